Source: an optimization exercise on an open RTL-to-GDS flow (aim: small area). Production flows keep margins and buffers that such runs may drop.
Function was checked by simulation only, so behaviour that the tests miss may differ from the original.
The runs stand in the order in which they began. Some may have run side by side, so a run need not build on the results above it, and the first need not be the original design.
The series may have gaps, and a smaller design here may also do less where the tests do not look.
No activity file was given, so power comes from the tool's default toggle rates.

==> flow/design.v <==
package id_pkg;
    localparam int NUM_REGS = 32;
    typedef logic [31:0] word_t;
    typedef logic [4:0]  reg_idx_t;
    typedef logic [31:0] reg_mask_t;    
    typedef logic [5:0]  opcode_t;
    localparam word_t PC_STEP = 32'd4;   
    localparam opcode_t OP_RTYPE = 6'b000000;
    localparam opcode_t OP_LW    = 6'b100011;
    localparam opcode_t OP_SW    = 6'b101011;
    localparam opcode_t OP_BEQ   = 6'b000100;
    localparam opcode_t OP_ADDI  = 6'b001000;
    localparam opcode_t OP_ORI   = 6'b001101;
    localparam opcode_t OP_LUI   = 6'b001111;
    localparam opcode_t OP_J     = 6'b000010;
    localparam logic [5:0] FN_ADD  = 6'b100000;
    localparam logic [5:0] FN_ADDU = 6'b100001;
    localparam logic [5:0] FN_SUB  = 6'b100010;
    localparam logic [5:0] FN_SUBU = 6'b100011;
    typedef enum logic [1:0] {
        ST_FREE   = 2'b00,
        ST_RETIRE = 2'b01,    
        ST_LOAD   = 2'b10,    
        ST_ALU    = 2'b11     
    } reg_state_t;
    typedef enum logic [2:0] {
        BP_NONE   = 3'b000,
        BP_ST_WB  = 3'b001,
        BP_A_WB   = 3'b010,
        BP_B_WB   = 3'b011,
        BP_A_ALU  = 3'b100,
        BP_B_ALU  = 3'b101,
        BP_ST_ALU = 3'b110
    } bypass_sel_t;
    typedef struct packed {
        logic        slot;    
        bypass_sel_t sel;
    } bypass_t;
    typedef enum logic [3:0] {
        ALU_OR  = 4'b0001,
        ALU_ADD = 4'b0010,
        ALU_SUB = 4'b0110
    } alu_op_t;
    typedef struct packed {
        logic [2:0] pc_src;
        logic [3:0] src_sel;     
        alu_op_t    alu_op;
        logic       dmem_en;
        logic       dsrc;        
        logic       dmem_read;
        logic       reg_write;
        reg_idx_t   dest;
        bypass_t    bypass;
        logic [7:0] reserved;
    } ctrl_word_t;
    typedef struct packed {
        word_t pc1;      
        word_t pc2;
        word_t inst1;
        word_t inst2;
    } fetch_bundle_t;
    typedef struct packed {
        logic       launch;
        reg_idx_t   dest;
        reg_state_t kind;
    } issue_rec_t;
    typedef struct packed {
        reg_state_t [NUM_REGS-1:0] state;
        reg_mask_t                 slot;    
    } sb_state_t;
    function automatic logic [5:0] op_of(input logic [31:0] inst);
        op_of = inst[31:26];
    endfunction
    function automatic logic [4:0] rs_of(input logic [31:0] inst);
        rs_of = inst[25:21];
    endfunction
    function automatic logic [4:0] rt_of(input logic [31:0] inst);
        rt_of = inst[20:16];
    endfunction
    function automatic logic [5:0] funct_of(input logic [31:0] inst);
        funct_of = inst[5:0];
    endfunction
    function automatic logic [4:0] dest_of(input logic [31:0] inst);
        case (inst[31:26])
            OP_RTYPE:                       dest_of = inst[15:11];
            OP_ADDI, OP_LW, OP_ORI, OP_LUI: dest_of = inst[20:16];
            default:                        dest_of = '0;
        endcase
    endfunction
endpackage
module scoreboard (
    input  logic               CLK,
    input  logic               RST,
    input  id_pkg::issue_rec_t issue1,
    input  id_pkg::issue_rec_t issue2,
    input  id_pkg::reg_mask_t  clr_w_mask,
    output id_pkg::reg_mask_t  busy,
    output id_pkg::sb_state_t  sb_state
);
    id_pkg::reg_mask_t busy_nxt;
    id_pkg::sb_state_t state_nxt;
    always_comb begin
        busy_nxt  = busy;
        state_nxt = sb_state;
        for (int r = 0; r < id_pkg::NUM_REGS; r++) begin
            case (sb_state.state[r])
                id_pkg::ST_ALU, id_pkg::ST_LOAD: begin
                    state_nxt.state[r] = id_pkg::ST_RETIRE;
                end
                id_pkg::ST_RETIRE: begin
                    state_nxt.state[r] = id_pkg::ST_FREE;
                    busy_nxt[r]        = 1'b0;    
                end
                default: ;
            endcase
        end
        if (issue1.launch && issue1.dest != '0) begin
            busy_nxt[issue1.dest]        = 1'b1;
            state_nxt.state[issue1.dest] = issue1.kind;
            state_nxt.slot[issue1.dest]  = 1'b0;
        end
        if (issue2.launch && issue2.dest != '0) begin
            busy_nxt[issue2.dest]        = 1'b1;
            state_nxt.state[issue2.dest] = issue2.kind;
            state_nxt.slot[issue2.dest]  = 1'b1;
        end
        busy_nxt           = busy_nxt & ~clr_w_mask;   
        busy_nxt[0]        = 1'b0;                     
        state_nxt.state[0] = id_pkg::ST_FREE;
        state_nxt.slot[0]  = 1'b0;
    end
    always_ff @(posedge CLK) begin
        if (RST) begin
            busy     <= '0;
            sb_state <= '0;
        end else begin
            busy     <= busy_nxt;
            sb_state <= state_nxt;
        end
    end
endmodule
module operand_check (
    input  id_pkg::word_t      inst,
    input  id_pkg::reg_mask_t  busy,
    input  id_pkg::sb_state_t  sb_state,
    output logic               ok,
    output id_pkg::reg_idx_t   dest,
    output id_pkg::reg_state_t kind,
    output id_pkg::bypass_t    bypass
);
    id_pkg::opcode_t  opcode;
    id_pkg::reg_idx_t rs;
    id_pkg::reg_idx_t rt;
    id_pkg::bypass_t  bp_a;
    id_pkg::bypass_t  bp_b;
    logic             stall_a;
    logic             stall_b;
    logic             src_stall;
    assign opcode = id_pkg::op_of(inst);
    assign rs     = id_pkg::rs_of(inst);
    assign rt     = id_pkg::rt_of(inst);
    assign dest   = id_pkg::dest_of(inst);
    function automatic logic route_src(input id_pkg::reg_idx_t r, input logic to_b,
                                       output id_pkg::bypass_t bp);
        bp.slot   = sb_state.slot[r];
        bp.sel    = id_pkg::BP_NONE;
        route_src = 1'b0;
        case (sb_state.state[r])
            id_pkg::ST_ALU: begin
                if (to_b) bp.sel = id_pkg::BP_B_ALU;
                else      bp.sel = id_pkg::BP_A_ALU;
            end
            id_pkg::ST_RETIRE: begin
                if (to_b) bp.sel = id_pkg::BP_B_WB;
                else      bp.sel = id_pkg::BP_A_WB;
            end
            default: route_src = 1'b1;    
        endcase
    endfunction
    always_comb begin
        stall_a = route_src(rs, 1'b0, bp_a);
        stall_b = route_src(rt, 1'b1, bp_b);
    end
    always_comb begin
        src_stall = 1'b0;
        bypass    = '0;
        case (opcode)
            id_pkg::OP_RTYPE, id_pkg::OP_BEQ: begin
                if (busy[rs] && busy[rt]) begin
                    src_stall = 1'b1;    
                end else if (busy[rs]) begin
                    src_stall = stall_a;
                    bypass    = bp_a;
                end else if (busy[rt]) begin
                    src_stall = stall_b;
                    bypass    = bp_b;
                end
            end
            id_pkg::OP_ADDI, id_pkg::OP_ORI, id_pkg::OP_LW: begin
                if (busy[rs]) begin
                    src_stall = stall_a;
                    bypass    = bp_a;
                end
            end
            id_pkg::OP_SW: begin
                if (busy[rs]) begin
                    src_stall = 1'b1;    
                end else if (busy[rt]) begin
                    bypass.slot = sb_state.slot[rt];
                    case (sb_state.state[rt])
                        id_pkg::ST_ALU, id_pkg::ST_LOAD: bypass.sel = id_pkg::BP_ST_ALU;
                        id_pkg::ST_RETIRE:               bypass.sel = id_pkg::BP_ST_WB;
                        default:                         src_stall  = 1'b1;
                    endcase
                end
            end
            default: ;    
        endcase
    end
    always_comb begin
        case (opcode)
            id_pkg::OP_LW: kind = id_pkg::ST_LOAD;
            id_pkg::OP_RTYPE, id_pkg::OP_ADDI, id_pkg::OP_ORI, id_pkg::OP_LUI: begin
                kind = id_pkg::ST_ALU;
            end
            default: kind = id_pkg::ST_FREE;
        endcase
    end
    assign ok = !busy[dest] && !src_stall;    
endmodule
module main_decoder (
    input  id_pkg::word_t      inst,
    input  id_pkg::bypass_t    bypass,
    output id_pkg::ctrl_word_t ctrl
);
    id_pkg::opcode_t opcode;
    logic            legal;
    logic            writer;
    assign opcode = id_pkg::op_of(inst);
    always_comb begin
        ctrl   = '0;
        legal  = 1'b1;
        writer = 1'b0;
        case (opcode)
            id_pkg::OP_RTYPE: begin
                legal        = (inst != '0);    
                writer       = 1'b1;
                ctrl.pc_src  = 3'd1;
                ctrl.src_sel = 4'd5;            
                case (id_pkg::funct_of(inst))
                    id_pkg::FN_ADD, id_pkg::FN_ADDU: ctrl.alu_op = id_pkg::ALU_ADD;
                    id_pkg::FN_SUB, id_pkg::FN_SUBU: ctrl.alu_op = id_pkg::ALU_SUB;
                    default:                         ctrl.alu_op = id_pkg::ALU_ADD;
                endcase
            end
            id_pkg::OP_LW, id_pkg::OP_ADDI: begin
                writer       = 1'b1;
                ctrl.pc_src  = 3'd1;
                ctrl.src_sel = 4'd6;            
                ctrl.alu_op  = id_pkg::ALU_ADD;
            end
            id_pkg::OP_SW: begin
                ctrl.pc_src  = 3'd1;
                ctrl.src_sel = 4'd6;
                ctrl.alu_op  = id_pkg::ALU_ADD;
            end
            id_pkg::OP_BEQ: begin
                ctrl.pc_src  = 3'd3;            
                ctrl.src_sel = 4'd5;
                ctrl.alu_op  = id_pkg::ALU_SUB;
            end
            id_pkg::OP_ORI: begin
                writer       = 1'b1;
                ctrl.pc_src  = 3'd0;            
                ctrl.src_sel = 4'd6;
                ctrl.alu_op  = id_pkg::ALU_OR;
            end
            id_pkg::OP_LUI: begin
                writer       = 1'b1;
                ctrl.pc_src  = 3'd1;
                ctrl.src_sel = 4'd2;            
                ctrl.alu_op  = id_pkg::ALU_ADD;
            end
            id_pkg::OP_J: begin
                ctrl.pc_src  = 3'd5;
                ctrl.alu_op  = id_pkg::ALU_ADD;
            end
            default: legal = 1'b0;
        endcase
        ctrl.dmem_en   = (opcode == id_pkg::OP_LW) || (opcode == id_pkg::OP_SW);
        ctrl.dmem_read = (opcode != id_pkg::OP_SW);
        ctrl.reg_write = writer;
        ctrl.dest      = id_pkg::dest_of(inst);
        ctrl.bypass    = bypass;
        case (bypass.sel)
            id_pkg::BP_A_WB, id_pkg::BP_A_ALU: ctrl.src_sel[3:2] = 2'b11;
            id_pkg::BP_B_WB, id_pkg::BP_B_ALU: ctrl.src_sel[1:0] = 2'b11;
            id_pkg::BP_ST_ALU:                 ctrl.dsrc         = 1'b1;
            default: ;
        endcase
        if (!legal) begin
            ctrl = '0;
        end
    end
endmodule
module issue_ctrl (
    input  logic                  CLK,
    input  logic                  RST,
    input  id_pkg::fetch_bundle_t fetch,
    input  logic                  ok1,
    input  logic                  ok2,
    input  id_pkg::reg_idx_t      dest1,
    input  id_pkg::reg_idx_t      dest2,
    input  id_pkg::reg_state_t    kind1,
    input  id_pkg::reg_state_t    kind2,
    input  id_pkg::ctrl_word_t    ctrl_in1,
    input  id_pkg::ctrl_word_t    ctrl_in2,
    input  logic                  ex_set_pc,
    input  id_pkg::word_t         ex_pc,
    output id_pkg::fetch_bundle_t bundle,
    output id_pkg::issue_rec_t    issue1,
    output id_pkg::issue_rec_t    issue2,
    output id_pkg::ctrl_word_t    ctrl1,
    output id_pkg::ctrl_word_t    ctrl2,
    output logic                  id_set_pc,
    output id_pkg::word_t         id_pc
);
    logic          launch1;
    logic          launch2;
    logic          pair_dep;
    logic          set_pc_nxt;
    id_pkg::word_t pc_nxt;
    always_ff @(posedge CLK) begin
        if (RST) begin
            bundle <= '0;
        end else begin
            bundle <= fetch;
        end
    end
    assign pair_dep = (dest1 != '0) &&
                      ((dest2 == dest1) ||
                       (id_pkg::rs_of(bundle.inst2) == dest1) ||
                       (id_pkg::rt_of(bundle.inst2) == dest1));
    assign launch1 = ok1 && !ex_set_pc;            
    assign launch2 = launch1 && ok2 && !pair_dep;
    assign issue1 = {launch1, dest1, kind1};
    assign issue2 = {launch2, dest2, kind2};
    always_comb begin
        if (ex_set_pc) begin
            set_pc_nxt = 1'b1;
            pc_nxt     = ex_pc;
        end else if (launch2) begin
            set_pc_nxt = 1'b0;
            pc_nxt     = bundle.pc2;    
        end else if (launch1) begin
            set_pc_nxt = 1'b1;
            pc_nxt     = bundle.pc1;    
        end else begin
            set_pc_nxt = 1'b1;
            pc_nxt     = bundle.pc1 - id_pkg::PC_STEP;    
        end
    end
    always_ff @(posedge CLK) begin
        if (RST) begin
            ctrl1     <= '0;
            ctrl2     <= '0;
            id_set_pc <= 1'b0;
        end else begin
            ctrl1     <= launch1 ? ctrl_in1 : '0;
            ctrl2     <= launch2 ? ctrl_in2 : '0;
            id_set_pc <= set_pc_nxt;
        end
    end
    always_ff @(posedge CLK) begin
        id_pc <= pc_nxt;
    end
endmodule
module id_stage (
    input  logic                  CLK,
    input  logic                  RST,
    input  id_pkg::fetch_bundle_t fetch,
    input  id_pkg::reg_mask_t     clr_w_mask,
    input  logic                  ex_set_pc,
    input  id_pkg::word_t         ex_pc,
    output id_pkg::ctrl_word_t    ctrl1,
    output id_pkg::ctrl_word_t    ctrl2,
    output logic                  id_set_pc,
    output id_pkg::word_t         id_pc
);
    id_pkg::fetch_bundle_t bundle;
    id_pkg::reg_mask_t     busy;
    id_pkg::sb_state_t     sb_state;
    id_pkg::issue_rec_t    issue1;
    id_pkg::issue_rec_t    issue2;
    logic                  ok1;
    logic                  ok2;
    id_pkg::reg_idx_t      dest1;
    id_pkg::reg_idx_t      dest2;
    id_pkg::reg_state_t    kind1;
    id_pkg::reg_state_t    kind2;
    id_pkg::bypass_t       bp1;
    id_pkg::bypass_t       bp2;
    id_pkg::ctrl_word_t    dec1;
    id_pkg::ctrl_word_t    dec2;
    issue_ctrl u_issue (
        .CLK       (CLK),
        .RST       (RST),
        .fetch     (fetch),
        .ok1       (ok1),
        .ok2       (ok2),
        .dest1     (dest1),
        .dest2     (dest2),
        .kind1     (kind1),
        .kind2     (kind2),
        .ctrl_in1  (dec1),
        .ctrl_in2  (dec2),
        .ex_set_pc (ex_set_pc),
        .ex_pc     (ex_pc),
        .bundle    (bundle),
        .issue1    (issue1),
        .issue2    (issue2),
        .ctrl1     (ctrl1),
        .ctrl2     (ctrl2),
        .id_set_pc (id_set_pc),
        .id_pc     (id_pc)
    );
    scoreboard u_sb (
        .CLK        (CLK),
        .RST        (RST),
        .issue1     (issue1),
        .issue2     (issue2),
        .clr_w_mask (clr_w_mask),
        .busy       (busy),
        .sb_state   (sb_state)
    );
    operand_check u_chk1 (.inst(bundle.inst1), .busy(busy), .sb_state(sb_state),
                          .ok(ok1), .dest(dest1), .kind(kind1), .bypass(bp1));
    operand_check u_chk2 (.inst(bundle.inst2), .busy(busy), .sb_state(sb_state),
                          .ok(ok2), .dest(dest2), .kind(kind2), .bypass(bp2));
    main_decoder u_dec1 (.inst(bundle.inst1), .bypass(bp1), .ctrl(dec1));
    main_decoder u_dec2 (.inst(bundle.inst2), .bypass(bp2), .ctrl(dec2));
endmodule
module id_stage_top (
    input  logic        CLK,
    input  logic        RST,
    input  logic [31:0] fetch_pc1,
    input  logic [31:0] fetch_pc2,
    input  logic [31:0] fetch_inst1,
    input  logic [31:0] fetch_inst2,
    input  logic [31:0] clr_w_mask,
    input  logic        ex_set_pc,
    input  logic [31:0] ex_pc,
    output logic [31:0] ctrl1,
    output logic [31:0] ctrl2,
    output logic        id_set_pc,
    output logic [31:0] id_pc
);
    id_pkg::fetch_bundle_t fetch;
    id_pkg::ctrl_word_t    c1;
    id_pkg::ctrl_word_t    c2;
    assign fetch = {fetch_pc1, fetch_pc2, fetch_inst1, fetch_inst2};
    id_stage u_id (
        .CLK        (CLK),
        .RST        (RST),
        .fetch      (fetch),
        .clr_w_mask (clr_w_mask),
        .ex_set_pc  (ex_set_pc),
        .ex_pc      (ex_pc),
        .ctrl1      (c1),
        .ctrl2      (c2),
        .id_set_pc  (id_set_pc),
        .id_pc      (id_pc)
    );
    assign ctrl1 = c1;
    assign ctrl2 = c2;
endmodule
==> flow/run.sh <==
#!/bin/bash
# synth_recipe.tcl (not shown) runs the flow's synth.tcl, then flattens the netlist and writes it again
# the make line also repeats each setting of config.mk as NAME=value (left out here)
make -C /OpenROAD-flow-scripts/flow DESIGN_CONFIG=/design/flow/config.mk WORK_HOME=/design/flow/orfs CLKGATE_MAP_FILE= SYNTH_SCRIPT=/design/flow/synth_recipe.tcl finish
==> flow/config.mk <==
export PLATFORM = sky130hd
export DESIGN_NAME = id_stage_top
export DESIGN_NICKNAME = id_stage_top
export VERILOG_FILES = /design/flow/design.v
export SDC_FILE = /design/flow/constraint.sdc
export NUM_CORES = 4
export LEC_CHECK = 0
export CAP_MARGIN = 20
export CORE_MARGIN = 2
export CORE_UTILIZATION = 40
export SLEW_MARGIN = 20
==> flow/constraint.sdc <==
create_clock -name core_clock -period 5.5 [get_ports {CLK}]
set_input_delay 1.1000 -clock core_clock [delete_from_list [all_inputs] [get_ports {CLK}]]
set_output_delay 1.1000 -clock core_clock [all_outputs]
set_load 0.01 [all_outputs]
==> results of run 1 <==
cell type report:
cell class,instances,area (um2)
diodes,1,2.50
clock buffers,46,1050
clock inverters,22,255
fillers,4581,23500
inverters,59,221
multi-input cells,1518,11600
flip-flops and latches,331,6630
well taps,615,769
repair buffers,369,3460
metrics by stage:
step,hold slack (ps),std cells
after floorplan,420,2070
after global placement,430,2892
after detailed placement,433,2892
after CTS,443,2960
after global routing,475,2960
final,441,2961
worst reg2reg max path, cell delays in order (launching register included):
cell and delay [ps]:
dfxtp_1 440, nor2_1 610, nand3_1 480, nand3_4 290, inv_2 210, nor3_1 290
a221oi_1 160, a2111o_1 450, o31ai_4 910, nand2_2 360, or3_1 410, xor2_1 250
o21ai_1 80
flip-flops by register name (all words and copies together) (netlist names):
signal,count
u_id.u_sb.sb_state,93
u_id.u_issue.ctrl1,23
u_id.u_sb.busy,31
u_id.u_issue.id_pc,32
u_id.u_issue.id_set_pc,1
u_id.u_issue.ctrl2,23
u_id.u_issue.bundle,128
layout by cell type, fill, tap and decap left out, types with 57 or more instances in the layout:
cell and count:
mux2i_1 57, mux4_2 125, nor2_1 110, a21oi_1 127, buf_4 96, dfxtp_1 325
nand2_1 134, clkdlybuf4s50_1 271, nand3_1 83, o21ai_0 85, nor2b_1 146
path summary, 6_finish.rpt:
kind                           end  slack [ps]  depth (start not counted)
max          u_id.u_issue.id_pc[6]         440                         12
min          u_id.u_issue.id_pc[1]         440                          2
max reg2reg  u_id.u_issue.id_pc[6]         440                         12
min reg2reg  u_id.u_issue.id_pc[1]         440                          2
metal layers:
layer	GRT usage	up-vias	part of all wire
met5	0	-	0.00022
met3	0.0811	348	0.10
met1	0.429	9287	0.37
met2	0.549	1237	0.44
li1	-	8204	-
met4	0.244	2	0.080
where the power goes:
part / switching (W) / total (W) / internal (W) / leakage (nW)
logic: 0.000575 / 0.00102 / 0.000443 / 4.84
clock network: 0.00113 / 0.00269 / 0.00157 / 0.631
registers: 0.000103 / 0.00260 / 0.00249 / 2.72
total: 0.00180 / 0.00631 / 0.00450 / 8.18
Yosys cell counts, types with 6 or more instances:
| cell type | number |
|---|---|
| buf_1 | 13 |
| mux2i_1 | 57 |
| nand2b_1 | 21 |
| mux4_2 | 125 |
| a211oi_1 | 36 |
| xor2_1 | 15 |
| a21oi_1 | 127 |
| a32o_1 | 8 |
| a211o_1 | 7 |
| nor3_2 | 6 |
| mux2_2 | 17 |
| and3_1 | 29 |
| or3_1 | 26 |
| nor3_1 | 52 |
| nand4_1 | 45 |
| o21ai_0 | 85 |
| o2bb2ai_1 | 7 |
| ha_1 | 10 |
| and4_1 | 8 |
| a32oi_1 | 7 |
| a22oi_1 | 8 |
| o32ai_1 | 14 |
| o211ai_1 | 12 |
| a31oi_1 | 18 |
| inv_1 | 51 |
| nor2b_1 | 146 |
| o22ai_1 | 44 |
| nand2_1 | 134 |
| o21ai_1 | 12 |
| dfxtp_1 | 331 |
| nand3_1 | 83 |
| a22o_1 | 10 |
| a311oi_1 | 14 |
| nor4_1 | 25 |
| o31ai_1 | 14 |
| buf_4 | 27 |
| a221oi_1 | 6 |
| clkbuf_1 | 79 |
| xnor2_1 | 39 |
| nor4b_1 | 6 |
| nor3b_1 | 6 |
| or2_2 | 12 |
| nor2_1 | 111 |
| and2_1 | 13 |
| buf_2 | 38 |
cells by family after synthesis:
kind of cell / synth area share
and+or+nand+nor: 0.211
AOI/OAI and AO/OA: 0.171
buffers and inverters: 0.0531
DFF: 0.346
adders and majority gates: 0.00706
other: 0.000196
muxes: 0.187
xor gates and xnor gates: 0.0247
==> flow_summary.html, run 1 <==
<table>
<tr><th>Metric</th><th>Value</th></tr>
<tr><th colspan="2">Run status</th></tr>
<tr><td>Status</td><td>timing/DRC/antenna clean</td></tr>
<tr><th colspan="2">Drt</th></tr>
<tr><td>Number of DRC markers after the initial detailed-route iteration</td><td>2266</td></tr>
<tr><td>Total Routed Length</td><td>88200 um</td></tr>
<tr><td>Via/cell ratio</td><td>6.44</td></tr>
<tr><td>Post-route DRC</td><td>0</td></tr>
<tr><td>Detail-routed net length per standard cell</td><td>29.8 um</td></tr>
<tr><td>Final ANT Viol Nets</td><td>0</td></tr>
<tr><td>Routed via count</td><td>19078</td></tr>
<tr><td>First-pass iteration count of the detailed router</td><td>6</td></tr>
<tr><th colspan="2">Timing</th></tr>
<tr><td>Crit path setup slack, layout</td><td>436 ps</td></tr>
<tr><td>Worst clock skew</td><td>28.3 ps</td></tr>
<tr><td>Setup-failing EPs final</td><td>0</td></tr>
<tr><td>FMAX</td><td>0.197 GHz</td></tr>
<tr><td>Slew Limit Headroom</td><td>0.249</td></tr>
<tr><td>Unrepaired setup endpoints after global routing</td><td>false</td></tr>
<tr><td>Final worst path period share</td><td>0.921</td></tr>
<tr><td>Shortest period the worst path allows</td><td>5060 ps</td></tr>
<tr><td>Final count of hold timing violations</td><td>0</td></tr>
<tr><td>Aggregate negative setup slack</td><td>0 ps</td></tr>
<tr><td>Final max-slew violation count</td><td>0</td></tr>
<tr><td>Worst Max-Slew Pin Slew</td><td>1130 ps</td></tr>
<tr><th colspan="2">Power and ir drop</th></tr>
<tr><td>Static Leakage</td><td>8.18 nW</td></tr>
<tr><td>Total Power Consumption</td><td>0.00631 W</td></tr>
<tr><td>Maximum vdd ir drop</td><td>0.000206 V</td></tr>
<tr><td>Power Dens Cells</td><td>263 nW/um2</td></tr>
<tr><th colspan="2">Yosys</th></tr>
<tr><td>Library cell occupying the most area in the post-synthesis netlist</td><td>dfxtp_1</td></tr>
<tr><td>EDFF count, synth</td><td>0</td></tr>
<tr><td>Cell types occupying the most area after synthesis</td><td>dfxtp_1 35%, mux4_2 15%, nor2b_1 4.8%</td></tr>
<tr><td>Area share of the largest cell type after synthesis</td><td>0.346</td></tr>
<tr><td>Synth warnings</td><td>4</td></tr>
<tr><td>Number of register bits inferred by synthesis</td><td>331</td></tr>
<tr><td>Register area share after synthesis</td><td>0.346</td></tr>
<tr><td>Synth unique cells</td><td>90</td></tr>
<tr><td>Leading register cell type out of synthesis</td><td>dfxtp_1</td></tr>
<tr><td>Syn Std Cell Area</td><td>19100 um2</td></tr>
<tr><td>Post-synthesis async set-or-reset flop share</td><td>0</td></tr>
<tr><td>Mean instance size in the synthesized netlist</td><td>9.33 um2</td></tr>
<tr><td>Cell count after synthesis</td><td>2053</td></tr>
<tr><th colspan="2">Critical path</th></tr>
<tr><td>Master of the slowest instance on the critical path</td><td>o31ai_4</td></tr>
<tr><td>Critical Path AT</td><td>5540 ps</td></tr>
<tr><td>Source of the worst register-to-register timing path</td><td>u_id.u_issue.bundle[62]</td></tr>
<tr><td>Delay contributed by the slowest stage of the critical path</td><td>910 ps</td></tr>
<tr><td>Data required time of the critical path</td><td>5970 ps</td></tr>
<tr><td>Top Family by Delay on Critical Path</td><td>simple AND/OR/NAND/NOR gates</td></tr>
<tr><td>Path type of the worst setup path</td><td>reg -&gt; reg</td></tr>
<tr><td>Crit. Startpoint</td><td>u_id.u_issue.bundle[62]</td></tr>
<tr><td>Count of buffer and inverter cells on the critical path</td><td>1</td></tr>
<tr><td>Sort of element at the start of the critical path</td><td>flip-flop</td></tr>
<tr><td>CP cell instances</td><td>nor2_1 -&gt; nand3_1 -&gt; nand3_4 -&gt; inv_2 -&gt; nor3_1 -&gt; a221oi_1 -&gt; a2111o_1 -&gt; o31ai_4 -&gt; nand2_2 -&gt; or3_1 -&gt; xor2_1 -&gt; o21ai_1</td></tr>
<tr><td>Nature of the critical path endpoint</td><td>flip-flop</td></tr>
<tr><td>Max FO, Critical Path</td><td>14</td></tr>
<tr><th colspan="2">Floorplanning</th></tr>
<tr><td>Count of standard-cell rows</td><td>80</td></tr>
<tr><td>Core Region</td><td>47400 um2</td></tr>
<tr><td>Chip Height</td><td>223 um</td></tr>
<tr><td>Die Footprint</td><td>49600 um2</td></tr>
<tr><td>Die X-Extent</td><td>223 um</td></tr>
<tr><td>Initial Utilization</td><td>0.404</td></tr>
<tr><td># IOs</td><td>292</td></tr>
<tr><th colspan="2">Clocking</th></tr>
<tr><td>Clock latency at the later pin of the worst-skew pair</td><td>590 ps</td></tr>
<tr><td>Number of resized instances in the post-cts repair step</td><td>0</td></tr>
<tr><td>CTS H-Tree Depth</td><td>2</td></tr>
<tr><td>Num CTS Buffers</td><td>39</td></tr>
<tr><td>CTS sink count</td><td>331</td></tr>
<tr><td>Buffers inserted by post-CTS timing repair</td><td>0</td></tr>
<tr><td>Root buffer cell</td><td>clkbuf_16</td></tr>
<tr><td>Clock transition time at the flip-flop clock pins of the worst setup and hold paths</td><td>60 ps</td></tr>
<tr><td># hold bufs at CTS</td><td>0</td></tr>
<tr><td>TritonCTS clock tree</td><td>built</td></tr>
<tr><td>Number of buffers between clock root and the deepest sink</td><td>3</td></tr>
<tr><th colspan="2">Placement</th></tr>
<tr><td>Worst slack at placement</td><td>599 ps</td></tr>
<tr><td>Global placement routability congestion</td><td>1.03</td></tr>
<tr><td>Placed wire-length estimate</td><td>67000 um</td></tr>
<tr><td>Placed standard-cell area</td><td>22700 um2</td></tr>
<tr><td>Count of buffers from port buffering</td><td>272</td></tr>
<tr><th colspan="2">Layout</th></tr>
<tr><td>Core utilization of the finished layout</td><td>0.505</td></tr>
<tr><td>Net total in the final layout</td><td>2523</td></tr>
<tr><td>Final std cell area, no fill</td><td>24000 um2</td></tr>
<tr><td>Layout cell share with drive strength beyond 1</td><td>0.155</td></tr>
<tr><td>Area Overhead vs Synth</td><td>25.2%</td></tr>
<tr><th colspan="2">Global routing</th></tr>
<tr><td>Total congestion overflow after global routing</td><td>0</td></tr>
<tr><td>Initial antenna violation count</td><td>2</td></tr>
<tr><td>Pin count of the biggest net entering global routing</td><td>93</td></tr>
<tr><td>GRT Total Usage</td><td>0.351</td></tr>
<tr><td>First-pass GRT wire length</td><td>128000 um</td></tr>
<tr><td>Number of global-route vias before repair</td><td>18834</td></tr>
<tr><th colspan="2">Min path</th></tr>
<tr><td>Start point of the worst min-delay path</td><td>u_id.u_issue.bundle[97]</td></tr>
<tr><td>Classification of the worst-slack hold path</td><td>reg -&gt; reg</td></tr>
<tr><th colspan="2">Job</th></tr>
<tr><td>Max-capacitance violation count</td><td>0</td></tr>
</table>
==> run 2: changes to the inputs <==
==> flow/design.v (replaced) <==
package id_pkg;
    localparam int NUM_REGS = 32;
    typedef logic [31:0] word_t;
    typedef logic [4:0]  reg_idx_t;
    typedef logic [31:0] reg_mask_t;    
    typedef logic [5:0]  opcode_t;
    localparam word_t PC_STEP = 32'd4;   
    localparam opcode_t OP_RTYPE = 6'b000000;
    localparam opcode_t OP_LW    = 6'b100011;
    localparam opcode_t OP_SW    = 6'b101011;
    localparam opcode_t OP_BEQ   = 6'b000100;
    localparam opcode_t OP_ADDI  = 6'b001000;
    localparam opcode_t OP_ORI   = 6'b001101;
    localparam opcode_t OP_LUI   = 6'b001111;
    localparam opcode_t OP_J     = 6'b000010;
    localparam logic [5:0] FN_ADD  = 6'b100000;
    localparam logic [5:0] FN_ADDU = 6'b100001;
    localparam logic [5:0] FN_SUB  = 6'b100010;
    localparam logic [5:0] FN_SUBU = 6'b100011;
    typedef enum logic [1:0] {
        ST_FREE   = 2'b00,
        ST_RETIRE = 2'b01,    
        ST_LOAD   = 2'b10,    
        ST_ALU    = 2'b11     
    } reg_state_t;
    typedef enum logic [2:0] {
        BP_NONE   = 3'b000,
        BP_ST_WB  = 3'b001,
        BP_A_WB   = 3'b010,
        BP_B_WB   = 3'b011,
        BP_A_ALU  = 3'b100,
        BP_B_ALU  = 3'b101,
        BP_ST_ALU = 3'b110
    } bypass_sel_t;
    typedef struct packed {
        logic        slot;    
        bypass_sel_t sel;
    } bypass_t;
    typedef enum logic [3:0] {
        ALU_OR  = 4'b0001,
        ALU_ADD = 4'b0010,
        ALU_SUB = 4'b0110
    } alu_op_t;
    typedef struct packed {
        logic [2:0] pc_src;
        logic [3:0] src_sel;     
        alu_op_t    alu_op;
        logic       dmem_en;
        logic       dsrc;        
        logic       dmem_read;
        logic       reg_write;
        reg_idx_t   dest;
        bypass_t    bypass;
        logic [7:0] reserved;
    } ctrl_word_t;
    typedef struct packed {
        word_t pc1;      
        word_t pc2;
        word_t inst1;
        word_t inst2;
    } fetch_bundle_t;
    typedef struct packed {
        logic       launch;
        reg_idx_t   dest;
        reg_state_t kind;
    } issue_rec_t;
    typedef struct packed {
        reg_state_t [NUM_REGS-1:0] state;
        reg_mask_t                 slot;    
    } sb_state_t;
    function automatic logic [5:0] op_of(input logic [31:0] inst);
        op_of = inst[31:26];
    endfunction
    function automatic logic [4:0] rs_of(input logic [31:0] inst);
        rs_of = inst[25:21];
    endfunction
    function automatic logic [4:0] rt_of(input logic [31:0] inst);
        rt_of = inst[20:16];
    endfunction
    function automatic logic [5:0] funct_of(input logic [31:0] inst);
        funct_of = inst[5:0];
    endfunction
    function automatic logic [4:0] dest_of(input logic [31:0] inst);
        case (inst[31:26])
            OP_RTYPE:                       dest_of = inst[15:11];
            OP_ADDI, OP_LW, OP_ORI, OP_LUI: dest_of = inst[20:16];
            default:                        dest_of = '0;
        endcase
    endfunction
endpackage
module id_stage_top (
    input  logic        CLK,
    input  logic        RST,
    input  logic [31:0] fetch_pc1,
    input  logic [31:0] fetch_pc2,
    input  logic [31:0] fetch_inst1,
    input  logic [31:0] fetch_inst2,
    input  logic [31:0] clr_w_mask,
    input  logic        ex_set_pc,
    input  logic [31:0] ex_pc,
    output logic [31:0] ctrl1,
    output logic [31:0] ctrl2,
    output logic        id_set_pc,
    output logic [31:0] id_pc
);
    localparam logic [3:0] C_NONE = 4'b0000;    
    localparam logic [3:0] C_LUI  = 4'b0001;
    localparam logic [3:0] C_J    = 4'b0010;
    localparam logic [3:0] C_ADDI = 4'b0100;    
    localparam logic [3:0] C_LW   = 4'b0101;
    localparam logic [3:0] C_ORI  = 4'b0110;
    localparam logic [3:0] C_RADD = 4'b1000;    
    localparam logic [3:0] C_RSUB = 4'b1001;
    localparam logic [3:0] C_BEQ  = 4'b1010;
    localparam logic [3:0] C_SW   = 4'b1100;    
    function automatic logic [3:0] class_of(input logic [31:0] inst);
        case (inst[31:26])
            6'b000000: class_of = (inst[25:0] == '0) ? C_NONE :
                                  (inst[5:1] == 5'b10001) ? C_RSUB : C_RADD;
            6'b100011: class_of = C_LW;
            6'b101011: class_of = C_SW;
            6'b000100: class_of = C_BEQ;
            6'b001000: class_of = C_ADDI;
            6'b001101: class_of = C_ORI;
            6'b001111: class_of = C_LUI;
            6'b000010: class_of = C_J;
            default:   class_of = C_NONE;
        endcase
    endfunction
    function automatic logic [4:0] dest_of(input logic [31:0] inst);
        case (inst[31:26])
            6'b000000:                             dest_of = inst[15:11];
            6'b001000, 6'b100011, 6'b001101, 6'b001111: dest_of = inst[20:16];
            default:                               dest_of = '0;
        endcase
    endfunction
    logic        rst_q;                  
    logic [31:0] pc1, pc2;
    logic [3:0]  cls1, cls2;
    logic [4:0]  rs1, rt1, rd1, rs2, rt2, rd2;    
    logic [3:0]  o_cls1, o_cls2;         
    logic [4:0]  o_dst1, o_dst2;
    logic [3:0]  o_bp1, o_bp2;           
    logic        va1, va2;               
    logic        vb1, vb2;               
    logic [4:0]  db1, db2;
    always_ff @(posedge CLK) begin
        rst_q <= RST;
        pc1   <= fetch_pc1;
        pc2   <= fetch_pc2;
        cls1  <= class_of(fetch_inst1);
        cls2  <= class_of(fetch_inst2);
        rs1   <= fetch_inst1[25:21];
        rt1   <= fetch_inst1[20:16];
        rd1   <= dest_of(fetch_inst1);
        rs2   <= fetch_inst2[25:21];
        rt2   <= fetch_inst2[20:16];
        rd2   <= dest_of(fetch_inst2);
    end
    function automatic logic [3:0] query(input logic [4:0] r);
        logic ha1, ha2, hb1, hb2;
        ha1 = va1 && (r == o_dst1);
        ha2 = va2 && (r == o_dst2);
        hb1 = vb1 && (r == db1);
        hb2 = vb2 && (r == db2);
        query = {ha1 | ha2 | hb1 | hb2,
                 ha1 | ha2,
                 (ha1 && o_cls1 == C_LW) || (ha2 && o_cls2 == C_LW),
                 ha2 | hb2};
    endfunction
    function automatic logic [4:0] check(input logic [3:0] cls, input logic [3:0] qs,
                                         input logic [3:0] qt);
        logic       stall;
        logic [3:0] bp;
        stall = 1'b0;
        bp    = 4'b0;
        case (cls[3:2])
            2'b10: begin
                if (qs[3] && qt[3]) begin
                    stall = 1'b1;
                end else if (qs[3]) begin
                    stall = qs[1];
                    bp    = {qs[0], qs[2] ? 3'b100 : 3'b010};
                end else if (qt[3]) begin
                    stall = qt[1];
                    bp    = {qt[0], qt[2] ? 3'b101 : 3'b011};
                end
            end
            2'b01: begin
                if (qs[3]) begin
                    stall = qs[1];
                    bp    = {qs[0], qs[2] ? 3'b100 : 3'b010};
                end
            end
            2'b11: begin
                if (qs[3]) begin
                    stall = 1'b1;
                end else if (qt[3]) begin
                    bp    = {qt[0], qt[2] ? 3'b110 : 3'b001};
                end
            end
            default: ;
        endcase
        check = {stall, bp};
    endfunction
    logic [3:0] qs1, qt1, qd1, qs2, qt2, qd2;
    logic [4:0] chk1, chk2;
    logic       ok1, ok2, pair_dep, l1, l2;
    assign qs1  = query(rs1);
    assign qt1  = query(rt1);
    assign qd1  = query(rd1);
    assign qs2  = query(rs2);
    assign qt2  = query(rt2);
    assign qd2  = query(rd2);
    assign chk1 = check(cls1, qs1, qt1);
    assign chk2 = check(cls2, qs2, qt2);
    assign ok1  = !qd1[3] && !chk1[4];
    assign ok2  = !qd2[3] && !chk2[4];
    assign pair_dep = (rd1 != '0) && ((rd2 == rd1) || (rs2 == rd1) || (rt2 == rd1));
    assign l1 = !rst_q && ok1 && !ex_set_pc;
    assign l2 = l1 && ok2 && !pair_dep;
    always_ff @(posedge CLK) begin
        if (RST) begin
            o_cls1    <= '0;
            o_cls2    <= '0;
            o_dst1    <= '0;
            o_dst2    <= '0;
            o_bp1     <= '0;
            o_bp2     <= '0;
            va1       <= 1'b0;
            va2       <= 1'b0;
            vb1       <= 1'b0;
            vb2       <= 1'b0;
            id_set_pc <= 1'b0;
        end else begin
            o_cls1    <= l1 ? cls1 : C_NONE;
            o_cls2    <= l2 ? cls2 : C_NONE;
            o_dst1    <= l1 ? rd1 : 5'd0;
            o_dst2    <= l2 ? rd2 : 5'd0;
            o_bp1     <= l1 ? chk1[3:0] : 4'd0;
            o_bp2     <= l2 ? chk2[3:0] : 4'd0;
            va1       <= l1 && (rd1 != '0) && !clr_w_mask[rd1];
            va2       <= l2 && (rd2 != '0) && !clr_w_mask[rd2];
            vb1       <= va1 && !clr_w_mask[o_dst1];
            vb2       <= va2 && !clr_w_mask[o_dst2];
            id_set_pc <= ex_set_pc || (!rst_q && !l2);
        end
    end
    always_ff @(posedge CLK) begin
        db1 <= o_dst1;
        db2 <= o_dst2;
    end
    always_ff @(posedge CLK) begin
        if (ex_set_pc)  id_pc <= ex_pc;
        else if (l2)    id_pc <= pc2;
        else if (l1)    id_pc <= pc1;
        else if (rst_q) id_pc <= 32'd0;
        else            id_pc <= pc1 - 32'd4;
    end
    function automatic logic [31:0] ctrl_of(input logic [3:0] c, input logic [4:0] d,
                                            input logic [3:0] bp);
        logic [2:0] pc_src;
        logic [3:0] src_sel;
        logic [3:0] alu_op;
        logic       bp_a, bp_b;
        pc_src  = {c == C_J, c == C_BEQ, c != C_NONE && c != C_ORI};
        bp_a    = (bp[2:0] == 3'b010) || (bp[2:0] == 3'b100);
        bp_b    = (bp[2:0] == 3'b011) || (bp[2:0] == 3'b101);
        src_sel = {bp_a,
                   bp_a || c[3] || c[2],
                   bp_b || c[2] || c == C_LUI,
                   bp_b || (c[3] && !c[2])};
        alu_op  = {1'b0, c == C_RSUB || c == C_BEQ,
                   c != C_NONE && c != C_ORI, c == C_ORI};
        ctrl_of = {pc_src, src_sel, alu_op,
                   c == C_LW || c == C_SW,                  
                   bp[2:0] == 3'b110,                       
                   c != C_NONE && c != C_SW,                
                   c == C_RADD || c == C_RSUB || c == C_ADDI || c == C_LW ||
                   c == C_ORI || c == C_LUI,                
                   d, bp, 8'd0};
    endfunction
    assign ctrl1 = ctrl_of(o_cls1, o_dst1, o_bp1);
    assign ctrl2 = ctrl_of(o_cls2, o_dst2, o_bp2);
endmodule
==> flow_summary.html, run 2 <==
<table>
<tr><th>Metric</th><th>Value</th></tr>
<tr><th colspan="2">Critical path</th></tr>
<tr><td>Data required time of the critical path</td><td>5850 ps</td></tr>
<tr><td>Nature of the critical path endpoint</td><td>flip-flop</td></tr>
<tr><td>Critical Path AT</td><td>4130 ps</td></tr>
<tr><td>Sort of element at the start of the critical path</td><td>flip-flop</td></tr>
<tr><td>Max FO, Critical Path</td><td>35</td></tr>
<tr><td>Path type of the worst setup path</td><td>reg -&gt; reg</td></tr>
<tr><th colspan="2">Global routing</th></tr>
<tr><td>GRT Total Usage</td><td>0.233</td></tr>
<tr><td>Total congestion overflow after global routing</td><td>0</td></tr>
<tr><td>Initial antenna violation count</td><td>2</td></tr>
<tr><td>Number of global-route vias before repair</td><td>7726</td></tr>
<tr><td>First-pass GRT wire length</td><td>43900 um</td></tr>
<tr><td>Pin count of the biggest net entering global routing</td><td>39</td></tr>
<tr><th colspan="2">Placement</th></tr>
<tr><td>Count of buffers from port buffering</td><td>273</td></tr>
<tr><td>Placed standard-cell area</td><td>12000 um2</td></tr>
<tr><td>Worst slack at placement</td><td>1440 ps</td></tr>
<tr><td>Placed wire-length estimate</td><td>22000 um</td></tr>
<tr><td>Global placement routability congestion</td><td>0.902</td></tr>
<tr><td>Total placed cells including tap cells</td><td>1462</td></tr>
<tr><th colspan="2">Timing</th></tr>
<tr><td>Worst clock skew</td><td>9.15 ps</td></tr>
<tr><td>Shortest period the worst path allows</td><td>3780 ps</td></tr>
<tr><td>Worst hold slack</td><td>424 ps</td></tr>
<tr><td>Aggregate negative setup slack</td><td>0 ps</td></tr>
<tr><td>FMAX</td><td>0.265 GHz</td></tr>
<tr><td>Final worst path period share</td><td>0.687</td></tr>
<tr><td>Worst Max-Slew Pin Slew</td><td>974 ps</td></tr>
<tr><td>Setup-failing EPs final</td><td>0</td></tr>
<tr><td>Final count of hold timing violations</td><td>0</td></tr>
<tr><td>Unrepaired setup endpoints after global routing</td><td>false</td></tr>
<tr><td>Crit path setup slack, layout</td><td>1720 ps</td></tr>
<tr><td>Final max-slew violation count</td><td>0</td></tr>
<tr><td>Slew Limit Headroom</td><td>0.350</td></tr>
<tr><th colspan="2">Yosys</th></tr>
<tr><td>Cell count after synthesis</td><td>945</td></tr>
<tr><td>Synth warnings</td><td>1</td></tr>
<tr><td>Area share of the largest cell type after synthesis</td><td>0.378</td></tr>
<tr><td>Register area share after synthesis</td><td>0.378</td></tr>
<tr><td>Cell types occupying the most area after synthesis</td><td>dfxtp_1 38%, mux4_2 9.2%, xor2_1 8.8%</td></tr>
<tr><td>EDFF count, synth</td><td>0</td></tr>
<tr><td>Post-synthesis async set-or-reset flop share</td><td>0</td></tr>
<tr><td>Synth unique cells</td><td>76</td></tr>
<tr><td>Mean instance size in the synthesized netlist</td><td>9.86 um2</td></tr>
<tr><td>Number of register bits inferred by synthesis</td><td>176</td></tr>
<tr><td>Most repeated cell in the gate-level netlist after synthesis</td><td>dfxtp_1</td></tr>
<tr><td>Library cell occupying the most area in the post-synthesis netlist</td><td>dfxtp_1</td></tr>
<tr><td>Syn Std Cell Area</td><td>9320 um2</td></tr>
<tr><td>Synth top cells by count</td><td>176 x dfxtp_1, 94 x xor2_1, 69 x xnor2_1, 49 x nor2_1, 42 x nand2_1</td></tr>
<tr><td>Leading register cell type out of synthesis</td><td>dfxtp_1</td></tr>
<tr><th colspan="2">Clocking</th></tr>
<tr><td>Buffers inserted by post-CTS timing repair</td><td>0</td></tr>
<tr><td>Clock latency at the later pin of the worst-skew pair</td><td>440 ps</td></tr>
<tr><td>Num CTS Buffers</td><td>17</td></tr>
<tr><td>Number of buffers between clock root and the deepest sink</td><td>2</td></tr>
<tr><td>CTS H-Tree Depth</td><td>4</td></tr>
<tr><td># hold bufs at CTS</td><td>0</td></tr>
<tr><td>CTS sink count</td><td>176</td></tr>
<tr><td>TritonCTS clock tree</td><td>built</td></tr>
<tr><td>Number of resized instances in the post-cts repair step</td><td>0</td></tr>
<tr><td>Clock transition time at the flip-flop clock pins of the worst setup and hold paths</td><td>80 ps</td></tr>
<tr><td>Root buffer cell</td><td>clkbuf_16</td></tr>
<tr><th colspan="2">Layout</th></tr>
<tr><td>Leading cell types in the layout, fill and taps excluded</td><td>273 x clkdlybuf4s50_1, 176 x dfxtp_1, 94 x xor2_1</td></tr>
<tr><td>Number of standard cells in the final layout excluding fillers</td><td>1495</td></tr>
<tr><td>Final std cell area, no fill</td><td>12600 um2</td></tr>
<tr><td>Fill cell instance count of the final layout</td><td>2057</td></tr>
<tr><td>Net total in the final layout</td><td>1364</td></tr>
<tr><td>Largest regs</td><td>id_pc (32), pc1 (32), pc2 (32)</td></tr>
<tr><td>Most common cell after layout, fill and taps aside</td><td>clkdlybuf4s50_1</td></tr>
<tr><td>Area Overhead vs Synth</td><td>35.4%</td></tr>
<tr><td>Layout cell share with drive strength beyond 1</td><td>0.0982</td></tr>
<tr><th colspan="2">Power and ir drop</th></tr>
<tr><td>Maximum vdd ir drop</td><td>0.000179 V</td></tr>
<tr><td>Static Leakage</td><td>4.77 nW</td></tr>
<tr><td>Power Dens Cells</td><td>240 nW/um2</td></tr>
<tr><th colspan="2">Floorplanning</th></tr>
<tr><td>Count of standard-cell rows</td><td>55</td></tr>
<tr><td>Initial Utilization</td><td>0.409</td></tr>
<tr><td>Chip Height</td><td>157 um</td></tr>
<tr><td># IOs</td><td>292</td></tr>
<tr><td>Core Region</td><td>22800 um2</td></tr>
<tr><td>Die X-Extent</td><td>157 um</td></tr>
<tr><td>Die Footprint</td><td>24500 um2</td></tr>
<tr><th colspan="2">Drt</th></tr>
<tr><td>Via/cell ratio</td><td>5.30</td></tr>
<tr><td>Detail-routed net length per standard cell</td><td>19.2 um</td></tr>
<tr><td>Post-route DRC</td><td>0</td></tr>
<tr><td>First-pass iteration count of the detailed router</td><td>4</td></tr>
<tr><td>Final ANT Viol Nets</td><td>0</td></tr>
<tr><td>Number of DRC markers after the initial detailed-route iteration</td><td>475</td></tr>
<tr><td>Routed via count</td><td>7929</td></tr>
<tr><td>Total Routed Length</td><td>28700 um</td></tr>
<tr><th colspan="2">Min path</th></tr>
<tr><td>Classification of the worst-slack hold path</td><td>reg -&gt; reg</td></tr>
<tr><th colspan="2">Run status</th></tr>
<tr><td>Status</td><td>timing/DRC/antenna clean</td></tr>
<tr><th colspan="2">Job</th></tr>
<tr><td>Max-capacitance violation count</td><td>0</td></tr>
</table>
run 2: cell types whose count changed after synthesis, moves of 51 or more:
cell,previous run,this run
a21oi_1,127,21
clkbuf_1,79,14
dfxtp_1,331,176
mux2i_1,57,6
mux4_2,125,38
nand2_1,134,42
nand3_1,83,20
nor2_1,111,49
nor2b_1,146,5
o21ai_0,85,20
xor2_1,15,94
run 2: final cells by class:
cell class | instances | area (um2) | area share
Tap cell | 313 | 392 | 0.0310
Antenna cell | 1 | 2.50 | 0.000198
Inverter | 18 | 67.6 | 0.00536
Multi-Input combinational cell | 673 | 5230 | 0.415
Sequential cell | 176 | 3520 | 0.279
Timing Repair Buffer | 282 | 2800 | 0.222
Clock buffer | 17 | 425 | 0.0337
Clock inverter | 15 | 175 | 0.0139
run 2: worst paths after layout:
path | from | endpoint | slack [ps] | cells past startpoint
min reg2reg | cls1[1] | o_cls1[1] | 420 | 1
max reg2reg | rd1[1] | id_pc[13] | 1720 | 9
min | cls1[1] | o_cls1[1] | 420 | 1
max | rd1[1] | id_pc[13] | 1720 | 9
run 2: through the flow:
step | total power (W) | util
after CTS | 0.00306 | 0.554
after floorplan | 0.00161 | -
after global routing | 0.00315 | 0.554
after detailed placement | 0.00185 | 0.527
after global placement | 0.00185 | 0.527
final | 0.00303 | 0.554
run 2: logic make-up after synthesis:
family | share of synthesized area
xor gates and xnor gates | 0.153
muxes | 0.102
other | 0.000402
and+or+nand+nor | 0.180
adders and majority gates | 0.00134
buffers and inverters | 0.0678
DFF | 0.378
AOI/OAI and AO/OA | 0.117
run 2: power breakdown:
part	switching, W	internal [W]
combinational	0.000168	0.000261
clock	0.000591	0.000613
sequential	0.0000598	0.00134
total	0.000820	0.00221
run 2: worst max-delay path, stage by stage, from the launching register on:
cell and delay (ps):
dfxtp_1 930, xor2_1 200, nor4_1 70, and3_1 170, nor3_1 310, nand3_1 230
or2_1 540, nor2_4 840, a211oi_1 110, o31ai_1 270
run 2: layer usage:
metal | vias to the layer above | track usage | part of all wire | wire length (um)
met5 | - | 0 | 0.00042 | 12
met4 | 2 | 0.0655 | 0.015 | 442
met3 | 38 | 0.0496 | 0.058 | 1670
met2 | 262 | 0.407 | 0.50 | 14300
met1 | 3806 | 0.290 | 0.43 | 12300
li1 | 3821 | - | - | -
==> run 3: changes to the inputs <==
--- a/flow/design.v
+++ b/flow/design.v
@@ -139,31 +139,29 @@
     logic [3:0]  cls1, cls2;
-    logic [4:0]  rs1, rt1, rd1, rs2, rt2, rd2;    
+    logic [4:0]  rd1, rd2;               
+    logic        ok1, ok2;               
+    logic [3:0]  bp1, bp2;               
     logic [3:0]  o_cls1, o_cls2;         
     logic [4:0]  o_dst1, o_dst2;
-    logic [3:0]  o_bp1, o_bp2;           
+    logic [3:0]  o_bp1, o_bp2;
     logic        va1, va2;               
-    logic        vb1, vb2;               
-    logic [4:0]  db1, db2;
-    always_ff @(posedge CLK) begin
-        rst_q <= RST;
-        pc1   <= fetch_pc1;
-        pc2   <= fetch_pc2;
-        cls1  <= class_of(fetch_inst1);
-        cls2  <= class_of(fetch_inst2);
-        rs1   <= fetch_inst1[25:21];
-        rt1   <= fetch_inst1[20:16];
-        rd1   <= dest_of(fetch_inst1);
-        rs2   <= fetch_inst2[25:21];
-        rt2   <= fetch_inst2[20:16];
-        rd2   <= dest_of(fetch_inst2);
-    end
+    logic        l1, l2;
+    assign l1 = !rst_q && ok1 && !ex_set_pc;
+    assign l2 = l1 && ok2;
+    logic na1, na2, nb1, nb2;            
+    logic na1_ld, na2_ld;
+    assign na1    = l1 && (rd1 != '0) && !clr_w_mask[rd1];
+    assign na2    = l2 && (rd2 != '0) && !clr_w_mask[rd2];
+    assign nb1    = va1 && !clr_w_mask[o_dst1];
+    assign nb2    = va2 && !clr_w_mask[o_dst2];
+    assign na1_ld = (cls1 == C_LW);
+    assign na2_ld = (cls2 == C_LW);
     function automatic logic [3:0] query(input logic [4:0] r);
         logic ha1, ha2, hb1, hb2;
-        ha1 = va1 && (r == o_dst1);
-        ha2 = va2 && (r == o_dst2);
-        hb1 = vb1 && (r == db1);
-        hb2 = vb2 && (r == db2);
+        ha1 = na1 && (r == rd1);
+        ha2 = na2 && (r == rd2);
+        hb1 = nb1 && (r == o_dst1);
+        hb2 = nb2 && (r == o_dst2);
         query = {ha1 | ha2 | hb1 | hb2,
                  ha1 | ha2,
-                 (ha1 && o_cls1 == C_LW) || (ha2 && o_cls2 == C_LW),
+                 (ha1 && na1_ld) || (ha2 && na2_ld),
                  ha2 | hb2};
@@ -205,18 +203,32 @@
     endfunction
-    logic [3:0] qs1, qt1, qd1, qs2, qt2, qd2;
-    logic [4:0] chk1, chk2;
-    logic       ok1, ok2, pair_dep, l1, l2;
-    assign qs1  = query(rs1);
-    assign qt1  = query(rt1);
-    assign qd1  = query(rd1);
-    assign qs2  = query(rs2);
-    assign qt2  = query(rt2);
-    assign qd2  = query(rd2);
-    assign chk1 = check(cls1, qs1, qt1);
-    assign chk2 = check(cls2, qs2, qt2);
-    assign ok1  = !qd1[3] && !chk1[4];
-    assign ok2  = !qd2[3] && !chk2[4];
-    assign pair_dep = (rd1 != '0) && ((rd2 == rd1) || (rs2 == rd1) || (rt2 == rd1));
-    assign l1 = !rst_q && ok1 && !ex_set_pc;
-    assign l2 = l1 && ok2 && !pair_dep;
+    logic [3:0] f_cls1, f_cls2;
+    logic [4:0] f_rd1, f_rd2;
+    logic [4:0] f_chk1, f_chk2;
+    logic [3:0] f_qd1, f_qd2;
+    logic       f_ok1, f_ok2, f_dep;
+    assign f_cls1 = class_of(fetch_inst1);
+    assign f_cls2 = class_of(fetch_inst2);
+    assign f_rd1  = dest_of(fetch_inst1);
+    assign f_rd2  = dest_of(fetch_inst2);
+    assign f_chk1 = check(f_cls1, query(fetch_inst1[25:21]), query(fetch_inst1[20:16]));
+    assign f_chk2 = check(f_cls2, query(fetch_inst2[25:21]), query(fetch_inst2[20:16]));
+    assign f_qd1  = query(f_rd1);
+    assign f_qd2  = query(f_rd2);
+    assign f_ok1  = !f_qd1[3] && !f_chk1[4];
+    assign f_ok2  = !f_qd2[3] && !f_chk2[4];
+    assign f_dep  = (f_rd1 != '0) && ((f_rd2 == f_rd1) || (fetch_inst2[25:21] == f_rd1) ||
+                                      (fetch_inst2[20:16] == f_rd1));
+    always_ff @(posedge CLK) begin
+        rst_q <= RST;
+        pc1   <= fetch_pc1;
+        pc2   <= fetch_pc2;
+        cls1  <= f_cls1;
+        cls2  <= f_cls2;
+        rd1   <= f_rd1;
+        rd2   <= f_rd2;
+        ok1   <= f_ok1;
+        ok2   <= f_ok2 && !f_dep;
+        bp1   <= f_chk1[3:0];
+        bp2   <= f_chk2[3:0];
+    end
     always_ff @(posedge CLK) begin
@@ -231,4 +243,2 @@
             va2       <= 1'b0;
-            vb1       <= 1'b0;
-            vb2       <= 1'b0;
             id_set_pc <= 1'b0;
@@ -239,8 +249,6 @@
             o_dst2    <= l2 ? rd2 : 5'd0;
-            o_bp1     <= l1 ? chk1[3:0] : 4'd0;
-            o_bp2     <= l2 ? chk2[3:0] : 4'd0;
-            va1       <= l1 && (rd1 != '0) && !clr_w_mask[rd1];
-            va2       <= l2 && (rd2 != '0) && !clr_w_mask[rd2];
-            vb1       <= va1 && !clr_w_mask[o_dst1];
-            vb2       <= va2 && !clr_w_mask[o_dst2];
+            o_bp1     <= l1 ? bp1 : 4'd0;
+            o_bp2     <= l2 ? bp2 : 4'd0;
+            va1       <= na1;
+            va2       <= na2;
             id_set_pc <= ex_set_pc || (!rst_q && !l2);
@@ -248,12 +256,16 @@
     end
+    logic [31:0] pc1_dec;
+    logic [31:0] borrow;
+    logic        sel_ex, sel_p2, sel_p1;
+    assign borrow[1:0] = 2'b00;
+    assign borrow[2]   = !l1;
+    for (genvar i = 3; i < 32; i++) begin : g_borrow
+        assign borrow[i] = borrow[i-1] && !pc1[i-1];
+    end
+    assign pc1_dec = pc1 ^ borrow;
+    assign sel_ex  = ex_set_pc;
+    assign sel_p2  = !ex_set_pc && l2;
+    assign sel_p1  = !ex_set_pc && !l2 && !rst_q;
     always_ff @(posedge CLK) begin
-        db1 <= o_dst1;
-        db2 <= o_dst2;
-    end
-    always_ff @(posedge CLK) begin
-        if (ex_set_pc)  id_pc <= ex_pc;
-        else if (l2)    id_pc <= pc2;
-        else if (l1)    id_pc <= pc1;
-        else if (rst_q) id_pc <= 32'd0;
-        else            id_pc <= pc1 - 32'd4;
+        id_pc <= ({32{sel_ex}} & ex_pc) | ({32{sel_p2}} & pc2) | ({32{sel_p1}} & pc1_dec);
     end
==> flow_summary.html, run 3 <==
<table>
<tr><th>Metric</th><th>Value</th></tr>
<tr><th colspan="2">Critical path</th></tr>
<tr><td>Delay contributed by the slowest stage of the critical path</td><td>190 ps</td></tr>
<tr><td>Path type of the worst setup path</td><td>in -&gt; reg</td></tr>
<tr><td>Source of the worst register-to-register timing path</td><td>rst_q</td></tr>
<tr><td>Master of the slowest instance on the critical path</td><td>nor3b_4</td></tr>
<tr><td>Critical Path AT</td><td>6120 ps</td></tr>
<tr><td>Data required time of the critical path</td><td>5780 ps</td></tr>
<tr><td>Worst-case register-to-register setup slack</td><td>80 ps</td></tr>
<tr><td>Max FO, Critical Path</td><td>2</td></tr>
<tr><td>Nature of the critical path endpoint</td><td>flip-flop</td></tr>
<tr><td>Sort of element at the start of the critical path</td><td>input port</td></tr>
<tr><td>Crit. Startpoint</td><td>ex_set_pc</td></tr>
<tr><td>Most numerous cell on the critical path</td><td>ha_4</td></tr>
<tr><th colspan="2">Clocking</th></tr>
<tr><td>Clock transition time at the flip-flop clock pins of the worst setup and hold paths</td><td>70 ps</td></tr>
<tr><td>Number of buffers between clock root and the deepest sink</td><td>2</td></tr>
<tr><td>CTS sink count</td><td>154</td></tr>
<tr><td>Num CTS Buffers</td><td>17</td></tr>
<tr><td>Clock latency at the later pin of the worst-skew pair</td><td>430 ps</td></tr>
<tr><td>TritonCTS clock tree</td><td>built</td></tr>
<tr><td># hold bufs at CTS</td><td>0</td></tr>
<tr><td>CTS H-Tree Depth</td><td>4</td></tr>
<tr><td>Root buffer cell</td><td>clkbuf_16</td></tr>
<tr><th colspan="2">Global routing</th></tr>
<tr><td>Initial antenna violation count</td><td>1</td></tr>
<tr><td>Number of global-route vias before repair</td><td>7839</td></tr>
<tr><td>Total congestion overflow after global routing</td><td>0</td></tr>
<tr><td>GRT Total Usage</td><td>0.250</td></tr>
<tr><td>First-pass GRT wire length</td><td>46300 um</td></tr>
<tr><td>Pin count of the biggest net entering global routing</td><td>38</td></tr>
<tr><th colspan="2">Timing</th></tr>
<tr><td>Unrepaired setup endpoints after global routing</td><td>true</td></tr>
<tr><td>Final count of hold timing violations</td><td>0</td></tr>
<tr><td>FMAX</td><td>0.171 GHz</td></tr>
<tr><td>Crit path setup slack, layout</td><td>-344 ps</td></tr>
<tr><td>Setup-failing EPs final</td><td>4</td></tr>
<tr><td>Shortest period the worst path allows</td><td>5840 ps</td></tr>
<tr><td>Worst clock skew</td><td>13.2 ps</td></tr>
<tr><td>Final max-slew violation count</td><td>0</td></tr>
<tr><td>Worst Max-Slew Pin Slew</td><td>999 ps</td></tr>
<tr><td>Slew Limit Headroom</td><td>0.333</td></tr>
<tr><td>Final worst path period share</td><td>1.06</td></tr>
<tr><th colspan="2">Job</th></tr>
<tr><td>Max-capacitance violation count</td><td>0</td></tr>
<tr><th colspan="2">Yosys</th></tr>
<tr><td>Cell count after synthesis</td><td>989</td></tr>
<tr><td>EDFF count, synth</td><td>0</td></tr>
<tr><td>Library cell occupying the most area in the post-synthesis netlist</td><td>dfxtp_1</td></tr>
<tr><td>Synth top cells by count</td><td>154 x dfxtp_1, 75 x xnor2_1, 63 x inv_1, 63 x xor2_1, 49 x clkbuf_1</td></tr>
<tr><td>Area share of the largest cell type after synthesis</td><td>0.341</td></tr>
<tr><td>Most repeated cell in the gate-level netlist after synthesis</td><td>dfxtp_1</td></tr>
<tr><td>Post-synthesis async set-or-reset flop share</td><td>0</td></tr>
<tr><td>Syn Std Cell Area</td><td>9050 um2</td></tr>
<tr><td>Synth warnings</td><td>1</td></tr>
<tr><td>Leading register cell type out of synthesis</td><td>dfxtp_1</td></tr>
<tr><td>Mean instance size in the synthesized netlist</td><td>9.15 um2</td></tr>
<tr><td>Synth unique cells</td><td>75</td></tr>
<tr><td>Register area share after synthesis</td><td>0.341</td></tr>
<tr><td>Number of register bits inferred by synthesis</td><td>154</td></tr>
<tr><td>Cell types occupying the most area after synthesis</td><td>dfxtp_1 34%, xnor2_1 7.3%, xor2_1 6.1%</td></tr>
<tr><th colspan="2">Min path</th></tr>
<tr><td>Classification of the worst-slack hold path</td><td>reg -&gt; reg</td></tr>
<tr><td>Start point of the worst min-delay path</td><td>bp1[3]</td></tr>
<tr><th colspan="2">Layout</th></tr>
<tr><td>Area Overhead vs Synth</td><td>41.2%</td></tr>
<tr><td>Layout cell share with drive strength beyond 1</td><td>0.100</td></tr>
<tr><td>Largest regs</td><td>id_pc (32), pc1 (32), pc2 (32)</td></tr>
<tr><td>Core utilization of the finished layout</td><td>0.570</td></tr>
<tr><td>Net total in the final layout</td><td>1441</td></tr>
<tr><td>Final std cell area, no fill</td><td>12800 um2</td></tr>
<tr><td>Fill cell instance count of the final layout</td><td>2016</td></tr>
<tr><td>Leading cell types in the layout, fill and taps excluded</td><td>272 x clkdlybuf4s50_1, 154 x dfxtp_1, 74 x xnor2_1</td></tr>
<tr><td>Most common cell after layout, fill and taps aside</td><td>clkdlybuf4s50_1</td></tr>
<tr><th colspan="2">Floorplanning</th></tr>
<tr><td>Chip Height</td><td>154 um</td></tr>
<tr><td>Count of standard-cell rows</td><td>55</td></tr>
<tr><td># IOs</td><td>292</td></tr>
<tr><td>Initial Utilization</td><td>0.403</td></tr>
<tr><td>Core Region</td><td>22400 um2</td></tr>
<tr><td>Die X-Extent</td><td>154 um</td></tr>
<tr><td>Die Footprint</td><td>23800 um2</td></tr>
<tr><th colspan="2">Placement</th></tr>
<tr><td>Worst slack at placement</td><td>-1280 ps</td></tr>
<tr><td>Placed wire-length estimate</td><td>22800 um</td></tr>
<tr><td>Global placement routability congestion</td><td>0.862</td></tr>
<tr><td>Placed standard-cell area</td><td>12100 um2</td></tr>
<tr><td>Count of buffers from port buffering</td><td>273</td></tr>
<tr><th colspan="2">Power and ir drop</th></tr>
<tr><td>Power Dens Cells</td><td>226 nW/um2</td></tr>
<tr><td>Maximum vdd ir drop</td><td>0.000170 V</td></tr>
<tr><td>Static Leakage</td><td>4.86 nW</td></tr>
<tr><th colspan="2">Drt</th></tr>
<tr><td>Routed via count</td><td>8174</td></tr>
<tr><td>Final ANT Viol Nets</td><td>0</td></tr>
<tr><td>Via/cell ratio</td><td>5.39</td></tr>
<tr><td>Detail-routed net length per standard cell</td><td>19.8 um</td></tr>
<tr><td>Number of DRC markers after the initial detailed-route iteration</td><td>513</td></tr>
<tr><td>Total Routed Length</td><td>30100 um</td></tr>
<tr><td>First-pass iteration count of the detailed router</td><td>5</td></tr>
<tr><td>Post-route DRC</td><td>0</td></tr>
<tr><th colspan="2">Run status</th></tr>
<tr><td>Status</td><td>complete, but fails checks</td></tr>
<tr><td>Failing Checks</td><td>setup timing</td></tr>
</table>
run 3: kinds of logic (layout without fill, tap and decap cells):
logic type               after synthesis  count (layout)  synth area share
AO/OA/AOI/OAI                        174             174             0.140
adder cells (fa/ha/maj)               29              29            0.0401
multiplexers                          59              59            0.0936
AND/OR/NAND/NOR                      271             271             0.165
buffers and inverters                163             387            0.0875
XOR/XNOR                             138             138             0.134
flip-flops                           154             154             0.341
other                                  1              19          0.000414
run 3: power by group:
group          internal [W]  leakage [nW]  switching, W
Sequential          0.00117          1.28     0.0000274
Clock              0.000652         0.290      0.000537
Combinational      0.000278          3.30      0.000225
Total               0.00210          4.86      0.000789
run 3: cell type report:
class,instances,area [um2],share of cell area
tap,285,357,0.0279
multi-input combinational,689,5620,0.440
sequential,154,3080,0.241
clock inverter,15,178,0.0139
clock buffer,17,425,0.0333
timing repair buffer,292,2880,0.225
inverter,63,236,0.0185
antenna,1,2.50,0.000196
run 3: critical path: cells and delay by family:
family	cells	cell delay, ps
compound gates	1	60
simple gates	1	190
xor+xnor	1	100
fa+ha+maj	29	4420
buf+inv	2	180
run 3: worst paths after layout:
check | endpoint | cells past startpoint
worst min-delay path | o_bp1[3] | 1
worst max register to register | id_pc[31] | 33
worst min register to register | o_bp1[3] | 1
worst max-delay path | id_pc[31] | 34
run 3: through the flow:
step,hold WS (ps),setup TNS [ps],power (W),std cells
finish,426,-837,0.00289,1516
floorplan,406,-2550,0.00147,1006
detailed placement,413,-6990,0.00172,1481
global placement,407,-6300,0.00172,1481
global route,448,-1310,0.00301,1515
CTS,432,-873,0.00292,1514
run 3: layer usage:
metal / share of wire / track usage
met1: 0.43 / 0.322
met2: 0.47 / 0.419
met3: 0.081 / 0.0664
met4: 0.013 / 0.0564
met5: 0.00040 / 0
run 3: what timing repair did:
item                       CTS  global route
pin swaps                    2             0
setup endpoints to repair    7             4
setup buffers                1             1
resized for setup            9             1
==> run 4: changes to the inputs <==
--- a/flow/design.v
+++ b/flow/design.v
@@ -256,16 +256,8 @@
     end
-    logic [31:0] pc1_dec;
-    logic [31:0] borrow;
-    logic        sel_ex, sel_p2, sel_p1;
-    assign borrow[1:0] = 2'b00;
-    assign borrow[2]   = !l1;
-    for (genvar i = 3; i < 32; i++) begin : g_borrow
-        assign borrow[i] = borrow[i-1] && !pc1[i-1];
-    end
-    assign pc1_dec = pc1 ^ borrow;
-    assign sel_ex  = ex_set_pc;
-    assign sel_p2  = !ex_set_pc && l2;
-    assign sel_p1  = !ex_set_pc && !l2 && !rst_q;
     always_ff @(posedge CLK) begin
-        id_pc <= ({32{sel_ex}} & ex_pc) | ({32{sel_p2}} & pc2) | ({32{sel_p1}} & pc1_dec);
+        if (ex_set_pc)  id_pc <= ex_pc;
+        else if (l2)    id_pc <= pc2;
+        else if (l1)    id_pc <= pc1;
+        else if (rst_q) id_pc <= 32'd0;
+        else            id_pc <= pc1 - 32'd4;
     end
==> flow/flow/run.sh (new file) <==
#!/bin/bash
set -euo pipefail
export BUFFER_PORTS_ARGS="-buffer_cell sky130_fd_sc_hd__buf_1"
bash standard.sh > standard.log 2>&1
==> flow/standard.sh (new file) <==
#!/bin/bash
# synth_recipe.tcl (not shown) runs the flow's synth.tcl, then flattens the netlist and writes it again
# the make line also repeats each setting of config.mk as NAME=value (left out here)
make -C /OpenROAD-flow-scripts/flow DESIGN_CONFIG=/design/flow/config.mk WORK_HOME=/design/flow/orfs CLKGATE_MAP_FILE= SYNTH_SCRIPT=/design/flow/synth_recipe.tcl "${@:-finish}"
removed: flow/run.sh
==> flow_summary.html, run 4 <==
<table>
<tr><th>Metric</th><th>Value</th></tr>
<tr><th colspan="2">Drt</th></tr>
<tr><td>Post-route DRC</td><td>0</td></tr>
<tr><td>Number of DRC markers after the initial detailed-route iteration</td><td>627</td></tr>
<tr><td>Final ANT Viol Nets</td><td>0</td></tr>
<tr><td>Total Routed Length</td><td>28800 um</td></tr>
<tr><td>Detail-routed net length per standard cell</td><td>18.2 um</td></tr>
<tr><td>Top layer in use</td><td>met4</td></tr>
<tr><td>Via/cell ratio</td><td>5.33</td></tr>
<tr><td>WL met1</td><td>13000 um</td></tr>
<tr><td>Met2 layer wire length in the routed design</td><td>13100 um</td></tr>
<tr><td>Met3 routed wirelength</td><td>2190 um</td></tr>
<tr><td>Routed via count</td><td>8451</td></tr>
<tr><td>First-pass iteration count of the detailed router</td><td>5</td></tr>
<tr><th colspan="2">Layout</th></tr>
<tr><td>Most common cell after layout, fill and taps aside</td><td>buf_1</td></tr>
<tr><td>Layout cell share with drive strength beyond 1</td><td>0.0683</td></tr>
<tr><td>Number of standard cells in the final layout excluding fillers</td><td>1587</td></tr>
<tr><td>Net total in the final layout</td><td>1457</td></tr>
<tr><td>Leading cell types in the layout, fill and taps excluded</td><td>272 x buf_1, 153 x dfxtp_1, 93 x xor2_1</td></tr>
<tr><td>Largest regs</td><td>id_pc (32), pc1 (32), pc2 (32)</td></tr>
<tr><td>Area Overhead vs Synth</td><td>16.8%</td></tr>
<tr><td>N_diodes</td><td>0</td></tr>
<tr><th colspan="2">Clocking</th></tr>
<tr><td>TritonCTS clock tree</td><td>built</td></tr>
<tr><td>CTS sink count</td><td>154</td></tr>
<tr><td>Root buffer cell</td><td>clkbuf_16</td></tr>
<tr><td>Buffers inserted by post-CTS timing repair</td><td>0</td></tr>
<tr><td>CTS H-Tree Depth</td><td>4</td></tr>
<tr><td>Clock latency at the later pin of the worst-skew pair</td><td>430 ps</td></tr>
<tr><td>Clock transition time at the flip-flop clock pins of the worst setup and hold paths</td><td>70 ps</td></tr>
<tr><td># hold bufs at CTS</td><td>0</td></tr>
<tr><td>Number of resized instances in the post-cts repair step</td><td>0</td></tr>
<tr><td>Num CTS Buffers</td><td>17</td></tr>
<tr><td>Number of buffers between clock root and the deepest sink</td><td>2</td></tr>
<tr><th colspan="2">Critical path</th></tr>
<tr><td>Data required time of the critical path</td><td>5800 ps</td></tr>
<tr><td>CP cell instances</td><td>clkbuf_2 -&gt; nor3b_1 -&gt; o41a_1 -&gt; o21ai_0 -&gt; o22ai_4 -&gt; a2bb2oi_2 -&gt; and2_1 -&gt; a21oi_2 -&gt; o221ai_1</td></tr>
<tr><td>Path type of the worst setup path</td><td>in -&gt; reg</td></tr>
<tr><td>Worst Reg-to-Reg Cells</td><td>8</td></tr>
<tr><td>Source of the worst register-to-register timing path</td><td>o_dst1[2]</td></tr>
<tr><td>Setup crit end</td><td>bp2[1]</td></tr>
<tr><td>Sort of element at the start of the critical path</td><td>input port</td></tr>
<tr><td>Crit. Startpoint</td><td>ex_set_pc</td></tr>
<tr><td>Worst-case register-to-register setup slack</td><td>2270 ps</td></tr>
<tr><td>Master of the slowest instance on the critical path</td><td>nor3b_1</td></tr>
<tr><td>Critical Path AT</td><td>3910 ps</td></tr>
<tr><td>Max FO, Critical Path</td><td>32</td></tr>
<tr><td>Delay contributed by the slowest stage of the critical path</td><td>910 ps</td></tr>
<tr><td>End of the worst register-to-register path</td><td>bp2[3]</td></tr>
<tr><td>Nature of the critical path endpoint</td><td>flip-flop</td></tr>
<tr><th colspan="2">Floorplanning</th></tr>
<tr><td>Initial Utilization</td><td>0.411</td></tr>
<tr><td># IOs</td><td>292</td></tr>
<tr><td>Die X-Extent</td><td>157 um</td></tr>
<tr><td>Count of standard-cell rows</td><td>55</td></tr>
<tr><td>Chip Height</td><td>157 um</td></tr>
<tr><td>Die Footprint</td><td>24600 um2</td></tr>
<tr><td>Core Region</td><td>22800 um2</td></tr>
<tr><th colspan="2">Yosys</th></tr>
<tr><td>Post-synthesis async set-or-reset flop share</td><td>0</td></tr>
<tr><td>Synth top cells by count</td><td>154 x dfxtp_1, 93 x xor2_1, 74 x xnor2_1, 68 x nand2_1, 49 x nand3_1</td></tr>
<tr><td>Cell types occupying the most area after synthesis</td><td>dfxtp_1 33%, xor2_1 8.7%, xnor2_1 6.9%</td></tr>
<tr><td>Cell count after synthesis</td><td>1051</td></tr>
<tr><td>Area share of the largest cell type after synthesis</td><td>0.329</td></tr>
<tr><td>Syn Std Cell Area</td><td>9360 um2</td></tr>
<tr><td>Number of register bits inferred by synthesis</td><td>154</td></tr>
<tr><td>Synth unique cells</td><td>93</td></tr>
<tr><td>Synth warnings</td><td>1</td></tr>
<tr><td>Mean instance size in the synthesized netlist</td><td>8.90 um2</td></tr>
<tr><td>Most repeated cell in the gate-level netlist after synthesis</td><td>dfxtp_1</td></tr>
<tr><td>Register area share after synthesis</td><td>0.329</td></tr>
<tr><td>Library cell occupying the most area in the post-synthesis netlist</td><td>dfxtp_1</td></tr>
<tr><td>EDFF count, synth</td><td>0</td></tr>
<tr><td>Leading register cell type out of synthesis</td><td>dfxtp_1</td></tr>
<tr><th colspan="2">Placement</th></tr>
<tr><td>Total placed cells including tap cells</td><td>1555</td></tr>
<tr><td>Placed wire-length estimate</td><td>21700 um</td></tr>
<tr><td>Count of buffers from port buffering</td><td>273</td></tr>
<tr><td>Global placement routability congestion</td><td>0.878</td></tr>
<tr><th colspan="2">Min path</th></tr>
<tr><td>Hold Path Stages</td><td>1</td></tr>
<tr><td>Classification of the worst-slack hold path</td><td>reg -&gt; reg</td></tr>
<tr><th colspan="2">Timing</th></tr>
<tr><td>FMAX</td><td>0.277 GHz</td></tr>
<tr><td>Shortest period the worst path allows</td><td>3610 ps</td></tr>
<tr><td>Final worst path period share</td><td>0.657</td></tr>
<tr><td>Worst clock skew</td><td>14.1 ps</td></tr>
<tr><td>Final count of hold timing violations</td><td>0</td></tr>
<tr><td>Slew Limit Headroom</td><td>0.331</td></tr>
<tr><td>Worst hold slack</td><td>423 ps</td></tr>
<tr><td>Aggregate negative setup slack</td><td>0 ps</td></tr>
<tr><td>Worst Max-Slew Pin Slew</td><td>1000 ps</td></tr>
<tr><td>Final max-slew violation count</td><td>0</td></tr>
<tr><td>Setup-failing EPs final</td><td>0</td></tr>
<tr><td>Unrepaired setup endpoints after global routing</td><td>false</td></tr>
<tr><th colspan="2">Global routing</th></tr>
<tr><td>Number of global-route vias before repair</td><td>7880</td></tr>
<tr><td>First-pass GRT wire length</td><td>43600 um</td></tr>
<tr><td>GRT Total Usage</td><td>0.230</td></tr>
<tr><td>Total congestion overflow after global routing</td><td>0</td></tr>
<tr><td>Pin count of the biggest net entering global routing</td><td>39</td></tr>
<tr><td>Initial antenna violation count</td><td>0</td></tr>
<tr><th colspan="2">Job</th></tr>
<tr><td>Max-capacitance violation count</td><td>0</td></tr>
<tr><th colspan="2">Power and ir drop</th></tr>
<tr><td>Power Dens Cells</td><td>255 nW/um2</td></tr>
<tr><td>Static Leakage</td><td>4.07 nW</td></tr>
<tr><td>Maximum vdd ir drop</td><td>0.000167 V</td></tr>
<tr><th colspan="2">Run status</th></tr>
<tr><td>Status</td><td>timing/DRC/antenna clean</td></tr>
</table>
[run 4: changes by cell type in the layout (fill, tap and decap cells not counted), sizes merged, moves of 11 or more]
cell / previous run / this run
a21oi: 13 / 38
buf: 20 / 279
clkdlybuf4s50: 272 / 0
ha: 29 / 1
inv: 71 / 37
nand2: 40 / 68
o21ai: 44 / 33
xor2: 63 / 93
[run 4: area by class of cell]
type	count	area [um2]
Fill cell	2268	11800
Multi-Input combinational cell	777	5630
Sequential cell	154	3080
Timing Repair Buffer	280	1080
Clock buffer	17	425
Tap cell	313	392
Clock inverter	15	201
Inverter	31	116
[run 4: critical path: cells and delay by family]
family | cells | cell delay [ps]
AO/OA/AOI/OAI | 6 | 1310
AND/OR/NAND/NOR | 2 | 1130
buffers and inverters | 1 | 350
[run 4: report_power, final]
part / total [W] / switching (W) / leakage, nW / internal [W]
clock: 0.00121 / 0.000554 / 0.300 / 0.000659
sequential: 0.00121 / 0.0000400 / 1.28 / 0.00117
combinational: 0.000362 / 0.000214 / 2.49 / 0.000148
[run 4: kinds of logic (layout without fill, tap and decap cells)]
group	Yosys count	after routing	share of synthesized area
buffers and inverters	137	343	0.0770
and+or+nand+nor	352	352	0.211
muxes	55	55	0.0816
adders and majority gates	1	1	0.00134
other	1	18	0.000401
xor gates and xnor gates	167	167	0.156
AOI/OAI and AO/OA	184	184	0.142
DFF	154	154	0.330
[run 4: per-stage QoR]
| stage | utilization | setup slack (ps) | cell area (um2) | total power (W) |
|---|---|---|---|---|
| final | 0.480 | 1890 | 10900 | 0.00279 |
| after global routing | 0.480 | 1680 | 10900 | 0.00290 |
| after CTS | 0.480 | 1950 | 10900 | 0.00281 |
| after detailed placement | 0.452 | 1490 | 10300 | 0.00159 |
| after global placement | 0.452 | 1630 | 10300 | 0.00159 |
| after floorplan | - | 2310 | 9420 | 0.00147 |
[run 4: layer usage]
metal / track usage / up-vias
met1: 0.310 / 3926
met4: 0.0721 / 0
met3: 0.0490 / 44
li1: - / 4112
met5: 0 / -
met2: 0.369 / 369
[run 4: worst min path at each step]
| stage | start | endpoint | slack (ps) |
|---|---|---|---|
| floorplan | bp1[0] | o_bp1[0] | 410 |
| global placement | bp1[3] | o_bp1[3] | 410 |
| detailed placement | bp1[3] | o_bp1[3] | 410 |
| CTS | bp1[3] | o_bp1[3] | 430 |
| global route | bp1[3] | o_bp1[3] | 440 |
| finish | bp1[3] | o_bp1[3] | 420 |
==> run 5: changes to the inputs <==
--- a/flow/design.v
+++ b/flow/design.v
@@ -137,3 +137,3 @@
     logic        rst_q;                  
-    logic [31:0] pc1, pc2;
+    logic [31:0] pc_nx;                  
     logic [3:0]  cls1, cls2;
@@ -222,4 +222,5 @@
         rst_q <= RST;
-        pc1   <= fetch_pc1;
-        pc2   <= fetch_pc2;
+        if (!f_ok1)                pc_nx <= fetch_pc1 - 32'd4;
+        else if (f_ok2 && !f_dep)  pc_nx <= fetch_pc2;
+        else                       pc_nx <= fetch_pc1;
         cls1  <= f_cls1;
@@ -258,6 +259,4 @@
         if (ex_set_pc)  id_pc <= ex_pc;
-        else if (l2)    id_pc <= pc2;
-        else if (l1)    id_pc <= pc1;
         else if (rst_q) id_pc <= 32'd0;
-        else            id_pc <= pc1 - 32'd4;
+        else            id_pc <= pc_nx;
     end
--- a/flow/config.mk
+++ b/flow/config.mk
@@ -9,3 +9,4 @@
 export CORE_MARGIN = 2
-export CORE_UTILIZATION = 40
+export CORE_UTILIZATION = 60
+export CTS_BUF_LIST = sky130_fd_sc_hd__clkbuf_4
 export SLEW_MARGIN = 20
==> flow_summary.html, run 5 <==
<table>
<tr><th>Metric</th><th>Value</th></tr>
<tr><th colspan="2">Run status</th></tr>
<tr><td>Status</td><td>timing/DRC/antenna clean</td></tr>
<tr><th colspan="2">Critical path</th></tr>
<tr><td>Data required time of the critical path</td><td>5900 ps</td></tr>
<tr><td>Max FO, Critical Path</td><td>24</td></tr>
<tr><td>Worst Reg-to-Reg Cells</td><td>12</td></tr>
<tr><td>Worst-case register-to-register setup slack</td><td>700 ps</td></tr>
<tr><td>Source of the worst register-to-register timing path</td><td>rd2[0]</td></tr>
<tr><td>Nature of the critical path endpoint</td><td>flip-flop</td></tr>
<tr><td>Critical Path AT</td><td>5210 ps</td></tr>
<tr><td>Sort of element at the start of the critical path</td><td>flip-flop</td></tr>
<tr><td>Path type of the worst setup path</td><td>reg -&gt; reg</td></tr>
<tr><td>End of the worst register-to-register path</td><td>pc_nx[15]</td></tr>
<tr><th colspan="2">Yosys</th></tr>
<tr><td>EDFF count, synth</td><td>0</td></tr>
<tr><td>Area share of the largest cell type after synthesis</td><td>0.274</td></tr>
<tr><td>Leading register cell type out of synthesis</td><td>dfxtp_1</td></tr>
<tr><td>Library cell occupying the most area in the post-synthesis netlist</td><td>dfxtp_1</td></tr>
<tr><td>Post-synthesis async set-or-reset flop share</td><td>0</td></tr>
<tr><td>Synth warnings</td><td>1</td></tr>
<tr><td>Synth unique cells</td><td>78</td></tr>
<tr><td>Register area share after synthesis</td><td>0.274</td></tr>
<tr><td>Cell types occupying the most area after synthesis</td><td>dfxtp_1 27%, xnor2_1 7.8%, xor2_1 6.4%</td></tr>
<tr><td>Syn Std Cell Area</td><td>8930 um2</td></tr>
<tr><td>Cell count after synthesis</td><td>1065</td></tr>
<tr><td>Most repeated cell in the gate-level netlist after synthesis</td><td>dfxtp_1</td></tr>
<tr><td>Number of register bits inferred by synthesis</td><td>122</td></tr>
<tr><td>Mean instance size in the synthesized netlist</td><td>8.38 um2</td></tr>
<tr><td>Synth top cells by count</td><td>122 x dfxtp_1, 80 x xnor2_1, 66 x nor2_1, 65 x xor2_1, 55 x nand2_1</td></tr>
<tr><th colspan="2">Drt</th></tr>
<tr><td>Total Routed Length</td><td>27400 um</td></tr>
<tr><td>First-pass iteration count of the detailed router</td><td>9</td></tr>
<tr><td>Final ANT Viol Nets</td><td>0</td></tr>
<tr><td>Detail-routed net length per standard cell</td><td>18.5 um</td></tr>
<tr><td>Number of DRC markers after the initial detailed-route iteration</td><td>854</td></tr>
<tr><td>Post-route DRC</td><td>0</td></tr>
<tr><td>Routed via count</td><td>8938</td></tr>
<tr><td>Via/cell ratio</td><td>6.05</td></tr>
<tr><th colspan="2">Clocking</th></tr>
<tr><td>CTS H-Tree Depth</td><td>4</td></tr>
<tr><td>Root buffer cell</td><td>clkbuf_4</td></tr>
<tr><td># hold bufs at CTS</td><td>0</td></tr>
<tr><td>Number of resized instances in the post-cts repair step</td><td>0</td></tr>
<tr><td>Clock transition time at the flip-flop clock pins of the worst setup and hold paths</td><td>110 ps</td></tr>
<tr><td>TritonCTS clock tree</td><td>built</td></tr>
<tr><td>Num CTS Buffers</td><td>17</td></tr>
<tr><td>CTS sink count</td><td>122</td></tr>
<tr><td>Number of buffers between clock root and the deepest sink</td><td>2</td></tr>
<tr><td>Buffers inserted by post-CTS timing repair</td><td>0</td></tr>
<tr><td>Clock latency at the later pin of the worst-skew pair</td><td>560 ps</td></tr>
<tr><th colspan="2">Floorplanning</th></tr>
<tr><td>Initial Utilization</td><td>0.614</td></tr>
<tr><td>Count of standard-cell rows</td><td>44</td></tr>
<tr><td>Die Footprint</td><td>15900 um2</td></tr>
<tr><td>Die X-Extent</td><td>126 um</td></tr>
<tr><td># IOs</td><td>292</td></tr>
<tr><td>Core Region</td><td>14500 um2</td></tr>
<tr><td>Chip Height</td><td>126 um</td></tr>
<tr><th colspan="2">Timing</th></tr>
<tr><td>Unrepaired setup endpoints after global routing</td><td>false</td></tr>
<tr><td>Crit path setup slack, layout</td><td>698 ps</td></tr>
<tr><td>Setup-failing EPs final</td><td>0</td></tr>
<tr><td>Slew Limit Headroom</td><td>0.254</td></tr>
<tr><td>Final max-slew violation count</td><td>0</td></tr>
<tr><td>Shortest period the worst path allows</td><td>4800 ps</td></tr>
<tr><td>Final worst path period share</td><td>0.873</td></tr>
<tr><td>Final count of hold timing violations</td><td>0</td></tr>
<tr><td>Aggregate negative setup slack</td><td>0 ps</td></tr>
<tr><td>Worst Max-Slew Pin Slew</td><td>1120 ps</td></tr>
<tr><td>Worst clock skew</td><td>15.0 ps</td></tr>
<tr><td>FMAX</td><td>0.208 GHz</td></tr>
<tr><th colspan="2">Min path</th></tr>
<tr><td>Hold Path Stages</td><td>1</td></tr>
<tr><td>Classification of the worst-slack hold path</td><td>reg -&gt; reg</td></tr>
<tr><td>Start point of the worst min-delay path</td><td>bp1[0]</td></tr>
<tr><td>Worst hold path endpoint</td><td>o_bp1[0]</td></tr>
<tr><th colspan="2">Placement</th></tr>
<tr><td>Total placed cells including tap cells</td><td>1446</td></tr>
<tr><td>Global placement routability congestion</td><td>0.957</td></tr>
<tr><td>Count of buffers from port buffering</td><td>273</td></tr>
<tr><td>Worst slack at placement</td><td>519 ps</td></tr>
<tr><td>Placed wire-length estimate</td><td>20400 um</td></tr>
<tr><th colspan="2">Layout</th></tr>
<tr><td>Layout cell share with drive strength beyond 1</td><td>0.0781</td></tr>
<tr><td>Core utilization of the finished layout</td><td>0.697</td></tr>
<tr><td>Number of standard cells in the final layout excluding fillers</td><td>1478</td></tr>
<tr><td>Net total in the final layout</td><td>1477</td></tr>
<tr><td>Largest regs</td><td>id_pc (32), pc_nx (32)</td></tr>
<tr><td>N_diodes</td><td>0</td></tr>
<tr><td>Fill cell instance count of the final layout</td><td>1321</td></tr>
<tr><td>Leading cell types in the layout, fill and taps excluded</td><td>273 x buf_1, 121 x dfxtp_1, 80 x xnor2_1</td></tr>
<tr><td>Area Overhead vs Synth</td><td>13.5%</td></tr>
<tr><td>Most common cell after layout, fill and taps aside</td><td>buf_1</td></tr>
<tr><th colspan="2">Global routing</th></tr>
<tr><td>First-pass GRT wire length</td><td>42800 um</td></tr>
<tr><td>GRT Total Usage</td><td>0.336</td></tr>
<tr><td>Total congestion overflow after global routing</td><td>0</td></tr>
<tr><td>Number of global-route vias before repair</td><td>8162</td></tr>
<tr><td>Pin count of the biggest net entering global routing</td><td>36</td></tr>
<tr><td>Initial antenna violation count</td><td>0</td></tr>
<tr><th colspan="2">Power and ir drop</th></tr>
<tr><td>Total Power Consumption</td><td>0.00212 W</td></tr>
<tr><td>Static Leakage</td><td>3.81 nW</td></tr>
<tr><td>Maximum vdd ir drop</td><td>0.000145 V</td></tr>
<tr><td>Power Dens Cells</td><td>209 nW/um2</td></tr>
<tr><th colspan="2">Job</th></tr>
<tr><td>Max-capacitance violation count</td><td>0</td></tr>
</table>
[run 5: per-layer routing]
| metal | GRT usage | up-vias | routed length (um) |
|---|---|---|---|
| met3 | 0.0837 | 62 | 2840 |
| met5 | 0 | - | 0 |
| met1 | 0.468 | 4123 | 11700 |
| li1 | - | 4248 | - |
| met2 | 0.514 | 505 | 12100 |
| met4 | 0.109 | 0 | 738 |
[run 5: per-stage QoR]
| step | hold WS [ps] | area [um2] |
|---|---|---|
| after floorplan | 406 | 8990 |
| after global placement | 423 | 9830 |
| after detailed placement | 418 | 9830 |
| after CTS | 443 | 10100 |
| after global routing | 460 | 10100 |
| final | 443 | 10100 |
[run 5: where the power goes]
part | switching [W] | leakage [nW] | internal, W
clock network | 0.000385 | 0.153 | 0.000279
registers | 0.0000481 | 1.01 | 0.000960
logic | 0.000248 | 2.65 | 0.000200
total | 0.000681 | 3.81 | 0.00144
[run 5: how the worst max path moves through the flow]
| stage | from | end | slack [ps] | depth (start not counted) |
|---|---|---|---|---|
| floorplan | fetch_pc1[12] | pc_nx[31] | 1030 | 10 |
| global placement | fetch_inst1[29] | pc_nx[1] | 600 | 14 |
| detailed placement | fetch_inst1[29] | pc_nx[19] | 520 | 15 |
| CTS | rd2[0] | pc_nx[15] | 690 | 12 |
| global route | rd2[0] | pc_nx[15] | 310 | 12 |
| finish | rd2[0] | pc_nx[15] | 700 | 12 |
[run 5: critical path: stages (launching register included)]
cell and delay [ps]:
dfxtp_1 1030, mux4_2 390, nor2b_1 50, o311a_1 340, a32oi_1 160, buf_4 240, a2bb2oi_1 260, o221ai_1 360
a21o_1 300, a2111oi_4 280, buf_4 330, and2_1 680, a222oi_1 240
[run 5: layout make-up]
class | instances | area [um2] | share of cell area
Clock inverter | 15 | 168 | 0.0165
Clock buffer | 17 | 128 | 0.0126
Timing Repair Buffer | 284 | 1110 | 0.109
Tap cell | 184 | 230 | 0.0227
Inverter | 33 | 124 | 0.0122
Multi-Input combinational cell | 823 | 5930 | 0.585
Sequential cell | 122 | 2440 | 0.241
[run 5: cells by family after synthesis]
family	count (synthesis)	share of synthesized area
DFF	122	0.274
xor gates and xnor gates	145	0.142
and+or+nand+nor	396	0.241
other	1	0.000420
muxes	79	0.109
buffers and inverters	137	0.0698
adders and majority gates	2	0.00252
AOI/OAI and AO/OA	183	0.162
==> run 6: changes to the inputs <==
==> flow/flow/run.sh (replaced) <==
#!/bin/bash
# The standard layout (standard.sh) with these changes:
#  - synthesis: synth_recipe.tcl unchanged, except that ABC maps with the
#    area-oriented script flow/abc.script instead of ORFS's speed script;
#  - port buffers: the smallest buffer (buf_1) instead of buffer_ports' pick;
#  - clock tree: clkbuf_4 buffers, clusters of at most 12 sinks, no dummy loads;
#  - power recovery (downsizing off the critical paths) after global routing.
set -euo pipefail
here=$(pwd)
{
  echo 'proc abc {args} {'
  echo '  set i [lsearch $args -script]'
  echo "  if {\$i >= 0} { lset args [expr {\$i + 1}] $here/flow/abc.script }"
  echo '  yosys abc {*}$args'
  echo '}'
  cat synth_recipe.tcl
} > own_synth.tcl
sed "s|SYNTH_SCRIPT=[^ ]*|SYNTH_SCRIPT=$here/own_synth.tcl|" standard.sh > own_standard.sh
grep -q "SYNTH_SCRIPT=$here/own_synth.tcl" own_standard.sh
export BUFFER_PORTS_ARGS="-buffer_cell sky130_fd_sc_hd__buf_1"
export CTS_ARGS="-sink_clustering_enable -repair_clock_nets -buf_list sky130_fd_sc_hd__clkbuf_4 -sink_clustering_size 12 -dont_use_dummy_load"
export RECOVER_POWER=100
bash own_standard.sh > standard.log 2>&1
==> flow/flow/abc.script (new file) <==
&get -n
&st
&dch
&nf -R 1000
&st
&syn2
&if -g -K 6
&synch2
&nf -R 1000
&st
&dch
&nf -R 1000
&put
--- a/flow/config.mk
+++ b/flow/config.mk
@@ -10,3 +10,2 @@
 export CORE_UTILIZATION = 60
-export CTS_BUF_LIST = sky130_fd_sc_hd__clkbuf_4
 export SLEW_MARGIN = 20
==> flow_summary.html, run 6 <==
<table>
<tr><th>Metric</th><th>Value</th></tr>
<tr><th colspan="2">Critical path</th></tr>
<tr><td>Most numerous cell on the critical path</td><td>o21ai_0</td></tr>
<tr><td>Top Family by Delay on Critical Path</td><td>simple AND/OR/NAND/NOR gates</td></tr>
<tr><td>Delay contributed by the slowest stage of the critical path</td><td>750 ps</td></tr>
<tr><td>Source of the worst register-to-register timing path</td><td>o_dst2[2]</td></tr>
<tr><td>Path type of the worst setup path</td><td>reg -&gt; reg</td></tr>
<tr><td>Worst-case register-to-register setup slack</td><td>550 ps</td></tr>
<tr><td>CP cell instances</td><td>clkbuf_1 -&gt; mux4_2 -&gt; o21ai_0 -&gt; o21ai_0 -&gt; o21ai_0 -&gt; nand2_1 -&gt; nor4_1 -&gt; a41oi_1 -&gt; and2_0 -&gt; nor2_1 -&gt; a21oi_1 -&gt; nor3_1 -&gt; nor2_2 -&gt; buf_4 -&gt; and2_0 -&gt; buf_4 -&gt; nor3_1 -&gt; a211oi_1</td></tr>
<tr><td>Master of the slowest instance on the critical path</td><td>clkbuf_1</td></tr>
<tr><td>End of the worst register-to-register path</td><td>pc_nx[11]</td></tr>
<tr><td>Data required time of the critical path</td><td>5930 ps</td></tr>
<tr><td>Sort of element at the start of the critical path</td><td>flip-flop</td></tr>
<tr><td>Critical Path AT</td><td>5380 ps</td></tr>
<tr><td>Max FO, Critical Path</td><td>30</td></tr>
<tr><td>Nature of the critical path endpoint</td><td>flip-flop</td></tr>
<tr><td>Count of buffer and inverter cells on the critical path</td><td>3</td></tr>
<tr><td>Worst Reg-to-Reg Cells</td><td>18</td></tr>
<tr><th colspan="2">Placement</th></tr>
<tr><td>Placed wire-length estimate</td><td>17700 um</td></tr>
<tr><td>Count of buffers from port buffering</td><td>273</td></tr>
<tr><td>Global placement routability congestion</td><td>0.965</td></tr>
<tr><td>Placed standard-cell area</td><td>9100 um2</td></tr>
<tr><th colspan="2">Floorplanning</th></tr>
<tr><td># IOs</td><td>292</td></tr>
<tr><td>Chip Height</td><td>117 um</td></tr>
<tr><td>Initial Utilization</td><td>0.613</td></tr>
<tr><td>Count of standard-cell rows</td><td>41</td></tr>
<tr><td>Die Footprint</td><td>13800 um2</td></tr>
<tr><td>Die X-Extent</td><td>117 um</td></tr>
<tr><td>Core Region</td><td>12600 um2</td></tr>
<tr><th colspan="2">Job</th></tr>
<tr><td>Max-capacitance violation count</td><td>1</td></tr>
<tr><th colspan="2">Clocking</th></tr>
<tr><td>Buffers inserted by post-CTS timing repair</td><td>0</td></tr>
<tr><td>TritonCTS clock tree</td><td>built</td></tr>
<tr><td>CTS sink count</td><td>122</td></tr>
<tr><td># hold bufs at CTS</td><td>0</td></tr>
<tr><td>Number of buffers between clock root and the deepest sink</td><td>2</td></tr>
<tr><td>CTS H-Tree Depth</td><td>4</td></tr>
<tr><td>Clock transition time at the flip-flop clock pins of the worst setup and hold paths</td><td>110 ps</td></tr>
<tr><td>Root buffer cell</td><td>clkbuf_4</td></tr>
<tr><td>Num CTS Buffers</td><td>17</td></tr>
<tr><td>Clock latency at the later pin of the worst-skew pair</td><td>540 ps</td></tr>
<tr><td>Number of resized instances in the post-cts repair step</td><td>0</td></tr>
<tr><th colspan="2">Yosys</th></tr>
<tr><td>EDFF count, synth</td><td>0</td></tr>
<tr><td>Synth unique cells</td><td>50</td></tr>
<tr><td>Mean instance size in the synthesized netlist</td><td>8.55 um2</td></tr>
<tr><td>Cell count after synthesis</td><td>901</td></tr>
<tr><td>Cell types occupying the most area after synthesis</td><td>dfxtp_1 32%, xnor2_1 9.9%, xor2_1 6.3%</td></tr>
<tr><td>Leading register cell type out of synthesis</td><td>dfxtp_1</td></tr>
<tr><td>Library cell occupying the most area in the post-synthesis netlist</td><td>dfxtp_1</td></tr>
<tr><td>Synth top cells by count</td><td>122 x dfxtp_1, 90 x nor2_1, 87 x xnor2_1, 60 x nor3_1, 55 x xor2_1</td></tr>
<tr><td>Number of register bits inferred by synthesis</td><td>122</td></tr>
<tr><td>Most repeated cell in the gate-level netlist after synthesis</td><td>dfxtp_1</td></tr>
<tr><td>Adder-Cell Fraction of Synth Area</td><td>0.00162</td></tr>
<tr><td>Synth warnings</td><td>1</td></tr>
<tr><td>Synthesized-area fraction occupied by ao, oa, aoi and oai cells</td><td>0.167</td></tr>
<tr><td>Area share of the largest cell type after synthesis</td><td>0.317</td></tr>
<tr><td>Register area share after synthesis</td><td>0.317</td></tr>
<tr><td>Post-synthesis xor/xnor area fraction</td><td>0.161</td></tr>
<tr><td>Post-synthesis async set-or-reset flop share</td><td>0</td></tr>
<tr><td>Syn Std Cell Area</td><td>7700 um2</td></tr>
<tr><td>Dominant combinational cell family by area after synthesis</td><td>simple AND/OR/NAND/NOR gates</td></tr>
<tr><td>Proportion of synthesized area in mux cells</td><td>0.0698</td></tr>
<tr><td>Simple-Gate Fraction of Synth Area</td><td>0.252</td></tr>
<tr><th colspan="2">Drt</th></tr>
<tr><td>Routed via count</td><td>8174</td></tr>
<tr><td>Met3 routed wirelength</td><td>2010 um</td></tr>
<tr><td>First-pass iteration count of the detailed router</td><td>5</td></tr>
<tr><td>Top layer in use</td><td>met4</td></tr>
<tr><td>Met2 layer wire length in the routed design</td><td>11000 um</td></tr>
<tr><td>Post-route DRC</td><td>0</td></tr>
<tr><td>Final ANT Viol Nets</td><td>0</td></tr>
<tr><td>Total Routed Length</td><td>23700 um</td></tr>
<tr><td>Via/cell ratio</td><td>5.87</td></tr>
<tr><td>Number of DRC markers after the initial detailed-route iteration</td><td>533</td></tr>
<tr><td>Detail-routed net length per standard cell</td><td>17.0 um</td></tr>
<tr><td>WL met1</td><td>9720 um</td></tr>
<tr><th colspan="2">Power and ir drop</th></tr>
<tr><td>Static Leakage</td><td>3.26 nW</td></tr>
<tr><td>Combinational share of power</td><td>0.221</td></tr>
<tr><td>Fraction of power consumed by sequential logic</td><td>0.547</td></tr>
<tr><td>Maximum vdd ir drop</td><td>0.000184 V</td></tr>
<tr><td>Net switching component of the power</td><td>0.000549 W</td></tr>
<tr><td>Clock share of power</td><td>0.232</td></tr>
<tr><td>Switching fraction of total power</td><td>0.302</td></tr>
<tr><td>Int Power</td><td>0.00127 W</td></tr>
<tr><td>Power Dens Cells</td><td>198 nW/um2</td></tr>
<tr><th colspan="2">Timing</th></tr>
<tr><td>Aggregate negative setup slack</td><td>0 ps</td></tr>
<tr><td>Shortest period the worst path allows</td><td>4950 ps</td></tr>
<tr><td>Setup-failing EPs final</td><td>0</td></tr>
<tr><td>Final count of hold timing violations</td><td>0</td></tr>
<tr><td>FMAX</td><td>0.202 GHz</td></tr>
<tr><td>Final max-slew violation count</td><td>34</td></tr>
<tr><td>Slew Limit Headroom</td><td>-0.0820</td></tr>
<tr><td>Final worst path period share</td><td>0.900</td></tr>
<tr><td>Worst clock skew</td><td>44.7 ps</td></tr>
<tr><td>Worst Max-Slew Pin Slew</td><td>1620 ps</td></tr>
<tr><td>Unrepaired setup endpoints after global routing</td><td>false</td></tr>
<tr><th colspan="2">Min path</th></tr>
<tr><td>Hold Path Stages</td><td>1</td></tr>
<tr><td>Classification of the worst-slack hold path</td><td>reg -&gt; reg</td></tr>
<tr><td>Start point of the worst min-delay path</td><td>bp1[0]</td></tr>
<tr><td>Worst hold path endpoint</td><td>o_bp1[0]</td></tr>
<tr><th colspan="2">Run status</th></tr>
<tr><td>Status</td><td>complete, but fails checks</td></tr>
<tr><td>Failing Checks</td><td>capacitance limit, slew limit</td></tr>
<tr><th colspan="2">Global routing</th></tr>
<tr><td>GRT Total Usage</td><td>0.340</td></tr>
<tr><td>Pin count of the biggest net entering global routing</td><td>34</td></tr>
<tr><td>Total congestion overflow after global routing</td><td>0</td></tr>
<tr><td>Initial antenna violation count</td><td>0</td></tr>
<tr><td>Number of global-route vias before repair</td><td>7613</td></tr>
<tr><td>First-pass GRT wire length</td><td>37700 um</td></tr>
<tr><th colspan="2">Layout</th></tr>
<tr><td>Leading cell types in the layout, fill and taps excluded</td><td>266 x buf_1, 122 x dfxtp_1, 89 x nor2_1</td></tr>
<tr><td>Net total in the final layout</td><td>1418</td></tr>
<tr><td>Layout cell share with drive strength beyond 1</td><td>0.0475</td></tr>
<tr><td>Area Overhead vs Synth</td><td>19.2%</td></tr>
<tr><td>Final std cell area, no fill</td><td>9190 um2</td></tr>
<tr><td>Largest regs</td><td>id_pc (32), pc_nx (32)</td></tr>
<tr><td>Fill cell instance count of the final layout</td><td>1097</td></tr>
<tr><td>Flip-flop and latch area</td><td>2440 um2</td></tr>
<tr><td>Most common cell after layout, fill and taps aside</td><td>buf_1</td></tr>
<tr><td>N_diodes</td><td>0</td></tr>
<tr><td>Area of the multi-input gates</td><td>5090 um2</td></tr>
</table>
[run 6: how the worst max path moves through the flow]
stage,from,endpoint,slack (ps),depth (start not counted)
global route,o_dst2[2],pc_nx[31],240,18
detailed placement,clr_w_mask[31],pc_nx[5],430,18
finish,o_dst2[2],pc_nx[11],550,18
floorplan,fetch_inst1[27],pc_nx[2],160,12
CTS,rd2[0],pc_nx[13],740,17
global placement,clr_w_mask[5],pc_nx[29],520,19
[run 6: layout make-up]
cell class              instances  area share
well taps                     172      0.0234
flip-flops and latches        122       0.266
clock buffers                  17      0.0139
multi-input cells             753       0.554
repair buffers                305       0.133
inverters                      23     0.00940
[run 6: power groups by stage]
stage	sequential (W)	combinational, W	clock (W)
2_1_floorplan	0.00102	0.000221	0
3_3_place_gp	0.00102	0.000389	0
3_5_place_dp	0.00101	0.000398	0
4_1_cts	0.000994	0.000400	0.000433
5_1_grt	0.00100	0.000444	0.000468
6_report	0.000995	0.000402	0.000423
[run 6: layer usage]
| layer | vias up | track usage |
|---|---|---|
| met2 | 382 | 0.567 |
| met4 | 0 | 0.171 |
| met1 | 3755 | 0.421 |
| li1 | 3948 | - |
| met5 | - | 0 |
| met3 | 89 | 0.0627 |
[run 6: cells by family (layout without fill, tap and decap cells)]
| kind of cell | after synthesis | in the layout |
|---|---|---|
| buf+inv | 43 | 345 |
| xor+xnor | 142 | 142 |
| mux | 30 | 30 |
| compound gates | 184 | 184 |
| fa+ha+maj | 1 | 1 |
| simple gates | 378 | 378 |
| other cells | 1 | 18 |
| flops | 122 | 122 |
[run 6: worst register-to-register path, stage by stage, from the launching register on]
cell and delay [ps]:
dfxtp_1 390, clkbuf_1 750, mux4_2 420, o21ai_0 180, o21ai_0 140, o21ai_0 210, nand2_1 110, nor4_1 510
a41oi_1 170, and2_0 240, nor2_1 160, a21oi_1 90, nor3_1 450, nor2_2 80, buf_4 240, and2_0 160
buf_4 230, nor3_1 240, a211oi_1 90
[run 6: metrics by stage]
step / setup slack [ps] / std cells / utilization / power (W) / hold slack (ps)
floorplan: 158 / 918 / - / 0.00124 / 407
global placement: 523 / 1375 / 0.724 / 0.00141 / 412
detailed placement: 433 / 1375 / 0.724 / 0.00141 / 414
CTS: 742 / 1392 / 0.734 / 0.00183 / 408
global route: 243 / 1392 / 0.731 / 0.00191 / 431
finish: 548 / 1392 / 0.731 / 0.00182 / 415
==> run 7: changes to the inputs <==
--- a/flow/flow/run.sh
+++ b/flow/flow/run.sh
@@ -6,3 +6,2 @@
 #  - clock tree: clkbuf_4 buffers, clusters of at most 12 sinks, no dummy loads;
-#  - power recovery (downsizing off the critical paths) after global routing.
 set -euo pipefail
@@ -21,3 +20,2 @@
 export CTS_ARGS="-sink_clustering_enable -repair_clock_nets -buf_list sky130_fd_sc_hd__clkbuf_4 -sink_clustering_size 12 -dont_use_dummy_load"
-export RECOVER_POWER=100
 bash own_standard.sh > standard.log 2>&1
==> flow_summary.html, run 7 <==
<table>
<tr><th>Metric</th><th>Value</th></tr>
<tr><th colspan="2">Run status</th></tr>
<tr><td>Status</td><td>timing/DRC/antenna clean</td></tr>
<tr><th colspan="2">Layout</th></tr>
<tr><td>N_diodes</td><td>0</td></tr>
<tr><td>Flip-flop and latch area</td><td>2440 um2</td></tr>
<tr><td>Most common cell after layout, fill and taps aside</td><td>buf_1</td></tr>
<tr><td>Area Overhead vs Synth</td><td>19.8%</td></tr>
<tr><td>Leading cell types in the layout, fill and taps excluded</td><td>273 x buf_1, 122 x dfxtp_1, 88 x nor2_1</td></tr>
<tr><td>Net total in the final layout</td><td>1418</td></tr>
<tr><td>Area of the multi-input gates</td><td>5090 um2</td></tr>
<tr><td>Largest regs</td><td>id_pc (32), pc_nx (32)</td></tr>
<tr><td>Layout cell share with drive strength beyond 1</td><td>0.0574</td></tr>
<tr><td>Fill cell instance count of the final layout</td><td>1085</td></tr>
<tr><th colspan="2">Timing</th></tr>
<tr><td>Final worst path period share</td><td>0.863</td></tr>
<tr><td>Final max-slew violation count</td><td>0</td></tr>
<tr><td>FMAX</td><td>0.211 GHz</td></tr>
<tr><td>Slew Limit Headroom</td><td>0.472</td></tr>
<tr><td>Worst Max-Slew Pin Slew</td><td>784 ps</td></tr>
<tr><td>Aggregate negative setup slack</td><td>0 ps</td></tr>
<tr><td>Shortest period the worst path allows</td><td>4750 ps</td></tr>
<tr><td>Worst clock skew</td><td>44.9 ps</td></tr>
<tr><td>Setup-failing EPs final</td><td>0</td></tr>
<tr><td>Final count of hold timing violations</td><td>0</td></tr>
<tr><td>Unrepaired setup endpoints after global routing</td><td>false</td></tr>
<tr><td>Crit path setup slack, layout</td><td>752 ps</td></tr>
<tr><th colspan="2">Critical path</th></tr>
<tr><td>Top Family by Delay on Critical Path</td><td>simple AND/OR/NAND/NOR gates</td></tr>
<tr><td>Count of buffer and inverter cells on the critical path</td><td>2</td></tr>
<tr><td>CP cell instances</td><td>mux4_2 -&gt; o21ai_0 -&gt; a211oi_1 -&gt; o32ai_1 -&gt; nand3_1 -&gt; nor4_1 -&gt; nor2_1 -&gt; and2_0 -&gt; nor2_1 -&gt; a21oi_1 -&gt; nor3_1 -&gt; nor2_2 -&gt; buf_4 -&gt; and2_0 -&gt; buf_4 -&gt; nor3_1 -&gt; a211oi_1</td></tr>
<tr><td>Delay contributed by the slowest stage of the critical path</td><td>750 ps</td></tr>
<tr><td>Sort of element at the start of the critical path</td><td>flip-flop</td></tr>
<tr><td>Path type of the worst setup path</td><td>reg -&gt; reg</td></tr>
<tr><td>Critical Path AT</td><td>5180 ps</td></tr>
<tr><td>Data required time of the critical path</td><td>5930 ps</td></tr>
<tr><td>Master of the slowest instance on the critical path</td><td>dfxtp_1</td></tr>
<tr><td>Max FO, Critical Path</td><td>30</td></tr>
<tr><td>Nature of the critical path endpoint</td><td>flip-flop</td></tr>
<tr><th colspan="2">Power and ir drop</th></tr>
<tr><td>Clock share of power</td><td>0.232</td></tr>
<tr><td>Net switching component of the power</td><td>0.000549 W</td></tr>
<tr><td>Combinational share of power</td><td>0.222</td></tr>
<tr><td>Power Dens Cells</td><td>197 nW/um2</td></tr>
<tr><td>Static Leakage</td><td>3.30 nW</td></tr>
<tr><td>Fraction of power consumed by sequential logic</td><td>0.547</td></tr>
<tr><td>Int Power</td><td>0.00127 W</td></tr>
<tr><td>Switching fraction of total power</td><td>0.302</td></tr>
<tr><td>Total Power Consumption</td><td>0.00182 W</td></tr>
<tr><td>Maximum vdd ir drop</td><td>0.000183 V</td></tr>
<tr><th colspan="2">Global routing</th></tr>
<tr><td>Number of global-route vias before repair</td><td>7613</td></tr>
<tr><td>GRT Total Usage</td><td>0.340</td></tr>
<tr><td>Pin count of the biggest net entering global routing</td><td>34</td></tr>
<tr><td>Initial antenna violation count</td><td>0</td></tr>
<tr><td>Total congestion overflow after global routing</td><td>0</td></tr>
<tr><td>First-pass GRT wire length</td><td>37700 um</td></tr>
<tr><th colspan="2">Drt</th></tr>
<tr><td>Final ANT Viol Nets</td><td>0</td></tr>
<tr><td>Number of DRC markers after the initial detailed-route iteration</td><td>581</td></tr>
<tr><td>Total Routed Length</td><td>23700 um</td></tr>
<tr><td>Detail-routed net length per standard cell</td><td>17.0 um</td></tr>
<tr><td>Routed via count</td><td>8212</td></tr>
<tr><td>Post-route DRC</td><td>0</td></tr>
<tr><td>First-pass iteration count of the detailed router</td><td>5</td></tr>
<tr><td>Via/cell ratio</td><td>5.90</td></tr>
<tr><th colspan="2">Clocking</th></tr>
<tr><td>CTS sink count</td><td>122</td></tr>
<tr><td>Buffers inserted by post-CTS timing repair</td><td>0</td></tr>
<tr><td>Root buffer cell</td><td>clkbuf_4</td></tr>
<tr><td>Number of buffers between clock root and the deepest sink</td><td>2</td></tr>
<tr><td>CTS H-Tree Depth</td><td>4</td></tr>
<tr><td>TritonCTS clock tree</td><td>built</td></tr>
<tr><td>Num CTS Buffers</td><td>17</td></tr>
<tr><td># hold bufs at CTS</td><td>0</td></tr>
<tr><td>Number of resized instances in the post-cts repair step</td><td>0</td></tr>
<tr><td>Clock latency at the later pin of the worst-skew pair</td><td>540 ps</td></tr>
<tr><td>Clock transition time at the flip-flop clock pins of the worst setup and hold paths</td><td>110 ps</td></tr>
<tr><th colspan="2">Yosys</th></tr>
<tr><td>Most repeated cell in the gate-level netlist after synthesis</td><td>dfxtp_1</td></tr>
<tr><td>Synth unique cells</td><td>50</td></tr>
<tr><td>Dominant combinational cell family by area after synthesis</td><td>simple AND/OR/NAND/NOR gates</td></tr>
<tr><td>Adder-Cell Fraction of Synth Area</td><td>0.00162</td></tr>
<tr><td>Synth warnings</td><td>1</td></tr>
<tr><td>Synthesized-area fraction occupied by ao, oa, aoi and oai cells</td><td>0.167</td></tr>
<tr><td>Mean instance size in the synthesized netlist</td><td>8.55 um2</td></tr>
<tr><td>Proportion of synthesized area in mux cells</td><td>0.0698</td></tr>
<tr><td>Simple-Gate Fraction of Synth Area</td><td>0.252</td></tr>
<tr><td>Library cell occupying the most area in the post-synthesis netlist</td><td>dfxtp_1</td></tr>
<tr><td>Area share of the largest cell type after synthesis</td><td>0.317</td></tr>
<tr><td>Cell types occupying the most area after synthesis</td><td>dfxtp_1 32%, xnor2_1 9.9%, xor2_1 6.3%</td></tr>
<tr><td>Number of register bits inferred by synthesis</td><td>122</td></tr>
<tr><td>Post-synthesis xor/xnor area fraction</td><td>0.161</td></tr>
<tr><td>Cell count after synthesis</td><td>901</td></tr>
<tr><td>Leading register cell type out of synthesis</td><td>dfxtp_1</td></tr>
<tr><td>Register area share after synthesis</td><td>0.317</td></tr>
<tr><td>Synth top cells by count</td><td>122 x dfxtp_1, 90 x nor2_1, 87 x xnor2_1, 60 x nor3_1, 55 x xor2_1</td></tr>
<tr><td>Syn Std Cell Area</td><td>7700 um2</td></tr>
<tr><td>EDFF count, synth</td><td>0</td></tr>
<tr><td>Post-synthesis async set-or-reset flop share</td><td>0</td></tr>
<tr><th colspan="2">Min path</th></tr>
<tr><td>Classification of the worst-slack hold path</td><td>reg -&gt; reg</td></tr>
<tr><th colspan="2">Floorplanning</th></tr>
<tr><td>Chip Height</td><td>117 um</td></tr>
<tr><td>Die Footprint</td><td>13800 um2</td></tr>
<tr><td># IOs</td><td>292</td></tr>
<tr><td>Initial Utilization</td><td>0.613</td></tr>
<tr><td>Core Region</td><td>12600 um2</td></tr>
<tr><td>Die X-Extent</td><td>117 um</td></tr>
<tr><td>Count of standard-cell rows</td><td>41</td></tr>
<tr><th colspan="2">Placement</th></tr>
<tr><td>Worst slack at placement</td><td>433 ps</td></tr>
<tr><td>Placed wire-length estimate</td><td>17700 um</td></tr>
<tr><td>Count of buffers from port buffering</td><td>273</td></tr>
<tr><td>Global placement routability congestion</td><td>0.965</td></tr>
<tr><th colspan="2">Job</th></tr>
<tr><td>Max-capacitance violation count</td><td>0</td></tr>
</table>
run 7: cell count changes in the layout (fill, tap and decap cells not counted), sizes merged:
cell    delta
clkbuf    -18
buf       +18
run 7: power groups by stage:
| stage | Clock, W | Sequential (W) | Combinational [W] |
|---|---|---|---|
| floorplan | 0 | 0.00102 | 0.000221 |
| global placement | 0 | 0.00102 | 0.000389 |
| detailed placement | 0 | 0.00101 | 0.000398 |
| CTS | 0.000433 | 0.000994 | 0.000400 |
| global route | 0.000468 | 0.00100 | 0.000445 |
| finish | 0.000422 | 0.000995 | 0.000403 |
run 7: worst paths after layout:
check,startpoint,endpoint,slack (ps),cells after the start
setup / recovery,rd2[0],pc_nx[11],750,17
hold reg to reg,bp1[2],o_bp1[2],410,1
hold / removal,bp1[2],o_bp1[2],410,1
setup reg to reg,rd2[0],pc_nx[11],750,17
run 7: cells by family (layout without fill, tap and decap cells):
family                   count (synthesis)  in the layout
AO/OA/AOI/OAI                          184            184
XOR/XNOR                               142            142
adder cells (fa/ha/maj)                  1              1
buffers and inverters                   43            345
flip-flops                             122            122
multiplexers                            30             30
other                                    1             18
AND/OR/NAND/NOR                        378            378
run 7: metrics by stage:
stage                     hold slack (ps)  area [um2]  std cells  utilization
final                                 414        9230       1392        0.734
after global placement                412        9100       1375        0.724
after global routing                  431        9230       1392        0.734
after floorplan                       407        7770        918            -
after CTS                             408        9230       1392        0.734
after detailed placement              414        9100       1375        0.724
run 7: worst reg2reg max path: stages (launching register included):
cell,delay (ps)
dfxtp_1,750
mux4_2,590
o21ai_0,170
a211oi_1,80
o32ai_1,250
nand3_1,200
nor4_1,520
nor2_1,140
and2_0,190
nor2_1,160
a21oi_1,90
nor3_1,450
nor2_2,80
buf_4,240
and2_0,160
buf_4,240
nor3_1,240
a211oi_1,90
run 7: final cells by class:
type,count,share of cell area
multi-input cells,753,0.552
repair buffers,305,0.137
inverters,23,0.00935
flip-flops and latches,122,0.265
clock buffers,17,0.0138
well taps,172,0.0233
run 7: routing by layer:
metal  vias up  GRT usage  part of all wire  wire (um)
li1       3947          -                 -          -
met1      3783      0.421              0.41       9760
met2       388      0.567              0.47      11100
met3        94     0.0627             0.081       1930
met4         0      0.171             0.040        939
met5         -          0                 0          0
==> run 8: changes to the inputs <==
--- a/flow/flow/run.sh
+++ b/flow/flow/run.sh
@@ -20,2 +20,3 @@
 export CTS_ARGS="-sink_clustering_enable -repair_clock_nets -buf_list sky130_fd_sc_hd__clkbuf_4 -sink_clustering_size 12 -dont_use_dummy_load"
+export REMOVE_ABC_BUFFERS=1
 bash own_standard.sh > standard.log 2>&1
--- a/flow/config.mk
+++ b/flow/config.mk
@@ -9,3 +9,4 @@
 export CORE_MARGIN = 2
-export CORE_UTILIZATION = 60
+export CORE_UTILIZATION = 55
+export GPL_TIMING_DRIVEN = 0
 export SLEW_MARGIN = 20
==> flow_summary.html, run 8 <==
<table>
<tr><th>Metric</th><th>Value</th></tr>
<tr><th colspan="2">Drt</th></tr>
<tr><td>Total Routed Length</td><td>23300 um</td></tr>
<tr><td>Number of DRC markers after the initial detailed-route iteration</td><td>628</td></tr>
<tr><td>Final ANT Viol Nets</td><td>0</td></tr>
<tr><td>Post-route DRC</td><td>0</td></tr>
<tr><td>First-pass iteration count of the detailed router</td><td>5</td></tr>
<tr><td>Detail-routed net length per standard cell</td><td>17.0 um</td></tr>
<tr><td>Routed via count</td><td>7999</td></tr>
<tr><td>Via/cell ratio</td><td>5.83</td></tr>
<tr><th colspan="2">Global routing</th></tr>
<tr><td>Initial antenna violation count</td><td>0</td></tr>
<tr><td>Pin count of the biggest net entering global routing</td><td>35</td></tr>
<tr><td>Number of global-route vias before repair</td><td>7122</td></tr>
<tr><td>First-pass GRT wire length</td><td>35700 um</td></tr>
<tr><td>Total congestion overflow after global routing</td><td>0</td></tr>
<tr><td>GRT Total Usage</td><td>0.304</td></tr>
<tr><th colspan="2">Placement</th></tr>
<tr><td>Count of buffers from port buffering</td><td>273</td></tr>
<tr><td>Placed wire-length estimate</td><td>16800 um</td></tr>
<tr><td>Global placement routability congestion</td><td>0.936</td></tr>
<tr><th colspan="2">Layout</th></tr>
<tr><td>Net total in the final layout</td><td>1390</td></tr>
<tr><td>Area Overhead vs Synth</td><td>18.1%</td></tr>
<tr><td>Most common cell after layout, fill and taps aside</td><td>buf_1</td></tr>
<tr><td>Layout cell share with drive strength beyond 1</td><td>0.0470</td></tr>
<tr><td>Flip-flop and latch area</td><td>2460 um2</td></tr>
<tr><td>Core utilization of the finished layout</td><td>0.660</td></tr>
<tr><td>Largest regs</td><td>id_pc (32), pc_nx (32)</td></tr>
<tr><td>N_diodes</td><td>0</td></tr>
<tr><td>Fill cell instance count of the final layout</td><td>1307</td></tr>
<tr><td>Leading cell types in the layout, fill and taps excluded</td><td>272 x buf_1, 114 x dfxtp_1, 87 x nor2_1, 87 x xnor2_1, 59 x nor3_1</td></tr>
<tr><td>Area of the multi-input gates</td><td>5130 um2</td></tr>
<tr><th colspan="2">Yosys</th></tr>
<tr><td>Number of register bits inferred by synthesis</td><td>122</td></tr>
<tr><td>Simple-Gate Fraction of Synth Area</td><td>0.252</td></tr>
<tr><td>Proportion of synthesized area in mux cells</td><td>0.0698</td></tr>
<tr><td>Most repeated cell in the gate-level netlist after synthesis</td><td>dfxtp_1</td></tr>
<tr><td>Library cell occupying the most area in the post-synthesis netlist</td><td>dfxtp_1</td></tr>
<tr><td>Synthesized-area fraction occupied by ao, oa, aoi and oai cells</td><td>0.167</td></tr>
<tr><td>Syn Std Cell Area</td><td>7700 um2</td></tr>
<tr><td>Synth top cells by count</td><td>122 x dfxtp_1, 90 x nor2_1, 87 x xnor2_1, 60 x nor3_1, 55 x xor2_1</td></tr>
<tr><td>Post-synthesis xor/xnor area fraction</td><td>0.161</td></tr>
<tr><td>Dominant combinational cell family by area after synthesis</td><td>simple AND/OR/NAND/NOR gates</td></tr>
<tr><td>Mean instance size in the synthesized netlist</td><td>8.55 um2</td></tr>
<tr><td>Cell types occupying the most area after synthesis</td><td>dfxtp_1 32%, xnor2_1 9.9%, xor2_1 6.3%</td></tr>
<tr><td>Post-synthesis async set-or-reset flop share</td><td>0</td></tr>
<tr><td>Synth unique cells</td><td>50</td></tr>
<tr><td>Leading register cell type out of synthesis</td><td>dfxtp_1</td></tr>
<tr><td>Area share of the largest cell type after synthesis</td><td>0.317</td></tr>
<tr><td>Adder-Cell Fraction of Synth Area</td><td>0.00162</td></tr>
<tr><td>EDFF count, synth</td><td>0</td></tr>
<tr><td>Synth warnings</td><td>1</td></tr>
<tr><td>Cell count after synthesis</td><td>901</td></tr>
<tr><td>Register area share after synthesis</td><td>0.317</td></tr>
<tr><th colspan="2">Floorplanning</th></tr>
<tr><td>Core Region</td><td>13800 um2</td></tr>
<tr><td>Count of standard-cell rows</td><td>43</td></tr>
<tr><td>Die Footprint</td><td>15000 um2</td></tr>
<tr><td>Die X-Extent</td><td>122 um</td></tr>
<tr><td>Chip Height</td><td>122 um</td></tr>
<tr><td>Initial Utilization</td><td>0.559</td></tr>
<tr><td># IOs</td><td>292</td></tr>
<tr><th colspan="2">Critical path</th></tr>
<tr><td>Source of the worst register-to-register timing path</td><td>rd1[2]</td></tr>
<tr><td>Worst Reg-to-Reg Cells</td><td>17</td></tr>
<tr><td>Max FO, Critical Path</td><td>17</td></tr>
<tr><td>End of the worst register-to-register path</td><td>pc_nx[23]</td></tr>
<tr><td>Data required time of the critical path</td><td>5910 ps</td></tr>
<tr><td>Nature of the critical path endpoint</td><td>flip-flop</td></tr>
<tr><td>Sort of element at the start of the critical path</td><td>flip-flop</td></tr>
<tr><td>Delay contributed by the slowest stage of the critical path</td><td>860 ps</td></tr>
<tr><td>Path type of the worst setup path</td><td>reg -&gt; reg</td></tr>
<tr><td>CP cell instances</td><td>mux4_2 -&gt; mux2i_1 -&gt; nor2_1 -&gt; nor2_1 -&gt; o31ai_1 -&gt; o21ai_0 -&gt; o2111ai_1 -&gt; nor4_1 -&gt; or2_0 -&gt; nor2_1 -&gt; o21ai_0 -&gt; o21ai_0 -&gt; nor4b_1 -&gt; and2_2 -&gt; buf_8 -&gt; nor3_1 -&gt; a211oi_1</td></tr>
<tr><td>Count of buffer and inverter cells on the critical path</td><td>1</td></tr>
<tr><td>Master of the slowest instance on the critical path</td><td>dfxtp_1</td></tr>
<tr><td>Top Family by Delay on Critical Path</td><td>simple AND/OR/NAND/NOR gates</td></tr>
<tr><td>Critical Path AT</td><td>5590 ps</td></tr>
<tr><td>Worst-case register-to-register setup slack</td><td>320 ps</td></tr>
<tr><th colspan="2">Job</th></tr>
<tr><td>Max-capacitance violation count</td><td>0</td></tr>
<tr><th colspan="2">Clocking</th></tr>
<tr><td>Clock transition time at the flip-flop clock pins of the worst setup and hold paths</td><td>100 ps</td></tr>
<tr><td>Number of buffers between clock root and the deepest sink</td><td>2</td></tr>
<tr><td>Clock latency at the later pin of the worst-skew pair</td><td>520 ps</td></tr>
<tr><td>CTS sink count</td><td>122</td></tr>
<tr><td>TritonCTS clock tree</td><td>built</td></tr>
<tr><td>Root buffer cell</td><td>clkbuf_4</td></tr>
<tr><td># hold bufs at CTS</td><td>0</td></tr>
<tr><td>Num CTS Buffers</td><td>17</td></tr>
<tr><td>CTS H-Tree Depth</td><td>4</td></tr>
<tr><th colspan="2">Min path</th></tr>
<tr><td>Start point of the worst min-delay path</td><td>bp1[0]</td></tr>
<tr><td>Worst hold path endpoint</td><td>o_bp1[0]</td></tr>
<tr><td>Classification of the worst-slack hold path</td><td>reg -&gt; reg</td></tr>
<tr><td>Hold Path Stages</td><td>1</td></tr>
<tr><th colspan="2">Timing</th></tr>
<tr><td>FMAX</td><td>0.193 GHz</td></tr>
<tr><td>Shortest period the worst path allows</td><td>5180 ps</td></tr>
<tr><td>Final max-slew violation count</td><td>0</td></tr>
<tr><td>Final worst path period share</td><td>0.942</td></tr>
<tr><td>Slew Limit Headroom</td><td>0.370</td></tr>
<tr><td>Aggregate negative setup slack</td><td>0 ps</td></tr>
<tr><td>Final count of hold timing violations</td><td>0</td></tr>
<tr><td>Worst Max-Slew Pin Slew</td><td>932 ps</td></tr>
<tr><td>Setup-failing EPs final</td><td>0</td></tr>
<tr><td>Worst clock skew</td><td>40.7 ps</td></tr>
<tr><td>Unrepaired setup endpoints after global routing</td><td>false</td></tr>
<tr><th colspan="2">Power and ir drop</th></tr>
<tr><td>Power Dens Cells</td><td>198 nW/um2</td></tr>
<tr><td>Static Leakage</td><td>3.17 nW</td></tr>
<tr><td>Maximum vdd ir drop</td><td>0.000184 V</td></tr>
<tr><th colspan="2">Run status</th></tr>
<tr><td>Status</td><td>timing/DRC/antenna clean</td></tr>
</table>
-- run 8: cell counts after synthesis --
Identical to the previous run, type by type.
-- run 8: worst max path at each step --
stage / startpoint / endpoint / slack (ps) / depth (start not counted)
global route: o_dst2[1] / pc_nx[26] / 50 / 18
CTS: o_dst2[2] / pc_nx[23] / 90 / 19
floorplan: fetch_inst1[27] / pc_nx[2] / 160 / 12
global placement: ex_set_pc / pc_nx[2] / -3510 / 13
finish: rd1[2] / pc_nx[23] / 320 / 17
detailed placement: rd1[0] / pc_nx[25] / -340 / 15
-- run 8: through the flow --
stage / hold slack (ps) / instance area, um2 / total power (W) / instances / setup slack, ps
final: 409 / 9100 / 0.00180 / 1372 / 319
after global routing: 439 / 9100 / 0.00190 / 1372 / 48.6
after CTS: 410 / 9060 / 0.00181 / 1370 / 89.0
after detailed placement: 418 / 8930 / 0.00141 / 1353 / -336
after global placement: 412 / 8870 / 0.00139 / 1351 / -3510
after floorplan: 407 / 7620 / 0.00123 / 898 / 158
-- run 8: logic make-up (layout without fill, tap and decap cells) --
kind of cell	after synthesis	count (layout)
xor gates and xnor gates	142	142
muxes	30	30
DFF	122	122
adders and majority gates	1	1
and+or+nand+nor	378	379
other	1	18
buffers and inverters	43	316
AOI/OAI and AO/OA	184	184
-- run 8: repair_timing --
item	4_1_cts	5_1_grt
setup buffers	0	0
endpoints found under the setup margin	32	32
gates resized for setup	3	9
cloned	0	1
pin swaps	0	1
-- run 8: cell type report --
type                    count  share of cell area
clock buffers              17              0.0140
flip-flops and latches    122               0.270
inverters                  23             0.00949
repair buffers            276               0.117
multi-input cells         754               0.564
well taps                 180              0.0248
-- run 8: worst register-to-register path, cell delays in order (launching register included) --
cell and delay (ps):
dfxtp_1 860, mux4_2 360, mux2i_1 70, nor2_1 120
nor2_1 60, o31ai_1 90, o21ai_0 130, o2111ai_1 360
nor4_1 180, or2_0 330, nor2_1 370, o21ai_0 150
o21ai_0 160, nor4b_1 800, and2_2 490, buf_8 210
nor3_1 80, a211oi_1 260
-- run 8: where the power goes --
group          switching [W]  leakage (nW)  internal, W
Combinational       0.000225          2.08     0.000167
Sequential         0.0000394          1.01     0.000958
Clock               0.000274        0.0782     0.000141
-- run 8: metal layers --
layer,vias to the layer above,share of wire,global-route usage
met2,356,0.48,0.519
met1,3705,0.42,0.385
met5,-,0,0
met3,48,0.069,0.0544
met4,0,0.027,0.110
li1,3890,-,-
==> run 9: changes to the inputs <==
==> flow/flow/abc.script (replaced) <==
strash
dch
amap
topo
--- a/flow/config.mk
+++ b/flow/config.mk
@@ -9,3 +9,3 @@
 export CORE_MARGIN = 2
-export CORE_UTILIZATION = 55
+export CORE_UTILIZATION = 50
 export GPL_TIMING_DRIVEN = 0
==> flow_summary.html, run 9 <==
<table>
<tr><th>Metric</th><th>Value</th></tr>
<tr><th colspan="2">Run status</th></tr>
<tr><td>Status</td><td>timing/DRC/antenna clean</td></tr>
<tr><th colspan="2">Critical path</th></tr>
<tr><td>CP cell instances</td><td>clkinv_1 -&gt; a22oi_1 -&gt; o22ai_1 -&gt; a221o_1 -&gt; nor4_2 -&gt; or2_0 -&gt; nor3_1 -&gt; or3_1 -&gt; nor2_1 -&gt; nor2_1 -&gt; a31oi_1 -&gt; nor3_4 -&gt; buf_6 -&gt; inv_4 -&gt; nor2_1 -&gt; a22o_1</td></tr>
<tr><td>Path type of the worst setup path</td><td>reg -&gt; reg</td></tr>
<tr><td>Max FO, Critical Path</td><td>33</td></tr>
<tr><td>Delay contributed by the slowest stage of the critical path</td><td>800 ps</td></tr>
<tr><td>Nature of the critical path endpoint</td><td>flip-flop</td></tr>
<tr><td>Master of the slowest instance on the critical path</td><td>dfxtp_1</td></tr>
<tr><td>Critical Path AT</td><td>5530 ps</td></tr>
<tr><td>Sort of element at the start of the critical path</td><td>flip-flop</td></tr>
<tr><td>Data required time of the critical path</td><td>5920 ps</td></tr>
<tr><td>Most numerous cell on the critical path</td><td>nor2_1</td></tr>
<tr><th colspan="2">Yosys</th></tr>
<tr><td>Adder-Cell Fraction of Synth Area</td><td>0.00170</td></tr>
<tr><td>Simple-Gate Fraction of Synth Area</td><td>0.186</td></tr>
<tr><td>Leading register cell type out of synthesis</td><td>dfxtp_1</td></tr>
<tr><td>Syn Std Cell Area</td><td>7380 um2</td></tr>
<tr><td>Register area share after synthesis</td><td>0.331</td></tr>
<tr><td>Synth warnings</td><td>1</td></tr>
<tr><td>EDFF count, synth</td><td>0</td></tr>
<tr><td>Cell types occupying the most area after synthesis</td><td>dfxtp_1 33%, o22ai_1 14%, a22oi_1 9.5%</td></tr>
<tr><td>Mean instance size in the synthesized netlist</td><td>7.67 um2</td></tr>
<tr><td>Post-synthesis async set-or-reset flop share</td><td>0</td></tr>
<tr><td>Synth top cells by count</td><td>170 x o22ai_1, 122 x dfxtp_1, 99 x clkinv_1, 93 x a22oi_1, 82 x nor2_1</td></tr>
<tr><td>Library cell occupying the most area in the post-synthesis netlist</td><td>dfxtp_1</td></tr>
<tr><td>Number of register bits inferred by synthesis</td><td>122</td></tr>
<tr><td>Proportion of synthesized area in mux cells</td><td>0</td></tr>
<tr><td>Synth unique cells</td><td>38</td></tr>
<tr><td>Synthesized-area fraction occupied by ao, oa, aoi and oai cells</td><td>0.410</td></tr>
<tr><td>Area share of the largest cell type after synthesis</td><td>0.331</td></tr>
<tr><td>Cell count after synthesis</td><td>962</td></tr>
<tr><td>Post-synthesis xor/xnor area fraction</td><td>0</td></tr>
<tr><td>Dominant combinational cell family by area after synthesis</td><td>compound AO/OA/AOI/OAI gates</td></tr>
<tr><td>Most repeated cell in the gate-level netlist after synthesis</td><td>o22ai_1</td></tr>
<tr><th colspan="2">Placement</th></tr>
<tr><td>Worst slack at placement</td><td>-1030 ps</td></tr>
<tr><td>Count of buffers from port buffering</td><td>273</td></tr>
<tr><td>Placed wire-length estimate</td><td>19700 um</td></tr>
<tr><td>Placed standard-cell area</td><td>8630 um2</td></tr>
<tr><td>Global placement routability congestion</td><td>1.02</td></tr>
<tr><th colspan="2">Global routing</th></tr>
<tr><td>GRT Total Usage</td><td>0.343</td></tr>
<tr><td>Initial antenna violation count</td><td>0</td></tr>
<tr><td>First-pass GRT wire length</td><td>43500 um</td></tr>
<tr><td>Number of global-route vias before repair</td><td>8413</td></tr>
<tr><td>Total congestion overflow after global routing</td><td>0</td></tr>
<tr><td>Pin count of the biggest net entering global routing</td><td>45</td></tr>
<tr><th colspan="2">Timing</th></tr>
<tr><td>Worst Max-Slew Pin Slew</td><td>1170 ps</td></tr>
<tr><td>Setup-failing EPs final</td><td>0</td></tr>
<tr><td>Unrepaired setup endpoints after global routing</td><td>false</td></tr>
<tr><td>Slew Limit Headroom</td><td>0.214</td></tr>
<tr><td>Shortest period the worst path allows</td><td>5110 ps</td></tr>
<tr><td>Final max-slew violation count</td><td>0</td></tr>
<tr><td>FMAX</td><td>0.196 GHz</td></tr>
<tr><td>Final worst path period share</td><td>0.929</td></tr>
<tr><td>Crit path setup slack, layout</td><td>392 ps</td></tr>
<tr><td>Worst clock skew</td><td>46.4 ps</td></tr>
<tr><td>Final count of hold timing violations</td><td>0</td></tr>
<tr><th colspan="2">Power and ir drop</th></tr>
<tr><td>Maximum vdd ir drop</td><td>0.000146 V</td></tr>
<tr><td>Static Leakage</td><td>2.88 nW</td></tr>
<tr><td>Int Power</td><td>0.00129 W</td></tr>
<tr><td>Power Dens Cells</td><td>210 nW/um2</td></tr>
<tr><td>Net switching component of the power</td><td>0.000573 W</td></tr>
<tr><td>Clock share of power</td><td>0.224</td></tr>
<tr><td>Switching fraction of total power</td><td>0.308</td></tr>
<tr><td>Combinational share of power</td><td>0.240</td></tr>
<tr><td>Fraction of power consumed by sequential logic</td><td>0.536</td></tr>
<tr><th colspan="2">Clocking</th></tr>
<tr><td>Clock transition time at the flip-flop clock pins of the worst setup and hold paths</td><td>90 ps</td></tr>
<tr><td>Number of buffers between clock root and the deepest sink</td><td>2</td></tr>
<tr><td>CTS H-Tree Depth</td><td>4</td></tr>
<tr><td>CTS sink count</td><td>122</td></tr>
<tr><td>Buffers inserted by post-CTS timing repair</td><td>0</td></tr>
<tr><td>TritonCTS clock tree</td><td>built</td></tr>
<tr><td>Num CTS Buffers</td><td>17</td></tr>
<tr><td># hold bufs at CTS</td><td>0</td></tr>
<tr><td>Clock latency at the later pin of the worst-skew pair</td><td>540 ps</td></tr>
<tr><td>Root buffer cell</td><td>clkbuf_4</td></tr>
<tr><th colspan="2">Layout</th></tr>
<tr><td>Area Overhead vs Synth</td><td>20.2%</td></tr>
<tr><td>N_diodes</td><td>0</td></tr>
<tr><td>Layout cell share with drive strength beyond 1</td><td>0.0438</td></tr>
<tr><td>Largest regs</td><td>id_pc (32), pc_nx (32)</td></tr>
<tr><td>Fill cell instance count of the final layout</td><td>1400</td></tr>
<tr><td>Net total in the final layout</td><td>1454</td></tr>
<tr><td>Leading cell types in the layout, fill and taps excluded</td><td>272 x buf_1, 167 x o22ai_1, 114 x dfxtp_1</td></tr>
<tr><td>Most common cell after layout, fill and taps aside</td><td>buf_1</td></tr>
<tr><td>Final std cell area, no fill</td><td>8870 um2</td></tr>
<tr><th colspan="2">Drt</th></tr>
<tr><td>Total Routed Length</td><td>28400 um</td></tr>
<tr><td>Detail-routed net length per standard cell</td><td>19.8 um</td></tr>
<tr><td>Post-route DRC</td><td>0</td></tr>
<tr><td>Number of DRC markers after the initial detailed-route iteration</td><td>1272</td></tr>
<tr><td>Via/cell ratio</td><td>6.59</td></tr>
<tr><td>Final ANT Viol Nets</td><td>0</td></tr>
<tr><td>First-pass iteration count of the detailed router</td><td>6</td></tr>
<tr><td>Routed via count</td><td>9487</td></tr>
<tr><th colspan="2">Floorplanning</th></tr>
<tr><td># IOs</td><td>292</td></tr>
<tr><td>Count of standard-cell rows</td><td>44</td></tr>
<tr><td>Core Region</td><td>14500 um2</td></tr>
<tr><td>Die Footprint</td><td>15700 um2</td></tr>
<tr><td>Initial Utilization</td><td>0.510</td></tr>
<tr><td>Die X-Extent</td><td>125 um</td></tr>
<tr><td>Chip Height</td><td>125 um</td></tr>
<tr><th colspan="2">Min path</th></tr>
<tr><td>Classification of the worst-slack hold path</td><td>reg -&gt; reg</td></tr>
<tr><th colspan="2">Job</th></tr>
<tr><td>Max-capacitance violation count</td><td>0</td></tr>
</table>
run 9: changes by cell type in the layout (fill, tap and decap cells not counted), moves of 33 or more:
cell	change
xnor2_1	-87
xor2_1	-55
clkinv_1	+66
o22ai_1	+159
a22oi_1	+90
a211oi_1	-33
run 9: path summary, 6_finish.rpt:
check	endpoint	startpoint	cells after the start	slack [ps]
hold / removal	id_pc[26]	pc_nx[26]	1	420
setup reg to reg	pc_nx[0]	rd2[2]	16	390
hold reg to reg	id_pc[26]	pc_nx[26]	1	420
setup / recovery	pc_nx[0]	rd2[2]	16	390
run 9: worst max-delay path, delay by kind of cell, from the launching register on:
kind	cells	cell delay, ps
and+or+nand+nor	8	1580
buffers and inverters	3	1090
AOI/OAI and AO/OA	5	1510
DFF	1	800
run 9: final cells by class:
type	count	area [um2]	area share
Timing Repair inverter	1	7.51	0.000847
Sequential cell	122	2450	0.277
Inverter	99	398	0.0449
Timing Repair Buffer	279	1090	0.123
Tap cell	184	230	0.0260
Clock buffer	17	128	0.0144
Multi-Input combinational cell	738	4560	0.514
run 9: cells by family after synthesis:
group           Yosys count
buf+inv                 119
fa+ha+maj                 1
compound gates          435
flops                   122
simple gates            284
other cells               1
run 9: power by group through the flow:
stage | combinational, W | sequential [W] | clock [W]
6_report | 0.000446 | 0.000997 | 0.000416
5_1_grt | 0.000492 | 0.00100 | 0.000467
4_1_cts | 0.000434 | 0.000996 | 0.000426
3_5_place_dp | 0.000432 | 0.00102 | 0
3_3_place_gp | 0.000423 | 0.00101 | 0
2_1_floorplan | 0.000243 | 0.00102 | 0
run 9: metrics by stage:
step                      utilization  hold WS (ps)  setup TNS, ps  total power (W)  std cells
after CTS                       0.606           419              0          0.00185       1439
final                           0.612           424              0          0.00186       1440
after global placement          0.590           422        -258440          0.00144       1416
after floorplan                     -           414         -76740          0.00126        959
after global routing            0.612           432              0          0.00196       1440
after detailed placement        0.596           422         -25690          0.00145       1422
run 9: repair_timing:
action | 4_1_cts | 5_1_grt
resized for setup | 8 | 26
cloned | 0 | 1
setup endpoints to repair | 32 | 32
run 9: routing by layer:
layer,wire [um],part of all wire,global-route usage
met2,12600,0.44,0.535
met5,0,0,0
met1,10600,0.37,0.425
met3,3990,0.14,0.117
met4,1210,0.042,0.167
==> run 10: changes to the inputs <==
--- a/flow/design.v
+++ b/flow/design.v
@@ -111,2 +111,3 @@
     localparam logic [3:0] C_ORI  = 4'b0110;
+    localparam logic [3:0] C_SW   = 4'b0111;    
     localparam logic [3:0] C_RADD = 4'b1000;    
@@ -114,3 +115,2 @@
     localparam logic [3:0] C_BEQ  = 4'b1010;
-    localparam logic [3:0] C_SW   = 4'b1100;    
     function automatic logic [3:0] class_of(input logic [31:0] inst);
@@ -141,6 +141,6 @@
     logic        ok1, ok2;               
-    logic [3:0]  bp1, bp2;               
+    logic [2:0]  bp1, bp2;               
     logic [3:0]  o_cls1, o_cls2;         
     logic [4:0]  o_dst1, o_dst2;
-    logic [3:0]  o_bp1, o_bp2;
+    logic [2:0]  o_bp1, o_bp2;
     logic        va1, va2;               
@@ -170,34 +170,36 @@
                                          input logic [3:0] qt);
-        logic       stall;
-        logic [3:0] bp;
+        logic       stall, opb, slot;
+        logic [1:0] kind;
         stall = 1'b0;
-        bp    = 4'b0;
-        case (cls[3:2])
-            2'b10: begin
-                if (qs[3] && qt[3]) begin
-                    stall = 1'b1;
-                end else if (qs[3]) begin
-                    stall = qs[1];
-                    bp    = {qs[0], qs[2] ? 3'b100 : 3'b010};
-                end else if (qt[3]) begin
-                    stall = qt[1];
-                    bp    = {qt[0], qt[2] ? 3'b101 : 3'b011};
-                end
+        opb   = 1'b0;
+        slot  = 1'b0;
+        kind  = 2'b00;
+        if (cls[3]) begin
+            if (qs[3] && qt[3]) begin
+                stall = 1'b1;
+            end else if (qs[3]) begin
+                stall = qs[1];
+                slot  = qs[0];
+                kind  = qs[2] ? 2'b10 : 2'b01;
+            end else if (qt[3]) begin
+                stall = qt[1];
+                opb   = 1'b1;
+                slot  = qt[0];
+                kind  = qt[2] ? 2'b10 : 2'b01;
             end
-            2'b01: begin
-                if (qs[3]) begin
-                    stall = qs[1];
-                    bp    = {qs[0], qs[2] ? 3'b100 : 3'b010};
-                end
+        end else if (cls == C_SW) begin
+            if (qs[3]) begin
+                stall = 1'b1;
+            end else if (qt[3]) begin
+                slot  = qt[0];
+                kind  = qt[2] ? 2'b10 : 2'b01;
             end
-            2'b11: begin
-                if (qs[3]) begin
-                    stall = 1'b1;
-                end else if (qt[3]) begin
-                    bp    = {qt[0], qt[2] ? 3'b110 : 3'b001};
-                end
+        end else if (cls[2]) begin
+            if (qs[3]) begin
+                stall = qs[1];
+                slot  = qs[0];
+                kind  = qs[2] ? 2'b10 : 2'b01;
             end
-            default: ;
-        endcase
-        check = {stall, bp};
+        end
+        check = {stall, opb, slot, kind};
     endfunction
@@ -220,9 +222,35 @@
                                       (fetch_inst2[20:16] == f_rd1));
+    logic [31:0] f_borrow;
+    logic [7:0]  f_gz;                   
+    for (genvar g = 0; g < 8; g++) begin : g_gz
+        if (g < 7) begin : g_full
+            assign f_gz[g] = (fetch_pc1[4*g+5:4*g+2] == 4'd0);
+        end else begin : g_part
+            assign f_gz[g] = (fetch_pc1[31:30] == 2'd0);
+        end
+    end
+    assign f_borrow[1:0] = 2'b00;
+    for (genvar i = 2; i < 32; i++) begin : g_borrow
+        localparam int G = (i - 2) / 4;      
+        localparam int L = 4 * G + 2;        
+        if (i == L) begin : g_lo
+            if (G == 0) begin : g_first
+                assign f_borrow[i] = 1'b1;
+            end else begin : g_next
+                assign f_borrow[i] = &f_gz[G-1:0];
+            end
+        end else begin : g_in
+            if (G == 0) begin : g_first
+                assign f_borrow[i] = (fetch_pc1[i-1:L] == '0);
+            end else begin : g_next
+                assign f_borrow[i] = (&f_gz[G-1:0]) && (fetch_pc1[i-1:L] == '0);
+            end
+        end
+    end
     always_ff @(posedge CLK) begin
         rst_q <= RST;
-        if (!f_ok1)                pc_nx <= fetch_pc1 - 32'd4;
-        else if (f_ok2 && !f_dep)  pc_nx <= fetch_pc2;
-        else                       pc_nx <= fetch_pc1;
-        cls1  <= f_cls1;
-        cls2  <= f_cls2;
+        if (f_ok1 && f_ok2 && !f_dep) pc_nx <= fetch_pc2;
+        else                          pc_nx <= fetch_pc1 ^ (f_borrow & {32{!f_ok1}});
+        cls1  <= f_cls1 | {1'b0, f_chk1[3], 2'b00};
+        cls2  <= f_cls2 | {1'b0, f_chk2[3], 2'b00};
         rd1   <= f_rd1;
@@ -231,4 +259,4 @@
         ok2   <= f_ok2 && !f_dep;
-        bp1   <= f_chk1[3:0];
-        bp2   <= f_chk2[3:0];
+        bp1   <= f_chk1[2:0];
+        bp2   <= f_chk2[2:0];
     end
@@ -250,4 +278,4 @@
             o_dst2    <= l2 ? rd2 : 5'd0;
-            o_bp1     <= l1 ? bp1 : 4'd0;
-            o_bp2     <= l2 ? bp2 : 4'd0;
+            o_bp1     <= l1 ? bp1 : 3'd0;
+            o_bp2     <= l2 ? bp2 : 3'd0;
             va1       <= na1;
@@ -263,3 +291,3 @@
     function automatic logic [31:0] ctrl_of(input logic [3:0] c, input logic [4:0] d,
-                                            input logic [3:0] bp);
+                                            input logic [2:0] bp);
         logic [2:0] pc_src;
@@ -267,19 +295,26 @@
         logic [3:0] alu_op;
-        logic       bp_a, bp_b;
-        pc_src  = {c == C_J, c == C_BEQ, c != C_NONE && c != C_ORI};
-        bp_a    = (bp[2:0] == 3'b010) || (bp[2:0] == 3'b100);
-        bp_b    = (bp[2:0] == 3'b011) || (bp[2:0] == 3'b101);
+        logic [2:0] sel;
+        logic       sw, pair, bp_a, bp_b, byp;
+        sw      = (c == C_SW);
+        pair    = c[3];
+        byp     = (bp[1:0] != 2'b00);
+        bp_a    = byp && ((c[3:2] == 2'b01 && !sw) || c[3:2] == 2'b10);
+        bp_b    = byp && c[3:2] == 2'b11;
+        sel     = {bp[1],
+                   (bp[0] && !sw) || (bp[1] && sw),
+                   (byp && c[3] && c[2]) || (bp[0] && sw)};
+        pc_src  = {c == C_J, pair && c[1:0] == 2'b10, c != C_NONE && c != C_ORI};
         src_sel = {bp_a,
                    bp_a || c[3] || c[2],
-                   bp_b || c[2] || c == C_LUI,
-                   bp_b || (c[3] && !c[2])};
-        alu_op  = {1'b0, c == C_RSUB || c == C_BEQ,
+                   bp_b || c[3:2] == 2'b01 || c == C_LUI,
+                   bp_b || c[3]};
+        alu_op  = {1'b0, pair && c[1:0] != 2'b00,
                    c != C_NONE && c != C_ORI, c == C_ORI};
         ctrl_of = {pc_src, src_sel, alu_op,
-                   c == C_LW || c == C_SW,                  
-                   bp[2:0] == 3'b110,                       
-                   c != C_NONE && c != C_SW,                
-                   c == C_RADD || c == C_RSUB || c == C_ADDI || c == C_LW ||
+                   c == C_LW || sw,                         
+                   sw && bp[1],                             
+                   c != C_NONE && !sw,                      
+                   (pair && c[1:0] != 2'b10) || c == C_ADDI || c == C_LW ||
                    c == C_ORI || c == C_LUI,                
-                   d, bp, 8'd0};
+                   d, bp[2], sel, 8'd0};
     endfunction
--- a/flow/flow/run.sh
+++ b/flow/flow/run.sh
@@ -5,3 +5,3 @@
 #  - port buffers: the smallest buffer (buf_1) instead of buffer_ports' pick;
-#  - clock tree: clkbuf_4 buffers, clusters of at most 12 sinks, no dummy loads;
+#  - clock tree: clkbuf_4 buffers, clusters of at most 10 sinks, no dummy loads;
 set -euo pipefail
@@ -19,3 +19,3 @@
 export BUFFER_PORTS_ARGS="-buffer_cell sky130_fd_sc_hd__buf_1"
-export CTS_ARGS="-sink_clustering_enable -repair_clock_nets -buf_list sky130_fd_sc_hd__clkbuf_4 -sink_clustering_size 12 -dont_use_dummy_load"
+export CTS_ARGS="-sink_clustering_enable -repair_clock_nets -buf_list sky130_fd_sc_hd__clkbuf_4 -sink_clustering_size 10 -dont_use_dummy_load"
 export REMOVE_ABC_BUFFERS=1
--- a/flow/config.mk
+++ b/flow/config.mk
@@ -9,4 +9,5 @@
 export CORE_MARGIN = 2
-export CORE_UTILIZATION = 50
+export CORE_UTILIZATION = 55
 export GPL_TIMING_DRIVEN = 0
+export SETUP_SLACK_MARGIN = 0.25
 export SLEW_MARGIN = 20
==> flow_summary.html, run 10 <==
<table>
<tr><th>Metric</th><th>Value</th></tr>
<tr><th colspan="2">Critical path</th></tr>
<tr><td>Path type of the worst setup path</td><td>reg -&gt; reg</td></tr>
<tr><td>Data required time of the critical path</td><td>5950 ps</td></tr>
<tr><td>CP cell instances</td><td>clkinv_1 -&gt; a22oi_1 -&gt; o22ai_1 -&gt; a221o_1 -&gt; nor4_4 -&gt; clkinv_1 -&gt; o41ai_2 -&gt; nor3_1 -&gt; nor2_1 -&gt; clkinv_1 -&gt; a21oi_1 -&gt; nor3_4 -&gt; buf_4 -&gt; nor4_2 -&gt; clkinv_1 -&gt; nor2_1 -&gt; clkinv_1 -&gt; nor3_1 -&gt; a21oi_1 -&gt; o22a_1</td></tr>
<tr><td>Delay contributed by the slowest stage of the critical path</td><td>730 ps</td></tr>
<tr><td>Max FO, Critical Path</td><td>12</td></tr>
<tr><td>Worst Reg-to-Reg Cells</td><td>20</td></tr>
<tr><td>Master of the slowest instance on the critical path</td><td>dfxtp_1</td></tr>
<tr><td>Worst-case register-to-register setup slack</td><td>350 ps</td></tr>
<tr><td>Nature of the critical path endpoint</td><td>flip-flop</td></tr>
<tr><td>Source of the worst register-to-register timing path</td><td>rd2[2]</td></tr>
<tr><td>Sort of element at the start of the critical path</td><td>flip-flop</td></tr>
<tr><td>Most numerous cell on the critical path</td><td>clkinv_1</td></tr>
<tr><td>Critical Path AT</td><td>5600 ps</td></tr>
<tr><td>End of the worst register-to-register path</td><td>pc_nx[31]</td></tr>
<tr><th colspan="2">Clocking</th></tr>
<tr><td>Number of buffers between clock root and the deepest sink</td><td>2</td></tr>
<tr><td>TritonCTS clock tree</td><td>built</td></tr>
<tr><td># hold bufs at CTS</td><td>0</td></tr>
<tr><td>Clock transition time at the flip-flop clock pins of the worst setup and hold paths</td><td>100 ps</td></tr>
<tr><td>Root buffer cell</td><td>clkbuf_4</td></tr>
<tr><td>CTS sink count</td><td>118</td></tr>
<tr><td>Clock latency at the later pin of the worst-skew pair</td><td>560 ps</td></tr>
<tr><td>Num CTS Buffers</td><td>17</td></tr>
<tr><td>CTS H-Tree Depth</td><td>4</td></tr>
<tr><th colspan="2">Drt</th></tr>
<tr><td>Number of DRC markers after the initial detailed-route iteration</td><td>1432</td></tr>
<tr><td>Detail-routed net length per standard cell</td><td>19.8 um</td></tr>
<tr><td>Post-route DRC</td><td>0</td></tr>
<tr><td>Total Routed Length</td><td>27500 um</td></tr>
<tr><td>Via/cell ratio</td><td>6.55</td></tr>
<tr><td>Final ANT Viol Nets</td><td>0</td></tr>
<tr><td>First-pass iteration count of the detailed router</td><td>7</td></tr>
<tr><td>Routed via count</td><td>9063</td></tr>
<tr><th colspan="2">Layout</th></tr>
<tr><td>Area Overhead vs Synth</td><td>19.9%</td></tr>
<tr><td>Number of standard cells in the final layout excluding fillers</td><td>1384</td></tr>
<tr><td>Fill cell instance count of the final layout</td><td>1183</td></tr>
<tr><td>Net total in the final layout</td><td>1410</td></tr>
<tr><td>Leading cell types in the layout, fill and taps excluded</td><td>272 x buf_1, 149 x o22ai_1, 111 x dfxtp_1</td></tr>
<tr><td>Largest regs</td><td>id_pc (32), pc_nx (32)</td></tr>
<tr><td>N_diodes</td><td>0</td></tr>
<tr><td>Layout cell share with drive strength beyond 1</td><td>0.0437</td></tr>
<tr><td>Most common cell after layout, fill and taps aside</td><td>buf_1</td></tr>
<tr><td>Final std cell area, no fill</td><td>8570 um2</td></tr>
<tr><th colspan="2">Timing</th></tr>
<tr><td>Aggregate negative setup slack</td><td>0 ps</td></tr>
<tr><td>Setup-failing EPs final</td><td>0</td></tr>
<tr><td>Worst clock skew</td><td>36.2 ps</td></tr>
<tr><td>Final count of hold timing violations</td><td>0</td></tr>
<tr><td>Final worst path period share</td><td>0.937</td></tr>
<tr><td>Unrepaired setup endpoints after global routing</td><td>true</td></tr>
<tr><td>Worst Max-Slew Pin Slew</td><td>960 ps</td></tr>
<tr><td>Shortest period the worst path allows</td><td>5150 ps</td></tr>
<tr><td>Final max-slew violation count</td><td>0</td></tr>
<tr><td>FMAX</td><td>0.194 GHz</td></tr>
<tr><td>Slew Limit Headroom</td><td>0.360</td></tr>
<tr><td>Worst hold slack</td><td>423 ps</td></tr>
<tr><th colspan="2">Power and ir drop</th></tr>
<tr><td>Fraction of power consumed by sequential logic</td><td>0.538</td></tr>
<tr><td>Int Power</td><td>0.00125 W</td></tr>
<tr><td>Static Leakage</td><td>2.81 nW</td></tr>
<tr><td>Maximum vdd ir drop</td><td>0.000215 V</td></tr>
<tr><td>Net switching component of the power</td><td>0.000556 W</td></tr>
<tr><td>Clock share of power</td><td>0.228</td></tr>
<tr><td>Power Dens Cells</td><td>210 nW/um2</td></tr>
<tr><td>Combinational share of power</td><td>0.234</td></tr>
<tr><td>Switching fraction of total power</td><td>0.308</td></tr>
<tr><th colspan="2">Yosys</th></tr>
<tr><td>EDFF count, synth</td><td>0</td></tr>
<tr><td>Leading register cell type out of synthesis</td><td>dfxtp_1</td></tr>
<tr><td>Syn Std Cell Area</td><td>7150 um2</td></tr>
<tr><td>Synth warnings</td><td>1</td></tr>
<tr><td>Area share of the largest cell type after synthesis</td><td>0.330</td></tr>
<tr><td>Synth unique cells</td><td>43</td></tr>
<tr><td>Cell types occupying the most area after synthesis</td><td>dfxtp_1 33%, o22ai_1 13%, a22oi_1 8.8%</td></tr>
<tr><td>Library cell occupying the most area in the post-synthesis netlist</td><td>dfxtp_1</td></tr>
<tr><td>Number of register bits inferred by synthesis</td><td>118</td></tr>
<tr><td>Post-synthesis async set-or-reset flop share</td><td>0</td></tr>
<tr><td>Cell count after synthesis</td><td>927</td></tr>
<tr><td>Most repeated cell in the gate-level netlist after synthesis</td><td>o22ai_1</td></tr>
<tr><td>Register area share after synthesis</td><td>0.330</td></tr>
<tr><td>Synth top cells by count</td><td>149 x o22ai_1, 118 x dfxtp_1, 104 x clkinv_1, 84 x a22oi_1, 80 x nor2_1</td></tr>
<tr><td>Mean instance size in the synthesized netlist</td><td>7.71 um2</td></tr>
<tr><th colspan="2">Placement</th></tr>
<tr><td>Global placement routability congestion</td><td>1.05</td></tr>
<tr><td>Count of buffers from port buffering</td><td>273</td></tr>
<tr><td>Total placed cells including tap cells</td><td>1365</td></tr>
<tr><td>Placed standard-cell area</td><td>8310 um2</td></tr>
<tr><td>Placed wire-length estimate</td><td>19100 um</td></tr>
<tr><th colspan="2">Global routing</th></tr>
<tr><td>Total congestion overflow after global routing</td><td>0</td></tr>
<tr><td>Initial antenna violation count</td><td>0</td></tr>
<tr><td>Global-route track usage on met1</td><td>0.482</td></tr>
<tr><td>Met3 capacity usage during global routing</td><td>0.134</td></tr>
<tr><td>GR met2 Demand/Resource</td><td>0.589</td></tr>
<tr><td>Most Used Layer, Global Route</td><td>met2</td></tr>
<tr><td>GRT Total Usage</td><td>0.382</td></tr>
<tr><td>Pin count of the biggest net entering global routing</td><td>38</td></tr>
<tr><td>First-pass GRT wire length</td><td>42600 um</td></tr>
<tr><td>Number of global-route vias before repair</td><td>8289</td></tr>
<tr><th colspan="2">Min path</th></tr>
<tr><td>Worst hold path endpoint</td><td>o_bp1[1]</td></tr>
<tr><td>Classification of the worst-slack hold path</td><td>reg -&gt; reg</td></tr>
<tr><td>Hold Path Stages</td><td>1</td></tr>
<tr><td>Start point of the worst min-delay path</td><td>bp1[1]</td></tr>
<tr><th colspan="2">Floorplanning</th></tr>
<tr><td>Core Region</td><td>12700 um2</td></tr>
<tr><td>Chip Height</td><td>118 um</td></tr>
<tr><td>Die X-Extent</td><td>118 um</td></tr>
<tr><td>Die Footprint</td><td>13900 um2</td></tr>
<tr><td># IOs</td><td>292</td></tr>
<tr><td>Count of standard-cell rows</td><td>41</td></tr>
<tr><td>Initial Utilization</td><td>0.564</td></tr>
<tr><th colspan="2">Run status</th></tr>
<tr><td>Status</td><td>timing/DRC/antenna clean</td></tr>
<tr><th colspan="2">Job</th></tr>
<tr><td>Max-capacitance violation count</td><td>0</td></tr>
</table>
-- run 10: kinds of logic (layout without fill, tap and decap cells) --
family | after synthesis | count (layout) | share of synthesized area
AND/OR/NAND/NOR | 273 | 273 | 0.189
flip-flops | 118 | 118 | 0.330
adder cells (fa/ha/maj) | 1 | 1 | 0.00175
AO/OA/AOI/OAI | 404 | 404 | 0.397
buffers and inverters | 130 | 398 | 0.0809
other | 1 | 18 | 0.000525
-- run 10: worst max path at each step --
| stage | slack (ps) | cells after the start | startpoint | to |
|---|---|---|---|---|
| detailed placement | -1880 | 17 | fetch_inst1[31] | pc_nx[27] |
| finish | 350 | 20 | rd2[2] | pc_nx[31] |
| CTS | 220 | 16 | fetch_inst1[31] | pc_nx[27] |
| global route | 110 | 23 | rd2[0] | pc_nx[31] |
| global placement | -3880 | 14 | ex_set_pc | pc_nx[27] |
| floorplan | -700 | 15 | fetch_inst1[31] | pc_nx[27] |
-- run 10: cell type report --
cell class	count	area, um2	area share
inverter	104	422	0.0492
multi-input combinational	696	4360	0.508
tap	172	215	0.0251
timing repair buffer	277	1080	0.126
clock buffer	17	128	0.0149
sequential	118	2370	0.277
-- run 10: repair_timing --
item,CTS,global route
endpoints found under the setup margin,32,29
endpoints found under the hold margin,0,0
resized for setup,29,14
setup buffers,1,1
pin swaps,1,1
-- run 10: power by group through the flow --
stage | combinational, W | sequential, W | clock, W
after global placement | 0.000397 | 0.000986 | 0
after floorplan | 0.000226 | 0.000989 | 0
after global routing | 0.000460 | 0.000975 | 0.000446
after CTS | 0.000409 | 0.000968 | 0.000414
after detailed placement | 0.000404 | 0.000988 | 0
final | 0.000421 | 0.000970 | 0.000411
-- run 10: metal layers --
layer,routed length [um],vias to the layer above
met2,12000,684
met1,10300,4028
met3,3960,126
met4,1190,0
li1,-,4225
met5,0,-
-- run 10: metrics by stage --
stage / util / power [W] / setup slack, ps
2_1_floorplan: - / 0.00122 / -704
3_3_place_gp: 0.652 / 0.00138 / -3880
3_5_place_dp: 0.656 / 0.00139 / -1880
4_1_cts: 0.672 / 0.00179 / 224
5_1_grt: 0.676 / 0.00188 / 114
6_report: 0.676 / 0.00180 / 345
-- run 10: critical path: cells and delay by family (launching register included) --
family	cells	cell delay [ps]
AO/OA/AOI/OAI	7	1620
AND/OR/NAND/NOR	7	1370
buffers and inverters	6	1360
flip-flops	1	730
==> run 11: changes to the inputs <==
--- a/flow/design.v
+++ b/flow/design.v
@@ -140,3 +140,3 @@
     logic [4:0]  rd1, rd2;               
-    logic        ok1, ok2;               
+    localparam logic [3:0] C_STALL = 4'b1111;    
     logic [2:0]  bp1, bp2;               
@@ -147,4 +147,4 @@
     logic        l1, l2;
-    assign l1 = !rst_q && ok1 && !ex_set_pc;
-    assign l2 = l1 && ok2;
+    assign l1 = !rst_q && cls1 != C_STALL && !ex_set_pc;
+    assign l2 = l1 && cls2 != C_STALL;
     logic na1, na2, nb1, nb2;            
@@ -253,8 +253,6 @@
         else                          pc_nx <= fetch_pc1 ^ (f_borrow & {32{!f_ok1}});
-        cls1  <= f_cls1 | {1'b0, f_chk1[3], 2'b00};
-        cls2  <= f_cls2 | {1'b0, f_chk2[3], 2'b00};
+        cls1  <= f_ok1 ? f_cls1 | {1'b0, f_chk1[3], 2'b00} : C_STALL;
+        cls2  <= f_ok2 && !f_dep ? f_cls2 | {1'b0, f_chk2[3], 2'b00} : C_STALL;
         rd1   <= f_rd1;
         rd2   <= f_rd2;
-        ok1   <= f_ok1;
-        ok2   <= f_ok2 && !f_dep;
         bp1   <= f_chk1[2:0];
==> flow_summary.html, run 11 <==
<table>
<tr><th>Metric</th><th>Value</th></tr>
<tr><th colspan="2">Timing</th></tr>
<tr><td>Worst clock skew</td><td>30.6 ps</td></tr>
<tr><td>FMAX</td><td>0.190 GHz</td></tr>
<tr><td>Final max-slew violation count</td><td>0</td></tr>
<tr><td>Shortest period the worst path allows</td><td>5260 ps</td></tr>
<tr><td>Unrepaired setup endpoints after global routing</td><td>true</td></tr>
<tr><td>Worst Max-Slew Pin Slew</td><td>881 ps</td></tr>
<tr><td>Final worst path period share</td><td>0.957</td></tr>
<tr><td>Final count of hold timing violations</td><td>0</td></tr>
<tr><td>Setup-failing EPs final</td><td>0</td></tr>
<tr><td>Slew Limit Headroom</td><td>0.411</td></tr>
<tr><th colspan="2">Power and ir drop</th></tr>
<tr><td>Static Leakage</td><td>2.92 nW</td></tr>
<tr><td>Maximum vdd ir drop</td><td>0.000178 V</td></tr>
<tr><td>Power Dens Cells</td><td>209 nW/um2</td></tr>
<tr><th colspan="2">Global routing</th></tr>
<tr><td>First-pass GRT wire length</td><td>44600 um</td></tr>
<tr><td>GRT Total Usage</td><td>0.402</td></tr>
<tr><td>Pin count of the biggest net entering global routing</td><td>35</td></tr>
<tr><td>Initial antenna violation count</td><td>0</td></tr>
<tr><td>Number of global-route vias before repair</td><td>8850</td></tr>
<tr><td>Total congestion overflow after global routing</td><td>0</td></tr>
<tr><th colspan="2">Min path</th></tr>
<tr><td>Hold Path Stages</td><td>1</td></tr>
<tr><td>Start point of the worst min-delay path</td><td>bp2[0]</td></tr>
<tr><td>Classification of the worst-slack hold path</td><td>reg -&gt; reg</td></tr>
<tr><th colspan="2">Clocking</th></tr>
<tr><td>Root buffer cell</td><td>clkbuf_4</td></tr>
<tr><td>CTS H-Tree Depth</td><td>4</td></tr>
<tr><td>Clock latency at the later pin of the worst-skew pair</td><td>550 ps</td></tr>
<tr><td>CTS sink count</td><td>116</td></tr>
<tr><td>TritonCTS clock tree</td><td>built</td></tr>
<tr><td>Number of buffers between clock root and the deepest sink</td><td>2</td></tr>
<tr><td>Clock transition time at the flip-flop clock pins of the worst setup and hold paths</td><td>100 ps</td></tr>
<tr><td>Num CTS Buffers</td><td>17</td></tr>
<tr><th colspan="2">Critical path</th></tr>
<tr><td>Crit. Startpoint</td><td>fetch_pc1[4]</td></tr>
<tr><td>Path type of the worst setup path</td><td>in -&gt; reg</td></tr>
<tr><td>Master of the slowest instance on the critical path</td><td>or4_4</td></tr>
<tr><td>CP cell instances</td><td>clkbuf_2 -&gt; or4_4 -&gt; or3_1 -&gt; or3_4 -&gt; or4_4 -&gt; or4_4 -&gt; or3_4 -&gt; or3_4 -&gt; or3_4 -&gt; or3_4 -&gt; or3_4 -&gt; nor3_4 -&gt; nor2_1 -&gt; a21oi_1 -&gt; o22a_1</td></tr>
<tr><td>Delay contributed by the slowest stage of the critical path</td><td>530 ps</td></tr>
<tr><td>Top Family by Delay on Critical Path</td><td>simple AND/OR/NAND/NOR gates</td></tr>
<tr><td>Nature of the critical path endpoint</td><td>flip-flop</td></tr>
<tr><td>Critical Path AT</td><td>5760 ps</td></tr>
<tr><td>Sort of element at the start of the critical path</td><td>input port</td></tr>
<tr><td>Max FO, Critical Path</td><td>3</td></tr>
<tr><td>Data required time of the critical path</td><td>6000 ps</td></tr>
<tr><td>Count of buffer and inverter cells on the critical path</td><td>1</td></tr>
<tr><td>Source of the worst register-to-register timing path</td><td>o_dst2[1]</td></tr>
<tr><td>Logic depth of the worst setup path including buffers</td><td>15</td></tr>
<tr><td>Worst Reg-to-Reg Cells</td><td>18</td></tr>
<tr><td>Most numerous cell on the critical path</td><td>or3_4</td></tr>
<tr><th colspan="2">Floorplanning</th></tr>
<tr><td># IOs</td><td>292</td></tr>
<tr><td>Core Region</td><td>12600 um2</td></tr>
<tr><td>Chip Height</td><td>118 um</td></tr>
<tr><td>Count of standard-cell rows</td><td>41</td></tr>
<tr><td>Die X-Extent</td><td>118 um</td></tr>
<tr><td>Initial Utilization</td><td>0.565</td></tr>
<tr><td>Die Footprint</td><td>13900 um2</td></tr>
<tr><th colspan="2">Yosys</th></tr>
<tr><td>Number of register bits inferred by synthesis</td><td>116</td></tr>
<tr><td>Register area share after synthesis</td><td>0.326</td></tr>
<tr><td>Cell types occupying the most area after synthesis</td><td>dfxtp_1 33%, o22ai_1 12%, a22oi_1 7.9%</td></tr>
<tr><td>Cell count after synthesis</td><td>928</td></tr>
<tr><td>Synth warnings</td><td>1</td></tr>
<tr><td>Post-synthesis async set-or-reset flop share</td><td>0</td></tr>
<tr><td>Synth top cells by count</td><td>134 x o22ai_1, 116 x dfxtp_1, 101 x clkinv_1, 97 x nor2_1, 75 x a22oi_1</td></tr>
<tr><td>Leading register cell type out of synthesis</td><td>dfxtp_1</td></tr>
<tr><td>Synth unique cells</td><td>47</td></tr>
<tr><td>Syn Std Cell Area</td><td>7130 um2</td></tr>
<tr><td>EDFF count, synth</td><td>0</td></tr>
<tr><td>Mean instance size in the synthesized netlist</td><td>7.69 um2</td></tr>
<tr><td>Library cell occupying the most area in the post-synthesis netlist</td><td>dfxtp_1</td></tr>
<tr><td>Area share of the largest cell type after synthesis</td><td>0.326</td></tr>
<tr><td>Most repeated cell in the gate-level netlist after synthesis</td><td>o22ai_1</td></tr>
<tr><th colspan="2">Drt</th></tr>
<tr><td>Detail-routed net length per standard cell</td><td>20.8 um</td></tr>
<tr><td>First-pass iteration count of the detailed router</td><td>8</td></tr>
<tr><td>Number of DRC markers after the initial detailed-route iteration</td><td>1432</td></tr>
<tr><td>Final ANT Viol Nets</td><td>0</td></tr>
<tr><td>Post-route DRC</td><td>0</td></tr>
<tr><td>Via/cell ratio</td><td>6.79</td></tr>
<tr><td>Total Routed Length</td><td>29000 um</td></tr>
<tr><td>Routed via count</td><td>9483</td></tr>
<tr><th colspan="2">Layout</th></tr>
<tr><td>Leading cell types in the layout, fill and taps excluded</td><td>270 x buf_1, 134 x o22ai_1, 108 x dfxtp_1</td></tr>
<tr><td>Number of standard cells in the final layout excluding fillers</td><td>1396</td></tr>
<tr><td>Net total in the final layout</td><td>1422</td></tr>
<tr><td>Final std cell area, no fill</td><td>8820 um2</td></tr>
<tr><td>Most common cell after layout, fill and taps aside</td><td>buf_1</td></tr>
<tr><td>Largest regs</td><td>id_pc (32), pc_nx (32)</td></tr>
<tr><td>Layout cell share with drive strength beyond 1</td><td>0.0768</td></tr>
<tr><td>N_diodes</td><td>0</td></tr>
<tr><td>Area Overhead vs Synth</td><td>23.6%</td></tr>
<tr><td>Fill cell instance count of the final layout</td><td>1095</td></tr>
<tr><th colspan="2">Placement</th></tr>
<tr><td>Placed standard-cell area</td><td>8310 um2</td></tr>
<tr><td>Total placed cells including tap cells</td><td>1366</td></tr>
<tr><td>Global placement routability congestion</td><td>1.02</td></tr>
<tr><td>Placed wire-length estimate</td><td>19700 um</td></tr>
<tr><td>Count of buffers from port buffering</td><td>273</td></tr>
<tr><th colspan="2">Run status</th></tr>
<tr><td>Status</td><td>timing/DRC/antenna clean</td></tr>
<tr><th colspan="2">Job</th></tr>
<tr><td>Max-capacitance violation count</td><td>0</td></tr>
</table>
run 11: cell count changes in the layout (fill, tap and decap cells not counted), moves of 8 or more:
cell / change
o22ai_1: -15
o21ai_0: -8
nor2_1: +15
buf_4: +10
a22oi_1: -9
or4_1: -8
run 11: final timing paths:
path,to,slack (ps)
max,pc_nx[31],240
min,o_bp2[0],420
max reg2reg,pc_nx[9],260
min reg2reg,o_bp2[0],420
run 11: metal layers:
layer  routed length [um]  GRT usage
met5                    0          0
met4                 2060      0.231
met3                 4090      0.142
met2                12500      0.638
met1                10300      0.469
run 11: layout make-up:
class                      instances  area (um2)  share of cell area
tap                              172         215              0.0244
timing repair buffer             288        1190               0.135
multi-input combinational        702        4540               0.515
sequential                       116        2330               0.265
inverter                         101         409              0.0464
clock buffer                      17         128              0.0145
run 11: worst register-to-register path, delay by kind of cell, from the launching register on:
family | cells | cell delay [ps]
DFF | 1 | 880
buffers and inverters | 2 | 630
AOI/OAI and AO/OA | 8 | 2010
and+or+nand+nor | 8 | 1650
run 11: power by group:
| part | switching (W) | internal [W] |
|---|---|---|
| clock network | 0.000271 | 0.000140 |
| logic | 0.000277 | 0.000191 |
| registers | 0.0000405 | 0.000925 |
| total | 0.000588 | 0.00126 |
run 11: cell families (layout without fill, tap and decap cells):
family,count (synthesis),after routing,synth area share
compound gates,396,396,0.396
simple gates,287,287,0.196
buf+inv,127,406,0.0795
flops,116,116,0.326
fa+ha+maj,1,1,0.00175
other cells,1,18,0.000526
run 11: stage by stage:
stage	setup slack (ps)	power (W)	util	setup TNS (ps)	hold WS, ps
floorplan	-1540	0.00123	-	-29710	414
finish	236	0.00184	0.699	0	420
detailed placement	-2220	0.00142	0.659	-54740	428
global route	132	0.00192	0.699	0	434
global placement	-6230	0.00140	0.654	-207430	422
CTS	185	0.00182	0.686	0	425
run 11: what timing repair did:
action,4_1_cts,5_1_grt
endpoints found under the setup margin,39,28
setup buffers,8,5
pin swaps,12,5
gates resized for setup,55,30
hold buffers,0,0
gates cloned,0,0
hold endpoints to repair,0,0
==> run 12: changes to the inputs <==
--- a/flow/design.v
+++ b/flow/design.v
@@ -140,3 +140,3 @@
     logic [4:0]  rd1, rd2;               
-    localparam logic [3:0] C_STALL = 4'b1111;    
+    logic        ok1, ok2;               
     logic [2:0]  bp1, bp2;               
@@ -147,4 +147,4 @@
     logic        l1, l2;
-    assign l1 = !rst_q && cls1 != C_STALL && !ex_set_pc;
-    assign l2 = l1 && cls2 != C_STALL;
+    assign l1 = !rst_q && ok1 && !ex_set_pc;
+    assign l2 = l1 && ok2;
     logic na1, na2, nb1, nb2;            
@@ -222,12 +222,12 @@
                                       (fetch_inst2[20:16] == f_rd1));
-    logic [31:0] f_borrow;
-    logic [7:0]  f_gz;                   
+    logic [31:0] borrow;
+    logic [7:0]  gz;                     
     for (genvar g = 0; g < 8; g++) begin : g_gz
         if (g < 7) begin : g_full
-            assign f_gz[g] = (fetch_pc1[4*g+5:4*g+2] == 4'd0);
+            assign gz[g] = (pc_nx[4*g+5:4*g+2] == 4'd0);
         end else begin : g_part
-            assign f_gz[g] = (fetch_pc1[31:30] == 2'd0);
+            assign gz[g] = (pc_nx[31:30] == 2'd0);
         end
     end
-    assign f_borrow[1:0] = 2'b00;
+    assign borrow[1:0] = 2'b00;
     for (genvar i = 2; i < 32; i++) begin : g_borrow
@@ -237,5 +237,5 @@
             if (G == 0) begin : g_first
-                assign f_borrow[i] = 1'b1;
+                assign borrow[i] = 1'b1;
             end else begin : g_next
-                assign f_borrow[i] = &f_gz[G-1:0];
+                assign borrow[i] = &gz[G-1:0];
             end
@@ -243,5 +243,5 @@
             if (G == 0) begin : g_first
-                assign f_borrow[i] = (fetch_pc1[i-1:L] == '0);
+                assign borrow[i] = (pc_nx[i-1:L] == '0);
             end else begin : g_next
-                assign f_borrow[i] = (&f_gz[G-1:0]) && (fetch_pc1[i-1:L] == '0);
+                assign borrow[i] = (&gz[G-1:0]) && (pc_nx[i-1:L] == '0);
             end
@@ -252,7 +252,9 @@
         if (f_ok1 && f_ok2 && !f_dep) pc_nx <= fetch_pc2;
-        else                          pc_nx <= fetch_pc1 ^ (f_borrow & {32{!f_ok1}});
-        cls1  <= f_ok1 ? f_cls1 | {1'b0, f_chk1[3], 2'b00} : C_STALL;
-        cls2  <= f_ok2 && !f_dep ? f_cls2 | {1'b0, f_chk2[3], 2'b00} : C_STALL;
+        else                          pc_nx <= fetch_pc1;
+        cls1  <= f_cls1 | {1'b0, f_chk1[3], 2'b00};
+        cls2  <= f_cls2 | {1'b0, f_chk2[3], 2'b00};
         rd1   <= f_rd1;
         rd2   <= f_rd2;
+        ok1   <= f_ok1;
+        ok2   <= f_ok2 && !f_dep;
         bp1   <= f_chk1[2:0];
@@ -286,3 +288,3 @@
         else if (rst_q) id_pc <= 32'd0;
-        else            id_pc <= pc_nx;
+        else            id_pc <= pc_nx ^ (borrow & {32{!ok1}});    
     end
==> flow_summary.html, run 12 <==
<table>
<tr><th>Metric</th><th>Value</th></tr>
<tr><th colspan="2">Run status</th></tr>
<tr><td>Status</td><td>timing/DRC/antenna clean</td></tr>
<tr><th colspan="2">Critical path</th></tr>
<tr><td>Critical Path AT</td><td>5500 ps</td></tr>
<tr><td>Worst-case register-to-register setup slack</td><td>460 ps</td></tr>
<tr><td>Path type of the worst setup path</td><td>in -&gt; reg</td></tr>
<tr><td>Data required time of the critical path</td><td>5940 ps</td></tr>
<tr><td>Count of buffer and inverter cells on the critical path</td><td>3</td></tr>
<tr><td>Master of the slowest instance on the critical path</td><td>nor4_1</td></tr>
<tr><td>Nature of the critical path endpoint</td><td>flip-flop</td></tr>
<tr><td>Top Family by Delay on Critical Path</td><td>simple AND/OR/NAND/NOR gates</td></tr>
<tr><td>Delay contributed by the slowest stage of the critical path</td><td>670 ps</td></tr>
<tr><td>Most numerous cell on the critical path</td><td>or3_1</td></tr>
<tr><td>CP cell instances</td><td>buf_1 -&gt; or2_0 -&gt; or3_1 -&gt; or3_1 -&gt; nor3b_1 -&gt; o21ai_1 -&gt; clkinv_1 -&gt; o22ai_1 -&gt; nor3_1 -&gt; a221oi_1 -&gt; o31ai_1 -&gt; nor4_1 -&gt; nand2_4 -&gt; clkinv_4 -&gt; a22o_1</td></tr>
<tr><td>Sort of element at the start of the critical path</td><td>input port</td></tr>
<tr><td>Max FO, Critical Path</td><td>33</td></tr>
<tr><th colspan="2">Power and ir drop</th></tr>
<tr><td>Maximum vdd ir drop</td><td>0.000177 V</td></tr>
<tr><td>Total Power Consumption</td><td>0.00183 W</td></tr>
<tr><td>Power Dens Cells</td><td>214 nW/um2</td></tr>
<tr><td>Static Leakage</td><td>2.79 nW</td></tr>
<tr><th colspan="2">Floorplanning</th></tr>
<tr><td>Initial Utilization</td><td>0.564</td></tr>
<tr><td>Chip Height</td><td>118 um</td></tr>
<tr><td>Core Region</td><td>12700 um2</td></tr>
<tr><td>Die X-Extent</td><td>118 um</td></tr>
<tr><td>Count of standard-cell rows</td><td>41</td></tr>
<tr><td># IOs</td><td>292</td></tr>
<tr><td>Die Footprint</td><td>13900 um2</td></tr>
<tr><th colspan="2">Placement</th></tr>
<tr><td>Count of buffers from port buffering</td><td>273</td></tr>
<tr><td>Placed wire-length estimate</td><td>18400 um</td></tr>
<tr><td>Global placement routability congestion</td><td>1.04</td></tr>
<tr><td>Total placed cells including tap cells</td><td>1384</td></tr>
<tr><td>Placed standard-cell area</td><td>8260 um2</td></tr>
<tr><th colspan="2">Global routing</th></tr>
<tr><td>Met3 capacity usage during global routing</td><td>0.109</td></tr>
<tr><td>Pin count of the biggest net entering global routing</td><td>34</td></tr>
<tr><td>GRT Total Usage</td><td>0.362</td></tr>
<tr><td>GR met2 Demand/Resource</td><td>0.579</td></tr>
<tr><td>First-pass GRT wire length</td><td>40700 um</td></tr>
<tr><td>Number of global-route vias before repair</td><td>8186</td></tr>
<tr><td>Initial antenna violation count</td><td>0</td></tr>
<tr><td>Most Used Layer, Global Route</td><td>met2</td></tr>
<tr><td>Total congestion overflow after global routing</td><td>0</td></tr>
<tr><td>Global-route track usage on met1</td><td>0.452</td></tr>
<tr><th colspan="2">Min path</th></tr>
<tr><td>Classification of the worst-slack hold path</td><td>reg -&gt; reg</td></tr>
<tr><th colspan="2">Drt</th></tr>
<tr><td>Post-route DRC</td><td>0</td></tr>
<tr><td>Detail-routed net length per standard cell</td><td>19.3 um</td></tr>
<tr><td>Final ANT Viol Nets</td><td>0</td></tr>
<tr><td>Number of DRC markers after the initial detailed-route iteration</td><td>1648</td></tr>
<tr><td>First-pass iteration count of the detailed router</td><td>10</td></tr>
<tr><td>Via/cell ratio</td><td>6.63</td></tr>
<tr><td>Routed via count</td><td>9294</td></tr>
<tr><td>Total Routed Length</td><td>27000 um</td></tr>
<tr><th colspan="2">Timing</th></tr>
<tr><td>Shortest period the worst path allows</td><td>5050 ps</td></tr>
<tr><td>Final worst path period share</td><td>0.919</td></tr>
<tr><td>Worst clock skew</td><td>40.0 ps</td></tr>
<tr><td>Final max-slew violation count</td><td>0</td></tr>
<tr><td>Aggregate negative setup slack</td><td>0 ps</td></tr>
<tr><td>Setup-failing EPs final</td><td>0</td></tr>
<tr><td>Worst Max-Slew Pin Slew</td><td>879 ps</td></tr>
<tr><td>Slew Limit Headroom</td><td>0.409</td></tr>
<tr><td>FMAX</td><td>0.198 GHz</td></tr>
<tr><td>Unrepaired setup endpoints after global routing</td><td>true</td></tr>
<tr><td>Final count of hold timing violations</td><td>0</td></tr>
<tr><th colspan="2">Yosys</th></tr>
<tr><td>Mean instance size in the synthesized netlist</td><td>7.53 um2</td></tr>
<tr><td>Most repeated cell in the gate-level netlist after synthesis</td><td>o22ai_1</td></tr>
<tr><td>Cell count after synthesis</td><td>948</td></tr>
<tr><td>Library cell occupying the most area in the post-synthesis netlist</td><td>dfxtp_1</td></tr>
<tr><td>Synth unique cells</td><td>44</td></tr>
<tr><td>Syn Std Cell Area</td><td>7140 um2</td></tr>
<tr><td>EDFF count, synth</td><td>0</td></tr>
<tr><td>Area share of the largest cell type after synthesis</td><td>0.331</td></tr>
<tr><td>Leading register cell type out of synthesis</td><td>dfxtp_1</td></tr>
<tr><td>Post-synthesis async set-or-reset flop share</td><td>0</td></tr>
<tr><td>Synth warnings</td><td>1</td></tr>
<tr><td>Register area share after synthesis</td><td>0.331</td></tr>
<tr><td>Synth top cells by count</td><td>149 x o22ai_1, 118 x dfxtp_1, 115 x clkinv_1, 97 x nor2_1, 84 x a22oi_1</td></tr>
<tr><td>Number of register bits inferred by synthesis</td><td>118</td></tr>
<tr><td>Cell types occupying the most area after synthesis</td><td>dfxtp_1 33%, o22ai_1 13%, a22oi_1 8.8%</td></tr>
<tr><th colspan="2">Layout</th></tr>
<tr><td>Leading cell types in the layout, fill and taps excluded</td><td>272 x buf_1, 149 x o22ai_1, 110 x dfxtp_1</td></tr>
<tr><td>Most common cell after layout, fill and taps aside</td><td>buf_1</td></tr>
<tr><td>Area Overhead vs Synth</td><td>19.4%</td></tr>
<tr><td>Largest regs</td><td>id_pc (32), pc_nx (32)</td></tr>
<tr><td>Number of standard cells in the final layout excluding fillers</td><td>1402</td></tr>
<tr><td>Fill cell instance count of the final layout</td><td>1210</td></tr>
<tr><td>Core utilization of the finished layout</td><td>0.673</td></tr>
<tr><td>Layout cell share with drive strength beyond 1</td><td>0.0480</td></tr>
<tr><td>Net total in the final layout</td><td>1427</td></tr>
<tr><td>Final std cell area, no fill</td><td>8530 um2</td></tr>
<tr><th colspan="2">Clocking</th></tr>
<tr><td>Number of buffers between clock root and the deepest sink</td><td>2</td></tr>
<tr><td>Root buffer cell</td><td>clkbuf_4</td></tr>
<tr><td>Num CTS Buffers</td><td>17</td></tr>
<tr><td>CTS sink count</td><td>118</td></tr>
<tr><td>CTS H-Tree Depth</td><td>4</td></tr>
<tr><td># hold bufs at CTS</td><td>0</td></tr>
<tr><td>TritonCTS clock tree</td><td>built</td></tr>
<tr><td>Clock transition time at the flip-flop clock pins of the worst setup and hold paths</td><td>90 ps</td></tr>
<tr><td>Clock latency at the later pin of the worst-skew pair</td><td>540 ps</td></tr>
<tr><th colspan="2">Job</th></tr>
<tr><td>Max-capacitance violation count</td><td>0</td></tr>
</table>
-- run 12: routing by layer --
metal / wire, um / vias up
li1: - / 4246
met1: 10200 / 4153
met2: 11900 / 732
met3: 3620 / 163
met4: 1290 / 0
met5: 0 / -
-- run 12: path summary, 6_finish.rpt --
| path | from | to | depth (start not counted) |
|---|---|---|---|
| max | fetch_inst2[31] | pc_nx[8] | 15 |
| min | cls1[3] | o_cls1[3] | 2 |
| max reg2reg | rd1[0] | pc_nx[8] | 14 |
| min reg2reg | cls1[3] | o_cls1[3] | 2 |
-- run 12: what timing repair did --
item,in CTS,in global routing
setup endpoints to repair,34,36
pin swaps,0,1
hold endpoints to repair,0,0
setup buffers,0,0
resized for setup,24,28
-- run 12: layout make-up --
cell class                      count  area [um2]  share of cell area
Sequential cell                   118        2370               0.278
Antenna cell                        1        2.50            0.000294
Multi-Input combinational cell    706        4330               0.508
Inverter                          115         450              0.0528
Clock buffer                       17         128              0.0150
Timing Repair Buffer              273        1030               0.120
Tap cell                          172         215              0.0252
-- run 12: per-stage QoR --
stage / setup WS (ps) / hold slack [ps]
floorplan: -148 / 403
global placement: -1920 / 407
detailed placement: -1710 / 417
CTS: 259 / 412
global route: 154 / 428
finish: 445 / 409
-- run 12: worst reg2reg max path: cells and delay by family, from the launching register on --
family,cells,cell delay (ps)
DFF,1,720
buffers and inverters,3,980
AOI/OAI and AO/OA,7,1900
and+or+nand+nor,4,1330
-- run 12: power by group --
| part | internal (W) | switching [W] | leakage (nW) | total, W |
|---|---|---|---|---|
| logic | 0.000175 | 0.000248 | 1.73 | 0.000423 |
| clock network | 0.000141 | 0.000274 | 0.0782 | 0.000415 |
| registers | 0.000934 | 0.0000549 | 0.979 | 0.000989 |
-- run 12: cell families (layout without fill, tap and decap cells) --
logic type / Yosys count / after routing / synth area share
AOI/OAI and AO/OA: 403 / 403 / 0.391
and+or+nand+nor: 284 / 284 / 0.189
buffers and inverters: 141 / 405 / 0.0867
DFF: 118 / 118 / 0.331
adders and majority gates: 1 / 1 / 0.00175
other: 1 / 19 / 0.000525

port drivers added, routing unchanged:
Ports are ideal in the flow. The routed layouts listed here were re-timed in OpenROAD.
Step 1 (the two cells are an assumption about what drives the block):
set clk [get_ports {CLK}]
set_driving_cell -lib_cell sky130_fd_sc_hd__clkbuf_16 $clk
set_driving_cell -lib_cell sky130_fd_sc_hd__buf_2 [delete_from_list [all_inputs] $clk]
Step 2 moves the port delays by t, midway between the first and last clock arrival at a register: inputs arrive t later, outputs are due t later. That takes back most of the time a late clock gives input paths.
Three values: ideal, step 1, step 2; two values: the first two.
| run | shift t [ns] | setup slack, ns | latest minus earliest clock arrival (ns) | worst data-port slew with drivers (ns) |
|---|---|---|---|---|
| run 1 | 0.633 | 0.436 / 0.436 / 0.436 | 0.029 / 0.029 | 0.07 |
| run 2 | 0.479 | 1.724 / 1.724 / 1.410 | 0.010 / 0.010 | 0.10 |
| run 3 | 0.471 | -0.344 / -0.349 / -0.820 | 0.014 / 0.015 | 0.08 |
| run 4 | 0.467 | 1.888 / 1.910 / 1.443 | 0.016 / 0.016 | 0.08 |
| run 5 | 0.585 | 0.698 / 0.698 / 0.455 | 0.015 / 0.015 | 0.06 |
| run 6 | 0.555 | 0.548 / 0.548 / 0.356 | 0.045 / 0.045 | 0.06 |
| run 7 | 0.556 | 0.752 / 0.752 / 0.408 | 0.045 / 0.045 | 0.06 |
| run 8 | 0.540 | 0.319 / 0.319 / -0.082 | 0.041 / 0.041 | 0.06 |
| run 9 | 0.557 | 0.392 / 0.392 / -0.061 | 0.047 / 0.046 | 0.07 |
| run 10 | 0.582 | 0.345 / 0.345 / -0.134 | 0.037 / 0.036 | 0.08 |
| run 11 | 0.575 | 0.236 / 0.240 / -0.334 | 0.031 / 0.031 | 0.06 |
| run 12 | 0.546 | 0.445 / 0.453 / -0.093 | 0.045 / 0.045 | 0.07 |
Met with ideal ports but missed after step 2: setup timing in 5 of these runs. The setup slack of run 11, which loses most, moves by +0.004 ns with the drivers and by -0.570 ns with both steps.
